From an optimization exercise on the open Yosys and OpenROAD flow, aimed at small area, a short achievable clock period and few clock cycles per item; shortcuts taken in it are not production practice.
Function was checked by simulation only, so behaviour that the tests miss may differ from the original.
Order is by start time. A run may have started before the one above it ended, and the first run may already hold edits.
The series may have gaps, and a smaller design here may also do less where the tests do not look.

### flow/config.mk
export PLATFORM = sky130hd
export DESIGN_NAME = blowfish_dec_iter
export DESIGN_NICKNAME = blowfish_dec_iter
export VERILOG_FILES = /design/flow/design.v
export SDC_FILE = /design/flow/constraint.sdc
export NUM_CORES = 4
export LEC_CHECK = 0
export CAP_MARGIN = 20
export CORE_MARGIN = 2
export CORE_UTILIZATION = 40
export SLEW_MARGIN = 20
### flow/constraint.sdc
create_clock -name core_clock -period 12.5 [get_ports {clk}]
set_input_delay 2.5000 -clock core_clock [delete_from_list [all_inputs] [get_ports {clk}]]
set_output_delay 2.5000 -clock core_clock [all_outputs]
set_load 0.01 [all_outputs]
### flow/design.v
package blowfish_pkg;
  localparam int unsigned NUM_ROUNDS = 16;
  localparam int unsigned KEY_WORDS  = 14;
  localparam logic [18*32-1:0] P_ARRAY = {
    32'h243f6a88, 32'h85a308d3, 32'h13198a2e, 32'h03707344,
    32'ha4093822, 32'h299f31d0, 32'h082efa98, 32'hec4e6c89,
    32'h452821e6, 32'h38d01377, 32'hbe5466cf, 32'h34e90c6c,
    32'hc0ac29b7, 32'hc97c50dd, 32'h3f84d5b5, 32'hb5470917,
    32'h9216d5d9, 32'h8979fb1b
  };
endpackage
module feistel (
  input  logic [31:0] x,
  output logic [31:0] f
);
  localparam logic [127:0] SboxMul = {32'h9e3779b1, 32'h85ebca6b, 32'hc2b2ae35, 32'h27d4eb2f};
  localparam logic [127:0] SboxXor = {32'h7f4a7c15, 32'h165667b1, 32'hd3a2646c, 32'hfd7046c5};
  logic [31:0] s [4];
  always_comb begin
    for (int i = 0; i < 4; i++) begin
      s[i] = ({24'd0, x[31-8*i -: 8]} * SboxMul[32*(3-i) +: 32]) ^ SboxXor[32*(3-i) +: 32];
    end
    f = ((s[0] + s[1]) ^ s[2]) + s[3];
  end
endmodule
module blowfish_dec_iter (
  input  logic         clk,
  input  logic         rst_n,
  input  logic         in_valid,
  output logic         in_ready,
  input  logic [63:0]  ct,
  input  logic [448:0] key,
  output logic         out_valid,
  input  logic         out_ready,
  output logic [63:0]  pt
);
  function automatic logic [31:0] kw(input logic [447:0] k, input int n);
    kw = k[32*(14-n) +: 32];
  endfunction
  function automatic logic [31:0] pc(input int n);
    pc = blowfish_pkg::P_ARRAY[32*(18-n) +: 32];
  endfunction
  function automatic logic [31:0] pr(input logic [3:0] r);
    pr = 32'd0;
    for (int i = 0; i < 16; i++) begin
      if (r == 4'(i)) pr = pc(16 - i);
    end
  endfunction
  logic        busy_q, ld_q, out_valid_q;
  logic [3:0]  cnt_q, sc_q;
  logic [31:0] t_q, u_q;
  logic [31:0] ring_q [14];
  logic [63:0] pt_q;
  logic        last, fire, stall, accept, busy_d, out_valid_d;
  logic [31:0] f, t_n, u_n;
  logic        unused_key_msb;
  assign unused_key_msb = key[448];
  assign last   = busy_q && (cnt_q == 4'd15);
  assign fire   = last && (sc_q == 4'd0) && !out_valid_q;
  assign stall  = last && !fire;
  assign accept = in_valid && ld_q;
  feistel u_feistel (
    .x (t_q),
    .f (f)
  );
  assign t_n = u_q ^ f;
  assign u_n = t_q ^ ring_q[0] ^ pr(cnt_q);
  assign busy_d      = accept || (busy_q && !fire);
  assign out_valid_d = fire || (out_valid_q && !out_ready);
  always_ff @(posedge clk) begin
    if (!rst_n) begin
      busy_q      <= 1'b0;
      out_valid_q <= 1'b0;
      ld_q        <= 1'b0;
      cnt_q       <= 4'd0;
      sc_q        <= 4'd0;
    end else begin
      busy_q      <= busy_d;
      out_valid_q <= out_valid_d;
      ld_q        <= (!busy_d || (busy_q && cnt_q == 4'd14)) && !out_valid_d;
      cnt_q       <= !busy_q ? 4'd0 : stall ? cnt_q : cnt_q + 4'd1;
      sc_q        <= !stall ? 4'd0 : (sc_q == 4'd13) ? 4'd0 : sc_q + 4'd1;
    end
  end
  always_ff @(posedge clk) begin
    if (ld_q) begin
      t_q <= ct[63:32] ^ kw(key[447:0], 4) ^ pc(18);
      u_q <= ct[31:0]  ^ kw(key[447:0], 3) ^ pc(17);
      for (int i = 0; i < 14; i++) ring_q[i] <= kw(key[447:0], ((15 - i) % 14) + 1);
    end else begin
      if (!stall) begin
        t_q <= t_n;
        u_q <= u_n;
      end
      for (int i = 0; i < 14; i++) ring_q[i] <= ring_q[(i + 1) % 14];
    end
  end
  always_ff @(posedge clk) begin
    if (fire) pt_q <= {u_n, t_n};
  end
  assign in_ready  = ld_q;
  assign out_valid = out_valid_q;
  assign pt        = pt_q;
endmodule
### flow/run.sh
#!/bin/bash
# synth_recipe.tcl (not shown) runs the flow's synth.tcl, then flattens the netlist and writes it again
# the make line also repeats each setting of config.mk as NAME=value (left out here)
make -C /OpenROAD-flow-scripts/flow DESIGN_CONFIG=/design/flow/config.mk WORK_HOME=/design/flow/orfs CLKGATE_MAP_FILE= SYNTH_SCRIPT=/design/flow/synth_recipe.tcl finish
==> results.json, run 1 <==
{
  "area_delta_synth_final_pct": 25.5,
  "layout-drive-gt1-share": 0.151,
  "synth_cell_types": 77,
  "synth_simple_gate_area_share": 0.0445,
  "clock.fmax_mhz": 109,
  "synth_fa_ha_area_frac": 0.241,
  "drc_errors": 0,
  "relSlewSlack": 0.282,
  "start_util": 0.402,
  "critPathArrivalTime_ps": 9660,
  "nNetsFinal": 5056,
  "die-area_um2": 95800,
  "synth_nets": 4481,
  "numPortBuffers": 581,
  "min_path_cells": 1,
  "synth_edf_count": 128,
  "die_h_um": 310,
  "cp-start-kind": "register",
  "wl_per_cell_um": 22.6,
  "firstDrtPassIters": 5,
  "synth_comb_area_leader": "adder cells",
  "tightest_slew_ps": 1080,
  "vias": 26200,
  "final_antenna_net_count": 0,
  "finalClockSkew_ps": 62.2,
  "setup_viol": 0,
  "synth_xor_area_frac": 0.0876,
  "cts-hold-fix-buffers": 0,
  "cp_slowest_cell": "edfxtp_1",
  "rrSetupSlack_ps": 3320,
  "drt_wl_total_um": 119000,
  "first_iter_violations": 1508,
  "rsz0062_at_grt": "no",
  "synth.cells.most_frequent": "459 x dfxtp_1, 458 x mux2_2, 402 x inv_1",
  "finalHoldViolCount": 0,
  "cts_inserted_buffers": 69,
  "synthTopCellsByArea": "dfxtp_1 25%, mux2_2 14%, fa_1 12%",
  "yosysTopAreaCellShare": 0.246,
  "via_per_inst": 4.96,
  "reg2reg_depth": 34,
  "outcome": "complete, no violations",
  "ys_ff_latch": 587,
  "grt_antenna_before_repair": 39,
  "synth_flop_cell": "dfxtp_1",
  "clk_path_buf_depth": 3,
  "synth-compound-area-share": 0.0902,
  "final.period_utilization": 0.734,
  "cts_tree": "done",
  "gp_congestion": 0.954,
  "ios": 583,
  "cts_resized": 0,
  "syn-instance-count": 3381,
  "grt_max_degree": 214,
  "fp.dieW_um": 310,
  "syn_area_per_cell_um2": 11.0,
  "dp_hpwl_um": 98500,
  "clock-root-buffer": "clkbuf_16",
  "maxSlewViolCount": 0,
  "fillCellCount": 8502,
  "synth_most_common_cell": "dfxtp_1",
  "synth_area_um2": 37300,
  "cts_max_level": 3,
  "grt_pass1_vias": 27000,
  "maxCapViolCount": 0,
  "postCtsSetupRepairBufs": 0,
  "criticalPathCategory": "register to register",
  "clock_sinks": 587,
  "worstSkewPairLatency_ps": 650,
  "period_minus_slack_ps": 9180,
  "grt_use_total": 0.247,
  "grt_pass1_wl_um": 173000,
  "ys.warnings.count": 4,
  "synth.area.mux_share": 0.138,
  "clk_pin_slew_ps": 60,
  "worstPathRequired_ps": 12990,
  "core_area_um2": 92900,
  "overflow": 0,
  "finalSetupTns_ps": 0,
  "cp_max_fo": 7,
  "synth-seq-area-share": 0.349,
  "critPathMaxStageDelay_ps": 640,
  "yosys.area.top_type": "dfxtp_1",
  "async_flop_share": 0,
  "end_kind": "register",
  "holdCritPathClass": "register to register",
  "rows": 112
}
critical path, delay by kind of cell, from the launching register on:
family | cells | cell delay [ps]
xor gates and xnor gates | 4 | 930
and+or+nand+nor | 6 | 1470
DFF | 1 | 640
adders and majority gates | 7 | 2880
AOI/OAI and AO/OA | 14 | 2800
buffers and inverters | 3 | 310
registers in the layout, indices dropped and copies added (netlist names):
name         count
ring_q         448
pt_q            64
t_q             32
ld_q             1
cnt_q            4
out_valid_q      1
sc_q             4
busy_q           1
u_q             32
cell families (layout without fill, tap and decap cells):
group                      Yosys count  in the layout
AOI/OAI and AO/OA                  533            533
xor gates and xnor gates           372            372
adders and majority gates          583            583
buffers and inverters              492           1122
DFF                                587            587
muxes                              459            459
other                                0             14
and+or+nand+nor                    355            355
metal layers:
metal,part of all wire,global-route usage,vias to the layer above
li1,-,-,12700
met1,0.41,0.301,12500
met2,0.48,0.420,719
met3,0.068,0.0670,190
met4,0.035,0.0869,38
met5,0.0021,0,-
cells in the final DEF, fill, tap and decap left out, types with 11 or more instances in the layout:
master,n
and3_1,12
fa_1,225
inv_1,401
clkbuf_16,73
a21o_1,75
mux2_2,458
nor2b_1,20
o21a_1,13
xor2_1,97
clkbuf_8,11
clkbuf_1,15
clkdlybuf4s50_1,581
ha_1,358
nand4_1,11
nand2b_1,19
clkinv_2,11
nand3_1,27
a31oi_1,16
nand2_1,68
nor2_1,138
edfxtp_1,128
dfxtp_1,458
diode_2,14
xnor2_1,274
a21oi_1,209
o21ai_0,78
o21bai_1,30
nor3_1,25
metrics by stage:
step / instance area [um2] / setup WS, ps / hold slack [ps] / std cells / utilization
2_1_floorplan: 37300 / 4780 / 434 / 3381 / -
3_3_place_gp: 44500 / 3450 / 436 / 5139 / 0.479
3_5_place_dp: 44500 / 3390 / 440 / 5139 / 0.479
4_1_cts: 46800 / 3320 / 420 / 5265 / 0.504
5_1_grt: 46800 / 2800 / 446 / 5271 / 0.504
6_report: 46800 / 3320 / 432 / 5279 / 0.504
final timing paths:
kind                                              from                      to
worst max-delay path                 t_q[18]$_DFFE_PP_       t_q[31]$_DFFE_PP_
worst min-delay path            ring_q[11][16]$_DFF_P_  ring_q[10][16]$_DFF_P_
worst max register to register       t_q[18]$_DFFE_PP_       t_q[31]$_DFFE_PP_
worst min register to register  ring_q[11][16]$_DFF_P_  ring_q[10][16]$_DFF_P_
layout make-up:
cell class                      instances  area, um2  area share
Clock inverter                         27        269     0.00574
Antenna cell                           14       35.0    0.000748
Multi-Input combinational cell       2302      22500       0.479
Inverter                              403       1510      0.0323
Sequential cell                       587      13000       0.278
Clock buffer                           99       2030      0.0434
Timing Repair Buffer                  593       5930       0.127
Tap cell                             1254       1570      0.0335
Testbench counts, summed over its fixed seeds: cycles 5,144, items 320.
Power of run 1 is left out: the tool's default activity adds up to more than one toggle a clock period on the data nets, which glitch-free logic cannot reach.
==> run 2, diff against run 1 <==
--- a/flow/design.v
+++ b/flow/design.v
@@ -13,15 +13,300 @@
   input  logic [31:0] x,
   output logic [31:0] f
 );
-  localparam logic [127:0] SboxMul = {32'h9e3779b1, 32'h85ebca6b, 32'hc2b2ae35, 32'h27d4eb2f};
-  localparam logic [127:0] SboxXor = {32'h7f4a7c15, 32'h165667b1, 32'hd3a2646c, 32'hfd7046c5};
-  logic [31:0] s [4];
-  always_comb begin
-    for (int i = 0; i < 4; i++) begin
-      s[i] = ({24'd0, x[31-8*i -: 8]} * SboxMul[32*(3-i) +: 32]) ^ SboxXor[32*(3-i) +: 32];
-    end
-    f = ((s[0] + s[1]) ^ s[2]) + s[3];
-  end
+  function automatic logic [31:0] hi1(input logic [3:0] n);
+    logic [15:0] tt [32];
+    tt[0] = 16'h0000;
+    tt[1] = 16'h0000;
+    tt[2] = 16'h0000;
+    tt[3] = 16'h0000;
+    tt[4] = 16'haaaa;
+    tt[5] = 16'hcccc;
+    tt[6] = 16'hf0f0;
+    tt[7] = 16'hff00;
+    tt[8] = 16'haaaa;
+    tt[9] = 16'h6666;
+    tt[10] = 16'hb4b4;
+    tt[11] = 16'h6d92;
+    tt[12] = 16'he38e;
+    tt[13] = 16'h4ad4;
+    tt[14] = 16'h7318;
+    tt[15] = 16'h294a;
+    tt[16] = 16'h18c6;
+    tt[17] = 16'hf83e;
+    tt[18] = 16'h07fe;
+    tt[19] = 16'h5554;
+    tt[20] = 16'h3332;
+    tt[21] = 16'h0f0e;
+    tt[22] = 16'h00fe;
+    tt[23] = 16'h5554;
+    tt[24] = 16'h3332;
+    tt[25] = 16'h0f0e;
+    tt[26] = 16'haa54;
+    tt[27] = 16'h3398;
+    tt[28] = 16'hc3e0;
+    tt[29] = 16'h56aa;
+    tt[30] = 16'hce66;
+    tt[31] = 16'h3e1e;
+    for (int k = 0; k < 32; k++) hi1[k] = tt[k][n];
+  endfunction
+  function automatic logic [31:0] lo1(input logic [3:0] n);
+    logic [15:0] tt [32];
+    tt[0] = 16'haaaa;
+    tt[1] = 16'hcccc;
+    tt[2] = 16'hf0f0;
+    tt[3] = 16'hff00;
+    tt[4] = 16'haaaa;
+    tt[5] = 16'h6666;
+    tt[6] = 16'hb4b4;
+    tt[7] = 16'h6d92;
+    tt[8] = 16'he38e;
+    tt[9] = 16'h4ad4;
+    tt[10] = 16'h7318;
+    tt[11] = 16'h294a;
+    tt[12] = 16'h18c6;
+    tt[13] = 16'hf83e;
+    tt[14] = 16'h07fe;
+    tt[15] = 16'h5554;
+    tt[16] = 16'h3332;
+    tt[17] = 16'h0f0e;
+    tt[18] = 16'h00fe;
+    tt[19] = 16'h5554;
+    tt[20] = 16'h3332;
+    tt[21] = 16'h0f0e;
+    tt[22] = 16'haa54;
+    tt[23] = 16'h3398;
+    tt[24] = 16'hc3e0;
+    tt[25] = 16'h56aa;
+    tt[26] = 16'hce66;
+    tt[27] = 16'h3e1e;
+    tt[28] = 16'h01fe;
+    tt[29] = 16'h5554;
+    tt[30] = 16'h9998;
+    tt[31] = 16'h4b4a;
+    for (int k = 0; k < 32; k++) lo1[k] = tt[k][n];
+  endfunction
+  function automatic logic [31:0] hi2(input logic [3:0] n);
+    logic [15:0] tt [32];
+    tt[0] = 16'h0000;
+    tt[1] = 16'h0000;
+    tt[2] = 16'h0000;
+    tt[3] = 16'h0000;
+    tt[4] = 16'haaaa;
+    tt[5] = 16'h6666;
+    tt[6] = 16'hb4b4;
+    tt[7] = 16'h6d92;
+    tt[8] = 16'h4924;
+    tt[9] = 16'h2492;
+    tt[10] = 16'he38e;
+    tt[11] = 16'h4ad4;
+    tt[12] = 16'h7318;
+    tt[13] = 16'h294a;
+    tt[14] = 16'hb26c;
+    tt[15] = 16'h96da;
+    tt[16] = 16'hdb6c;
+    tt[17] = 16'h1c70;
+    tt[18] = 16'hb52a;
+    tt[19] = 16'h8ce6;
+    tt[20] = 16'h7c1e;
+    tt[21] = 16'h03fe;
+    tt[22] = 16'h5554;
+    tt[23] = 16'h3332;
+    tt[24] = 16'ha5a4;
+    tt[25] = 16'h6c92;
+    tt[26] = 16'he38e;
+    tt[27] = 16'he07e;
+    tt[28] = 16'h1ffe;
+    tt[29] = 16'h5554;
+    tt[30] = 16'h3332;
+    tt[31] = 16'ha5a4;
+    for (int k = 0; k < 32; k++) hi2[k] = tt[k][n];
+  endfunction
+  function automatic logic [31:0] lo2(input logic [3:0] n);
+    logic [15:0] tt [32];
+    tt[0] = 16'haaaa;
+    tt[1] = 16'h6666;
+    tt[2] = 16'hb4b4;
+    tt[3] = 16'h6d92;
+    tt[4] = 16'h4924;
+    tt[5] = 16'h2492;
+    tt[6] = 16'he38e;
+    tt[7] = 16'h4ad4;
+    tt[8] = 16'h7318;
+    tt[9] = 16'h294a;
+    tt[10] = 16'hb26c;
+    tt[11] = 16'h96da;
+    tt[12] = 16'hdb6c;
+    tt[13] = 16'h1c70;
+    tt[14] = 16'hb52a;
+    tt[15] = 16'h8ce6;
+    tt[16] = 16'h7c1e;
+    tt[17] = 16'h03fe;
+    tt[18] = 16'h5554;
+    tt[19] = 16'h3332;
+    tt[20] = 16'ha5a4;
+    tt[21] = 16'h6c92;
+    tt[22] = 16'he38e;
+    tt[23] = 16'he07e;
+    tt[24] = 16'h1ffe;
+    tt[25] = 16'h5554;
+    tt[26] = 16'h3332;
+    tt[27] = 16'ha5a4;
+    tt[28] = 16'hc638;
+    tt[29] = 16'h07c0;
+    tt[30] = 16'hf800;
+    tt[31] = 16'haaaa;
+    for (int k = 0; k < 32; k++) lo2[k] = tt[k][n];
+  endfunction
+  function automatic logic [31:0] hi3(input logic [3:0] n);
+    logic [15:0] tt [32];
+    tt[0] = 16'h0000;
+    tt[1] = 16'h0000;
+    tt[2] = 16'h0000;
+    tt[3] = 16'h0000;
+    tt[4] = 16'haaaa;
+    tt[5] = 16'hcccc;
+    tt[6] = 16'h5a5a;
+    tt[7] = 16'h936c;
+    tt[8] = 16'hb6da;
+    tt[9] = 16'h71c6;
+    tt[10] = 16'h5a94;
+    tt[11] = 16'h6318;
+    tt[12] = 16'h83e0;
+    tt[13] = 16'h56aa;
+    tt[14] = 16'hce66;
+    tt[15] = 16'h3e1e;
+    tt[16] = 16'hab54;
+    tt[17] = 16'h9932;
+    tt[18] = 16'h2da4;
+    tt[19] = 16'h6492;
+    tt[20] = 16'h4924;
+    tt[21] = 16'h2492;
+    tt[22] = 16'h4924;
+    tt[23] = 16'h8e38;
+    tt[24] = 16'ha56a;
+    tt[25] = 16'h9ce6;
+    tt[26] = 16'hd6b4;
+    tt[27] = 16'h4d92;
+    tt[28] = 16'h6924;
+    tt[29] = 16'h2492;
+    tt[30] = 16'h4924;
+    tt[31] = 16'h8e38;
+    for (int k = 0; k < 32; k++) hi3[k] = tt[k][n];
+  endfunction
+  function automatic logic [31:0] lo3(input logic [3:0] n);
+    logic [15:0] tt [32];
+    tt[0] = 16'haaaa;
+    tt[1] = 16'hcccc;
+    tt[2] = 16'h5a5a;
+    tt[3] = 16'h936c;
+    tt[4] = 16'hb6da;
+    tt[5] = 16'h71c6;
+    tt[6] = 16'h5a94;
+    tt[7] = 16'h6318;
+    tt[8] = 16'h83e0;
+    tt[9] = 16'h56aa;
+    tt[10] = 16'hce66;
+    tt[11] = 16'h3e1e;
+    tt[12] = 16'hab54;
+    tt[13] = 16'h9932;
+    tt[14] = 16'h2da4;
+    tt[15] = 16'h6492;
+    tt[16] = 16'h4924;
+    tt[17] = 16'h2492;
+    tt[18] = 16'h4924;
+    tt[19] = 16'h8e38;
+    tt[20] = 16'ha56a;
+    tt[21] = 16'h9ce6;
+    tt[22] = 16'hd6b4;
+    tt[23] = 16'h4d92;
+    tt[24] = 16'h6924;
+    tt[25] = 16'h2492;
+    tt[26] = 16'h4924;
+    tt[27] = 16'h8e38;
+    tt[28] = 16'h0fc0;
+    tt[29] = 16'hf000;
+    tt[30] = 16'haaaa;
+    tt[31] = 16'h6666;
+    for (int k = 0; k < 32; k++) lo3[k] = tt[k][n];
+  endfunction
+  function automatic logic [31:0] hi4(input logic [3:0] n);
+    logic [15:0] tt [32];
+    tt[0] = 16'h0000;
+    tt[1] = 16'h0000;
+    tt[2] = 16'h0000;
+    tt[3] = 16'h0000;
+    tt[4] = 16'haaaa;
+    tt[5] = 16'h6666;
+    tt[6] = 16'h1e1e;
+    tt[7] = 16'h01fe;
+    tt[8] = 16'h5554;
+    tt[9] = 16'h3332;
+    tt[10] = 16'ha5a4;
+    tt[11] = 16'hc638;
+    tt[12] = 16'had6a;
+    tt[13] = 16'h9ce6;
+    tt[14] = 16'hd6b4;
+    tt[15] = 16'h4d92;
+    tt[16] = 16'h6924;
+    tt[17] = 16'h2492;
+    tt[18] = 16'he38e;
+    tt[19] = 16'he07e;
+    tt[20] = 16'hb554;
+    tt[21] = 16'h3998;
+    tt[22] = 16'h6b4a;
+    tt[23] = 16'hb26c;
+    tt[24] = 16'h96da;
+    tt[25] = 16'hdb6c;
+    tt[26] = 16'hb6da;
+    tt[27] = 16'h71c6;
+    tt[28] = 16'hf03e;
+    tt[29] = 16'h0ffe;
+    tt[30] = 16'hfffe;
+    tt[31] = 16'h5554;
+    for (int k = 0; k < 32; k++) hi4[k] = tt[k][n];
+  endfunction
+  function automatic logic [31:0] lo4(input logic [3:0] n);
+    logic [15:0] tt [32];
+    tt[0] = 16'haaaa;
+    tt[1] = 16'h6666;
+    tt[2] = 16'h1e1e;
+    tt[3] = 16'h01fe;
+    tt[4] = 16'h5554;
+    tt[5] = 16'h3332;
+    tt[6] = 16'ha5a4;
+    tt[7] = 16'hc638;
+    tt[8] = 16'had6a;
+    tt[9] = 16'h9ce6;
+    tt[10] = 16'hd6b4;
+    tt[11] = 16'h4d92;
+    tt[12] = 16'h6924;
+    tt[13] = 16'h2492;
+    tt[14] = 16'he38e;
+    tt[15] = 16'he07e;
+    tt[16] = 16'hb554;
+    tt[17] = 16'h3998;
+    tt[18] = 16'h6b4a;
+    tt[19] = 16'hb26c;
+    tt[20] = 16'h96da;
+    tt[21] = 16'hdb6c;
+    tt[22] = 16'hb6da;
+    tt[23] = 16'h71c6;
+    tt[24] = 16'hf03e;
+    tt[25] = 16'h0ffe;
+    tt[26] = 16'hfffe;
+    tt[27] = 16'h5554;
+    tt[28] = 16'h9998;
+    tt[29] = 16'h4b4a;
+    tt[30] = 16'h926c;
+    tt[31] = 16'h1c70;
+    for (int k = 0; k < 32; k++) lo4[k] = tt[k][n];
+  endfunction
+  logic [31:0] s1, s2, s3, s4;
+  assign s1 = (hi1(x[31:28]) + lo1(x[27:24])) ^ 32'h7f4a7c15;
+  assign s2 = (hi2(x[23:20]) + lo2(x[19:16])) ^ 32'h165667b1;
+  assign s3 = (hi3(x[15:12]) + lo3(x[11:8])) ^ 32'hd3a2646c;
+  assign s4 = (hi4(x[7:4]) + lo4(x[3:0])) ^ 32'hfd7046c5;
+  assign f = ((s1 + s2) ^ s3) + s4;
 endmodule
 module blowfish_dec_iter (
   input  logic         clk,
==> run 2 against run 1 <==
  * Count of clock-buffer cells in the layout down 1
  * Final area fell by 8.1%
  * Die area fell by 8.9%
  * Hold slack worse by 8.5 ps
  * Non-clock buffer count up 15
  * First-iteration DRC count up 43%
  * Critical path depth down 4
  * Sequential share of layout area grew 2.5 points
  * Global-route usage grew 1.6 points
  * Clock skew fell by 19 ps
  * Critical endpoint unchanged
==> results.json, run 2 <==
{
  "gp_congestion": 0.940,
  "clk_path_buf_depth": 3,
  "synth_area_um2": 34000,
  "outcome": "complete, no violations",
  "die-area_um2": 87300,
  "dp.cells": 4994,
  "synth-seq-area-share": 0.384,
  "rows": 106,
  "die_h_um": 295,
  "clk_pin_slew_ps": 70,
  "first_iter_violations": 2155,
  "cp_common_cell": "ha_1",
  "clock-root-buffer": "clkbuf_16",
  "grt_max_degree": 192,
  "via_per_inst": 5.28,
  "finalHoldViolCount": 0,
  "cts_tree": "done",
  "firstDrtPassIters": 6,
  "synthTopCellsByArea": "dfxtp_1 27%, mux2_2 15%, edfxtp_1 11%",
  "ys.warnings.count": 11,
  "core_area_um2": 83800,
  "fp.dieW_um": 295,
  "finalSetupTns_ps": 0,
  "synth.cells.most_frequent": "459 x dfxtp_1, 455 x mux2_2, 271 x a21oi_1",
  "synth_cell_types": 84,
  "largest_registers": "ring_q x448, pt_q x64",
  "syn-instance-count": 3414,
  "postCtsSetupRepairBufs": 0,
  "yosysTopAreaCellShare": 0.270,
  "cp.buffers_inverters": 1,
  "synth_edf_count": 128,
  "placed_area_um2": 40800,
  "cp_max_fo": 12,
  "cp-start-kind": "register",
  "top_register": "ring_q",
  "holdCritPathClass": "register to register",
  "period_minus_slack_ps": 8910,
  "start_util": 0.405,
  "synth_most_common_cell": "dfxtp_1",
  "synth_nets": 4181,
  "largest_reg_flops": 448,
  "drt_wl_total_um": 118000,
  "maxSlewViolCount": 0,
  "drc_errors": 0,
  "fin_ws_ps": 3590,
  "async_flop_share": 0,
  "pre_cts_ws_ps": 3640,
  "cp_slowest_cell": "edfxtp_1",
  "cts_resized": 0,
  "ios": 583,
  "layout-drive-gt1-share": 0.154,
  "critPathArrivalTime_ps": 9280,
  "wl_per_cell_um": 23.0,
  "area_delta_synth_final_pct": 26.7,
  "cp_top_family": "compound AO/OA/AOI/OAI gates",
  "ys_ff_latch": 587,
  "final_cells": 5124,
  "fillCellCount": 7902,
  "criticalPathCategory": "register to register",
  "grt_pass1_vias": 26000,
  "maxCapViolCount": 0,
  "overflow": 0,
  "vias": 27000,
  "worstPathRequired_ps": 12870,
  "finalClockSkew_ps": 43.0,
  "layout_common_cells": "581 x clkdlybuf4s50_1, 458 x dfxtp_1, 455 x mux2_2, 271 x a21oi_1, 244 x ha_1",
  "numPortBuffers": 581,
  "grt_use_total": 0.263,
  "synth_flop_cell": "dfxtp_1",
  "syn_area_per_cell_um2": 9.95,
  "critPathMaxStageDelay_ps": 750,
  "final_area_um2": 43100,
  "final.period_utilization": 0.713,
  "layout_commonest_cell": "clkdlybuf4s50_1",
  "relSlewSlack": 0.289,
  "grt_pass1_wl_um": 169000,
  "worstSkewPairLatency_ps": 640,
  "final_antenna_net_count": 0,
  "end_kind": "register",
  "cts-hold-fix-buffers": 0,
  "cts_max_level": 3,
  "setup_viol": 0,
  "yosys.area.top_type": "dfxtp_1",
  "rsz0062_at_grt": "no",
  "clock.fmax_mhz": 112,
  "dp_hpwl_um": 95000,
  "grt_antenna_before_repair": 31,
  "cts_inserted_buffers": 66,
  "nNetsFinal": 4696,
  "clock_sinks": 587,
  "tightest_slew_ps": 1070
}
run 2: path summary, 6_finish.rpt:
path | start | endpoint | slack (ps) | cells past startpoint
setup / recovery | t_q[17]$_DFFE_PP_ | t_q[31]$_DFFE_PP_ | 3590 | 30
hold / removal | ring_q[9][15]$_DFF_P_ | ring_q[8][15]$_DFF_P_ | 420 | 1
setup reg to reg | t_q[17]$_DFFE_PP_ | t_q[31]$_DFFE_PP_ | 3590 | 30
hold reg to reg | ring_q[9][15]$_DFF_P_ | ring_q[8][15]$_DFF_P_ | 420 | 1
run 2: layout make-up:
class                   instances  area, um2  share of cell area
multi-input cells            2569      20000               0.464
flip-flops and latches        587      13000               0.303
repair buffers                608       6050               0.140
clock buffers                  98       1940              0.0450
well taps                    1134       1420              0.0330
inverters                      97        364             0.00846
clock inverters                20        243             0.00564
diodes                         11       27.5            0.000639
run 2: per-stage QoR:
| step | hold slack [ps] | util |
|---|---|---|
| 4_1_cts | 429 | 0.513 |
| 3_5_place_dp | 440 | 0.487 |
| 3_3_place_gp | 437 | 0.487 |
| 2_1_floorplan | 434 | - |
| 5_1_grt | 445 | 0.514 |
| 6_report | 424 | 0.514 |
run 2: cells by family (layout without fill, tap and decap cells):
kind of cell,Yosys count,in the layout,share of synthesized area
compound gates,837,837,0.153
buf+inv,258,823,0.0286
simple gates,649,649,0.0893
flops,587,587,0.384
xor+xnor,361,361,0.0939
other cells,0,11,0
fa+ha+maj,250,250,0.0934
mux,472,472,0.158
run 2: worst reg2reg max path: cells and delay by family (launching register included):
family | cells | cell delay (ps)
AO/OA/AOI/OAI | 13 | 3420
XOR/XNOR | 5 | 1250
adder cells (fa/ha/maj) | 5 | 1960
buffers and inverters | 1 | 230
flip-flops | 1 | 750
multiplexers | 1 | 300
AND/OR/NAND/NOR | 5 | 720
run 2: per-layer routing:
layer / global-route usage / wire (um) / vias to the layer above
met5: 0 / 184 / -
met3: 0.0654 / 8750 / 168
li1: - / - / 13300
met2: 0.435 / 55700 / 872
met4: 0.0813 / 3370 / 28
met1: 0.337 / 49800 / 12700
Testbench counts for the RTL of run 2, summed over its fixed seeds: cycles 5,144, items 320.
Power of run 2 is left out for the same reason.
==> run 3, diff against run 2 <==
--- a/flow/design.v
+++ b/flow/design.v
@@ -9,9 +9,12 @@
     32'h9216d5d9, 32'h8979fb1b
   };
 endpackage
-module feistel (
+module feistel_sbox (
   input  logic [31:0] x,
-  output logic [31:0] f
+  output logic [31:0] s1,
+  output logic [31:0] s2,
+  output logic [31:0] s3,
+  output logic [31:0] s4
 );
   function automatic logic [31:0] hi1(input logic [3:0] n);
     logic [15:0] tt [32];
@@ -301,11 +304,18 @@
     tt[31] = 16'h1c70;
     for (int k = 0; k < 32; k++) lo4[k] = tt[k][n];
   endfunction
-  logic [31:0] s1, s2, s3, s4;
   assign s1 = (hi1(x[31:28]) + lo1(x[27:24])) ^ 32'h7f4a7c15;
   assign s2 = (hi2(x[23:20]) + lo2(x[19:16])) ^ 32'h165667b1;
   assign s3 = (hi3(x[15:12]) + lo3(x[11:8])) ^ 32'hd3a2646c;
   assign s4 = (hi4(x[7:4]) + lo4(x[3:0])) ^ 32'hfd7046c5;
+endmodule
+module feistel_mix (
+  input  logic [31:0] s1,
+  input  logic [31:0] s2,
+  input  logic [31:0] s3,
+  input  logic [31:0] s4,
+  output logic [31:0] f
+);
   assign f = ((s1 + s2) ^ s3) + s4;
 endmodule
 module blowfish_dec_iter (
@@ -331,57 +341,94 @@
       if (r == 4'(i)) pr = pc(16 - i);
     end
   endfunction
-  logic        busy_q, ld_q, out_valid_q;
-  logic [3:0]  cnt_q, sc_q;
-  logic [31:0] t_q, u_q;
-  logic [31:0] ring_q [14];
+  logic [31:0] t1_q, u1_q;
+  logic        v1_q, d1_q, f1_q, q1_q;
+  logic [3:0]  c1_q;
+  logic [31:0] s1_q, s2_q, s3_q, s4_q, up2_q, tp2_q;
+  logic        v2_q, d2_q, f2_q, q2_q;
+  logic [3:0]  c2_q;
+  logic [31:0] ring_q [28];
   logic [63:0] pt_q;
-  logic        last, fire, stall, accept, busy_d, out_valid_d;
-  logic [31:0] f, t_n, u_n;
+  logic        out_valid_q, ld_q, acc_seq_q, head_seq_q;
+  logic [31:0] par, sb1, sb2, sb3, sb4, f, tn;
+  logic        fin2, cand, leave, head_seq_d, out_valid_d;
   logic        unused_key_msb;
   assign unused_key_msb = key[448];
-  assign last   = busy_q && (cnt_q == 4'd15);
-  assign fire   = last && (sc_q == 4'd0) && !out_valid_q;
-  assign stall  = last && !fire;
-  assign accept = in_valid && ld_q;
-  feistel u_feistel (
-    .x (t_q),
-    .f (f)
+  assign par = ring_q[0] ^ pr(c1_q);
+  feistel_sbox u_sbox (
+    .x  (t1_q),
+    .s1 (sb1),
+    .s2 (sb2),
+    .s3 (sb3),
+    .s4 (sb4)
   );
-  assign t_n = u_q ^ f;
-  assign u_n = t_q ^ ring_q[0] ^ pr(cnt_q);
-  assign busy_d      = accept || (busy_q && !fire);
-  assign out_valid_d = fire || (out_valid_q && !out_ready);
+  always_ff @(posedge clk) begin
+    s1_q  <= sb1;
+    s2_q  <= sb2;
+    s3_q  <= sb3;
+    s4_q  <= sb4;
+    up2_q <= u1_q;
+    tp2_q <= t1_q ^ (d1_q ? 32'd0 : par);
+    c2_q  <= c1_q;
+    d2_q  <= d1_q;
+    f2_q  <= f1_q;
+    q2_q  <= q1_q;
+  end
+  feistel_mix u_mix (
+    .s1 (s1_q),
+    .s2 (s2_q),
+    .s3 (s3_q),
+    .s4 (s4_q),
+    .f  (f)
+  );
+  assign tn   = d2_q ? up2_q : (up2_q ^ f);
+  assign fin2 = !d2_q && (c2_q == 4'd15);
+  assign cand = v2_q && (fin2 || (d2_q && f2_q)) && (q2_q == head_seq_q);
+  assign leave = cand && (!out_valid_q || out_ready);
+  assign head_seq_d  = head_seq_q ^ leave;
+  assign out_valid_d = leave || (out_valid_q && !out_ready);
+  always_ff @(posedge clk) begin
+    if (ld_q) begin
+      t1_q <= ct[63:32] ^ kw(key[447:0], 4) ^ pc(18);
+      u1_q <= ct[31:0]  ^ kw(key[447:0], 3) ^ pc(17);
+      c1_q <= 4'd0;
+      d1_q <= 1'b0;
+      f1_q <= 1'b0;
+      q1_q <= acc_seq_q;
+    end else begin
+      t1_q <= tn;
+      u1_q <= tp2_q;
+      c1_q <= c2_q + 4'd1;
+      d1_q <= d2_q || fin2;
+      f1_q <= d2_q && !f2_q;
+      q1_q <= q2_q;
+    end
+  end
   always_ff @(posedge clk) begin
     if (!rst_n) begin
-      busy_q      <= 1'b0;
+      v1_q        <= 1'b0;
+      v2_q        <= 1'b0;
       out_valid_q <= 1'b0;
       ld_q        <= 1'b0;
-      cnt_q       <= 4'd0;
-      sc_q        <= 4'd0;
+      acc_seq_q   <= 1'b0;
+      head_seq_q  <= 1'b0;
     end else begin
-      busy_q      <= busy_d;
+      v1_q        <= ld_q ? in_valid : (v2_q && !leave);
+      v2_q        <= v1_q;
       out_valid_q <= out_valid_d;
-      ld_q        <= (!busy_d || (busy_q && cnt_q == 4'd14)) && !out_valid_d;
-      cnt_q       <= !busy_q ? 4'd0 : stall ? cnt_q : cnt_q + 4'd1;
-      sc_q        <= !stall ? 4'd0 : (sc_q == 4'd13) ? 4'd0 : sc_q + 4'd1;
+      acc_seq_q   <= acc_seq_q ^ (ld_q && in_valid);
+      head_seq_q  <= head_seq_d;
+      ld_q        <= !v1_q || (!d1_q && (c1_q == 4'd15) && (q1_q == head_seq_d) && !out_valid_d);
     end
   end
   always_ff @(posedge clk) begin
-    if (ld_q) begin
-      t_q <= ct[63:32] ^ kw(key[447:0], 4) ^ pc(18);
-      u_q <= ct[31:0]  ^ kw(key[447:0], 3) ^ pc(17);
-      for (int i = 0; i < 14; i++) ring_q[i] <= kw(key[447:0], ((15 - i) % 14) + 1);
-    end else begin
-      if (!stall) begin
-        t_q <= t_n;
-        u_q <= u_n;
-      end
-      for (int i = 0; i < 14; i++) ring_q[i] <= ring_q[(i + 1) % 14];
-    end
+    if (leave) pt_q <= {tp2_q, tn};
   end
   always_ff @(posedge clk) begin
-    if (fire) pt_q <= {u_n, t_n};
+    for (int i = 0; i < 28; i++) begin
+      if (i % 2 == 0 && ld_q) ring_q[i] <= kw(key[447:0], ((15 - i / 2) % 14) + 1);
+      else                    ring_q[i] <= ring_q[(i + 1) % 28];
+    end
   end
   assign in_ready  = ld_q;
   assign out_valid = out_valid_q;
==> run 3 against run 2 <==
  * Still clean
  * Hold slack worse by 140 ps
  * Synthesized area is 37% higher
  * First-iteration DRC count is 12% lower
  * Maximum frequency is 52% higher
  * Non-clock buffer count is 7 lower
  * Wire length is 13% higher
  * Register-to-register slack better by 3000 ps
  * Synthesized cell count is 21% higher
  * Via count is 15% higher
  * Critical endpoint is now t1_q[26]$_DFF_P_
==> results.json, run 3 <==
{
  "maxSlewViolCount": 0,
  "grt_max_degree": 160,
  "largest_registers": "ring_q x896, pt_q x64",
  "drt_wl_total_um": 133000,
  "clock-root-buffer": "clkbuf_16",
  "drc_errors": 0,
  "ys_ff_latch": 1236,
  "finalHoldViolCount": 0,
  "async_flop_share": 0,
  "grt_pass1_vias": 30600,
  "rrSetupSlack_ps": 6640,
  "largest_reg_flops": 896,
  "layout_common_cells": "1,171 x dfxtp_1, 581 x clkdlybuf4s50_1, 478 x mux2_2, 253 x a21oi_1, 251 x nor2_1",
  "layout.area.seq_um2": 25400,
  "critPathArrivalTime_ps": 6460,
  "reg2reg_from": "s1_q[0]$_DFF_P_",
  "postCtsSetupRepairBufs": 0,
  "critPathMaxStageDelay_ps": 700,
  "cts_tree": "done",
  "maxCapViolCount": 0,
  "min_path_cells": 0,
  "placed_area_um2": 53900,
  "clk_pin_slew_ps": 60,
  "synth_nets": 4893,
  "syn_area_per_cell_um2": 11.3,
  "clock.fmax_mhz": 171,
  "nNetsFinal": 5464,
  "cts_resized": 0,
  "layout-drive-gt1-share": 0.153,
  "cp_num_cells": 23,
  "clock_sinks": 1236,
  "cts_inserted_buffers": 130,
  "dp_hpwl_um": 103000,
  "syn-instance-count": 4138,
  "synth_cell_types": 88,
  "synthTopCellsByArea": "dfxtp_1 50%, mux2_2 12%, ha_1 6.2%",
  "overflow": 0,
  "synth_edf_count": 64,
  "clk_path_buf_depth": 3,
  "finalClockSkew_ps": 54.3,
  "die-area_um2": 119000,
  "grt_antenna_before_repair": 50,
  "cp_slowest_cell": "nor3_1",
  "synth_flop_cell": "dfxtp_1",
  "end_kind": "register",
  "fillCellCount": 10500,
  "criticalPathCategory": "register to register",
  "cp_common_cell": "a21oi_1",
  "yosys.area.top_type": "dfxtp_1",
  "cp.buffers_inverters": 1,
  "die_h_um": 345,
  "final_antenna_net_count": 0,
  "synth-seq-area-share": 0.545,
  "rsz0062_at_grt": "no",
  "setup_viol": 0,
  "start_util": 0.402,
  "worstPathRequired_ps": 13100,
  "rows": 125,
  "synth.cells.most_frequent": "1,172 x dfxtp_1, 478 x mux2_2, 253 x a21oi_1",
  "layout_commonest_cell": "dfxtp_1",
  "synth_area_um2": 46600,
  "via_per_inst": 4.91,
  "ios": 583,
  "ys.warnings.count": 11,
  "firstDrtPassIters": 5,
  "area_delta_synth_final_pct": 25.2,
  "cp-start-kind": "register",
  "core_area_um2": 116000,
  "multiInputGateArea_um2": 20200,
  "final.period_utilization": 0.469,
  "relSlewSlack": 0.300,
  "gp_congestion": 0.916,
  "cp_max_fo": 7,
  "first_iter_violations": 1903,
  "synth_most_common_cell": "dfxtp_1",
  "fp.dieW_um": 345,
  "outcome": "complete, no violations",
  "vias": 31200,
  "cp_top_family": "simple AND/OR/NAND/NOR gates",
  "grt_pass1_wl_um": 194000,
  "cts_max_level": 4,
  "period_minus_slack_ps": 5860,
  "hold_start": "u1_q[21]$_DFF_P_",
  "yosysTopAreaCellShare": 0.504,
  "grt_use_total": 0.218,
  "worstSkewPairLatency_ps": 740,
  "reg2reg_depth": 23,
  "cts-hold-fix-buffers": 0,
  "hold-path-endpoint": "up2_q[21]$_DFF_P_",
  "wl_per_cell_um": 20.9,
  "final_area_um2": 58300,
  "finalSetupTns_ps": 0,
  "cp_cell_sequence": "ha_1 -> inv_1 -> fa_1 -> nor2b_1 -> o21ai_1 -> a21oi_1 -> o31a_1 -> a21o_1 -> a21oi_1 -> o21ai_1 -> a21o_1 -> a21oi_1 -> xnor2_1 -> ha_1 -> nand3_2 -> or2_4 -> nor2_1 -> a211oi_1 -> nor3_1 -> nor4_1 -> nor3_1 -> xor2_1 -> mux2_2",
  "reg2reg_to": "t1_q[26]$_DFF_P_",
  "holdCritPathClass": "register to register",
  "numPortBuffers": 581,
  "tightest_slew_ps": 1050,
  "top_register": "ring_q"
}
==> run 3: logic make-up (layout without fill, tap and decap cells) <==
family | count (synthesis) | after routing | synth area share
buf+inv | 264 | 937 | 0.0213
compound gates | 801 | 801 | 0.106
fa+ha+maj | 238 | 238 | 0.0649
flops | 1236 | 1236 | 0.545
simple gates | 742 | 742 | 0.0743
other cells | 0 | 15 | 0
mux | 502 | 502 | 0.122
xor+xnor | 355 | 355 | 0.0668
==> run 3: per-stage QoR <==
stage / cells / hold WS (ps) / setup slack, ps / utilization
after CTS: 6335 / 268 / 6620 / 0.503
after global placement: 6100 / 310 / 6720 / 0.465
after global routing: 6343 / 289 / 6210 / 0.503
after detailed placement: 6101 / 312 / 6660 / 0.465
final: 6350 / 283 / 6640 / 0.503
after floorplan: 4138 / 310 / 6430 / -
==> run 3: final cells by class <==
class	instances	share of cell area
sequential	1236	0.436
multi-input combinational	2638	0.347
timing repair buffer	601	0.103
clock buffer	195	0.0653
tap	1524	0.0327
clock inverter	39	0.00949
inverter	102	0.00657
antenna	15	0.000644
==> run 3: layer usage <==
metal | track usage | up-vias | share of wire
met5 | 0 | - | 0.0027
met4 | 0.0781 | 60 | 0.032
met2 | 0.356 | 840 | 0.47
met1 | 0.268 | 14500 | 0.42
met3 | 0.0714 | 240 | 0.076
li1 | - | 15500 | -
==> run 3: worst max path at each step <==
stage	to	slack (ps)	start
floorplan	v1_q$_SDFF_PN0_	6430	out_ready
global placement	t1_q[26]$_DFF_P_	6720	s1_q[0]$_DFF_P_
detailed placement	t1_q[26]$_DFF_P_	6660	s1_q[0]$_DFF_P_
CTS	t1_q[26]$_DFF_P_	6620	s1_q[0]$_DFF_P_
global route	t1_q[26]$_DFF_P_	6210	s1_q[0]$_DFF_P_
finish	t1_q[26]$_DFF_P_	6640	s1_q[0]$_DFF_P_
==> run 3: worst register-to-register path, cell delays in order, from the launching register on <==
cell and delay (ps):
dfxtp_1 310, ha_1 190, inv_1 60, fa_1 400, nor2b_1 140, o21ai_1 100, a21oi_1 270, o31a_1 330
a21o_1 160, a21oi_1 90, o21ai_1 220, a21o_1 140, a21oi_1 70, xnor2_1 380, ha_1 340, nand3_2 140
or2_4 270, nor2_1 350, a211oi_1 190, nor3_1 320, nor4_1 80, nor3_1 700, xor2_1 180, mux2_2 310
Testbench counts for the RTL of run 3, summed over its fixed seeds: cycles 5,168, items 320.
Power of run 3 is left out for the same reason.
==> run 4, diff against run 3 <==
--- a/flow/design.v
+++ b/flow/design.v
@@ -11,10 +11,12 @@
 endpackage
 module feistel_sbox (
   input  logic [31:0] x,
-  output logic [31:0] s1,
-  output logic [31:0] s2,
-  output logic [31:0] s3,
-  output logic [31:0] s4
+  output logic [15:0] s1h,
+  output logic [15:0] s2h,
+  output logic [15:0] s3h,
+  output logic [31:0] s4,
+  output logic [15:0] zl,
+  output logic        cl
 );
   function automatic logic [31:0] hi1(input logic [3:0] n);
     logic [15:0] tt [32];
@@ -304,19 +306,35 @@
     tt[31] = 16'h1c70;
     for (int k = 0; k < 32; k++) lo4[k] = tt[k][n];
   endfunction
-  assign s1 = (hi1(x[31:28]) + lo1(x[27:24])) ^ 32'h7f4a7c15;
-  assign s2 = (hi2(x[23:20]) + lo2(x[19:16])) ^ 32'h165667b1;
-  assign s3 = (hi3(x[15:12]) + lo3(x[11:8])) ^ 32'hd3a2646c;
-  assign s4 = (hi4(x[7:4]) + lo4(x[3:0])) ^ 32'hfd7046c5;
+  logic [31:0] s1_w;
+  assign s1_w = (hi1(x[31:28]) + lo1(x[27:24])) ^ 32'h7f4a7c15;
+  logic [31:0] s2_w;
+  assign s2_w = (hi2(x[23:20]) + lo2(x[19:16])) ^ 32'h165667b1;
+  logic [31:0] s3_w;
+  assign s3_w = (hi3(x[15:12]) + lo3(x[11:8])) ^ 32'hd3a2646c;
+  logic [31:0] s4_w;
+  assign s4_w = (hi4(x[7:4]) + lo4(x[3:0])) ^ 32'hfd7046c5;
+  logic [16:0] ql;
+  assign ql  = {1'b0, s1_w[15:0]} + {1'b0, s2_w[15:0]};
+  assign zl  = ql[15:0] ^ s3_w[15:0];
+  assign cl  = ql[16];
+  assign s1h = s1_w[31:16];
+  assign s2h = s2_w[31:16];
+  assign s3h = s3_w[31:16];
+  assign s4  = s4_w;
 endmodule
 module feistel_mix (
-  input  logic [31:0] s1,
-  input  logic [31:0] s2,
-  input  logic [31:0] s3,
+  input  logic [15:0] s1h,
+  input  logic [15:0] s2h,
+  input  logic [15:0] s3h,
   input  logic [31:0] s4,
+  input  logic [15:0] zl,
+  input  logic        cl,
   output logic [31:0] f
 );
-  assign f = ((s1 + s2) ^ s3) + s4;
+  logic [15:0] zh;
+  assign zh = (s1h + s2h + 16'(cl)) ^ s3h;
+  assign f  = {zh, zl} + s4;
 endmodule
 module blowfish_dec_iter (
   input  logic         clk,
@@ -344,29 +362,40 @@
   logic [31:0] t1_q, u1_q;
   logic        v1_q, d1_q, f1_q, q1_q;
   logic [3:0]  c1_q;
-  logic [31:0] s1_q, s2_q, s3_q, s4_q, up2_q, tp2_q;
+  localparam int FLo = 16;
+  logic [31-FLo:0] s1h_q, s2h_q, s3h_q;
+  logic [FLo-1:0]  zl_q;
+  logic            cl_q;
+  logic [31:0]     s4_q, up2_q, tp2_q;
   logic        v2_q, d2_q, f2_q, q2_q;
   logic [3:0]  c2_q;
   logic [31:0] ring_q [28];
   logic [63:0] pt_q;
   logic        out_valid_q, ld_q, acc_seq_q, head_seq_q;
-  logic [31:0] par, sb1, sb2, sb3, sb4, f, tn;
+  logic [31-FLo:0] sb1h, sb2h, sb3h;
+  logic [FLo-1:0]  sbzl;
+  logic            sbcl;
+  logic [31:0]     par, sb4, f, tn;
   logic        fin2, cand, leave, head_seq_d, out_valid_d;
   logic        unused_key_msb;
   assign unused_key_msb = key[448];
   assign par = ring_q[0] ^ pr(c1_q);
   feistel_sbox u_sbox (
-    .x  (t1_q),
-    .s1 (sb1),
-    .s2 (sb2),
-    .s3 (sb3),
-    .s4 (sb4)
+    .x   (t1_q),
+    .s1h (sb1h),
+    .s2h (sb2h),
+    .s3h (sb3h),
+    .s4  (sb4),
+    .zl  (sbzl),
+    .cl  (sbcl)
   );
   always_ff @(posedge clk) begin
-    s1_q  <= sb1;
-    s2_q  <= sb2;
-    s3_q  <= sb3;
+    s1h_q <= sb1h;
+    s2h_q <= sb2h;
+    s3h_q <= sb3h;
     s4_q  <= sb4;
+    zl_q  <= sbzl;
+    cl_q  <= sbcl;
     up2_q <= u1_q;
     tp2_q <= t1_q ^ (d1_q ? 32'd0 : par);
     c2_q  <= c1_q;
@@ -375,11 +404,13 @@
     q2_q  <= q1_q;
   end
   feistel_mix u_mix (
-    .s1 (s1_q),
-    .s2 (s2_q),
-    .s3 (s3_q),
-    .s4 (s4_q),
-    .f  (f)
+    .s1h (s1h_q),
+    .s2h (s2h_q),
+    .s3h (s3h_q),
+    .s4  (s4_q),
+    .zl  (zl_q),
+    .cl  (cl_q),
+    .f   (f)
   );
   assign tn   = d2_q ? up2_q : (up2_q ^ f);
   assign fin2 = !d2_q && (c2_q == 4'd15);
==> run 4 against run 3 <==
  * Still clean
  * Non-clock buffer count rose by 3
  * Die area shrank 1.1%
  * Flip-flop and latch count is 31 lower
  * Count of clock-buffer cells in the layout is 17 lower
  * Hold slack better by 21 ps
  * Synthesized cell count shrank 0.82%
  * Wire length increased by 1.2%
  * First-iteration DRC count decreased by 2.0%
  * Critical path depth shrank 5
  * Largest cell class unchanged
  * Highest routed layer unchanged
==> results.json, run 4 <==
{
  "criticalPathCategory": "register to register",
  "fillCellCount": 10300,
  "largest_reg_flops": 896,
  "synth_cell_types": 83,
  "pre_cts_ws_ps": 7360,
  "syn-instance-count": 4104,
  "numPortBuffers": 581,
  "dp_hpwl_um": 106000,
  "grt_max_degree": 74,
  "maxSlewViolCount": 0,
  "area_delta_synth_final_pct": 24.6,
  "fp.dieW_um": 343,
  "syn_area_per_cell_um2": 11.2,
  "grt_pass1_wl_um": 195000,
  "cp_common_cell": "o21ai_0",
  "drc_errors": 0,
  "setup_viol": 0,
  "clock-root-buffer": "clkbuf_16",
  "die_h_um": 343,
  "maxCapViolCount": 0,
  "cts_max_level": 3,
  "clk_path_buf_depth": 3,
  "min_path_cells": 0,
  "top_register": "ring_q",
  "period_minus_slack_ps": 5130,
  "cts_inserted_buffers": 118,
  "critPathMaxStageDelay_ps": 650,
  "layout-drive-gt1-share": 0.153,
  "synth_area_um2": 46000,
  "ios": 583,
  "grt_pass1_vias": 31100,
  "critPathArrivalTime_ps": 5690,
  "synth_nets": 4866,
  "synth_flop_cell": "dfxtp_1",
  "synth-seq-area-share": 0.538,
  "rsz0062_at_grt": "no",
  "fin_ws_ps": 7370,
  "wl_per_cell_um": 21.3,
  "hold_start": "u1_q[20]$_DFF_P_",
  "cts_tree": "done",
  "cts-hold-fix-buffers": 0,
  "async_flop_share": 0,
  "rows": 124,
  "largest_registers": "ring_q x896, pt_q x64",
  "final_antenna_net_count": 0,
  "tightest_slew_ps": 1040,
  "grt_antenna_before_repair": 70,
  "start_util": 0.403,
  "overflow": 0,
  "cp_max_fo": 11,
  "core_area_um2": 114000,
  "synthTopCellsByArea": "dfxtp_1 50%, mux2_2 12%, ha_1 6.4%",
  "nNetsFinal": 5438,
  "synth_most_common_cell": "dfxtp_1",
  "layout_common_cells": "1,139 x dfxtp_1, 581 x clkdlybuf4s50_1, 481 x mux2_2, 251 x a21oi_1, 244 x nor2_1",
  "ys.warnings.count": 11,
  "cp_slowest_cell": "ha_1",
  "vias": 31700,
  "finalHoldViolCount": 0,
  "layout_commonest_cell": "dfxtp_1",
  "finalSetupTns_ps": 0,
  "reg2reg_depth": 18,
  "cts_resized": 0,
  "dp.cells": 6067,
  "worstSkewPairLatency_ps": 710,
  "cp_cell_sequence": "inv_1 -> ha_1 -> nor2_1 -> a21oi_1 -> nand2_1 -> o21ai_0 -> ha_1 -> inv_1 -> fa_1 -> nor2b_1 -> o21ai_0 -> o221ai_1 -> nand2_1 -> o211a_1 -> nor4_1 -> o21ai_0 -> mux2i_1 -> a2111oi_0",
  "cp-start-kind": "register",
  "ys_ff_latch": 1205,
  "worstPathRequired_ps": 13060,
  "gp_congestion": 0.913,
  "clock.fmax_mhz": 195,
  "final_cells": 6298,
  "reg2reg_from": "t1_q[9]$_DFF_P_",
  "relSlewSlack": 0.307,
  "clock_sinks": 1205,
  "cp_top_family": "compound AO/OA/AOI/OAI gates",
  "grt_use_total": 0.223,
  "final.period_utilization": 0.410,
  "die-area_um2": 118000,
  "postCtsSetupRepairBufs": 0,
  "hold-path-endpoint": "up2_q[20]$_DFF_P_",
  "outcome": "complete, no violations",
  "finalClockSkew_ps": 35.3,
  "first_iter_violations": 1864,
  "yosysTopAreaCellShare": 0.496,
  "synth.cells.most_frequent": "1,141 x dfxtp_1, 481 x mux2_2, 251 x a21oi_1",
  "fin_util": 0.502,
  "yosys.area.top_type": "dfxtp_1",
  "end_kind": "register",
  "synth_edf_count": 64,
  "drt_wl_total_um": 134000,
  "clk_pin_slew_ps": 60,
  "cp.buffers_inverters": 2,
  "via_per_inst": 5.03,
  "holdCritPathClass": "register to register",
  "rrSetupSlack_ps": 7370,
  "firstDrtPassIters": 5,
  "reg2reg_to": "s3h_q[12]$_DFF_P_"
}
## run 4: cell types whose count changed after synthesis, moves of 8 or more
cell	before	now
a21o_1	79	48
dfxtp_1	1172	1141
nand2_1	214	194
nor3_1	42	56
a211oi_1	26	38
clkbuf_1	142	131
o21bai_1	28	17
and3_1	11	20
o21a_1	25	34
xnor2_1	225	216
nand3_1	45	53
o22ai_1	6	14
## run 4: worst max path at each step
stage / start / slack, ps / endpoint / cells past startpoint
finish: t1_q[9]$_DFF_P_ / 7370 / s3h_q[12]$_DFF_P_ / 18
global route: t1_q[9]$_DFF_P_ / 6780 / s3h_q[12]$_DFF_P_ / 18
CTS: t1_q[8]$_DFF_P_ / 7330 / s3h_q[12]$_DFF_P_ / 18
detailed placement: t1_q[8]$_DFF_P_ / 7360 / s3h_q[12]$_DFF_P_ / 18
global placement: t1_q[16]$_DFF_P_ / 7390 / cl_q$_DFF_P_ / 19
floorplan: out_ready / 6430 / v1_q$_SDFF_PN0_ / 4
## run 4: final cells by class
class / count / area, um2 / area share
Antenna cell: 14 / 35.0 / 0.000611
Clock inverter: 38 / 522 / 0.00910
Clock buffer: 178 / 3430 / 0.0598
Multi-Input combinational cell: 2636 / 20300 / 0.354
Timing Repair Buffer: 604 / 6000 / 0.105
Tap cell: 1512 / 1890 / 0.0330
Sequential cell: 1205 / 24800 / 0.432
Inverter: 111 / 417 / 0.00726
## run 4: per-stage QoR
step | cell area, um2 | hold WS [ps]
after global routing | 57300 | 310
after detailed placement | 53300 | 312
after global placement | 53300 | 310
final | 57400 | 304
after CTS | 57300 | 306
after floorplan | 46000 | 310
## run 4: logic make-up after synthesis
family,Yosys count,share of synthesized area
DFF,1205,0.538
AOI/OAI and AO/OA,792,0.107
and+or+nand+nor,757,0.0778
muxes,503,0.124
xor gates and xnor gates,339,0.0645
buffers and inverters,263,0.0217
adders and majority gates,245,0.0679
## run 4: per-layer routing
metal | vias up | share of wire | track usage
met2 | 830 | 0.47 | 0.371
met3 | 266 | 0.079 | 0.0727
met4 | 90 | 0.028 | 0.0699
met1 | 14900 | 0.42 | 0.273
li1 | 15500 | - | -
met5 | - | 0.0044 | 0
Testbench counts for the RTL of run 4, summed over its fixed seeds: cycles 5,168, items 320.
Power of run 4 is left out for the same reason.
==> run 5, diff against run 4 <==
--- a/flow/config.mk
+++ b/flow/config.mk
@@ -5,7 +5,8 @@
 export SDC_FILE = /design/flow/constraint.sdc
 export NUM_CORES = 4
 export LEC_CHECK = 0
-export CAP_MARGIN = 20
+export CAP_MARGIN = 0
 export CORE_MARGIN = 2
-export CORE_UTILIZATION = 40
-export SLEW_MARGIN = 20
+export CORE_UTILIZATION = 60
+export CTS_BUF_LIST = sky130_fd_sc_hd__clkbuf_8
+export SLEW_MARGIN = 0
==> run 5 against run 4 <==
  * Via count increased by 1.6%
  * Synthesized area unchanged
  * Non-clock buffer count decreased by 3
  * Final area decreased by 1.2%
==> results.json, run 5 <==
{
  "synthTopCellsByArea": "dfxtp_1 50%, mux2_2 12%, ha_1 6.4%",
  "period_minus_slack_ps": 5270,
  "worstSkewPairLatency_ps": 880,
  "cp_cell_sequence": "inv_1 -> ha_1 -> nor2_1 -> a21oi_1 -> nand2_1 -> o21ai_0 -> ha_1 -> inv_1 -> fa_1 -> nor2b_1 -> o21ai_0 -> o221ai_1 -> nand2_1 -> o211a_1 -> nor4_1 -> o21ai_0 -> mux2i_1 -> a2111oi_0",
  "synth.cells.most_frequent": "1,141 x dfxtp_1, 481 x mux2_2, 251 x a21oi_1",
  "whs_ps": 267,
  "largest_registers": "ring_q x896, pt_q x64",
  "finalHoldViolCount": 0,
  "synth_flop_cell": "dfxtp_1",
  "cts_max_level": 4,
  "ys.warnings.count": 11,
  "yosys.area.top_type": "dfxtp_1",
  "cts_resized": 0,
  "end_kind": "register",
  "dp_hpwl_um": 100000,
  "grt_pass1_wl_um": 190000,
  "final.period_utilization": 0.422,
  "synth_xor_area_frac": 0.0645,
  "fp.dieW_um": 281,
  "wl_per_cell_um": 22.0,
  "vias": 32200,
  "overflow": 0,
  "final_antenna_net_count": 0,
  "die_h_um": 281,
  "reg2reg_to": "s3h_q[12]$_DFF_P_",
  "critPathArrivalTime_ps": 5940,
  "maxCapViolCount": 0,
  "setup_viol": 0,
  "cts-hold-fix-buffers": 0,
  "ios": 583,
  "drt_wl_total_um": 131000,
  "clock.fmax_mhz": 190,
  "start_util": 0.606,
  "tightest_slew_ps": 1190,
  "synth_edf_count": 64,
  "criticalPathCategory": "register to register",
  "first_iter_violations": 2446,
  "die-area_um2": 79000,
  "relSlewSlack": 0.194,
  "hold-path-endpoint": "ring_q[5][8]$_DFF_P_",
  "worstPathRequired_ps": 13160,
  "rsz0062_at_grt": "no",
  "clock-root-buffer": "clkbuf_8",
  "drc_errors": 0,
  "fin_util": 0.746,
  "yosysTopAreaCellShare": 0.496,
  "firstDrtPassIters": 6,
  "cp-start-kind": "register",
  "cts_tree": "done",
  "nNetsFinal": 5494,
  "via_per_inst": 5.42,
  "synth.area.mux_share": 0.124,
  "critPathMaxStageDelay_ps": 650,
  "syn_area_per_cell_um2": 11.2,
  "maxSlewViolCount": 0,
  "rows": 101,
  "layout-drive-gt1-share": 0.165,
  "cp_max_fo": 11,
  "cp_common_cell": "o21ai_0",
  "grt_antenna_before_repair": 51,
  "outcome": "complete, no violations",
  "hold_start": "ring_q[6][8]$_DFF_P_",
  "synth_nets": 4866,
  "finalClockSkew_ps": 78.2,
  "synth_cell_types": 83,
  "min_path_cells": 0,
  "clk_path_buf_depth": 3,
  "reg2reg_from": "t1_q[8]$_DFF_P_",
  "postCtsSetupRepairBufs": 0,
  "synth_simple_gate_area_share": 0.0778,
  "grt_pass1_vias": 31500,
  "synth_most_common_cell": "dfxtp_1",
  "grt_use_total": 0.325,
  "layout_common_cells": "1,140 x dfxtp_1, 581 x clkdlybuf4s50_1, 481 x mux2_2, 251 x a21oi_1, 244 x nor2_1",
  "cp_slowest_cell": "dfxtp_1",
  "cts_inserted_buffers": 177,
  "ys_ff_latch": 1205,
  "rrSetupSlack_ps": 7230,
  "finalSetupTns_ps": 0,
  "clk_pin_slew_ps": 60,
  "area_delta_synth_final_pct": 23.0,
  "largest_reg_flops": 896,
  "holdCritPathClass": "register to register",
  "synth-seq-area-share": 0.538,
  "numPortBuffers": 581,
  "core_area_um2": 75900,
  "reg2reg_depth": 18,
  "layout_commonest_cell": "dfxtp_1",
  "synth_area_um2": 46000,
  "grt_max_degree": 169,
  "async_flop_share": 0,
  "synth_fa_ha_area_frac": 0.0679,
  "top_register": "ring_q",
  "synth_comb_area_leader": "multiplexers",
  "syn-instance-count": 4104,
  "clock_sinks": 1205,
  "gp_congestion": 0.959,
  "synth-compound-area-share": 0.107
}
-- run 5: cell counts after synthesis --
No cell type changed its count.
-- run 5: cell families (layout without fill, tap and decap cells) --
| logic type | after synthesis | count (layout) |
|---|---|---|
| other | 0 | 28 |
| multiplexers | 503 | 503 |
| AO/OA/AOI/OAI | 792 | 792 |
| flip-flops | 1205 | 1205 |
| adder cells (fa/ha/maj) | 245 | 245 |
| buffers and inverters | 263 | 1039 |
| AND/OR/NAND/NOR | 757 | 757 |
| XOR/XNOR | 339 | 339 |
-- run 5: per-stage QoR --
stage	setup WS, ps	area (um2)	std cells
6_report	7230	56600	5938
5_1_grt	6820	56600	5931
3_5_place_dp	7360	52700	5583
2_1_floorplan	6430	46000	4104
4_1_cts	7340	56600	5910
3_3_place_gp	7380	52700	5583
-- run 5: how the worst max path moves through the flow --
stage / startpoint / endpoint / slack (ps) / depth (start not counted)
after floorplan: out_ready / v1_q$_SDFF_PN0_ / 6430 / 4
final: t1_q[8]$_DFF_P_ / s3h_q[12]$_DFF_P_ / 7230 / 18
after CTS: t1_q[16]$_DFF_P_ / cl_q$_DFF_P_ / 7340 / 19
after global routing: t1_q[8]$_DFF_P_ / s3h_q[12]$_DFF_P_ / 6820 / 18
after detailed placement: t1_q[8]$_DFF_P_ / s3h_q[12]$_DFF_P_ / 7360 / 18
after global placement: t1_q[8]$_DFF_P_ / s3h_q[12]$_DFF_P_ / 7380 / 18
-- run 5: final cells by class --
cell class                      instances  area, um2
Fill cell                            5210      19300
Clock inverter                        108        813
Antenna cell                           28       70.1
Multi-Input combinational cell       2636      20300
Tap cell                             1030       1290
Sequential cell                      1205      24800
Timing Repair Buffer                  601       5980
Clock buffer                          219       3010
Inverter                              111        417
-- run 5: critical path: cells and delay by family (launching register included) --
kind            cells  cell delay (ps)
mux                 1              150
flops               1              650
compound gates      7             1780
simple gates        5              880
buf+inv             2              360
fa+ha+maj           3             1270
-- run 5: routing by layer --
layer  global-route usage  wire length (um)  vias to the layer above  share of wire
li1                     -                 -                    15700              -
met2                0.546             63700                     1004           0.49
met1                0.392             52500                    15200           0.40
met3               0.0919              9650                      247          0.074
met4                0.135              4640                       50          0.035
met5                    0               333                        -         0.0025
Power of run 5 is left out for the same reason.
==> run 6, diff against run 5 <==
==> flow/flow/run.sh (new file) <==
#!/bin/bash
# The standard layout, with two changes to how it is made: the port buffers are the smallest
# buffer (buf_1) and timing repair aims for more setup slack than the clock period needs.
# make's full output goes to standard.log; each ORFS step logs under orfs/logs/.
set -euo pipefail
bash standard.sh \
  "BUFFER_PORTS_ARGS=-buffer_cell sky130_fd_sc_hd__buf_1" \
  "SETUP_SLACK_MARGIN=${FLOW_SETUP_MARGIN:-8}" \
  finish > standard.log 2>&1
==> flow/standard.sh (new file) <==
#!/bin/bash
# synth_recipe.tcl (not shown) runs the flow's synth.tcl, then flattens the netlist and writes it again
# the make line also repeats each setting of config.mk as NAME=value (left out here)
make -C /OpenROAD-flow-scripts/flow DESIGN_CONFIG=/design/flow/config.mk WORK_HOME=/design/flow/orfs CLKGATE_MAP_FILE= SYNTH_SCRIPT=/design/flow/synth_recipe.tcl "${@:-finish}"
removed: flow/run.sh
==> run 6 against run 5 <==
  * Still clean
  * Clock skew fell by 19 ps
  * Maximum frequency rose by 22%
  * Critical path depth rose by 3
  * Sequential share of layout area rose by 2.3 points
  * Worst setup slack improved by 940 ps
  * Die area did not move
  * Synthesized area did not move
  * Count of clock-buffer cells in the layout rose by 7
  * Utilization fell by 3.6 points
  * Via count fell by 0.16%
  * Critical endpoint is now pt_q[30]$_DFFE_PP_
  * Highest routed layer unchanged
==> results.json, run 6 <==
{
  "finalHoldViolCount": 0,
  "synthTopCellsByArea": "dfxtp_1 50%, mux2_2 12%, ha_1 6.4%",
  "outcome": "complete, no violations",
  "die-area_um2": 79000,
  "end_kind": "register",
  "start_util": 0.606,
  "maxCapViolCount": 0,
  "finalSetupTns_ps": 0,
  "worstSkewPairLatency_ps": 860,
  "rows": 101,
  "synth.area.mux_share": 0.124,
  "cp-start-kind": "register",
  "synth_nets": 4866,
  "numPortBuffers": 581,
  "synth_cell_types": 83,
  "first_iter_violations": 2188,
  "gp_congestion": 0.965,
  "dp_hpwl_um": 98500,
  "grt_antenna_before_repair": 57,
  "syn-instance-count": 4104,
  "synth_comb_area_leader": "multiplexers",
  "layout-drive-gt1-share": 0.190,
  "clock_sinks": 1205,
  "layout_commonest_cell": "dfxtp_1",
  "cts_tree": "done",
  "cts_inserted_buffers": 180,
  "final.period_utilization": 0.347,
  "vias": 32100,
  "rsz0062_at_grt": "yes",
  "fp.dieW_um": 281,
  "synth_fa_ha_area_frac": 0.0679,
  "holdCritPathClass": "register to register",
  "critPathArrivalTime_ps": 4970,
  "firstDrtPassIters": 5,
  "yosys.area.top_type": "dfxtp_1",
  "drc_errors": 0,
  "synth_area_um2": 46000,
  "synth.cells.most_frequent": "1,141 x dfxtp_1, 481 x mux2_2, 251 x a21oi_1",
  "grt_max_degree": 87,
  "cts-hold-fix-buffers": 0,
  "ios": 583,
  "grt_pass1_vias": 30800,
  "area_delta_synth_final_pct": 17.1,
  "top_register": "ring_q",
  "cp_max_fo": 6,
  "grt_pass1_wl_um": 187000,
  "synth_edf_count": 64,
  "synth_xor_area_frac": 0.0645,
  "relSlewSlack": 0.211,
  "clock-root-buffer": "clkbuf_8",
  "maxSlewViolCount": 0,
  "nNetsFinal": 5533,
  "core_area_um2": 75900,
  "ys.warnings.count": 11,
  "synth_simple_gate_area_share": 0.0778,
  "overflow": 0,
  "criticalPathCategory": "register to register",
  "die_h_um": 281,
  "synth-seq-area-share": 0.538,
  "via_per_inst": 5.38,
  "period_minus_slack_ps": 4330,
  "syn_area_per_cell_um2": 11.2,
  "fin_util": 0.710,
  "worstPathRequired_ps": 13140,
  "dp.cells": 5585,
  "grt_use_total": 0.320,
  "drt_wl_total_um": 129000,
  "async_flop_share": 0,
  "cts_max_level": 4,
  "tightest_slew_ps": 1170,
  "clock.fmax_mhz": 231,
  "ys_ff_latch": 1205,
  "finalClockSkew_ps": 58.8,
  "wl_per_cell_um": 21.6,
  "final_antenna_net_count": 0,
  "clk_path_buf_depth": 3,
  "layout_common_cells": "1,119 x dfxtp_1, 581 x buf_1, 481 x mux2_2, 248 x a21oi_1, 244 x nor2_1",
  "clk_pin_slew_ps": 60,
  "synth_most_common_cell": "dfxtp_1",
  "final_cells": 5974,
  "largest_registers": "ring_q x896, pt_q x64",
  "yosysTopAreaCellShare": 0.496,
  "synth_flop_cell": "dfxtp_1",
  "setup_viol": 0,
  "synth-compound-area-share": 0.107,
  "fillCellCount": 5641,
  "largest_reg_flops": 896
}
-- run 6: what timing repair did --
item | CTS | global route
setup endpoints to repair | 31 | 38
pin swaps | 1 | 12
gates resized for setup | 34 | 69
setup buffers | 9 | 25
-- run 6: metrics by stage --
stage	hold slack, ps	area (um2)	setup WS [ps]
floorplan	310	46000	8350
detailed placement	312	49100	7560
global placement	309	49100	7520
finish	285	53900	8170
CTS	284	53400	7990
global route	295	53900	7920
-- run 6: critical path, stage by stage, from the launching register on --
cell and delay, ps:
dfxtp_1 330, fa_2 420, inv_1 90, fa_2 210, nor2b_1 60, o21ai_2 150, a21boi_2 80, o21ai_2 170
a21boi_2 80, o21a_1 170, nor2_1 130, xnor2_1 150, ha_2 340, inv_2 80, o21bai_1 90, a21oi_2 180
nand2b_1 90, a2111o_1 410, a31o_2 300, a31oi_4 250, a21oi_1 90, nor3_2 300
-- run 6: path summary, 6_finish.rpt --
check / startpoint / to / depth (start not counted) / slack (ps)
hold reg to reg: ring_q[26][8]$_DFF_P_ / ring_q[25][8]$_DFF_P_ / 0 / 290
setup reg to reg: s1h_q[0]$_DFF_P_ / pt_q[30]$_DFFE_PP_ / 21 / 8170
hold / removal: ring_q[26][8]$_DFF_P_ / ring_q[25][8]$_DFF_P_ / 0 / 290
setup / recovery: s1h_q[0]$_DFF_P_ / pt_q[30]$_DFFE_PP_ / 21 / 8170
-- run 6: area by class of cell --
type | instances | area, um2 | area share
flip-flops and latches | 1205 | 24800 | 0.460
clock inverters | 102 | 1040 | 0.0193
diodes | 27 | 67.6 | 0.00125
clock buffers | 226 | 3110 | 0.0577
repair buffers | 637 | 2610 | 0.0484
multi-input cells | 2636 | 20500 | 0.381
inverters | 111 | 460 | 0.00854
well taps | 1030 | 1290 | 0.0239
-- run 6: logic make-up after synthesis --
logic type,count (synthesis)
mux,503
simple gates,757
buf+inv,263
xor+xnor,339
compound gates,792
flops,1205
fa+ha+maj,245
-- run 6: metal layers --
layer | share of wire | up-vias | GRT usage
met3 | 0.069 | 251 | 0.0890
met1 | 0.42 | 15100 | 0.400
met2 | 0.48 | 988 | 0.524
met4 | 0.033 | 44 | 0.123
li1 | - | 15800 | -
met5 | 0.0021 | - | 0
Power of run 6 is left out for the same reason.
==> run 7, diff against run 6 <==
--- a/flow/design.v
+++ b/flow/design.v
@@ -371,7 +371,8 @@
   logic [3:0]  c2_q;
   logic [31:0] ring_q [28];
   logic [63:0] pt_q;
-  logic        out_valid_q, ld_q, acc_seq_q, head_seq_q;
+  logic        out_valid_q, ld_q, rdy_q, acc_seq_q, head_seq_q;
+  logic        ld_d;
   logic [31-FLo:0] sb1h, sb2h, sb3h;
   logic [FLo-1:0]  sbzl;
   logic            sbcl;
@@ -440,18 +441,22 @@
       v1_q        <= 1'b0;
       v2_q        <= 1'b0;
       out_valid_q <= 1'b0;
-      ld_q        <= 1'b0;
+      rdy_q       <= 1'b0;
       acc_seq_q   <= 1'b0;
       head_seq_q  <= 1'b0;
     end else begin
-      v1_q        <= ld_q ? in_valid : (v2_q && !leave);
+      v1_q        <= rdy_q ? in_valid : (v2_q && !leave);
       v2_q        <= v1_q;
       out_valid_q <= out_valid_d;
-      acc_seq_q   <= acc_seq_q ^ (ld_q && in_valid);
+      acc_seq_q   <= acc_seq_q ^ (rdy_q && in_valid);
       head_seq_q  <= head_seq_d;
-      ld_q        <= !v1_q || (!d1_q && (c1_q == 4'd15) && (q1_q == head_seq_d) && !out_valid_d);
+      rdy_q       <= ld_d;
     end
   end
+  assign ld_d = !v1_q || (!d1_q && (c1_q == 4'd15) && (q1_q == head_seq_d) && !out_valid_d);
+  always_ff @(posedge clk) begin
+    ld_q <= ld_d;
+  end
   always_ff @(posedge clk) begin
     if (leave) pt_q <= {tp2_q, tn};
   end
@@ -461,7 +466,7 @@
       else                    ring_q[i] <= ring_q[(i + 1) % 28];
     end
   end
-  assign in_ready  = ld_q;
+  assign in_ready  = rdy_q;
   assign out_valid = out_valid_q;
   assign pt        = pt_q;
 endmodule
==> run 7 against run 6 <==
  * Still clean on timing, DRC and antenna
  * Die area decreased by 0.16%
  * Register-to-register slack about the same
  * Global-route usage decreased by 0.84 points
  * Via count decreased by 1.2%
  * Critical path type unchanged
  * Critical endpoint is now t1_q[31]$_DFF_P_
  * Largest cell class unchanged
==> results.json, run 7 <==
{
  "core_area_um2": 75900,
  "placed_area_um2": 49000,
  "synth_cell_types": 88,
  "layout-drive-gt1-share": 0.188,
  "clock_sinks": 1206,
  "outcome": "complete, no violations",
  "cp.buffers_inverters": 1,
  "rsz0062_at_grt": "yes",
  "syn-instance-count": 4068,
  "cp_max_fo": 5,
  "first_iter_violations": 2282,
  "wl_met3_um": 8500,
  "fp.dieW_um": 281,
  "vias": 31700,
  "synth_edf_count": 64,
  "period_minus_slack_ps": 4340,
  "cp_cell_sequence": "fa_2 -> inv_1 -> fa_2 -> nor2b_1 -> o21ai_2 -> a21boi_2 -> o21ai_2 -> nand2_1 -> xnor2_2 -> ha_4 -> a21o_1 -> a21oi_1 -> nor2b_1 -> o41a_1 -> a221oi_4 -> a311oi_2 -> xnor2_1 -> or3_1 -> a31oi_1",
  "worstPathRequired_ps": 13250,
  "ys.warnings.count": 11,
  "wl_met2_um": 60900,
  "finalClockSkew_ps": 55.4,
  "synthTopCellsByArea": "dfxtp_1 50%, mux2_2 12%, ha_1 6.5%",
  "die_h_um": 281,
  "relSlewSlack": 0.195,
  "end_kind": "register",
  "start_util": 0.605,
  "grt_max_degree": 207,
  "ios": 583,
  "wl_per_cell_um": 21.2,
  "maxCapViolCount": 0,
  "yosysTopAreaCellShare": 0.497,
  "cts_max_level": 4,
  "nNetsFinal": 5485,
  "cp_slowest_cell": "o41a_1",
  "synth_nets": 4830,
  "top_register": "ring_q",
  "clock.fmax_mhz": 231,
  "clk_path_buf_depth": 3,
  "finalHoldViolCount": 0,
  "wl_met1_um": 51200,
  "synth_area_um2": 46000,
  "setup_viol": 0,
  "cp-start-kind": "register",
  "gp_congestion": 0.950,
  "tightest_slew_ps": 1210,
  "fillCellCount": 5716,
  "drc_errors": 0,
  "area_delta_synth_final_pct": 16.6,
  "finalSetupTns_ps": 0,
  "numPortBuffers": 581,
  "grt_pass1_vias": 31000,
  "cts_tree": "done",
  "critPathMaxStageDelay_ps": 470,
  "final_area_um2": 53600,
  "worstSkewPairLatency_ps": 840,
  "syn_area_per_cell_um2": 11.3,
  "final.period_utilization": 0.347,
  "critPathArrivalTime_ps": 5080,
  "dp_hpwl_um": 96200,
  "clk_pin_slew_ps": 60,
  "fin_util": 0.706,
  "synth.cells.most_frequent": "1,142 x dfxtp_1, 484 x mux2_2, 237 x ha_1",
  "criticalPathCategory": "register to register",
  "rows": 101,
  "clock-root-buffer": "clkbuf_8",
  "synth_most_common_cell": "dfxtp_1",
  "synth_flop_cell": "dfxtp_1",
  "grt_use_total": 0.311,
  "async_flop_share": 0,
  "via_per_inst": 5.36,
  "layout_common_cells": "1,125 x dfxtp_1, 581 x buf_1, 484 x mux2_2, 235 x nor2_1, 229 x xnor2_1",
  "yosys.area.top_type": "dfxtp_1",
  "ys_ff_latch": 1206,
  "fin_ws_ps": 8160,
  "maxSlewViolCount": 0,
  "dr.max_layer_used": "met5",
  "final_antenna_net_count": 0,
  "synth-seq-area-share": 0.539,
  "cts_inserted_buffers": 179,
  "layout_commonest_cell": "dfxtp_1",
  "cp_top_family": "compound AO/OA/AOI/OAI gates",
  "largest_registers": "ring_q x896, pt_q x64",
  "overflow": 0,
  "grt_pass1_wl_um": 182000,
  "firstDrtPassIters": 6,
  "pre_cts_ws_ps": 7570,
  "grt_antenna_before_repair": 64,
  "largest_reg_flops": 896,
  "drt_wl_total_um": 126000,
  "holdCritPathClass": "register to register",
  "die-area_um2": 78800
}
## run 7: cell types whose count changed in the layout (fill, tap and decap cells not counted), sizes merged, moves of 11 or more
cell / delta
xnor2: +19
buf: -14
xor2: -12
a21oi: -19
o21ai: -11
inv: +14
a21o: +14
nand3: +13
## run 7: path summary, 6_finish.rpt
path,to,depth (start not counted),slack (ps),from
worst max-delay path,t1_q[31]$_DFF_P_,19,8160,cl_q$_DFF_P_
worst min-delay path,ring_q[1][2]$_DFF_P_,0,300,ring_q[2][2]$_DFF_P_
worst max register to register,t1_q[31]$_DFF_P_,19,8160,cl_q$_DFF_P_
worst min register to register,ring_q[1][2]$_DFF_P_,0,300,ring_q[2][2]$_DFF_P_
## run 7: cell type report
type                            instances  area (um2)  area share
Clock inverter                        105         863      0.0161
Tap cell                             1030        1290      0.0240
Sequential cell                      1206       24800       0.463
Timing Repair Buffer                  623        2510      0.0469
Clock buffer                          221        3040      0.0567
Antenna cell                           28        70.1     0.00131
Multi-Input combinational cell       2604       20600       0.384
Inverter                              109         435     0.00812
## run 7: cell families after synthesis
group / Yosys count / share of synthesized area
mux: 502 / 0.124
compound gates: 766 / 0.105
fa+ha+maj: 245 / 0.0680
xor+xnor: 346 / 0.0659
flops: 1206 / 0.539
simple gates: 745 / 0.0769
buf+inv: 258 / 0.0211
## run 7: layer usage
layer / vias up / GRT usage
li1: 15600 / -
met1: 14900 / 0.369
met2: 942 / 0.526
met3: 276 / 0.0866
met4: 62 / 0.137
met5: - / 0
## run 7: worst reg2reg max path, stage by stage (launching register included)
cell and delay (ps):
dfxtp_1 320, fa_2 410, inv_1 80, fa_2 210, nor2b_1 70, o21ai_2 150, a21boi_2 70, o21ai_2 150
nand2_1 110, xnor2_2 340, ha_4 280, a21o_1 170, a21oi_1 140, nor2b_1 90, o41a_1 470, a221oi_4 320
a311oi_2 160, xnor2_1 160, or3_1 390, a31oi_1 180
## run 7: what timing repair did
item,in CTS,in global routing
hold buffers,0,0
setup buffers,4,21
gates resized for setup,32,67
setup endpoints to repair,18,31
pin swaps,4,25
## run 7: stage by stage
stage          cells  hold slack [ps]
6_report        5926              296
5_1_grt         5915              298
4_1_cts         5877              287
3_5_place_dp    5547              312
3_3_place_gp    5547              310
2_1_floorplan   4068              310
Testbench counts for the RTL of run 7, summed over its fixed seeds: cycles 5,168, items 320.
Power of run 7 is not shown: the default activity estimate is doubtful for this run.
==> run 8, diff against run 7 <==
--- a/flow/design.v
+++ b/flow/design.v
@@ -371,8 +371,7 @@
   logic [3:0]  c2_q;
   logic [31:0] ring_q [28];
   logic [63:0] pt_q;
-  logic        out_valid_q, ld_q, rdy_q, acc_seq_q, head_seq_q;
-  logic        ld_d;
+  logic        out_valid_q, ld_q, acc_seq_q, head_seq_q;
   logic [31-FLo:0] sb1h, sb2h, sb3h;
   logic [FLo-1:0]  sbzl;
   logic            sbcl;
@@ -441,22 +440,18 @@
       v1_q        <= 1'b0;
       v2_q        <= 1'b0;
       out_valid_q <= 1'b0;
-      rdy_q       <= 1'b0;
+      ld_q        <= 1'b0;
       acc_seq_q   <= 1'b0;
       head_seq_q  <= 1'b0;
     end else begin
-      v1_q        <= rdy_q ? in_valid : (v2_q && !leave);
+      v1_q        <= ld_q ? in_valid : (v2_q && !leave);
       v2_q        <= v1_q;
       out_valid_q <= out_valid_d;
-      acc_seq_q   <= acc_seq_q ^ (rdy_q && in_valid);
+      acc_seq_q   <= acc_seq_q ^ (ld_q && in_valid);
       head_seq_q  <= head_seq_d;
-      rdy_q       <= ld_d;
+      ld_q        <= !v1_q || (!d1_q && (c1_q == 4'd15) && (q1_q == head_seq_d) && !out_valid_d);
     end
   end
-  assign ld_d = !v1_q || (!d1_q && (c1_q == 4'd15) && (q1_q == head_seq_d) && !out_valid_d);
-  always_ff @(posedge clk) begin
-    ld_q <= ld_d;
-  end
   always_ff @(posedge clk) begin
     if (leave) pt_q <= {tp2_q, tn};
   end
@@ -466,7 +461,7 @@
       else                    ring_q[i] <= ring_q[(i + 1) % 28];
     end
   end
-  assign in_ready  = rdy_q;
+  assign in_ready  = ld_q;
   assign out_valid = out_valid_q;
   assign pt        = pt_q;
 endmodule
--- a/flow/flow/run.sh
+++ b/flow/flow/run.sh
@@ -5,5 +5,5 @@
 set -euo pipefail
 bash standard.sh \
   "BUFFER_PORTS_ARGS=-buffer_cell sky130_fd_sc_hd__buf_1" \
-  "SETUP_SLACK_MARGIN=${FLOW_SETUP_MARGIN:-8}" \
+  "SETUP_SLACK_MARGIN=${FLOW_SETUP_MARGIN:-10}" \
   finish > standard.log 2>&1
==> run 8 against run 7 <==
  * Still clean
  * First-iteration DRC count up 26%
  * Utilization up 10 points
  * Non-clock buffer count up 246
  * Via count up 8.7%
  * Worst setup slack better by 120 ps
  * Register-to-register slack better by 120 ps
  * Clock skew down 9.0 ps
  * Maximum frequency up 2.9%
==> results.json, run 8 <==
{
  "firstDrtPassIters": 6,
  "finalHoldViolCount": 0,
  "layout.area.seq_um2": 24900,
  "clock.fmax_mhz": 237,
  "syn-instance-count": 4104,
  "maxCapViolCount": 0,
  "via_per_inst": 5.54,
  "synth_cell_types": 83,
  "grt_max_degree": 148,
  "cts-hold-fix-buffers": 0,
  "period_minus_slack_ps": 4220,
  "area_delta_synth_final_pct": 33.0,
  "yosys.area.top_type": "dfxtp_1",
  "holdCritPathClass": "register to register",
  "synthTopCellsByArea": "dfxtp_1 50%, mux2_2 12%, ha_1 6.4%",
  "start_util": 0.606,
  "dp_hpwl_um": 102000,
  "end_kind": "register",
  "syn_area_per_cell_um2": 11.2,
  "ios": 583,
  "layout-drive-gt1-share": 0.325,
  "synth_area_um2": 46000,
  "overflow": 0,
  "rsz0062_at_grt": "yes",
  "largest_reg_flops": 896,
  "nNetsFinal": 5763,
  "synth_flop_cell": "dfxtp_1",
  "finalSetupTns_ps": 0,
  "top_register": "ring_q",
  "multiInputGateArea_um2": 25300,
  "cts_tree": "done",
  "synth-seq-area-share": 0.538,
  "clk_pin_slew_ps": 70,
  "die-area_um2": 79000,
  "clk_path_buf_depth": 3,
  "ys_ff_latch": 1205,
  "worstSkewPairLatency_ps": 860,
  "clock-root-buffer": "clkbuf_8",
  "drc_errors": 0,
  "cts_inserted_buffers": 178,
  "synth.cells.most_frequent": "1,141 x dfxtp_1, 481 x mux2_2, 251 x a21oi_1",
  "largest_registers": "ring_q x896, pt_q x64",
  "yosysTopAreaCellShare": 0.496,
  "layout_commonest_cell": "dfxtp_1",
  "tightest_slew_ps": 1040,
  "final_antenna_net_count": 0,
  "synth_nets": 4866,
  "critPathArrivalTime_ps": 4960,
  "grt_pass1_vias": 33200,
  "wl_per_cell_um": 23.6,
  "drt_wl_total_um": 147000,
  "numPortBuffers": 581,
  "grt_pass1_wl_um": 205000,
  "synth_most_common_cell": "dfxtp_1",
  "cts_max_level": 4,
  "outcome": "complete, no violations",
  "cp_max_fo": 7,
  "ys.warnings.count": 11,
  "synth_edf_count": 64,
  "vias": 34500,
  "cp-start-kind": "register",
  "final.period_utilization": 0.337,
  "die_h_um": 281,
  "grt_use_total": 0.354,
  "async_flop_share": 0,
  "layout_common_cells": "1,097 x dfxtp_1, 514 x buf_1, 450 x mux2_4, 230 x clkbuf_8, 219 x nor2_1",
  "rows": 101,
  "grt_antenna_before_repair": 65,
  "clock_sinks": 1205,
  "criticalPathCategory": "register to register",
  "finalClockSkew_ps": 46.3,
  "gp_congestion": 0.959,
  "fp.dieW_um": 281,
  "fillCellCount": 4485,
  "worstPathRequired_ps": 13240,
  "first_iter_violations": 2882,
  "relSlewSlack": 0.305,
  "core_area_um2": 75900,
  "maxSlewViolCount": 0,
  "setup_viol": 0
}
-- run 8: cell count changes after synthesis, moves of 7 or more --
cell,change
a21oi_1,+21
xnor2_1,-19
o21ai_0,+18
a21o_1,-13
nand3_1,-12
xor2_1,+12
nor2_1,+8
nor4_1,+8
buf_1,+7
-- run 8: per-layer routing --
layer | routed length, um | global-route usage
met3 | 11400 | 0.0973
met2 | 71100 | 0.582
met5 | 283 | 0
met4 | 6450 | 0.163
met1 | 57800 | 0.431
-- run 8: final cells by class --
type / count / area share
multi-input combinational: 2636 / 0.413
inverter: 111 / 0.00908
sequential: 1205 / 0.407
antenna: 41 / 0.00168
timing repair buffer: 869 / 0.0848
tap: 1030 / 0.0211
clock inverter: 102 / 0.0124
clock buffer: 230 / 0.0517
-- run 8: path summary, 6_finish.rpt --
path / depth (start not counted) / start / to / slack (ps)
worst max-delay path: 19 / s1h_q[0]$_DFF_P_ / t1_q[31]$_DFF_P_ / 8280
worst min-delay path: 0 / ring_q[24][28]$_DFF_P_ / ring_q[23][28]$_DFF_P_ / 300
worst max register to register: 19 / s1h_q[0]$_DFF_P_ / t1_q[31]$_DFF_P_ / 8280
worst min register to register: 0 / ring_q[24][28]$_DFF_P_ / ring_q[23][28]$_DFF_P_ / 300
-- run 8: cell families after synthesis --
logic type      share of synthesized area
fa+ha+maj                          0.0679
buf+inv                            0.0217
mux                                 0.124
flops                               0.538
xor+xnor                           0.0645
simple gates                       0.0778
compound gates                      0.107
-- run 8: repair_timing --
action,4_1_cts,5_1_grt
setup buffers,189,73
setup endpoints to repair,471,420
pin swaps,185,151
gates resized for setup,448,265
gates cloned,8,1
-- run 8: critical path, stage by stage (launching register included) --
cell      delay (ps)
dfxtp_2          330
fa_2             420
inv_2             70
fa_2             190
nor2b_1           50
o21ai_1          150
a21boi_1         100
o21ai_2          170
nand2_1          110
xnor2_2          230
ha_4             280
a21o_1           170
a21o_1           180
a31o_4           230
a31oi_4          160
a211oi_2         110
o211a_1          250
or4_4            500
a21o_1           210
a31oi_2          210
-- run 8: per-stage QoR --
stage	area [um2]	instances	setup slack, ps	utilization	hold slack (ps)
after floorplan	48900	4104	8520	-	310
after global placement	51800	5580	7900	0.682	310
after detailed placement	51800	5580	7880	0.682	312
after CTS	59400	6109	8370	0.782	297
after global routing	61200	6213	8130	0.806	299
final	61200	6224	8280	0.806	299
Testbench counts for the RTL of run 8, summed over its fixed seeds: cycles 5,168, items 320.
Power of run 8 is left out: the tool's default activity adds up to more than one toggle a clock period on the data nets, which glitch-free logic cannot reach.
==> run 9, diff against run 8 <==
--- a/flow/design.v
+++ b/flow/design.v
@@ -371,7 +371,8 @@
   logic [3:0]  c2_q;
   logic [31:0] ring_q [28];
   logic [63:0] pt_q;
-  logic        out_valid_q, ld_q, acc_seq_q, head_seq_q;
+  logic        out_valid_q, ld_q, rdy_q, acc_seq_q, head_seq_q;
+  logic        ld_d;
   logic [31-FLo:0] sb1h, sb2h, sb3h;
   logic [FLo-1:0]  sbzl;
   logic            sbcl;
@@ -440,18 +441,22 @@
       v1_q        <= 1'b0;
       v2_q        <= 1'b0;
       out_valid_q <= 1'b0;
-      ld_q        <= 1'b0;
+      rdy_q       <= 1'b0;
       acc_seq_q   <= 1'b0;
       head_seq_q  <= 1'b0;
     end else begin
-      v1_q        <= ld_q ? in_valid : (v2_q && !leave);
+      v1_q        <= rdy_q ? in_valid : (v2_q && !leave);
       v2_q        <= v1_q;
       out_valid_q <= out_valid_d;
-      acc_seq_q   <= acc_seq_q ^ (ld_q && in_valid);
+      acc_seq_q   <= acc_seq_q ^ (rdy_q && in_valid);
       head_seq_q  <= head_seq_d;
-      ld_q        <= !v1_q || (!d1_q && (c1_q == 4'd15) && (q1_q == head_seq_d) && !out_valid_d);
+      rdy_q       <= ld_d;
     end
   end
+  assign ld_d = !v1_q || (!d1_q && (c1_q == 4'd15) && (q1_q == head_seq_d) && !out_valid_d);
+  always_ff @(posedge clk) begin
+    ld_q <= ld_d;
+  end
   always_ff @(posedge clk) begin
     if (leave) pt_q <= {tp2_q, tn};
   end
@@ -461,7 +466,7 @@
       else                    ring_q[i] <= ring_q[(i + 1) % 28];
     end
   end
-  assign in_ready  = ld_q;
+  assign in_ready  = rdy_q;
   assign out_valid = out_valid_q;
   assign pt        = pt_q;
 endmodule
--- a/flow/flow/run.sh
+++ b/flow/flow/run.sh
@@ -5,5 +5,5 @@
 set -euo pipefail
 bash standard.sh \
   "BUFFER_PORTS_ARGS=-buffer_cell sky130_fd_sc_hd__buf_1" \
-  "SETUP_SLACK_MARGIN=${FLOW_SETUP_MARGIN:-10}" \
+  "SETUP_SLACK_MARGIN=${FLOW_SETUP_MARGIN:-9}" \
   finish > standard.log 2>&1
==> run 9 against run 8 <==
  * Global-route usage down 3.3 points
  * Critical path depth unchanged
  * First-iteration DRC count shrank 16%
  * Flip-flop and latch count increased by 1
  * Utilization fell by 5.4 points
  * Register-to-register slack worse by 20 ps
  * Cell count is 2.1% lower
  * Wire length shrank 10%
==> results.json, run 9 <==
{
  "grt_pass1_wl_um": 188000,
  "cp_max_fo": 3,
  "synth_comb_area_leader": "multiplexers",
  "worstPathRequired_ps": 13280,
  "critPathArrivalTime_ps": 5010,
  "ios": 583,
  "grt_pass1_vias": 31600,
  "final.period_utilization": 0.339,
  "gp_congestion": 0.957,
  "largest_registers": "ring_q x896, pt_q x64",
  "finalClockSkew_ps": 59.3,
  "use_met2": 0.541,
  "rsz0062_at_grt": "yes",
  "drt_wl_total_um": 132000,
  "syn-instance-count": 4068,
  "critPathMaxStageDelay_ps": 460,
  "synth_area_um2": 46000,
  "layout_common_cells": "1,108 x dfxtp_1, 518 x buf_1, 482 x mux2_2, 223 x clkbuf_8, 221 x nor2_1",
  "setup_viol": 0,
  "maxSlewViolCount": 0,
  "synth_xor_area_frac": 0.0659,
  "area_delta_synth_final_pct": 24.2,
  "synth.cells.most_frequent": "1,142 x dfxtp_1, 484 x mux2_2, 237 x ha_1",
  "cts-hold-fix-buffers": 0,
  "die-area_um2": 78800,
  "die_h_um": 281,
  "cp_cell_sequence": "fa_2 -> inv_2 -> fa_2 -> nor2b_1 -> o21ai_1 -> a21boi_1 -> o21ai_2 -> nand2_2 -> xnor2_4 -> ha_4 -> a21o_1 -> a21oi_2 -> nor2b_4 -> o41a_1 -> a221oi_4 -> a311oi_4 -> xnor2_2 -> or3_4 -> a31oi_1",
  "nNetsFinal": 5668,
  "firstDrtPassIters": 6,
  "criticalPathCategory": "register to register",
  "worstSkewPairLatency_ps": 860,
  "overflow": 0,
  "holdCritPathClass": "register to register",
  "layout-drive-gt1-share": 0.288,
  "wl_per_cell_um": 21.6,
  "fillCellCount": 5334,
  "core_area_um2": 75900,
  "ys_ff_latch": 1206,
  "synth-seq-area-share": 0.539,
  "clk_path_buf_depth": 3,
  "numPortBuffers": 581,
  "outcome": "complete, no violations",
  "syn_area_per_cell_um2": 11.3,
  "async_flop_share": 0,
  "cts_inserted_buffers": 175,
  "cts_max_level": 4,
  "end_kind": "register",
  "first_iter_violations": 2419,
  "synth-compound-area-share": 0.105,
  "synth_most_common_cell": "dfxtp_1",
  "multiInputGateArea_um2": 22300,
  "synthTopCellsByArea": "dfxtp_1 50%, mux2_2 12%, ha_1 6.5%",
  "maxCapViolCount": 0,
  "layout_commonest_cell": "dfxtp_1",
  "grtUsageMet3": 0.0886,
  "period_minus_slack_ps": 4240,
  "yosys.area.top_type": "dfxtp_1",
  "final_antenna_net_count": 0,
  "ys.warnings.count": 11,
  "finalSetupTns_ps": 0,
  "synth_cell_types": 88,
  "largest_reg_flops": 896,
  "top_register": "ring_q",
  "cts_tree": "done",
  "synth_nets": 4830,
  "grt_antenna_before_repair": 51,
  "clk_pin_slew_ps": 70,
  "layout.area.seq_um2": 24900,
  "synth.area.mux_share": 0.124,
  "relSlewSlack": 0.255,
  "vias": 33000,
  "clock-root-buffer": "clkbuf_8",
  "via_per_inst": 5.41,
  "rows": 101,
  "drc_errors": 0,
  "start_util": 0.605,
  "gr-usage-met1": 0.393,
  "cp-start-kind": "register",
  "synth_fa_ha_area_frac": 0.0680,
  "grt_max_degree": 86,
  "cp_top_family": "compound AO/OA/AOI/OAI gates",
  "fp.dieW_um": 281,
  "clock.fmax_mhz": 236,
  "synth_simple_gate_area_share": 0.0769,
  "whs_ps": 278,
  "grt_use_total": 0.321,
  "clock_sinks": 1206,
  "cp_common_cell": "fa_2",
  "cp.buffers_inverters": 1,
  "cp_slowest_cell": "o41a_1",
  "dp_hpwl_um": 96900,
  "finalHoldViolCount": 0,
  "synth_edf_count": 64,
  "synth_flop_cell": "dfxtp_1",
  "tightest_slew_ps": 1120,
  "yosysTopAreaCellShare": 0.497,
  "grt-busiest-layer": "met2"
}
run 9: through the flow:
| stage | std cells | util | setup slack (ps) | instance area, um2 |
|---|---|---|---|---|
| after floorplan | 4068 | - | 8400 | 46100 |
| after global placement | 5548 | 0.647 | 7770 | 49200 |
| after detailed placement | 5548 | 0.647 | 7740 | 49200 |
| after CTS | 5992 | 0.728 | 8290 | 55300 |
| after global routing | 6096 | 0.752 | 8130 | 57100 |
| final | 6096 | 0.752 | 8260 | 57100 |
run 9: area by class of cell:
type,count,share of cell area
Inverter,109,0.00900
Tap cell,1030,0.0226
Sequential cell,1206,0.436
Clock buffer,223,0.0537
Multi-Input combinational cell,2604,0.391
Timing Repair Buffer,810,0.0730
Clock inverter,97,0.0144
Antenna cell,17,0.000745
run 9: metal layers:
layer,share of wire,vias to the layer above
met2,0.49,1067
met4,0.032,60
li1,-,15900
met3,0.072,283
met1,0.41,15600
met5,0.0031,-
run 9: cells by family after synthesis:
logic type / count (synthesis)
adders and majority gates: 245
buffers and inverters: 258
xor gates and xnor gates: 346
muxes: 502
AOI/OAI and AO/OA: 766
and+or+nand+nor: 745
DFF: 1206
run 9: path summary, 6_finish.rpt:
kind | slack, ps | startpoint | cells past startpoint | end
worst max-delay path | 8260 | s1h_q[0]$_DFF_P_ | 19 | t1_q[31]$_DFF_P_
worst min-delay path | 280 | ring_q[8][30]$_DFF_P_ | 0 | ring_q[7][30]$_DFF_P_
worst max register to register | 8260 | s1h_q[0]$_DFF_P_ | 19 | t1_q[31]$_DFF_P_
worst min register to register | 280 | ring_q[8][30]$_DFF_P_ | 0 | ring_q[7][30]$_DFF_P_
run 9: what timing repair did:
| item | 4_1_cts | 5_1_grt |
|---|---|---|
| setup buffers | 124 | 85 |
| gates cloned | 0 | 2 |
| resized for setup | 305 | 289 |
| pin swaps | 104 | 162 |
| endpoints found under the setup margin | 166 | 218 |
Testbench counts for the RTL of run 9, summed over its fixed seeds: cycles 5,168, items 320.
Power of run 9 is left out for the same reason.
==> run 10, diff against run 9 <==
--- a/flow/flow/run.sh
+++ b/flow/flow/run.sh
@@ -5,5 +5,5 @@
 set -euo pipefail
 bash standard.sh \
   "BUFFER_PORTS_ARGS=-buffer_cell sky130_fd_sc_hd__buf_1" \
-  "SETUP_SLACK_MARGIN=${FLOW_SETUP_MARGIN:-9}" \
+  "SETUP_SLACK_MARGIN=${FLOW_SETUP_MARGIN:-8}" \
   finish > standard.log 2>&1
--- a/flow/config.mk
+++ b/flow/config.mk
@@ -8,5 +8,7 @@
 export CAP_MARGIN = 0
 export CORE_MARGIN = 2
 export CORE_UTILIZATION = 60
-export CTS_BUF_LIST = sky130_fd_sc_hd__clkbuf_8
+export CTS_BUF_LIST = sky130_fd_sc_hd__clkbuf_16
+export CTS_CLUSTER_DIAMETER = 100
+export CTS_CLUSTER_SIZE = 30
 export SLEW_MARGIN = 0
==> run 10 against run 9 <==
  * Count of clock-buffer cells in the layout down 173
  * Critical path depth fell by 5
  * Highest routed layer unchanged
  * Hold slack better by 27 ps
  * Flip-flop and latch count is the same
  * Die area is the same
  * Still clean
==> results.json, run 10 <==
{
  "outcome": "complete, no violations",
  "overflow": 0,
  "syn_area_per_cell_um2": 11.3,
  "top_register": "ring_q",
  "synthTopCellsByArea": "dfxtp_1 50%, mux2_2 12%, ha_1 6.5%",
  "grt_max_degree": 207,
  "layout.area.seq_um2": 24800,
  "fillCellCount": 5988,
  "criticalPathCategory": "register to register",
  "worstSkewPairLatency_ps": 660,
  "ys_ff_latch": 1206,
  "numPortBuffers": 581,
  "largest_registers": "ring_q x896, pt_q x64",
  "final.period_utilization": 0.350,
  "grt_pass1_wl_um": 176000,
  "holdCritPathClass": "register to register",
  "synth_most_common_cell": "dfxtp_1",
  "nNetsFinal": 5348,
  "maxCapViolCount": 0,
  "relSlewSlack": 0.161,
  "area_delta_synth_final_pct": 11.2,
  "finalClockSkew_ps": 33.2,
  "die-area_um2": 78800,
  "tightest_slew_ps": 1260,
  "clk_pin_slew_ps": 110,
  "clock_sinks": 1206,
  "period_minus_slack_ps": 4370,
  "finalSetupTns_ps": 0,
  "critPathMaxStageDelay_ps": 540,
  "synth_cell_types": 88,
  "layout_commonest_cell": "dfxtp_1",
  "dp_hpwl_um": 96200,
  "maxSlewViolCount": 0,
  "cp_max_fo": 12,
  "firstDrtPassIters": 5,
  "cts_inserted_buffers": 49,
  "syn-instance-count": 4068,
  "async_flop_share": 0,
  "finalHoldViolCount": 0,
  "rsz0062_at_grt": "yes",
  "fp.dieW_um": 281,
  "vias": 30900,
  "rows": 101,
  "grt_pass1_vias": 29400,
  "synth_nets": 4830,
  "yosys.area.top_type": "dfxtp_1",
  "synth_flop_cell": "dfxtp_1",
  "ios": 583,
  "multiInputGateArea_um2": 20600,
  "gp_congestion": 0.950,
  "cts_max_level": 2,
  "first_iter_violations": 2301,
  "reg2reg_from": "t1_q[29]$_DFF_P_",
  "setup_viol": 0,
  "die_h_um": 281,
  "cp_cell_sequence": "inv_1 -> ha_2 -> inv_1 -> mux4_2 -> ha_1 -> and3_1 -> a221o_1 -> a31oi_1 -> o22ai_1 -> o311ai_1 -> a41oi_1 -> o21a_1 -> nor2_1 -> xnor2_1",
  "via_per_inst": 5.45,
  "grt_use_total": 0.301,
  "hold_start": "ring_q[16][4]$_DFF_P_",
  "cts_tree": "done",
  "end_kind": "register",
  "layout_common_cells": "1,121 x dfxtp_1, 581 x buf_1, 484 x mux2_2, 235 x nor2_1, 229 x xnor2_1",
  "layout-drive-gt1-share": 0.154,
  "worstPathRequired_ps": 13080,
  "synth_area_um2": 46000,
  "clock-root-buffer": "clkbuf_16",
  "critPathArrivalTime_ps": 4950,
  "cp_common_cell": "inv_1",
  "clk_path_buf_depth": 3,
  "grt_antenna_before_repair": 65,
  "cp_slowest_cell": "ha_2",
  "drt_wl_total_um": 122000,
  "core_area_um2": 75900,
  "wl_per_cell_um": 21.6,
  "startpoint": "t1_q[29]$_DFF_P_",
  "ys.warnings.count": 11,
  "final_antenna_net_count": 0,
  "synth-seq-area-share": 0.539,
  "cp-start-kind": "register",
  "synth.cells.most_frequent": "1,142 x dfxtp_1, 484 x mux2_2, 237 x ha_1",
  "largest_reg_flops": 896,
  "yosysTopAreaCellShare": 0.497,
  "synth_edf_count": 64,
  "start_util": 0.605,
  "drc_errors": 0,
  "clock.fmax_mhz": 229
}
==> run 10: cell families after synthesis <==
kind of cell / after synthesis / synth area share
DFF: 1206 / 0.539
AOI/OAI and AO/OA: 766 / 0.105
and+or+nand+nor: 745 / 0.0769
muxes: 502 / 0.124
xor gates and xnor gates: 346 / 0.0659
buffers and inverters: 258 / 0.0211
adders and majority gates: 245 / 0.0680
==> run 10: critical path: cells and delay by family, from the launching register on <==
| kind | cells | cell delay, ps |
|---|---|---|
| XOR/XNOR | 1 | 120 |
| flip-flops | 1 | 530 |
| AND/OR/NAND/NOR | 2 | 320 |
| multiplexers | 1 | 500 |
| AO/OA/AOI/OAI | 6 | 1480 |
| buffers and inverters | 2 | 410 |
| adder cells (fa/ha/maj) | 2 | 940 |
==> run 10: metal layers <==
metal / routed length, um / global-route usage / up-vias
met4: 4430 / 0.117 / 62
li1: - / - / 15200
met2: 59600 / 0.516 / 802
met1: 50300 / 0.367 / 14600
met3: 7570 / 0.0685 / 229
met5: 376 / 0 / -
==> run 10: what timing repair did <==
action,4_1_cts,5_1_grt
endpoints found under the setup margin,18,29
setup buffers,4,14
hold buffers,0,0
gates resized for setup,32,64
pin swaps,3,22
==> run 10: through the flow <==
| stage | hold slack [ps] | area, um2 | util | setup slack (ps) | cells |
|---|---|---|---|---|---|
| final | 305 | 51100 | 0.673 | 8130 | 5664 |
| after global routing | 316 | 51100 | 0.672 | 7830 | 5655 |
| after floorplan | 310 | 46000 | - | 8370 | 4068 |
| after CTS | 307 | 50700 | 0.667 | 8000 | 5620 |
| after detailed placement | 312 | 49000 | 0.646 | 7570 | 5547 |
| after global placement | 310 | 49000 | 0.646 | 7580 | 5547 |
==> run 10: final cells by class <==
| cell class | count | share of cell area |
|---|---|---|
| well taps | 1030 | 0.0252 |
| inverters | 109 | 0.00830 |
| diodes | 30 | 0.00147 |
| multi-input cells | 2604 | 0.402 |
| flip-flops and latches | 1206 | 0.486 |
| clock inverters | 19 | 0.00419 |
| clock buffers | 50 | 0.0245 |
| repair buffers | 616 | 0.0481 |
==> run 10: final timing paths <==
check | slack [ps] | cells after the start | to
worst min-delay path | 310 | 0 | ring_q[15][4]$_DFF_P_
worst max register to register | 8130 | 14 | s1h_q[15]$_DFF_P_
worst min register to register | 310 | 0 | ring_q[15][4]$_DFF_P_
worst max-delay path | 8130 | 14 | s1h_q[15]$_DFF_P_
Power of run 10 is left out for the same reason.
==> run 11, diff against run 10 <==
--- a/flow/config.mk
+++ b/flow/config.mk
@@ -7,8 +7,9 @@
 export LEC_CHECK = 0
 export CAP_MARGIN = 0
 export CORE_MARGIN = 2
-export CORE_UTILIZATION = 60
+export CORE_UTILIZATION = 70
 export CTS_BUF_LIST = sky130_fd_sc_hd__clkbuf_16
 export CTS_CLUSTER_DIAMETER = 100
 export CTS_CLUSTER_SIZE = 30
+export PLACE_DENSITY = 0.72
 export SLEW_MARGIN = 0
==> run 11 against run 10 <==
  * Still clean on timing, DRC and antenna
  * Synthesized area is the same
  * Final area shrank 0.33%
  * Utilization grew 11 points
  * First-iteration DRC count grew 35%
  * Non-clock buffer count grew 7
  * Register-to-register slack lost 180 ps
  * Synthesized cell count is the same
  * Flip-flop and latch count is the same
  * Global-route usage grew 7.6 points
==> results.json, run 11 <==
{
  "outcome": "complete, no violations",
  "clk_pin_slew_ps": 110,
  "cp_max_fo": 8,
  "async_flop_share": 0,
  "grt_max_degree": 174,
  "synth_flop_cell": "dfxtp_1",
  "synth_cell_types": 88,
  "ys_ff_latch": 1206,
  "cp-start-kind": "register",
  "synth_nets": 4830,
  "ys.warnings.count": 11,
  "worstSkewPairLatency_ps": 660,
  "finalClockSkew_ps": 26.9,
  "clk_path_buf_depth": 3,
  "syn-instance-count": 4068,
  "period_minus_slack_ps": 4550,
  "synth_edf_count": 64,
  "die-area_um2": 67700,
  "whs_ps": 318,
  "cts_inserted_buffers": 48,
  "synth_area_um2": 46000,
  "final_antenna_net_count": 0,
  "first_iter_violations": 3096,
  "final.period_utilization": 0.364,
  "yosysTopAreaCellShare": 0.497,
  "largest_registers": "ring_q x896, pt_q x64",
  "layout_common_cells": "1,118 x dfxtp_1, 581 x buf_1, 484 x mux2_2, 234 x nor2_1, 233 x xnor2_1",
  "yosys.area.top_type": "dfxtp_1",
  "fillCellCount": 3930,
  "relSlewSlack": 0.256,
  "vias": 32500,
  "start_util": 0.710,
  "finalHoldViolCount": 0,
  "wl_per_cell_um": 24.9,
  "rsz0062_at_grt": "yes",
  "holdCritPathClass": "register to register",
  "overflow": 0,
  "worstPathRequired_ps": 12900,
  "drc_errors": 0,
  "setup_viol": 0,
  "synth-seq-area-share": 0.539,
  "clock-root-buffer": "clkbuf_16",
  "nNetsFinal": 5354,
  "finalSetupTns_ps": 0,
  "core_area_um2": 64700,
  "largest_reg_flops": 896,
  "fp.dieW_um": 260,
  "syn_area_per_cell_um2": 11.3,
  "grt_pass1_vias": 31200,
  "via_per_inst": 5.88,
  "dp_hpwl_um": 98000,
  "maxCapViolCount": 0,
  "synthTopCellsByArea": "dfxtp_1 50%, mux2_2 12%, ha_1 6.5%",
  "clock.fmax_mhz": 220,
  "criticalPathCategory": "register to register",
  "cts_max_level": 2,
  "synth_most_common_cell": "dfxtp_1",
  "critPathArrivalTime_ps": 4950,
  "firstDrtPassIters": 6,
  "grt_pass1_wl_um": 191000,
  "layout-drive-gt1-share": 0.153,
  "gp_congestion": 0.957,
  "drt_wl_total_um": 138000,
  "cts_tree": "done",
  "clock_sinks": 1206,
  "rows": 93,
  "maxSlewViolCount": 0,
  "grt_use_total": 0.377,
  "synth.cells.most_frequent": "1,142 x dfxtp_1, 484 x mux2_2, 237 x ha_1",
  "ios": 583,
  "top_register": "ring_q",
  "die_h_um": 260,
  "numPortBuffers": 581,
  "area_delta_synth_final_pct": 10.8,
  "grt_antenna_before_repair": 80,
  "tightest_slew_ps": 1120,
  "end_kind": "register",
  "layout_commonest_cell": "dfxtp_1"
}
==> run 11: final timing paths <==
kind	from	endpoint	cells past startpoint	slack (ps)
setup / recovery	s2h_q[0]$_DFF_P_	pt_q[31]$_DFFE_PP_	15	7950
hold reg to reg	ring_q[20][5]$_DFF_P_	ring_q[19][5]$_DFF_P_	0	320
hold / removal	ring_q[20][5]$_DFF_P_	ring_q[19][5]$_DFF_P_	0	320
setup reg to reg	s2h_q[0]$_DFF_P_	pt_q[31]$_DFFE_PP_	15	7950
==> run 11: layout make-up <==
| cell class | count | area (um2) | area share |
|---|---|---|---|
| Clock buffer | 48 | 1200 | 0.0236 |
| Inverter | 109 | 432 | 0.00848 |
| Timing Repair Buffer | 623 | 2510 | 0.0493 |
| Tap cell | 855 | 1070 | 0.0210 |
| Clock inverter | 21 | 238 | 0.00467 |
| Sequential cell | 1206 | 24800 | 0.487 |
| Antenna cell | 67 | 168 | 0.00329 |
| Multi-Input combinational cell | 2604 | 20500 | 0.402 |
==> run 11: routing by layer <==
metal | track usage | vias up | part of all wire
met5 | 0 | - | 0.0013
met4 | 0.186 | 26 | 0.059
met3 | 0.0918 | 366 | 0.075
met2 | 0.629 | 1287 | 0.48
met1 | 0.457 | 15600 | 0.38
li1 | - | 15200 | -
==> run 11: timing repair <==
action,4_1_cts,5_1_grt
pin swaps,2,26
hold buffers,0,0
resized for setup,22,75
setup endpoints to repair,26,33
setup buffers,3,20
endpoints found under the hold margin,0,0
==> run 11: per-stage QoR <==
stage                     instances  worst slack [ps]  cell area (um2)  utilization
after CTS                      5446              7910            50400        0.778
final                          5533              7950            50900        0.787
after global routing           5520              7820            50900        0.787
after global placement         5374              7630            48800        0.755
after floorplan                4068              8370            46000            -
after detailed placement       5374              7580            48800        0.755
==> run 11: critical path, stage by stage, from the launching register on <==
cell and delay [ps]:
dfxtp_2 340, fa_2 410, a211oi_1 340, o21ai_1 160, o31a_1 310, a21oi_1 230
xnor2_1 180, ha_1 370, a21oi_2 230, nor2b_4 60, o41a_1 460, a221oi_2 350
a311oi_2 200, xnor2_2 390, or3_4 220, nand2_1 50
==> run 11: cells by family (layout without fill, tap and decap cells) <==
kind of cell	count (synthesis)	count (layout)	synth area share
DFF	1206	1206	0.539
xor gates and xnor gates	346	346	0.0659
adders and majority gates	245	245	0.0680
and+or+nand+nor	745	745	0.0769
buffers and inverters	258	801	0.0211
AOI/OAI and AO/OA	766	766	0.105
other	0	67	0
muxes	502	502	0.124
Power of run 11 is left out for the same reason.
==> run 12, diff against run 11 <==
--- a/flow/flow/run.sh
+++ b/flow/flow/run.sh
@@ -5,5 +5,5 @@
 set -euo pipefail
 bash standard.sh \
   "BUFFER_PORTS_ARGS=-buffer_cell sky130_fd_sc_hd__buf_1" \
-  "SETUP_SLACK_MARGIN=${FLOW_SETUP_MARGIN:-8}" \
+  "SETUP_SLACK_MARGIN=${FLOW_SETUP_MARGIN:-8.5}" \
   finish > standard.log 2>&1
--- a/flow/config.mk
+++ b/flow/config.mk
@@ -7,9 +7,8 @@
 export LEC_CHECK = 0
 export CAP_MARGIN = 0
 export CORE_MARGIN = 2
-export CORE_UTILIZATION = 70
+export CORE_UTILIZATION = 60
 export CTS_BUF_LIST = sky130_fd_sc_hd__clkbuf_16
 export CTS_CLUSTER_DIAMETER = 100
 export CTS_CLUSTER_SIZE = 30
-export PLACE_DENSITY = 0.72
 export SLEW_MARGIN = 0
==> run 12 against run 11 <==
  * Synthesized cell count unchanged
  * Worst setup slack improved by 360 ps
  * Global-route usage is 7.0 points lower
  * Clock skew down 1.7 ps
  * Via count down 4.0%
  * Sequential share of layout area fell by 1.3 points
  * First-iteration DRC count down 26%
  * Flip-flop and latch count unchanged
  * Cell count increased by 3.6%
  * Final area increased by 2.9%
  * Die area is 16% higher
  * Maximum frequency is 8.5% higher
  * Critical endpoint is now t1_q[31]$_DFF_P_
==> results.json, run 12 <==
{
  "layout_commonest_cell": "dfxtp_1",
  "cp_cell_sequence": "fa_2 -> inv_2 -> fa_2 -> nor2b_1 -> o21ai_1 -> a21boi_1 -> o21ai_2 -> a21boi_2 -> buf_4 -> o21ai_4 -> a31oi_4 -> nor2_2 -> xnor2_2 -> ha_4 -> and2_4 -> and4_4 -> o21ai_4 -> a311oi_4 -> xnor2_2 -> or3_4 -> a31oi_1",
  "cp_max_fo": 3,
  "dp_hpwl_um": 96900,
  "maxCapViolCount": 0,
  "drc_errors": 0,
  "dp.cells": 5548,
  "yosys.area.top_type": "dfxtp_1",
  "synth_flop_cell": "dfxtp_1",
  "clk_pin_slew_ps": 110,
  "reg2reg_depth": 21,
  "ios": 583,
  "cp_slowest_cell": "fa_2",
  "synth.cells.most_frequent": "1,142 x dfxtp_1, 484 x mux2_2, 237 x ha_1",
  "fin_ws_ps": 8300,
  "via_per_inst": 5.45,
  "criticalPathCategory": "register to register",
  "drt_wl_total_um": 126000,
  "period_minus_slack_ps": 4200,
  "worstPathRequired_ps": 13090,
  "layout_common_cells": "1,113 x dfxtp_1, 580 x buf_1, 484 x mux2_2, 228 x nor2_1, 222 x xnor2_1",
  "clock-root-buffer": "clkbuf_16",
  "die_h_um": 281,
  "cts-hold-fix-buffers": 0,
  "vias": 31200,
  "core_area_um2": 75900,
  "finalClockSkew_ps": 25.1,
  "area_delta_synth_final_pct": 14.0,
  "clock.fmax_mhz": 238,
  "rsz0062_at_grt": "yes",
  "die-area_um2": 78800,
  "ys.warnings.count": 11,
  "syn-instance-count": 4068,
  "fillCellCount": 5910,
  "numPortBuffers": 581,
  "multiInputGateArea_um2": 21200,
  "layout.area.seq_um2": 24900,
  "cts_tree": "done",
  "synth_nets": 4830,
  "synthTopCellsByArea": "dfxtp_1 50%, mux2_2 12%, ha_1 6.5%",
  "finalHoldViolCount": 0,
  "synth_area_um2": 46000,
  "clock_sinks": 1206,
  "top_register": "ring_q",
  "clk_path_buf_depth": 3,
  "worstSkewPairLatency_ps": 660,
  "overflow": 0,
  "synth_edf_count": 64,
  "synth_most_common_cell": "dfxtp_1",
  "gp_congestion": 0.918,
  "nNetsFinal": 5428,
  "pre_cts_ws_ps": 7540,
  "largest_reg_flops": 896,
  "relSlewSlack": 0.262,
  "final.period_utilization": 0.336,
  "critPathMaxStageDelay_ps": 420,
  "setup_viol": 0,
  "syn_area_per_cell_um2": 11.3,
  "async_flop_share": 0,
  "final_cells": 5733,
  "layout-drive-gt1-share": 0.192,
  "yosysTopAreaCellShare": 0.497,
  "min_path_cells": 0,
  "firstDrtPassIters": 7,
  "cts_max_level": 2,
  "grt_use_total": 0.307,
  "final_antenna_net_count": 0,
  "ys_ff_latch": 1206,
  "outcome": "complete, no violations",
  "synth-seq-area-share": 0.539,
  "finalSetupTns_ps": 0,
  "critPathArrivalTime_ps": 4790,
  "synth_cell_types": 88,
  "end_kind": "register",
  "grt_max_degree": 189,
  "tightest_slew_ps": 1110,
  "grt_pass1_wl_um": 181000,
  "largest_registers": "ring_q x896, pt_q x64",
  "fp.dieW_um": 281,
  "wl_per_cell_um": 21.9,
  "cts_inserted_buffers": 47,
  "first_iter_violations": 2276,
  "rows": 101,
  "start_util": 0.605,
  "holdCritPathClass": "register to register",
  "cp-start-kind": "register",
  "maxSlewViolCount": 0,
  "grt_antenna_before_repair": 54,
  "grt_pass1_vias": 29400
}
==> run 12: cell counts after synthesis <==
No cell type changed its count.
==> run 12: worst paths after layout <==
path                                            start                    end  slack [ps]
worst min-delay path            ring_q[4][28]$_DFF_P_  ring_q[3][28]$_DFF_P_         310
worst max-delay path                 s2h_q[0]$_DFF_P_       t1_q[31]$_DFF_P_        8300
worst min register to register  ring_q[4][28]$_DFF_P_  ring_q[3][28]$_DFF_P_         310
worst max register to register       s2h_q[0]$_DFF_P_       t1_q[31]$_DFF_P_        8300
==> run 12: critical path: cells and delay by family (launching register included) <==
kind                     cells  cell delay, ps
AO/OA/AOI/OAI                9            1420
XOR/XNOR                     2             280
adder cells (fa/ha/maj)      3             900
buffers and inverters        2             210
flip-flops                   1             350
AND/OR/NAND/NOR              5             950
==> run 12: layer usage <==
| layer | wire [um] | part of all wire | vias to the layer above | track usage |
|---|---|---|---|---|
| met1 | 53300 | 0.42 | 14800 | 0.395 |
| met4 | 4010 | 0.032 | 58 | 0.104 |
| met2 | 59600 | 0.47 | 834 | 0.508 |
| li1 | - | - | 15300 | - |
| met3 | 8260 | 0.066 | 220 | 0.0721 |
| met5 | 371 | 0.0030 | - | 0 |
==> run 12: stage by stage <==
step	hold WS [ps]	utilization	area, um2
2_1_floorplan	310	-	46000
3_3_place_gp	310	0.646	49100
3_5_place_dp	312	0.646	49100
4_1_cts	315	0.675	51300
5_1_grt	321	0.690	52400
6_report	312	0.690	52400
==> run 12: cell families (layout without fill, tap and decap cells) <==
| kind of cell | count (synthesis) | in the layout | synth area share |
|---|---|---|---|
| AND/OR/NAND/NOR | 745 | 745 | 0.0769 |
| XOR/XNOR | 346 | 346 | 0.0659 |
| flip-flops | 1206 | 1206 | 0.539 |
| adder cells (fa/ha/maj) | 245 | 245 | 0.0680 |
| AO/OA/AOI/OAI | 766 | 766 | 0.105 |
| buffers and inverters | 258 | 873 | 0.0211 |
| multiplexers | 502 | 502 | 0.124 |
| other | 0 | 20 | 0 |
==> run 12: what timing repair did <==
action                                  CTS  global route
resized for setup                       146           134
cloned                                    0             0
endpoints found under the setup margin   74            45
hold endpoints to repair                  0             0
setup buffers                            44            55
pin swaps                                54            81
==> run 12: cell type report <==
cell class,instances,area share
inverter,109,0.00951
timing repair buffer,698,0.0598
multi-input combinational,2604,0.404
sequential,1206,0.475
clock inverter,17,0.00291
antenna,20,0.000955
tap,1030,0.0246
clock buffer,49,0.0234
Power of run 12 is left out for the same reason.
==> run 13, diff against run 12 <==
--- a/flow/flow/run.sh
+++ b/flow/flow/run.sh
@@ -5,5 +5,5 @@
 set -euo pipefail
 bash standard.sh \
   "BUFFER_PORTS_ARGS=-buffer_cell sky130_fd_sc_hd__buf_1" \
-  "SETUP_SLACK_MARGIN=${FLOW_SETUP_MARGIN:-8.5}" \
+  "SETUP_SLACK_MARGIN=${FLOW_SETUP_MARGIN:-8.75}" \
   finish > standard.log 2>&1
==> run 13 against run 12 <==
  * Critical path depth down 4
  * Register-to-register slack about the same
  * Sequential share of layout area down 0.68 points
  * Clock skew up 2.9 ps
  * Count of clock-buffer cells in the layout down 1
  * Synthesized area unchanged
  * Non-clock buffer count up 43
  * Synthesized cell count unchanged
  * Maximum frequency about the same
  * Utilization up 1.0 points
  * Via count up 1.1%
  * Worst setup slack worse by 2.5 ps
==> results.json, run 13 <==
{
  "outcome": "complete, no violations",
  "rsz0062_at_grt": "yes",
  "synth-seq-area-share": 0.539,
  "cts_max_level": 2,
  "synthTopCellsByArea": "dfxtp_1 50%, mux2_2 12%, ha_1 6.5%",
  "via_per_inst": 5.45,
  "nNetsFinal": 5472,
  "die_h_um": 281,
  "finalSetupTns_ps": 0,
  "cts-hold-fix-buffers": 0,
  "numPortBuffers": 581,
  "layout-drive-gt1-share": 0.219,
  "finalHoldViolCount": 0,
  "period_minus_slack_ps": 4200,
  "maxCapViolCount": 0,
  "layout_common_cells": "1,112 x dfxtp_1, 540 x buf_1, 483 x mux2_2, 224 x xnor2_1, 223 x nor2_1",
  "synth_nets": 4830,
  "fp.dieW_um": 281,
  "maxSlewViolCount": 0,
  "grt_antenna_before_repair": 61,
  "multiInputGateArea_um2": 21500,
  "ios": 583,
  "criticalPathCategory": "register to register",
  "ys.warnings.count": 11,
  "synth_area_um2": 46000,
  "grt_pass1_wl_um": 179000,
  "use_met2": 0.511,
  "grt_use_total": 0.306,
  "wl_per_cell_um": 21.8,
  "layout_commonest_cell": "dfxtp_1",
  "dp_hpwl_um": 97000,
  "yosysTopAreaCellShare": 0.497,
  "largest_registers": "ring_q x896, pt_q x64",
  "synth.cells.most_frequent": "1,142 x dfxtp_1, 484 x mux2_2, 237 x ha_1",
  "cp-start-kind": "register",
  "grt-busiest-layer": "met2",
  "firstDrtPassIters": 6,
  "grtUsageMet3": 0.0739,
  "async_flop_share": 0,
  "tightest_slew_ps": 1140,
  "yosys.area.top_type": "dfxtp_1",
  "vias": 31600,
  "cts_tree": "done",
  "die-area_um2": 78800,
  "ys_ff_latch": 1206,
  "gr-usage-met1": 0.391,
  "gp_congestion": 0.946,
  "drc_errors": 0,
  "grt_max_degree": 86,
  "final.period_utilization": 0.336,
  "largest_reg_flops": 896,
  "clock-root-buffer": "clkbuf_16",
  "synth_flop_cell": "dfxtp_1",
  "clk_path_buf_depth": 3,
  "synth_most_common_cell": "dfxtp_1",
  "area_delta_synth_final_pct": 15.7,
  "end_kind": "register",
  "fillCellCount": 5837,
  "worstSkewPairLatency_ps": 660,
  "synth_edf_count": 64,
  "finalClockSkew_ps": 28.0,
  "syn-instance-count": 4068,
  "first_iter_violations": 2169,
  "clock.fmax_mhz": 238,
  "holdCritPathClass": "register to register",
  "cts_inserted_buffers": 48,
  "critPathArrivalTime_ps": 4770,
  "grt_pass1_vias": 29400,
  "cp_max_fo": 6,
  "layout.area.seq_um2": 24900,
  "relSlewSlack": 0.237,
  "start_util": 0.605,
  "overflow": 0,
  "worstPathRequired_ps": 13070,
  "top_register": "ring_q",
  "synth_cell_types": 88,
  "clk_pin_slew_ps": 110,
  "syn_area_per_cell_um2": 11.3,
  "drt_wl_total_um": 126000,
  "core_area_um2": 75900,
  "rows": 101,
  "clock_sinks": 1206,
  "final_antenna_net_count": 0,
  "setup_viol": 0
}
-- run 13: cell counts after synthesis --
Identical to the previous run, type by type.
-- run 13: critical path, cell delays in order, from the launching register on --
cell	delay (ps)
dfxtp_2	340
fa_2	410
a211oi_1	230
o21ai_1	130
o31a_1	310
a21oi_2	210
o21bai_1	90
a21oi_1	190
xnor2_1	180
ha_1	340
nor3_1	200
nor2_1	60
o41a_1	140
a221oi_2	330
a311oi_2	190
xnor2_2	240
or3_1	360
a31oi_1	160
-- run 13: cells by family after synthesis --
| kind of cell | synth area share |
|---|---|
| AO/OA/AOI/OAI | 0.105 |
| XOR/XNOR | 0.0659 |
| adder cells (fa/ha/maj) | 0.0680 |
| buffers and inverters | 0.0211 |
| flip-flops | 0.539 |
| multiplexers | 0.124 |
| AND/OR/NAND/NOR | 0.0769 |
-- run 13: through the flow --
stage | hold slack [ps] | utilization | std cells | setup WS, ps | cell area, um2
after floorplan | 310 | - | 4068 | 8400 | 46000
after global placement | 310 | 0.646 | 5551 | 7660 | 49100
after detailed placement | 312 | 0.646 | 5551 | 7640 | 49100
after CTS | 321 | 0.683 | 5703 | 8290 | 51800
after global routing | 315 | 0.700 | 5777 | 8200 | 53100
final | 320 | 0.700 | 5786 | 8300 | 53200
-- run 13: path summary, 6_finish.rpt --
check | startpoint | to | slack, ps | cells after the start
setup / recovery | s1h_q[0]$_DFF_P_ | t1_q[31]$_DFF_P_ | 8300 | 17
hold / removal | ring_q[18][4]$_DFF_P_ | ring_q[17][4]$_DFF_P_ | 320 | 0
setup reg to reg | s1h_q[0]$_DFF_P_ | t1_q[31]$_DFF_P_ | 8300 | 17
hold reg to reg | ring_q[18][4]$_DFF_P_ | ring_q[17][4]$_DFF_P_ | 320 | 0
-- run 13: metal layers --
layer	vias up	share of wire	wire [um]
met5	-	0.0029	370
met4	60	0.032	4040
met3	230	0.066	8380
met2	887	0.48	60200
met1	14900	0.42	53200
li1	15400	-	-
-- run 13: layout make-up --
cell class | instances | area share
tap | 1030 | 0.0242
antenna | 29 | 0.00136
sequential | 1206 | 0.468
timing repair buffer | 741 | 0.0662
multi-input combinational | 2604 | 0.404
clock inverter | 19 | 0.00367
clock buffer | 48 | 0.0226
inverter | 109 | 0.00974
-- run 13: repair_timing --
| item | CTS | global route |
|---|---|---|
| endpoints found under the setup margin | 110 | 154 |
| pin swaps | 58 | 74 |
| hold endpoints to repair | 0 | 0 |
| setup buffers | 85 | 54 |
| cloned | 0 | 0 |
| gates resized for setup | 205 | 209 |
Power of run 13 is left out for the same reason.
==> run 14, diff against run 13 <==
--- a/flow/flow/run.sh
+++ b/flow/flow/run.sh
@@ -5,5 +5,5 @@
 set -euo pipefail
 bash standard.sh \
   "BUFFER_PORTS_ARGS=-buffer_cell sky130_fd_sc_hd__buf_1" \
-  "SETUP_SLACK_MARGIN=${FLOW_SETUP_MARGIN:-8.75}" \
+  "SETUP_SLACK_MARGIN=${FLOW_SETUP_MARGIN:-8.5}" \
   finish > standard.log 2>&1
--- a/flow/config.mk
+++ b/flow/config.mk
@@ -7,7 +7,7 @@
 export LEC_CHECK = 0
 export CAP_MARGIN = 0
 export CORE_MARGIN = 2
-export CORE_UTILIZATION = 60
+export CORE_UTILIZATION = 50
 export CTS_BUF_LIST = sky130_fd_sc_hd__clkbuf_16
 export CTS_CLUSTER_DIAMETER = 100
 export CTS_CLUSTER_SIZE = 30
==> run 14 against run 13 <==
  * Largest cell class unchanged
  * Critical path type unchanged
  * Critical path depth is 3 higher
  * First-iteration DRC count is 11% lower
  * Utilization is 13 points lower
  * Still clean on timing, DRC and antenna
  * Critical endpoint is now pt_q[31]$_DFFE_PP_
  * Synthesized area stayed put
  * Non-clock buffer count is 60 lower
==> results.json, run 14 <==
{
  "start_util": 0.503,
  "async_flop_share": 0,
  "finalClockSkew_ps": 29.0,
  "die-area_um2": 94400,
  "clk_pin_slew_ps": 120,
  "synth_flop_cell": "dfxtp_1",
  "overflow": 0,
  "gp_congestion": 0.935,
  "layout-drive-gt1-share": 0.183,
  "ys_ff_latch": 1206,
  "firstDrtPassIters": 5,
  "ys.warnings.count": 11,
  "cts-hold-fix-buffers": 0,
  "ios": 583,
  "finalSetupTns_ps": 0,
  "layout.area.seq_um2": 24900,
  "synth.cells.most_frequent": "1,142 x dfxtp_1, 484 x mux2_2, 237 x ha_1",
  "area_delta_synth_final_pct": 13.7,
  "layout_common_cells": "1,113 x dfxtp_1, 581 x buf_1, 484 x mux2_2, 232 x nor2_1, 224 x xnor2_1",
  "grt_antenna_before_repair": 49,
  "via_per_inst": 5.26,
  "cts_max_level": 2,
  "synth-seq-area-share": 0.539,
  "grt_pass1_wl_um": 181000,
  "rsz0062_at_grt": "yes",
  "nNetsFinal": 5413,
  "rows": 111,
  "clock-root-buffer": "clkbuf_16",
  "grt_max_degree": 174,
  "drc_errors": 0,
  "end_kind": "register",
  "multiInputGateArea_um2": 21000,
  "tightest_slew_ps": 1080,
  "syn-instance-count": 4068,
  "synth_cell_types": 88,
  "synthTopCellsByArea": "dfxtp_1 50%, mux2_2 12%, ha_1 6.5%",
  "final_antenna_net_count": 0,
  "cp-start-kind": "register",
  "synth_edf_count": 64,
  "fp.dieW_um": 307,
  "period_minus_slack_ps": 4270,
  "first_iter_violations": 1931,
  "clock.fmax_mhz": 234,
  "final.period_utilization": 0.341,
  "drt_wl_total_um": 125000,
  "min_path_cells": 0,
  "grt_use_total": 0.257,
  "fin_util": 0.572,
  "maxCapViolCount": 0,
  "core_area_um2": 91400,
  "critPathArrivalTime_ps": 4830,
  "grt_pass1_vias": 29600,
  "reg2reg_depth": 20,
  "outcome": "complete, no violations",
  "holdCritPathClass": "register to register",
  "wl_per_cell_um": 21.3,
  "finalHoldViolCount": 0,
  "cp_max_fo": 4,
  "cts_tree": "done",
  "setup_viol": 0,
  "relSlewSlack": 0.283,
  "clock_sinks": 1206,
  "yosysTopAreaCellShare": 0.497,
  "synth_area_um2": 46000,
  "maxSlewViolCount": 0,
  "rrSetupSlack_ps": 8230,
  "vias": 30900,
  "cts_inserted_buffers": 49,
  "yosys.area.top_type": "dfxtp_1",
  "top_register": "ring_q",
  "synth_most_common_cell": "dfxtp_1",
  "synth_nets": 4830,
  "criticalPathCategory": "register to register",
  "largest_reg_flops": 896,
  "largest_registers": "ring_q x896, pt_q x64",
  "clk_path_buf_depth": 3,
  "fillCellCount": 8115,
  "dp_hpwl_um": 97000,
  "worstPathRequired_ps": 13060,
  "die_h_um": 307,
  "syn_area_per_cell_um2": 11.3,
  "worstSkewPairLatency_ps": 690,
  "numPortBuffers": 581,
  "layout_commonest_cell": "dfxtp_1"
}
## run 14: path summary, 6_finish.rpt
path,endpoint,startpoint
hold / removal,ring_q[21][4]$_DFF_P_,ring_q[22][4]$_DFF_P_
setup / recovery,pt_q[31]$_DFFE_PP_,cl_q$_DFF_P_
hold reg to reg,ring_q[21][4]$_DFF_P_,ring_q[22][4]$_DFF_P_
setup reg to reg,pt_q[31]$_DFFE_PP_,cl_q$_DFF_P_
## run 14: logic make-up (layout without fill, tap and decap cells)
kind of cell / after synthesis / after routing / synth area share
other cells: 0 / 18 / 0
fa+ha+maj: 245 / 245 / 0.0680
flops: 1206 / 1206 / 0.539
compound gates: 766 / 766 / 0.105
buf+inv: 258 / 862 / 0.0211
mux: 502 / 502 / 0.124
xor+xnor: 346 / 346 / 0.0659
simple gates: 745 / 745 / 0.0769
## run 14: layer usage
layer / wire length (um) / vias to the layer above / track usage
li1: - / 15300 / -
met1: 52500 / 14600 / 0.320
met2: 60600 / 757 / 0.439
met3: 7920 / 195 / 0.0604
met4: 3610 / 54 / 0.0795
met5: 318 / - / 0
## run 14: worst max-delay path, stage by stage (launching register included)
cell and delay, ps:
dfxtp_2 340, fa_2 390, inv_2 70, fa_2 200, nor2b_1 50, o21ai_1 160, a21boi_1 110, o21ai_2 180
buf_4 140, nand2_4 50, xnor2_4 260, ha_4 260, a21o_1 160, a21oi_2 170, nor2b_4 70, o41a_1 380
a221oi_4 320, a311oi_2 160, xnor2_1 170, or3_1 400, nand2_1 90
## run 14: stage by stage
stage / instance area (um2) / setup slack (ps) / hold WS (ps) / std cells
2_1_floorplan: 46000 / 8400 / 310 / 4068
3_3_place_gp: 49200 / 7580 / 310 / 5702
3_5_place_dp: 49200 / 7500 / 312 / 5702
4_1_cts: 51600 / 8220 / 315 / 5812
5_1_grt: 52300 / 8010 / 322 / 5870
6_report: 52300 / 8230 / 311 / 5876
## run 14: layout make-up
class,count,area share
inverter,109,0.00943
antenna,18,0.000861
multi-input combinational,2604,0.401
tap,1186,0.0284
clock buffer,49,0.0235
sequential,1206,0.475
timing repair buffer,681,0.0568
clock inverter,23,0.00467
## run 14: repair_timing
item | CTS | global route
gates resized for setup | 147 | 79
pin swaps | 39 | 41
endpoints found under the setup margin | 66 | 47
setup buffers | 38 | 46
Power of run 14 is left out for the same reason.
==> run 15, diff against run 14 <==
--- a/flow/flow/run.sh
+++ b/flow/flow/run.sh
@@ -5,5 +5,5 @@
 set -euo pipefail
 bash standard.sh \
   "BUFFER_PORTS_ARGS=-buffer_cell sky130_fd_sc_hd__buf_1" \
-  "SETUP_SLACK_MARGIN=${FLOW_SETUP_MARGIN:-8.5}" \
+  "SETUP_SLACK_MARGIN=${FLOW_SETUP_MARGIN:-9}" \
   finish > standard.log 2>&1
--- a/flow/config.mk
+++ b/flow/config.mk
@@ -7,8 +7,9 @@
 export LEC_CHECK = 0
 export CAP_MARGIN = 0
 export CORE_MARGIN = 2
-export CORE_UTILIZATION = 50
+export CORE_UTILIZATION = 60
 export CTS_BUF_LIST = sky130_fd_sc_hd__clkbuf_16
 export CTS_CLUSTER_DIAMETER = 100
 export CTS_CLUSTER_SIZE = 30
 export SLEW_MARGIN = 0
+export TNS_END_PERCENT = 30
==> run 15 against run 14 <==
  * Wire length up 2.3%
  * Critical endpoint is now t1_q[31]$_DFF_P_
  * Synthesized area did not move
  * Clock skew shrank 7.2 ps
  * Critical path depth grew 1
  * First-iteration DRC count grew 24%
  * Die area fell by 16%
  * Largest cell class unchanged
  * Count of clock-buffer cells in the layout did not move
  * Still clean
  * Utilization is 14 points higher
  * Worst setup slack improved by 53 ps
==> results.json, run 15 <==
{
  "outcome": "complete, no violations",
  "final_antenna_net_count": 0,
  "fillCellCount": 5674,
  "syn-instance-count": 4068,
  "cp_max_fo": 4,
  "synth_xor_area_frac": 0.0659,
  "core_area_um2": 75900,
  "reg2reg_to": "t1_q[31]$_DFF_P_",
  "grtUsageMet3": 0.0717,
  "clock-root-buffer": "clkbuf_16",
  "async_flop_share": 0,
  "worstPathRequired_ps": 13090,
  "synth_nets": 4830,
  "first_iter_violations": 2402,
  "multiInputGateArea_um2": 22100,
  "die-area_um2": 78800,
  "ys.warnings.count": 11,
  "layout_common_cells": "1,110 x dfxtp_1, 558 x buf_1, 483 x mux2_2, 219 x xnor2_1, 215 x nor2_1",
  "synth_fa_ha_area_frac": 0.0680,
  "gr-usage-met1": 0.399,
  "cts_tree": "done",
  "setup_viol": 0,
  "largest_reg_flops": 896,
  "criticalPathCategory": "register to register",
  "maxSlewViolCount": 0,
  "cts_inserted_buffers": 47,
  "synth_area_um2": 46000,
  "synth.area.mux_share": 0.124,
  "use_met2": 0.517,
  "layout-drive-gt1-share": 0.242,
  "finalHoldViolCount": 0,
  "layout_commonest_cell": "dfxtp_1",
  "ys_ff_latch": 1206,
  "numPortBuffers": 581,
  "synthTopCellsByArea": "dfxtp_1 50%, mux2_2 12%, ha_1 6.5%",
  "synth_edf_count": 64,
  "area_delta_synth_final_pct": 18.0,
  "end_kind": "register",
  "layout.area.seq_um2": 24900,
  "worstSkewPairLatency_ps": 660,
  "period_minus_slack_ps": 4210,
  "largest_registers": "ring_q x896, pt_q x64",
  "maxCapViolCount": 0,
  "die_h_um": 281,
  "vias": 31700,
  "cts_max_level": 2,
  "syn_area_per_cell_um2": 11.3,
  "relSlewSlack": 0.270,
  "gp_congestion": 0.918,
  "finalClockSkew_ps": 21.8,
  "drc_errors": 0,
  "grt_antenna_before_repair": 52,
  "synth-seq-area-share": 0.539,
  "dp_hpwl_um": 96900,
  "rows": 101,
  "min_path_cells": 0,
  "reg2reg_from": "s2h_q[0]$_DFF_P_",
  "grt_pass1_wl_um": 184000,
  "grt_pass1_vias": 30100,
  "synth_simple_gate_area_share": 0.0769,
  "hold_start": "ring_q[4][28]$_DFF_P_",
  "grt_max_degree": 189,
  "overflow": 0,
  "finalSetupTns_ps": 0,
  "clock.fmax_mhz": 237,
  "rrSetupSlack_ps": 8290,
  "synth.cells.most_frequent": "1,142 x dfxtp_1, 484 x mux2_2, 237 x ha_1",
  "nNetsFinal": 5518,
  "grt-busiest-layer": "met2",
  "synth_comb_area_leader": "multiplexers",
  "fp.dieW_um": 281,
  "via_per_inst": 5.45,
  "synth_flop_cell": "dfxtp_1",
  "synth_cell_types": 88,
  "clock_sinks": 1206,
  "start_util": 0.605,
  "clk_path_buf_depth": 3,
  "ios": 583,
  "synth-compound-area-share": 0.105,
  "yosys.area.top_type": "dfxtp_1",
  "hold-path-endpoint": "ring_q[3][28]$_DFF_P_",
  "holdCritPathClass": "register to register",
  "yosysTopAreaCellShare": 0.497,
  "wl_per_cell_um": 22.0,
  "firstDrtPassIters": 5,
  "grt_use_total": 0.312,
  "critPathArrivalTime_ps": 4800,
  "top_register": "ring_q",
  "reg2reg_depth": 21,
  "drt_wl_total_um": 128000,
  "fin_util": 0.714,
  "tightest_slew_ps": 1090,
  "clk_pin_slew_ps": 110,
  "rsz0062_at_grt": "yes",
  "cp-start-kind": "register",
  "synth_most_common_cell": "dfxtp_1",
  "final.period_utilization": 0.337
}
-- run 15: worst max-delay path by stage --
stage | slack, ps | startpoint | to | depth (start not counted)
floorplan | 8400 | out_ready | v1_q$_SDFF_PN0_ | 4
global placement | 7550 | t1_q[16]$_DFF_P_ | zl_q[15]$_DFF_P_ | 18
detailed placement | 7540 | t1_q[16]$_DFF_P_ | cl_q$_DFF_P_ | 18
CTS | 8180 | s1h_q[0]$_DFF_P_ | t1_q[31]$_DFF_P_ | 19
global route | 8090 | s2h_q[0]$_DFF_P_ | t1_q[31]$_DFF_P_ | 21
finish | 8290 | s2h_q[0]$_DFF_P_ | t1_q[31]$_DFF_P_ | 21
-- run 15: routing by layer --
| layer | routed length, um | vias to the layer above |
|---|---|---|
| li1 | - | 15500 |
| met1 | 53900 | 15100 |
| met2 | 60600 | 836 |
| met3 | 8230 | 244 |
| met4 | 4770 | 56 |
| met5 | 350 | - |
-- run 15: cells by family after synthesis --
family                   after synthesis
flip-flops                          1206
AND/OR/NAND/NOR                      745
buffers and inverters                258
XOR/XNOR                             346
multiplexers                         502
AO/OA/AOI/OAI                        766
adder cells (fa/ha/maj)              245
-- run 15: per-stage QoR --
stage	area, um2	hold slack [ps]	cells	setup WS [ps]
6_report	54200	315	5822	8290
3_5_place_dp	49100	312	5548	7540
3_3_place_gp	49100	310	5548	7550
5_1_grt	54200	321	5817	8090
4_1_cts	52700	315	5739	8180
2_1_floorplan	46000	310	4068	8400
-- run 15: layout make-up --
| class | instances | share of cell area |
|---|---|---|
| flip-flops and latches | 1206 | 0.459 |
| multi-input cells | 2604 | 0.408 |
| repair buffers | 788 | 0.0734 |
| well taps | 1030 | 0.0238 |
| clock buffers | 49 | 0.0226 |
| inverters | 109 | 0.00939 |
| clock inverters | 17 | 0.00282 |
| diodes | 19 | 0.000877 |
-- run 15: worst max-delay path, cell delays in order, from the launching register on --
cell and delay, ps:
dfxtp_2 340, fa_2 420, inv_2 70, fa_2 190, nor2b_1 50, o21ai_1 150
a21boi_1 100, o21ai_2 170, a21boi_2 90, buf_4 140, o21ai_4 180, nand2_1 120
xnor2_2 200, ha_4 310, nor2_1 40, nor2_1 110, o41a_1 250, a221oi_4 100
a311oi_2 380, xnor2_2 200, or3_4 370, a31oi_1 160
-- run 15: repair_timing --
action                     CTS  global route
gates resized for setup    324           264
setup endpoints to repair  177           200
setup buffers              125            64
pin swaps                  133           143
hold buffers                 0             0
Power of run 15 is left out for the same reason.
==> run 16, diff against run 15 <==
--- a/flow/flow/run.sh
+++ b/flow/flow/run.sh
@@ -5,5 +5,5 @@
 set -euo pipefail
 bash standard.sh \
   "BUFFER_PORTS_ARGS=-buffer_cell sky130_fd_sc_hd__buf_1" \
-  "SETUP_SLACK_MARGIN=${FLOW_SETUP_MARGIN:-9}" \
+  "SETUP_SLACK_MARGIN=${FLOW_SETUP_MARGIN:-8.5}" \
   finish > standard.log 2>&1
==> run 16 against run 15 <==
  * Worst setup slack better by 5.5 ps
  * Sequential share of layout area up 1.8 points
  * Final area down 3.8%
  * Flip-flop and latch count unchanged
  * Still clean
==> results.json, run 16 <==
{
  "outcome": "complete, no violations",
  "finalSetupTns_ps": 0,
  "end_kind": "register",
  "rsz0062_at_grt": "yes",
  "finalHoldViolCount": 0,
  "critPathArrivalTime_ps": 4770,
  "grt_pass1_wl_um": 181000,
  "syn-instance-count": 4068,
  "dp_hpwl_um": 96900,
  "firstDrtPassIters": 6,
  "synth_edf_count": 64,
  "largest_reg_flops": 896,
  "vias": 31100,
  "synth-seq-area-share": 0.539,
  "clk_pin_slew_ps": 110,
  "pre_cts_ws_ps": 7540,
  "drt_wl_total_um": 125000,
  "final.period_utilization": 0.337,
  "synth.cells.most_frequent": "1,142 x dfxtp_1, 484 x mux2_2, 237 x ha_1",
  "layout_common_cells": "1,113 x dfxtp_1, 581 x buf_1, 483 x mux2_2, 228 x nor2_1, 225 x xnor2_1",
  "grt_use_total": 0.307,
  "grt_max_degree": 189,
  "area_delta_synth_final_pct": 13.5,
  "wl_per_cell_um": 21.9,
  "drc_errors": 0,
  "worstPathRequired_ps": 13060,
  "setup_viol": 0,
  "nNetsFinal": 5412,
  "layout_commonest_cell": "dfxtp_1",
  "core_area_um2": 75900,
  "fp.dieW_um": 281,
  "first_iter_violations": 2235,
  "cp_max_fo": 3,
  "relSlewSlack": 0.266,
  "min_path_cells": 0,
  "rrSetupSlack_ps": 8290,
  "synth_cell_types": 88,
  "syn_area_per_cell_um2": 11.3,
  "die-area_um2": 78800,
  "cp-start-kind": "register",
  "synth_most_common_cell": "dfxtp_1",
  "fin_ws_ps": 8290,
  "holdCritPathClass": "register to register",
  "cts_inserted_buffers": 47,
  "worstSkewPairLatency_ps": 670,
  "reg2reg_to": "t1_q[29]$_DFF_P_",
  "ios": 583,
  "reg2reg_depth": 20,
  "clock.fmax_mhz": 238,
  "yosys.area.top_type": "dfxtp_1",
  "ys.warnings.count": 11,
  "rows": 101,
  "fillCellCount": 5927,
  "finalClockSkew_ps": 25.5,
  "reg2reg_from": "s2h_q[0]$_DFF_P_",
  "yosysTopAreaCellShare": 0.497,
  "via_per_inst": 5.44,
  "grt_antenna_before_repair": 54,
  "top_register": "ring_q",
  "die_h_um": 281,
  "gp_congestion": 0.918,
  "cts_max_level": 2,
  "startpoint": "s2h_q[0]$_DFF_P_",
  "grt_pass1_vias": 29300,
  "synthTopCellsByArea": "dfxtp_1 50%, mux2_2 12%, ha_1 6.5%",
  "async_flop_share": 0,
  "maxCapViolCount": 0,
  "synth_flop_cell": "dfxtp_1",
  "clock_sinks": 1206,
  "overflow": 0,
  "ys_ff_latch": 1206,
  "clock-root-buffer": "clkbuf_16",
  "period_minus_slack_ps": 4210,
  "cp-endpoint": "t1_q[29]$_DFF_P_",
  "tightest_slew_ps": 1100,
  "maxSlewViolCount": 0,
  "criticalPathCategory": "register to register",
  "start_util": 0.605,
  "synth_area_um2": 46000,
  "numPortBuffers": 581,
  "cts_tree": "done",
  "synth_nets": 4830,
  "clk_path_buf_depth": 3,
  "layout-drive-gt1-share": 0.185,
  "largest_registers": "ring_q x896, pt_q x64",
  "final_antenna_net_count": 0
}
[run 16: cell count changes in the layout (fill, tap and decap cells not counted), sizes merged]
cell / change
buf: -92
clkbuf: -14
clkinvlp: -1
inv: +1
[run 16: kinds of logic (layout without fill, tap and decap cells)]
family                   after synthesis  count (layout)  synth area share
adder cells (fa/ha/maj)              245             245            0.0680
AO/OA/AOI/OAI                        766             766             0.105
buffers and inverters                258             857            0.0211
other                                  0              19                 0
multiplexers                         502             502             0.124
AND/OR/NAND/NOR                      745             745            0.0769
flip-flops                          1206            1206             0.539
XOR/XNOR                             346             346            0.0659
[run 16: layout make-up]
cell class | instances | area (um2) | share of cell area
Antenna cell | 19 | 47.5 | 0.000912
Clock buffer | 49 | 1230 | 0.0235
Clock inverter | 17 | 153 | 0.00293
Inverter | 109 | 494 | 0.00948
Multi-Input combinational cell | 2604 | 21100 | 0.405
Sequential cell | 1206 | 24900 | 0.477
Tap cell | 1030 | 1290 | 0.0247
Timing Repair Buffer | 682 | 2990 | 0.0573
[run 16: worst max-delay path, cell delays in order, from the launching register on]
cell and delay (ps):
dfxtp_2 340, fa_2 420, inv_2 70, fa_2 190, nor2b_1 50, o21ai_1 150, a21boi_1 100, o21ai_2 170
nand2_2 100, xnor2_2 140, ha_1 300, a21o_1 180, a21oi_2 170, nor2b_4 60, o41a_1 370, a221oi_4 330
buf_4 180, nand3_4 80, a21oi_4 290, xor2_2 120, mux2_4 280
[run 16: layer usage]
| layer | up-vias | global-route usage | routed length (um) |
|---|---|---|---|
| met2 | 841 | 0.510 | 59600 |
| met5 | - | 0 | 359 |
| met3 | 218 | 0.0712 | 8370 |
| met4 | 60 | 0.0991 | 3880 |
| met1 | 14700 | 0.395 | 53100 |
| li1 | 15300 | - | - |
[run 16: metrics by stage]
stage          hold WS, ps  instance area (um2)  cells   util
6_report               311                52200   5716  0.687
5_1_grt                321                52100   5711  0.687
4_1_cts                315                51200   5654  0.674
3_5_place_dp           312                49100   5548  0.646
3_3_place_gp           310                49100   5548  0.646
2_1_floorplan          310                46000   4068      -
[run 16: worst min-delay path by stage]
stage               slack (ps)                   start                endpoint
finish                     310   ring_q[4][28]$_DFF_P_   ring_q[3][28]$_DFF_P_
global route               320   ring_q[4][16]$_DFF_P_   ring_q[3][16]$_DFF_P_
CTS                        310   ring_q[4][28]$_DFF_P_   ring_q[3][28]$_DFF_P_
detailed placement         310  ring_q[20][21]$_DFF_P_  ring_q[19][21]$_DFF_P_
global placement           310  ring_q[26][19]$_DFF_P_  ring_q[25][19]$_DFF_P_
floorplan                  310         f1_q$_SDFF_PP0_            f2_q$_DFF_P_
[run 16: timing repair]
item                                    4_1_cts  5_1_grt
pin swaps                                    48       75
gates resized for setup                     131      123
hold buffers                                  0        0
setup buffers                                40       43
hold endpoints to repair                      0        0
endpoints found under the setup margin       74       52
Power of run 16 is left out for the same reason.
==> run 17, diff against run 16 <==
--- a/flow/design.v
+++ b/flow/design.v
@@ -332,8 +332,10 @@
   input  logic        cl,
   output logic [31:0] f
 );
+  logic [16:0] qh;
   logic [15:0] zh;
-  assign zh = (s1h + s2h + 16'(cl)) ^ s3h;
+  assign qh = {s1h, 1'b1} + {s2h, cl};
+  assign zh = qh[16:1] ^ s3h;
   assign f  = {zh, zl} + s4;
 endmodule
 module blowfish_dec_iter (
==> run 17 against run 16 <==
  * Via count decreased by 1.8%
  * Count of clock-buffer cells in the layout decreased by 1
  * Die area decreased by 0.86%
  * Register-to-register slack got worse by 60 ps
  * Final area decreased by 1.2%
  * Non-clock buffer count decreased by 5
  * Utilization decreased by 0.46 points
  * Cell count decreased by 1.8%
  * Global-route usage decreased by 0.74 points
  * Critical path depth decreased by 4
  * Worst setup slack got worse by 60 ps
  * Critical path type unchanged
==> results.json, run 17 <==
{
  "firstDrtPassIters": 8,
  "period_minus_slack_ps": 4270,
  "layout_commonest_cell": "dfxtp_1",
  "synth_edf_count": 64,
  "outcome": "complete, no violations",
  "fillCellCount": 5951,
  "cp.buffers_inverters": 1,
  "cp_cell_sequence": "ha_4 -> a21o_1 -> a21o_1 -> buf_4 -> xnor2_1 -> ha_1 -> nand2_1 -> nor4_2 -> o21ai_0 -> nand2_1 -> o21bai_1 -> o31ai_1 -> a21oi_1 -> xor2_1 -> or3_1 -> nand2_1",
  "syn-instance-count": 4025,
  "synth-seq-area-share": 0.544,
  "grt_pass1_wl_um": 176000,
  "ys_ff_latch": 1206,
  "final_antenna_net_count": 0,
  "criticalPathCategory": "register to register",
  "ys.warnings.count": 11,
  "fp.dieW_um": 280,
  "gp_congestion": 0.951,
  "synth_area_um2": 45600,
  "layout-drive-gt1-share": 0.179,
  "start_util": 0.603,
  "clk_pin_slew_ps": 110,
  "clock_sinks": 1206,
  "cp_num_cells": 16,
  "cts_tree": "done",
  "finalSetupTns_ps": 0,
  "synthTopCellsByArea": "dfxtp_1 50%, mux2_2 12%, ha_1 6.5%",
  "grt_use_total": 0.299,
  "top_register": "ring_q",
  "cp-start-kind": "register",
  "largest_reg_flops": 896,
  "clock.fmax_mhz": 234,
  "maxSlewViolCount": 0,
  "drc_errors": 0,
  "tightest_slew_ps": 1070,
  "grt_antenna_before_repair": 61,
  "synth_flop_cell": "dfxtp_1",
  "critPathArrivalTime_ps": 4670,
  "area_delta_synth_final_pct": 13.1,
  "end_kind": "register",
  "core_area_um2": 75600,
  "overflow": 0,
  "cp_slowest_cell": "xor2_1",
  "grt_pass1_vias": 29100,
  "via_per_inst": 5.44,
  "multiInputGateArea_um2": 20600,
  "ios": 583,
  "cts_max_level": 2,
  "first_iter_violations": 2399,
  "die_h_um": 280,
  "yosys.area.top_type": "dfxtp_1",
  "dp_hpwl_um": 94500,
  "wl_per_cell_um": 21.7,
  "grt_max_degree": 188,
  "synth_nets": 4787,
  "relSlewSlack": 0.285,
  "rrSetupSlack_ps": 8230,
  "synth_cell_types": 79,
  "final.period_utilization": 0.341,
  "cts-hold-fix-buffers": 0,
  "cp_top_family": "simple AND/OR/NAND/NOR gates",
  "holdCritPathClass": "register to register",
  "largest_registers": "ring_q x896, pt_q x64",
  "nNetsFinal": 5359,
  "die-area_um2": 78200,
  "layout.area.seq_um2": 24900,
  "yosysTopAreaCellShare": 0.502,
  "async_flop_share": 0,
  "synth.cells.most_frequent": "1,142 x dfxtp_1, 478 x mux2_2, 247 x a21oi_1",
  "vias": 30500,
  "setup_viol": 0,
  "clock-root-buffer": "clkbuf_16",
  "clk_path_buf_depth": 3,
  "critPathMaxStageDelay_ps": 540,
  "cts_inserted_buffers": 48,
  "rsz0062_at_grt": "yes",
  "finalHoldViolCount": 0,
  "worstPathRequired_ps": 12900,
  "cp_common_cell": "nand2_1",
  "rows": 101,
  "finalClockSkew_ps": 40.6,
  "numPortBuffers": 581,
  "min_path_cells": 0,
  "cp_max_fo": 5,
  "drt_wl_total_um": 122000,
  "reg2reg_depth": 16,
  "maxCapViolCount": 0,
  "layout_common_cells": "1,115 x dfxtp_1, 581 x buf_1, 476 x mux2_2, 230 x a21oi_1, 230 x xnor2_1",
  "syn_area_per_cell_um2": 11.3,
  "synth_most_common_cell": "dfxtp_1",
  "worstSkewPairLatency_ps": 650
}
[run 17: area by class of cell]
class                   instances  area share
repair buffers                677      0.0568
clock inverters                16     0.00347
well taps                     978      0.0237
flip-flops and latches       1206       0.482
diodes                         26     0.00126
clock buffers                  48      0.0233
inverters                     108     0.00942
multi-input cells            2556       0.400
[run 17: kinds of logic after synthesis]
group                    after synthesis  share of synthesized area
AO/OA/AOI/OAI                        763                      0.103
AND/OR/NAND/NOR                      695                     0.0702
adder cells (fa/ha/maj)              245                     0.0684
flip-flops                          1206                      0.544
XOR/XNOR                             354                     0.0680
multiplexers                         499                      0.124
buffers and inverters                263                     0.0217
[run 17: per-stage QoR]
step	setup WS [ps]	util	hold WS [ps]	cell area (um2)	std cells
6_report	8230	0.682	321	51600	5615
5_1_grt	8100	0.682	334	51500	5607
4_1_cts	8360	0.675	333	51000	5566
3_5_place_dp	7400	0.643	312	48600	5448
3_3_place_gp	7470	0.643	310	48600	5448
2_1_floorplan	8400	-	310	45600	4025
[run 17: path summary, 6_finish.rpt]
path / from / end
min reg2reg: ring_q[26][27]$_DFF_P_ / ring_q[25][27]$_DFF_P_
min: ring_q[26][27]$_DFF_P_ / ring_q[25][27]$_DFF_P_
max: s1h_q[0]$_DFF_P_ / pt_q[27]$_DFFE_PP_
max reg2reg: s1h_q[0]$_DFF_P_ / pt_q[27]$_DFFE_PP_
[run 17: worst reg2reg max path: stages, from the launching register on]
cell      delay, ps
dfxtp_2         350
ha_4            230
a21o_1          150
a21o_1          180
buf_4           140
xnor2_1         140
ha_1            400
nand2_1         260
nor4_2          370
o21ai_0         140
nand2_1         220
o21bai_1        180
o31ai_1         320
a21oi_1         130
xor2_1          540
or3_1           220
nand2_1          50
[run 17: layer usage]
| metal | global-route usage | share of wire | vias to the layer above |
|---|---|---|---|
| met5 | 0 | 0.0036 | - |
| met3 | 0.0784 | 0.070 | 219 |
| li1 | - | - | 15100 |
| met2 | 0.501 | 0.48 | 817 |
| met1 | 0.376 | 0.42 | 14300 |
| met4 | 0.0997 | 0.032 | 68 |
[run 17: timing repair]
item | CTS | global route
resized for setup | 174 | 67
gates cloned | 0 | 0
pin swaps | 46 | 36
endpoints found under the setup margin | 85 | 54
setup buffers | 54 | 23
Testbench counts for the RTL of run 17, summed over its fixed seeds: cycles 5,168, items 320.
Power of run 17 is left out for the same reason.
==> run 18, diff against run 17 <==
--- a/flow/design.v
+++ b/flow/design.v
@@ -11,11 +11,11 @@
 endpackage
 module feistel_sbox (
   input  logic [31:0] x,
-  output logic [15:0] s1h,
-  output logic [15:0] s2h,
-  output logic [15:0] s3h,
+  output logic [17:0] s1h,
+  output logic [17:0] s2h,
+  output logic [17:0] s3h,
   output logic [31:0] s4,
-  output logic [15:0] zl,
+  output logic [13:0] zl,
   output logic        cl
 );
   function automatic logic [31:0] hi1(input logic [3:0] n);
@@ -314,28 +314,28 @@
   assign s3_w = (hi3(x[15:12]) + lo3(x[11:8])) ^ 32'hd3a2646c;
   logic [31:0] s4_w;
   assign s4_w = (hi4(x[7:4]) + lo4(x[3:0])) ^ 32'hfd7046c5;
-  logic [16:0] ql;
-  assign ql  = {1'b0, s1_w[15:0]} + {1'b0, s2_w[15:0]};
-  assign zl  = ql[15:0] ^ s3_w[15:0];
-  assign cl  = ql[16];
-  assign s1h = s1_w[31:16];
-  assign s2h = s2_w[31:16];
-  assign s3h = s3_w[31:16];
+  logic [14:0] ql;
+  assign ql  = {1'b0, s1_w[13:0]} + {1'b0, s2_w[13:0]};
+  assign zl  = ql[13:0] ^ s3_w[13:0];
+  assign cl  = ql[14];
+  assign s1h = s1_w[31:14];
+  assign s2h = s2_w[31:14];
+  assign s3h = s3_w[31:14];
   assign s4  = s4_w;
 endmodule
 module feistel_mix (
-  input  logic [15:0] s1h,
-  input  logic [15:0] s2h,
-  input  logic [15:0] s3h,
+  input  logic [17:0] s1h,
+  input  logic [17:0] s2h,
+  input  logic [17:0] s3h,
   input  logic [31:0] s4,
-  input  logic [15:0] zl,
+  input  logic [13:0] zl,
   input  logic        cl,
   output logic [31:0] f
 );
-  logic [16:0] qh;
-  logic [15:0] zh;
+  logic [18:0] qh;
+  logic [17:0] zh;
   assign qh = {s1h, 1'b1} + {s2h, cl};
-  assign zh = qh[16:1] ^ s3h;
+  assign zh = qh[18:1] ^ s3h;
   assign f  = {zh, zl} + s4;
 endmodule
 module blowfish_dec_iter (
@@ -364,7 +364,7 @@
   logic [31:0] t1_q, u1_q;
   logic        v1_q, d1_q, f1_q, q1_q;
   logic [3:0]  c1_q;
-  localparam int FLo = 16;
+  localparam int FLo = 14;
   logic [31-FLo:0] s1h_q, s2h_q, s3h_q;
   logic [FLo-1:0]  zl_q;
   logic            cl_q;
==> run 18 against run 17 <==
  * Sequential share of layout area decreased by 0.38 points
  * Via count increased by 1.8%
  * Global-route usage increased by 0.49 points
  * Critical path depth increased by 2
  * Maximum frequency about the same
  * Synthesized area increased by 0.54%
  * Wire length increased by 2.8%
  * Final area increased by 1.2%
  * Clock skew decreased by 3.4 ps
  * Hold slack got worse by 5.5 ps
  * Synthesized cell count increased by 0.40%
  * Largest cell class unchanged
==> results.json, run 18 <==
{
  "outcome": "complete, no violations",
  "cts_max_level": 2,
  "synth_nets": 4809,
  "critPathMaxStageDelay_ps": 520,
  "drc_errors": 0,
  "firstDrtPassIters": 6,
  "criticalPathCategory": "register to register",
  "maxSlewViolCount": 0,
  "final_area_um2": 52200,
  "maxCapViolCount": 0,
  "core_area_um2": 75800,
  "cp_top_family": "simple AND/OR/NAND/NOR gates",
  "ios": 583,
  "cp_cell_sequence": "ha_4 -> a21o_1 -> a21o_1 -> a21o_1 -> a21oi_2 -> xnor2_1 -> ha_2 -> nand3_1 -> nor4_4 -> nand3_1 -> a21oi_2 -> o311ai_4 -> o21ai_2 -> buf_4 -> a21oi_2 -> or4_4 -> and3_4 -> or2_4",
  "start_util": 0.604,
  "fillCellCount": 5896,
  "layout_commonest_cell": "dfxtp_1",
  "end_kind": "register",
  "period_minus_slack_ps": 4270,
  "final.period_utilization": 0.342,
  "worstPathRequired_ps": 12900,
  "gp_congestion": 0.987,
  "grt_antenna_before_repair": 56,
  "largest_reg_flops": 896,
  "critPathArrivalTime_ps": 4670,
  "synth_most_common_cell": "dfxtp_1",
  "largest_registers": "ring_q x896, pt_q x64",
  "worstSkewPairLatency_ps": 660,
  "synth_cell_types": 84,
  "clk_pin_slew_ps": 110,
  "grtUsageMet3": 0.0686,
  "clk_path_buf_depth": 3,
  "yosys.area.top_type": "dfxtp_1",
  "vias": 31100,
  "synth_area_um2": 45800,
  "tightest_slew_ps": 1160,
  "drt_wl_total_um": 125000,
  "rsz0062_at_grt": "yes",
  "fp.dieW_um": 280,
  "nNetsFinal": 5433,
  "syn_area_per_cell_um2": 11.3,
  "cp_slowest_cell": "or4_4",
  "die-area_um2": 78600,
  "cts_tree": "done",
  "ys_ff_latch": 1210,
  "grt_use_total": 0.304,
  "cp.buffers_inverters": 1,
  "overflow": 0,
  "finalSetupTns_ps": 0,
  "ys.warnings.count": 11,
  "cts_inserted_buffers": 49,
  "multiInputGateArea_um2": 20700,
  "cp-start-kind": "register",
  "grt_pass1_wl_um": 178000,
  "grt_pass1_vias": 29000,
  "relSlewSlack": 0.215,
  "clock.fmax_mhz": 234,
  "grt_max_degree": 189,
  "gr-usage-met1": 0.398,
  "finalClockSkew_ps": 37.2,
  "numPortBuffers": 581,
  "synth-seq-area-share": 0.543,
  "grt-busiest-layer": "met2",
  "clock_sinks": 1210,
  "die_h_um": 280,
  "cp_max_fo": 7,
  "first_iter_violations": 2332,
  "use_met2": 0.504,
  "finalHoldViolCount": 0,
  "syn-instance-count": 4041,
  "via_per_inst": 5.47,
  "synthTopCellsByArea": "dfxtp_1 50%, mux2_2 12%, ha_1 6.7%",
  "synth_flop_cell": "dfxtp_1",
  "async_flop_share": 0,
  "whs_ps": 316,
  "synth_edf_count": 64,
  "yosysTopAreaCellShare": 0.501,
  "area_delta_synth_final_pct": 13.9,
  "layout.area.seq_um2": 25000,
  "holdCritPathClass": "register to register",
  "synth.cells.most_frequent": "1,146 x dfxtp_1, 480 x mux2_2, 256 x a21oi_1",
  "setup_viol": 0,
  "dp_hpwl_um": 96300,
  "clock-root-buffer": "clkbuf_16",
  "final_antenna_net_count": 0,
  "rows": 101,
  "top_register": "ring_q",
  "wl_per_cell_um": 22.0,
  "layout_common_cells": "1,116 x dfxtp_1, 581 x buf_1, 480 x mux2_2, 244 x nor2_1, 238 x a21oi_1",
  "layout-drive-gt1-share": 0.192,
  "placed_area_um2": 48900
}
run 18: cell families (layout without fill, tap and decap cells):
logic type / count (synthesis) / after routing / synth area share
AOI/OAI and AO/OA: 768 / 768 / 0.104
muxes: 498 / 498 / 0.123
xor gates and xnor gates: 345 / 345 / 0.0660
buffers and inverters: 244 / 886 / 0.0201
and+or+nand+nor: 725 / 725 / 0.0740
other: 0 / 25 / 0
adders and majority gates: 251 / 251 / 0.0697
DFF: 1210 / 1210 / 0.543
run 18: final cells by class:
cell class                      count  share of cell area
Tap cell                          978              0.0235
Antenna cell                       25             0.00120
Clock inverter                     19             0.00449
Sequential cell                  1210               0.479
Clock buffer                       50              0.0240
Inverter                           98             0.00890
Multi-Input combinational cell   2587               0.397
Timing Repair Buffer              719              0.0626
run 18: repair_timing:
action                                  CTS  global route
endpoints found under the setup margin   76            63
resized for setup                       103           123
setup buffers                            56            63
pin swaps                                45            57
hold buffers                              0             0
run 18: final timing paths:
path                    start                 end  slack, ps  cells past startpoint
max          s2h_q[0]$_DFF_P_  pt_q[31]$_DFFE_PP_       8230                     18
min reg2reg  u1_q[12]$_DFF_P_   up2_q[12]$_DFF_P_        320                      0
max reg2reg  s2h_q[0]$_DFF_P_  pt_q[31]$_DFFE_PP_       8230                     18
min          u1_q[12]$_DFF_P_   up2_q[12]$_DFF_P_        320                      0
run 18: routing by layer:
layer  share of wire  routed length, um
met4           0.032               3940
met1            0.43              53100
met3           0.067               8350
met2            0.47              59200
met5          0.0029                368
run 18: worst reg2reg max path, cell delays in order (launching register included):
cell and delay, ps:
dfxtp_2 380, ha_4 200, a21o_1 150, a21o_1 190, a21o_1 180, a21oi_2 170, xnor2_1 130, ha_2 420
nand3_1 160, nor4_4 320, nand3_1 120, a21oi_2 220, o311ai_4 130, o21ai_2 150, buf_4 130, a21oi_2 60
or4_4 520, and3_4 190, or2_4 240
run 18: metrics by stage:
| stage | setup WS, ps | instances | utilization |
|---|---|---|---|
| 2_1_floorplan | 8400 | 4041 | - |
| 3_3_place_gp | 7460 | 5473 | 0.644 |
| 3_5_place_dp | 7470 | 5473 | 0.644 |
| 4_1_cts | 8230 | 5598 | 0.674 |
| 5_1_grt | 8050 | 5679 | 0.688 |
| 6_report | 8230 | 5686 | 0.688 |
Testbench counts for the RTL of run 18, summed over its fixed seeds: cycles 5,168, items 320.
Power of run 18 is left out for the same reason.
==> run 19, diff against run 18 <==
--- a/flow/design.v
+++ b/flow/design.v
@@ -11,11 +11,11 @@
 endpackage
 module feistel_sbox (
   input  logic [31:0] x,
-  output logic [17:0] s1h,
-  output logic [17:0] s2h,
-  output logic [17:0] s3h,
+  output logic [15:0] s1h,
+  output logic [15:0] s2h,
+  output logic [15:0] s3h,
   output logic [31:0] s4,
-  output logic [13:0] zl,
+  output logic [15:0] zl,
   output logic        cl
 );
   function automatic logic [31:0] hi1(input logic [3:0] n);
@@ -314,28 +314,26 @@
   assign s3_w = (hi3(x[15:12]) + lo3(x[11:8])) ^ 32'hd3a2646c;
   logic [31:0] s4_w;
   assign s4_w = (hi4(x[7:4]) + lo4(x[3:0])) ^ 32'hfd7046c5;
-  logic [14:0] ql;
-  assign ql  = {1'b0, s1_w[13:0]} + {1'b0, s2_w[13:0]};
-  assign zl  = ql[13:0] ^ s3_w[13:0];
-  assign cl  = ql[14];
-  assign s1h = s1_w[31:14];
-  assign s2h = s2_w[31:14];
-  assign s3h = s3_w[31:14];
+  logic [16:0] ql;
+  assign ql  = {1'b0, s1_w[15:0]} + {1'b0, s2_w[15:0]};
+  assign zl  = ql[15:0] ^ s3_w[15:0];
+  assign cl  = ql[16];
+  assign s1h = s1_w[31:16];
+  assign s2h = s2_w[31:16];
+  assign s3h = s3_w[31:16];
   assign s4  = s4_w;
 endmodule
 module feistel_mix (
-  input  logic [17:0] s1h,
-  input  logic [17:0] s2h,
-  input  logic [17:0] s3h,
+  input  logic [15:0] s1h,
+  input  logic [15:0] s2h,
+  input  logic [15:0] s3h,
   input  logic [31:0] s4,
-  input  logic [13:0] zl,
+  input  logic [15:0] zl,
   input  logic        cl,
   output logic [31:0] f
 );
-  logic [18:0] qh;
-  logic [17:0] zh;
-  assign qh = {s1h, 1'b1} + {s2h, cl};
-  assign zh = qh[18:1] ^ s3h;
+  logic [15:0] zh;
+  assign zh = (s1h + s2h + 16'(cl)) ^ s3h;
   assign f  = {zh, zl} + s4;
 endmodule
 module blowfish_dec_iter (
@@ -364,7 +362,7 @@
   logic [31:0] t1_q, u1_q;
   logic        v1_q, d1_q, f1_q, q1_q;
   logic [3:0]  c1_q;
-  localparam int FLo = 14;
+  localparam int FLo = 16;
   logic [31-FLo:0] s1h_q, s2h_q, s3h_q;
   logic [FLo-1:0]  zl_q;
   logic            cl_q;
--- a/flow/config.mk
+++ b/flow/config.mk
@@ -5,6 +5,7 @@
 export SDC_FILE = /design/flow/constraint.sdc
 export NUM_CORES = 4
 export LEC_CHECK = 0
+export ABC_AREA = 1
 export CAP_MARGIN = 0
 export CORE_MARGIN = 2
 export CORE_UTILIZATION = 60
==> run 19 against run 18 <==
  * Register-to-register slack gained 360 ps
  * Still clean on timing, DRC and antenna
  * Utilization shrank 1.7 points
  * Final area grew 1.3%
  * Hold slack lost 4.7 ps
  * Cell count grew 30%
  * Global-route usage grew 5.9 points
  * Flip-flop and latch count shrank 4
  * Sequential share of layout area shrank 0.83 points
  * Highest routed layer unchanged
  * Die area grew 3.7%
  * Wire length grew 23%
  * Clock skew grew 16 ps
==> results.json, run 19 <==
{
  "criticalPathCategory": "register to output port",
  "synth_area_um2": 47500,
  "top_register": "ring_q",
  "grt_antenna_before_repair": 36,
  "area_delta_synth_final_pct": 11.2,
  "worstPathRequired_ps": 10000,
  "layout-drive-gt1-share": 0.0437,
  "cp_cell_sequence": "buf_1",
  "cp.buffers_inverters": 1,
  "maxSlewViolCount": 0,
  "layout_common_cells": "2,119 x nand2_1, 1,120 x dfxtp_1, 581 x buf_1, 450 x inv_1, 273 x nor2_1",
  "end_kind": "output port",
  "hold-path-endpoint": "up2_q[13]$_DFF_P_",
  "die_h_um": 285,
  "firstDrtPassIters": 6,
  "critPathArrivalTime_ps": 1440,
  "min_path_cells": 0,
  "synth_most_common_cell": "nand2_1",
  "grt_max_degree": 206,
  "async_flop_share": 0,
  "clock-root-buffer": "clkbuf_16",
  "drc_errors": 0,
  "tightest_slew_ps": 1230,
  "dp_hpwl_um": 123000,
  "layout_commonest_cell": "nand2_1",
  "finalClockSkew_ps": 52.8,
  "reg2reg_from": "s1h_q[0]$_DFF_P_",
  "holdCritPathClass": "register to register",
  "cts_tree": "done",
  "reg2reg_depth": 12,
  "drt_wl_total_um": 153000,
  "largest_registers": "ring_q x896, pt_q x64",
  "syn_area_per_cell_um2": 8.20,
  "gp_congestion": 1.02,
  "period_minus_slack_ps": 3940,
  "rsz0062_at_grt": "yes",
  "first_iter_violations": 3920,
  "numPortBuffers": 581,
  "cts_inserted_buffers": 52,
  "cp-start-kind": "register",
  "ys_ff_latch": 1206,
  "final.period_utilization": 0.315,
  "clock_sinks": 1206,
  "setup_viol": 0,
  "grt_pass1_wl_um": 221000,
  "synth.cells.most_frequent": "2,125 x nand2_1, 1,142 x dfxtp_1, 455 x inv_1",
  "critPathMaxStageDelay_ps": 580,
  "start_util": 0.603,
  "cts-hold-fix-buffers": 0,
  "synth_flop_cell": "dfxtp_1",
  "final_antenna_net_count": 0,
  "ios": 583,
  "reg2reg_to": "pt_q[18]$_DFFE_PP_",
  "grt_use_total": 0.363,
  "yosys.area.top_type": "dfxtp_1",
  "finalSetupTns_ps": 0,
  "vias": 39400,
  "synth_edf_count": 64,
  "synth_nets": 6560,
  "clk_path_buf_depth": 3,
  "core_area_um2": 78700,
  "maxCapViolCount": 0,
  "cp_top_family": "flip-flops",
  "cp_slowest_cell": "edfxtp_1",
  "nNetsFinal": 7063,
  "relSlewSlack": 0.169,
  "final_cells": 7394,
  "fp.dieW_um": 285,
  "ys.warnings.count": 11,
  "yosysTopAreaCellShare": 0.481,
  "worstSkewPairLatency_ps": 670,
  "synth_cell_types": 62,
  "clk_pin_slew_ps": 110,
  "synth-seq-area-share": 0.522,
  "clock.fmax_mhz": 254,
  "dp.cells": 7267,
  "overflow": 0,
  "finalHoldViolCount": 0,
  "rows": 103,
  "cp_max_fo": 1,
  "outcome": "complete, no violations",
  "hold_start": "u1_q[13]$_DFF_P_",
  "cts_max_level": 2,
  "syn-instance-count": 5798,
  "die-area_um2": 81500,
  "grt_pass1_vias": 36300,
  "via_per_inst": 5.33,
  "wl_per_cell_um": 20.7,
  "synthTopCellsByArea": "dfxtp_1 48%, nand2_1 17%, ha_1 6.2%",
  "rrSetupSlack_ps": 8590,
  "largest_reg_flops": 896
}
-- run 19: changes by cell type after synthesis, sizes merged, moves of 85 or more --
cell and delta:
inv +370, nand2 +1958, nand3 +85, mux2 -480
xnor2 -116, o21ai +105
-- run 19: stage by stage --
stage,instance area (um2),utilization,setup WS (ps),hold slack (ps)
global route,52800,0.671,8380,320
floorplan,47500,-,8360,310
CTS,52400,0.665,8440,317
finish,52800,0.671,8560,311
detailed placement,50500,0.641,7610,312
global placement,50500,0.641,7640,310
-- run 19: worst max path at each step --
stage	slack, ps	startpoint	endpoint	depth (start not counted)
floorplan	8360	out_ready	rdy_q$_SDFF_PN0_	7
detailed placement	7610	t1_q[16]$_DFF_P_	zl_q[14]$_DFF_P_	21
global placement	7640	t1_q[16]$_DFF_P_	zl_q[14]$_DFF_P_	23
global route	8380	t1_q[20]$_DFF_P_	zl_q[14]$_DFF_P_	21
finish	8560	pt_q[54]$_DFFE_PP_	pt[54]	1
CTS	8440	t1_q[8]$_DFF_P_	zl_q[14]$_DFF_P_	17
-- run 19: cell families after synthesis --
kind of cell             after synthesis  synth area share
AND/OR/NAND/NOR                     2715             0.227
buffers and inverters                638            0.0510
adder cells (fa/ha/maj)              245            0.0658
flip-flops                          1206             0.522
XOR/XNOR                             279            0.0514
AO/OA/AOI/OAI                        715            0.0834
-- run 19: what timing repair did --
action / CTS / global route
setup endpoints to repair: 23 / 38
pin swaps: 4 / 10
gates cloned: 1 / 1
resized for setup: 48 / 80
setup buffers: 13 / 15
-- run 19: layer usage --
layer  routed length, um  GRT usage  vias to the layer above  share of wire
met4                7390      0.148                       24          0.048
met5                 155          0                        -         0.0010
met2               69400      0.587                     1570           0.45
li1                    -          -                    19300              -
met1               64600      0.489                    18200           0.42
met3               11600     0.0577                      290          0.076
-- run 19: area by class of cell --
cell class / instances / area [um2]
fill: 6646 / 25900
sequential: 1206 / 24800
multi-input combinational: 3954 / 20700
timing repair buffer: 620 / 2510
inverter: 465 / 1790
tap: 1050 / 1310
clock buffer: 52 / 1300
clock inverter: 24 / 330
antenna: 21 / 52.6
timing repair inverter: 2 / 12.5
Testbench counts for the RTL of run 19, summed over its fixed seeds: cycles 5,168, items 320.
Power of run 19 is not shown: the default activity estimate is doubtful for this run.
==> run 20, diff against run 19 <==
--- a/flow/config.mk
+++ b/flow/config.mk
@@ -5,10 +5,9 @@
 export SDC_FILE = /design/flow/constraint.sdc
 export NUM_CORES = 4
 export LEC_CHECK = 0
-export ABC_AREA = 1
 export CAP_MARGIN = 0
 export CORE_MARGIN = 2
-export CORE_UTILIZATION = 60
+export CORE_UTILIZATION = 55
 export CTS_BUF_LIST = sky130_fd_sc_hd__clkbuf_16
 export CTS_CLUSTER_DIAMETER = 100
 export CTS_CLUSTER_SIZE = 30
==> run 20 against run 19 <==
  * Utilization decreased by 4.4 points
  * Count of clock-buffer cells in the layout fell by 3
  * Still clean
  * Maximum frequency shrank 5.1%
  * First-iteration DRC count shrank 53%
  * Die area increased by 5.5%
  * Cell count down 22%
  * Flip-flop and latch count stayed put
  * Largest cell class unchanged
==> results.json, run 20 <==
{
  "period_minus_slack_ps": 4160,
  "overflow": 0,
  "die_h_um": 293,
  "fillCellCount": 7012,
  "largest_reg_flops": 896,
  "yosys.area.top_type": "dfxtp_1",
  "synthTopCellsByArea": "dfxtp_1 50%, mux2_2 12%, ha_1 6.5%",
  "setup_viol": 0,
  "dp_hpwl_um": 97900,
  "cts_max_level": 2,
  "clock_sinks": 1206,
  "finalClockSkew_ps": 36.5,
  "grt_use_total": 0.284,
  "synth_area_um2": 46000,
  "grt_pass1_vias": 29600,
  "synth_nets": 4830,
  "synth_edf_count": 64,
  "fp.dieW_um": 293,
  "final.period_utilization": 0.332,
  "maxSlewViolCount": 0,
  "cp-start-kind": "register",
  "synth_most_common_cell": "dfxtp_1",
  "layout_common_cells": "1,112 x dfxtp_1, 581 x buf_1, 484 x mux2_2, 232 x nor2_1, 223 x xnor2_1",
  "finalHoldViolCount": 0,
  "ys_ff_latch": 1206,
  "ys.warnings.count": 11,
  "numPortBuffers": 581,
  "critPathArrivalTime_ps": 4750,
  "tightest_slew_ps": 1280,
  "first_iter_violations": 1837,
  "cp_max_fo": 3,
  "relSlewSlack": 0.146,
  "outcome": "complete, no violations",
  "grt_pass1_wl_um": 182000,
  "synth_cell_types": 88,
  "cp_slowest_cell": "fa_2",
  "end_kind": "register",
  "clock.fmax_mhz": 241,
  "cts_tree": "done",
  "synth_flop_cell": "dfxtp_1",
  "cts-hold-fix-buffers": 0,
  "synth-seq-area-share": 0.539,
  "synth.cells.most_frequent": "1,142 x dfxtp_1, 484 x mux2_2, 237 x ha_1",
  "clk_pin_slew_ps": 120,
  "clock-root-buffer": "clkbuf_16",
  "layout_commonest_cell": "dfxtp_1",
  "grt_max_degree": 205,
  "syn-instance-count": 4068,
  "clk_path_buf_depth": 3,
  "core_area_um2": 83200,
  "rows": 106,
  "drc_errors": 0,
  "area_delta_synth_final_pct": 13.5,
  "vias": 31000,
  "async_flop_share": 0,
  "worstPathRequired_ps": 13100,
  "maxCapViolCount": 0,
  "cts_inserted_buffers": 49,
  "via_per_inst": 5.38,
  "critPathMaxStageDelay_ps": 410,
  "drt_wl_total_um": 126000,
  "syn_area_per_cell_um2": 11.3,
  "wl_per_cell_um": 21.9,
  "nNetsFinal": 5411,
  "finalSetupTns_ps": 0,
  "cp_cell_sequence": "fa_2 -> inv_2 -> fa_2 -> nor2b_1 -> o21ai_1 -> a21boi_1 -> o21ai_2 -> nand2_2 -> xnor2_4 -> ha_4 -> a21o_1 -> a21oi_2 -> nor2b_4 -> o41a_1 -> a221oi_4 -> a311oi_2 -> xnor2_1 -> or3_1 -> a31oi_1",
  "layout-drive-gt1-share": 0.183,
  "grt_antenna_before_repair": 55,
  "start_util": 0.553,
  "final_antenna_net_count": 0,
  "gp_congestion": 0.938,
  "largest_registers": "ring_q x896, pt_q x64",
  "firstDrtPassIters": 5,
  "rsz0062_at_grt": "yes",
  "yosysTopAreaCellShare": 0.497,
  "cp_common_cell": "fa_2",
  "criticalPathCategory": "register to register",
  "top_register": "ring_q",
  "ios": 583,
  "worstSkewPairLatency_ps": 680,
  "die-area_um2": 85900,
  "holdCritPathClass": "register to register"
}
## run 20: cell count changes in the layout (fill, tap and decap cells not counted), sizes merged, moves of 60 or more
| cell | delta |
|---|---|
| nand3 | -69 |
| o21ai | -99 |
| xnor2 | +127 |
| xor2 | -60 |
| nand2 | -1956 |
| inv | -373 |
| mux2 | +484 |
## run 20: final timing paths
kind | startpoint | end | slack (ps) | depth (start not counted)
hold reg to reg | ring_q[2][7]$_DFF_P_ | ring_q[1][7]$_DFF_P_ | 300 | 0
hold / removal | ring_q[2][7]$_DFF_P_ | ring_q[1][7]$_DFF_P_ | 300 | 0
setup / recovery | s1h_q[0]$_DFF_P_ | t1_q[31]$_DFF_P_ | 8340 | 19
setup reg to reg | s1h_q[0]$_DFF_P_ | t1_q[31]$_DFF_P_ | 8340 | 19
## run 20: cells by family after synthesis
logic type | count (synthesis) | share of synthesized area
AO/OA/AOI/OAI | 766 | 0.105
XOR/XNOR | 346 | 0.0659
adder cells (fa/ha/maj) | 245 | 0.0680
buffers and inverters | 258 | 0.0211
flip-flops | 1206 | 0.539
multiplexers | 502 | 0.124
AND/OR/NAND/NOR | 745 | 0.0769
## run 20: routing by layer
layer	vias to the layer above	GRT usage	wire length, um
met3	255	0.0652	7570
met5	-	0	379
met4	62	0.105	4860
li1	15300	-	-
met1	14700	0.347	52100
met2	764	0.489	61500
## run 20: layout make-up
| cell class | count | area, um2 | area share |
|---|---|---|---|
| Clock buffer | 49 | 1230 | 0.0235 |
| Timing Repair Buffer | 679 | 2940 | 0.0564 |
| Sequential cell | 1206 | 24900 | 0.477 |
| Inverter | 109 | 505 | 0.00969 |
| Multi-Input combinational cell | 2604 | 21000 | 0.402 |
| Antenna cell | 21 | 52.6 | 0.00101 |
| Clock inverter | 20 | 233 | 0.00446 |
| Tap cell | 1080 | 1350 | 0.0259 |
## run 20: stage by stage
step	setup slack (ps)	cells	hold WS, ps	util	instance area (um2)
floorplan	8400	4068	310	-	46000
global placement	7610	5597	309	0.591	49100
detailed placement	7580	5597	312	0.591	49100
CTS	8310	5705	313	0.618	51400
global route	8130	5761	318	0.627	52100
finish	8340	5768	303	0.627	52200
## run 20: critical path, delay by kind of cell (launching register included)
family / cells / cell delay (ps)
fa+ha+maj: 3 / 840
xor+xnor: 2 / 420
simple gates: 4 / 610
flops: 1 / 340
compound gates: 9 / 1820
buf+inv: 1 / 70
## run 20: repair_timing
item                       4_1_cts  5_1_grt
resized for setup              135       91
setup buffers                   39       42
setup endpoints to repair       67       51
pin swaps                       34       30
Power of run 20 is left out: the tool's default activity adds up to more than one toggle a clock period on the data nets, which glitch-free logic cannot reach.
==> run 21, diff against run 20 <==
--- a/flow/flow/run.sh
+++ b/flow/flow/run.sh
@@ -5,5 +5,5 @@
 set -euo pipefail
 bash standard.sh \
   "BUFFER_PORTS_ARGS=-buffer_cell sky130_fd_sc_hd__buf_1" \
-  "SETUP_SLACK_MARGIN=${FLOW_SETUP_MARGIN:-8.5}" \
+  "SETUP_SLACK_MARGIN=${FLOW_SETUP_MARGIN:-9}" \
   finish > standard.log 2>&1
--- a/flow/config.mk
+++ b/flow/config.mk
@@ -5,9 +5,10 @@
 export SDC_FILE = /design/flow/constraint.sdc
 export NUM_CORES = 4
 export LEC_CHECK = 0
+export ABC_AREA = 1
 export CAP_MARGIN = 0
 export CORE_MARGIN = 2
-export CORE_UTILIZATION = 55
+export CORE_UTILIZATION = 60
 export CTS_BUF_LIST = sky130_fd_sc_hd__clkbuf_16
 export CTS_CLUSTER_DIAMETER = 100
 export CTS_CLUSTER_SIZE = 30
==> run 21 against run 20 <==
  * Global-route usage is 8.7 points higher
  * Cell count is 30% higher
  * Count of clock-buffer cells in the layout is 3 higher
  * Clock skew is 9.9 ps lower
  * Via count is 30% higher
  * Critical path depth is 18 lower
  * Wire length is 25% higher
  * Worst setup slack better by 210 ps
  * Non-clock buffer count is 41 higher
  * Sequential share of layout area is 2.4 points lower
  * Die area is 5.2% lower
  * Critical path type is now register to output port
==> results.json, run 21 <==
{
  "outcome": "complete, no violations",
  "grt_max_degree": 190,
  "finalHoldViolCount": 0,
  "numPortBuffers": 581,
  "cp_max_fo": 1,
  "fillCellCount": 6408,
  "yosysTopAreaCellShare": 0.481,
  "top_register": "ring_q",
  "worstSkewPairLatency_ps": 670,
  "grt-busiest-layer": "met2",
  "syn-instance-count": 5798,
  "rows": 103,
  "gr-usage-met1": 0.491,
  "drc_errors": 0,
  "grt_pass1_wl_um": 226000,
  "final.period_utilization": 0.316,
  "cts-hold-fix-buffers": 0,
  "clk_pin_slew_ps": 120,
  "die-area_um2": 81500,
  "relSlewSlack": 0.237,
  "cp_num_cells": 1,
  "cts_max_level": 2,
  "holdCritPathClass": "register to register",
  "hold_start": "u1_q[2]$_DFF_P_",
  "grt_use_total": 0.372,
  "grt_antenna_before_repair": 44,
  "clock-root-buffer": "clkbuf_16",
  "cp-start-kind": "register",
  "start_util": 0.603,
  "synth.cells.most_frequent": "2,125 x nand2_1, 1,142 x dfxtp_1, 455 x inv_1",
  "final_cells": 7504,
  "tightest_slew_ps": 1140,
  "ios": 583,
  "layout.area.seq_um2": 24900,
  "core_area_um2": 78700,
  "finalClockSkew_ps": 26.6,
  "layout_commonest_cell": "nand2_1",
  "worstPathRequired_ps": 10000,
  "cts_inserted_buffers": 51,
  "clk_path_buf_depth": 3,
  "synth_comb_area_leader": "simple AND/OR/NAND/NOR gates",
  "fp.dieW_um": 285,
  "startpoint": "pt_q[54]$_DFFE_PP_",
  "synth_nets": 6560,
  "wl_per_cell_um": 21.1,
  "synth-compound-area-share": 0.0834,
  "setup_viol": 0,
  "async_flop_share": 0,
  "min_path_cells": 0,
  "synth_fa_ha_area_frac": 0.0658,
  "first_iter_violations": 3742,
  "final_antenna_net_count": 0,
  "layout-drive-gt1-share": 0.0928,
  "via_per_inst": 5.36,
  "synth_simple_gate_area_share": 0.227,
  "cp_top_family": "flip-flops",
  "vias": 40200,
  "nNetsFinal": 7163,
  "synth_edf_count": 64,
  "period_minus_slack_ps": 3950,
  "gp_congestion": 0.995,
  "synth-seq-area-share": 0.522,
  "criticalPathCategory": "register to output port",
  "cp.buffers_inverters": 1,
  "dp_hpwl_um": 124000,
  "layout_common_cells": "2,085 x nand2_1, 1,105 x dfxtp_1, 571 x buf_1, 424 x inv_1",
  "multiInputGateArea_um2": 21900,
  "synth_flop_cell": "dfxtp_1",
  "syn_area_per_cell_um2": 8.20,
  "synth_area_um2": 47500,
  "largest_registers": "ring_q x896, pt_q x64",
  "grtUsageMet3": 0.0654,
  "maxCapViolCount": 0,
  "rsz0062_at_grt": "yes",
  "synthTopCellsByArea": "dfxtp_1 48%, nand2_1 17%, ha_1 6.2%",
  "dp.cells": 7269,
  "finalSetupTns_ps": 0,
  "synth_xor_area_frac": 0.0514,
  "cp_cell_sequence": "clkbuf_2",
  "use_met2": 0.611,
  "end_kind": "output port",
  "critPathMaxStageDelay_ps": 570,
  "grt_pass1_vias": 37300,
  "reg2reg_depth": 23,
  "ys_ff_latch": 1206,
  "ys.warnings.count": 11,
  "drt_wl_total_um": 158000,
  "largest_reg_flops": 896,
  "critPathArrivalTime_ps": 1450,
  "synth_most_common_cell": "nand2_1",
  "die_h_um": 285,
  "overflow": 0,
  "clock_sinks": 1206,
  "firstDrtPassIters": 5,
  "synth.area.mux_share": 0,
  "maxSlewViolCount": 0,
  "reg2reg_from": "t1_q[16]$_DFF_P_",
  "cts_tree": "done",
  "synth_cell_types": 62,
  "yosys.area.top_type": "dfxtp_1",
  "cp_slowest_cell": "edfxtp_1",
  "clock.fmax_mhz": 253,
  "area_delta_synth_final_pct": 15.7
}
[run 21: cell types whose count changed in the layout (fill, tap and decap cells not counted), sizes merged, moves of 39 or more]
| cell | previous run | this run |
|---|---|---|
| a21o | 62 | 18 |
| inv | 98 | 453 |
| mux2 | 484 | 0 |
| nand2 | 190 | 2146 |
| nand2b | 47 | 3 |
| nand3 | 66 | 135 |
| nand4 | 6 | 45 |
| nor2 | 236 | 295 |
| o21ai | 200 | 299 |
| xnor2 | 235 | 108 |
| xor2 | 111 | 171 |
[run 21: cell families after synthesis]
kind of cell    count (synthesis)
compound gates                715
fa+ha+maj                     245
buf+inv                       638
xor+xnor                      279
flops                        1206
simple gates                 2715
[run 21: cell type report]
type | instances | area share
clock buffer | 52 | 0.0237
timing repair inverter | 3 | 0.000364
antenna | 33 | 0.00150
clock inverter | 21 | 0.00528
tap | 1050 | 0.0239
multi-input combinational | 3954 | 0.398
timing repair buffer | 720 | 0.0606
sequential | 1206 | 0.453
inverter | 465 | 0.0337
[run 21: path summary, 6_finish.rpt]
check	endpoint	slack, ps
setup / recovery	pt[54]	8550
hold / removal	up2_q[2]$_DFF_P_	320
setup reg to reg	zl_q[14]$_DFF_P_	8830
hold reg to reg	up2_q[2]$_DFF_P_	320
[run 21: through the flow]
step,hold slack (ps),utilization,instance area (um2),worst slack [ps]
5_1_grt,329,0.698,54900,8500
4_1_cts,326,0.676,53200,8580
3_3_place_gp,309,0.641,50500,7880
3_5_place_dp,312,0.641,50500,7850
2_1_floorplan,310,-,47500,8360
6_report,320,0.698,55000,8550
[run 21: metal layers]
layer	wire length [um]	share of wire	vias to the layer above
met1	65100	0.41	18700
met4	6910	0.044	24
li1	-	-	19500
met5	149	0.00094	-
met3	12700	0.080	308
met2	73200	0.46	1689
[run 21: timing repair]
action,CTS,global route
setup buffers,60,66
hold endpoints to repair,0,0
pin swaps,42,106
setup endpoints to repair,150,129
gates cloned,2,1
resized for setup,186,282
Power of run 21 is not shown: the default activity estimate is doubtful for this run.
==> run 22, diff against run 21 <==
--- a/flow/design.v
+++ b/flow/design.v
@@ -416,7 +416,7 @@
   assign tn   = d2_q ? up2_q : (up2_q ^ f);
   assign fin2 = !d2_q && (c2_q == 4'd15);
   assign cand = v2_q && (fin2 || (d2_q && f2_q)) && (q2_q == head_seq_q);
-  assign leave = cand && (!out_valid_q || out_ready);
+  assign leave = cand && !out_valid_q;
   assign head_seq_d  = head_seq_q ^ leave;
   assign out_valid_d = leave || (out_valid_q && !out_ready);
   always_ff @(posedge clk) begin
==> run 22 against run 21 <==
  * Still clean on timing, DRC and antenna
  * Final area barely moved
  * Maximum frequency grew 2.3%
  * Die area rose by 0.29%
  * Via count is 0.38% lower
  * Critical path depth unchanged
  * First-iteration DRC count rose by 6.2%
  * Clock skew rose by 1.4 ps
  * Worst setup slack gained 88 ps
  * Non-clock buffer count fell by 2
==> results.json, run 22 <==
{
  "tightest_slew_ps": 1130,
  "setup_viol": 0,
  "clock_sinks": 1206,
  "async_flop_share": 0,
  "ys.warnings.count": 11,
  "clock.fmax_mhz": 259,
  "grt_use_total": 0.367,
  "clk_path_buf_depth": 3,
  "clk_pin_slew_ps": 110,
  "outcome": "complete, no violations",
  "holdCritPathClass": "register to register",
  "nNetsFinal": 7160,
  "die_h_um": 286,
  "cp_slowest_cell": "edfxtp_1",
  "reg2reg_from": "t1_q[24]$_DFF_P_",
  "final.period_utilization": 0.309,
  "synth_nets": 6562,
  "yosys.area.top_type": "dfxtp_1",
  "layout_common_cells": "2,067 x nand2_1, 1,107 x dfxtp_1, 566 x buf_1, 423 x inv_1, 258 x o21ai_0",
  "start_util": 0.604,
  "synth_flop_cell": "dfxtp_1",
  "end_kind": "output port",
  "rsz0062_at_grt": "yes",
  "gp_congestion": 1.07,
  "core_area_um2": 78900,
  "cts_max_level": 2,
  "drt_wl_total_um": 155000,
  "synth_area_um2": 47700,
  "layout-drive-gt1-share": 0.0975,
  "maxSlewViolCount": 0,
  "top_register": "ring_q",
  "cp_max_fo": 1,
  "grt_pass1_vias": 37000,
  "fin_util": 0.697,
  "overflow": 0,
  "layout.area.seq_um2": 24900,
  "syn-instance-count": 5800,
  "synthTopCellsByArea": "dfxtp_1 48%, nand2_1 17%, ha_1 6.2%",
  "maxCapViolCount": 0,
  "cts_tree": "done",
  "rows": 103,
  "first_iter_violations": 3975,
  "worstPathRequired_ps": 10000,
  "finalClockSkew_ps": 28.0,
  "area_delta_synth_final_pct": 15.3,
  "clock-root-buffer": "clkbuf_16",
  "synth_most_common_cell": "nand2_1",
  "final_antenna_net_count": 0,
  "cts-hold-fix-buffers": 0,
  "fillCellCount": 6578,
  "cp.buffers_inverters": 1,
  "largest_reg_flops": 896,
  "relSlewSlack": 0.237,
  "synth-seq-area-share": 0.520,
  "reg2reg_to": "zl_q[14]$_DFF_P_",
  "rrSetupSlack_ps": 8790,
  "dp_hpwl_um": 121000,
  "syn_area_per_cell_um2": 8.22,
  "cts_inserted_buffers": 49,
  "multiInputGateArea_um2": 22000,
  "drc_errors": 0,
  "die-area_um2": 81700,
  "largest_registers": "ring_q x896, pt_q x64",
  "finalSetupTns_ps": 0,
  "critPathArrivalTime_ps": 1360,
  "reg2reg_depth": 20,
  "via_per_inst": 5.35,
  "synth.cells.most_frequent": "2,117 x nand2_1, 1,142 x dfxtp_1, 453 x inv_1",
  "min_path_cells": 0,
  "synth_edf_count": 64,
  "period_minus_slack_ps": 3860,
  "cp_top_family": "flip-flops",
  "criticalPathCategory": "register to output port",
  "finalHoldViolCount": 0,
  "yosysTopAreaCellShare": 0.480,
  "fp.dieW_um": 286,
  "firstDrtPassIters": 7,
  "synth_cell_types": 66,
  "hold-path-endpoint": "ring_q[9][25]$_DFF_P_",
  "worstSkewPairLatency_ps": 660,
  "layout_commonest_cell": "nand2_1",
  "vias": 40100,
  "grt_max_degree": 240,
  "grt_pass1_wl_um": 224000,
  "ios": 583,
  "ys_ff_latch": 1206,
  "cp-start-kind": "register",
  "critPathMaxStageDelay_ps": 520,
  "numPortBuffers": 581,
  "hold_start": "ring_q[10][25]$_DFF_P_",
  "wl_per_cell_um": 20.7,
  "grt_antenna_before_repair": 38,
  "cp_cell_sequence": "clkbuf_2"
}
==> run 22: final cells by class <==
| class | instances | share of cell area |
|---|---|---|
| Clock inverter | 22 | 0.00430 |
| Timing Repair Buffer | 718 | 0.0610 |
| Sequential cell | 1206 | 0.453 |
| Tap cell | 1050 | 0.0239 |
| Multi-Input combinational cell | 3953 | 0.400 |
| Inverter | 468 | 0.0340 |
| Timing Repair inverter | 2 | 0.000228 |
| Clock buffer | 49 | 0.0223 |
| Antenna cell | 27 | 0.00123 |
==> run 22: logic make-up after synthesis <==
family	after synthesis	synth area share
AO/OA/AOI/OAI	715	0.0831
XOR/XNOR	280	0.0521
adder cells (fa/ha/maj)	245	0.0656
buffers and inverters	641	0.0522
flip-flops	1206	0.520
AND/OR/NAND/NOR	2713	0.227
==> run 22: how the worst max path moves through the flow <==
stage	startpoint	to	slack, ps	depth (start not counted)
global placement	t1_q[16]$_DFF_P_	zl_q[13]$_DFF_P_	7910	23
floorplan	t1_q[16]$_DFF_P_	zl_q[14]$_DFF_P_	8760	23
finish	pt_q[51]$_DFFE_PP_	pt[51]	8640	1
detailed placement	t1_q[16]$_DFF_P_	zl_q[15]$_DFF_P_	7870	21
CTS	pt_q[51]$_DFFE_PP_	pt[51]	8630	1
global route	pt_q[51]$_DFFE_PP_	pt[51]	8630	1
==> run 22: stage by stage <==
stage               hold slack, ps  std cells  setup WS [ps]  area, um2
finish                         299       7495           8640      55000
CTS                            302       7413           8630      53500
global route                   311       7488           8630      54900
global placement               310       7271           7910      50600
floorplan                      310       5800           8760      47700
detailed placement             312       7271           7870      50600
==> run 22: metal layers <==
layer / GRT usage / part of all wire
met1: 0.481 / 0.41
met2: 0.586 / 0.45
met3: 0.0730 / 0.089
met4: 0.172 / 0.054
met5: 0 / 0.0013
==> run 22: timing repair <==
item,CTS,global route
cloned,2,0
gates resized for setup,231,246
setup buffers,69,55
setup endpoints to repair,171,156
pin swaps,47,93
Testbench counts for the RTL of run 22, summed over its fixed seeds: cycles 5,200, items 320.
Power of run 22 is left out: the tool's default activity adds up to more than one toggle a clock period on the data nets, which glitch-free logic cannot reach.
==> run 23, diff against run 22 <==
--- a/flow/design.v
+++ b/flow/design.v
@@ -11,11 +11,11 @@
 endpackage
 module feistel_sbox (
   input  logic [31:0] x,
-  output logic [15:0] s1h,
-  output logic [15:0] s2h,
-  output logic [15:0] s3h,
+  output logic [23:0] s1h,
+  output logic [23:0] s2h,
+  output logic [23:0] s3h,
   output logic [31:0] s4,
-  output logic [15:0] zl,
+  output logic [7:0] zl,
   output logic        cl
 );
   function automatic logic [31:0] hi1(input logic [3:0] n);
@@ -314,26 +314,28 @@
   assign s3_w = (hi3(x[15:12]) + lo3(x[11:8])) ^ 32'hd3a2646c;
   logic [31:0] s4_w;
   assign s4_w = (hi4(x[7:4]) + lo4(x[3:0])) ^ 32'hfd7046c5;
-  logic [16:0] ql;
-  assign ql  = {1'b0, s1_w[15:0]} + {1'b0, s2_w[15:0]};
-  assign zl  = ql[15:0] ^ s3_w[15:0];
-  assign cl  = ql[16];
-  assign s1h = s1_w[31:16];
-  assign s2h = s2_w[31:16];
-  assign s3h = s3_w[31:16];
+  logic [8:0] ql;
+  assign ql  = {1'b0, s1_w[7:0]} + {1'b0, s2_w[7:0]};
+  assign zl  = ql[7:0] ^ s3_w[7:0];
+  assign cl  = ql[8];
+  assign s1h = s1_w[31:8];
+  assign s2h = s2_w[31:8];
+  assign s3h = s3_w[31:8];
   assign s4  = s4_w;
 endmodule
 module feistel_mix (
-  input  logic [15:0] s1h,
-  input  logic [15:0] s2h,
-  input  logic [15:0] s3h,
+  input  logic [23:0] s1h,
+  input  logic [23:0] s2h,
+  input  logic [23:0] s3h,
   input  logic [31:0] s4,
-  input  logic [15:0] zl,
+  input  logic [7:0] zl,
   input  logic        cl,
   output logic [31:0] f
 );
-  logic [15:0] zh;
-  assign zh = (s1h + s2h + 16'(cl)) ^ s3h;
+  logic [24:0] qh;
+  logic [23:0] zh;
+  assign qh = {s1h, 1'b1} + {s2h, cl};
+  assign zh = qh[24:1] ^ s3h;
   assign f  = {zh, zl} + s4;
 endmodule
 module blowfish_dec_iter (
@@ -362,7 +364,7 @@
   logic [31:0] t1_q, u1_q;
   logic        v1_q, d1_q, f1_q, q1_q;
   logic [3:0]  c1_q;
-  localparam int FLo = 16;
+  localparam int FLo = 8;
   logic [31-FLo:0] s1h_q, s2h_q, s3h_q;
   logic [FLo-1:0]  zl_q;
   logic            cl_q;
@@ -416,7 +418,7 @@
   assign tn   = d2_q ? up2_q : (up2_q ^ f);
   assign fin2 = !d2_q && (c2_q == 4'd15);
   assign cand = v2_q && (fin2 || (d2_q && f2_q)) && (q2_q == head_seq_q);
-  assign leave = cand && !out_valid_q;
+  assign leave = cand && (!out_valid_q || out_ready);
   assign head_seq_d  = head_seq_q ^ leave;
   assign out_valid_d = leave || (out_valid_q && !out_ready);
   always_ff @(posedge clk) begin
--- a/flow/flow/run.sh
+++ b/flow/flow/run.sh
@@ -5,5 +5,5 @@
 set -euo pipefail
 bash standard.sh \
   "BUFFER_PORTS_ARGS=-buffer_cell sky130_fd_sc_hd__buf_1" \
-  "SETUP_SLACK_MARGIN=${FLOW_SETUP_MARGIN:-9}" \
+  "SETUP_SLACK_MARGIN=${FLOW_SETUP_MARGIN:-8.5}" \
   finish > standard.log 2>&1
==> run 23 against run 22 <==
  * Utilization shrank 3.4 points
  * Count of clock-buffer cells in the layout grew 1
  * Worst setup slack lost 57 ps
  * Non-clock buffer count shrank 123
  * Critical path type is now register to register
  * Critical endpoint is now s3h_q[10]$_DFF_P_
  * Largest cell class unchanged
==> results.json, run 23 <==
{
  "tightest_slew_ps": 1080,
  "vias": 38300,
  "ys_ff_latch": 1222,
  "ys.warnings.count": 11,
  "core_area_um2": 78600,
  "async_flop_share": 0,
  "grtUsageMet3": 0.0519,
  "rsz0062_at_grt": "yes",
  "synth_edf_count": 64,
  "use_met2": 0.584,
  "holdCritPathClass": "register to register",
  "synthTopCellsByArea": "dfxtp_1 49%, nand2_1 16%, ha_1 6.3%",
  "relSlewSlack": 0.281,
  "reg2reg_depth": 16,
  "criticalPathCategory": "register to register",
  "pre_cts_ws_ps": 8260,
  "first_iter_violations": 3553,
  "grt_pass1_vias": 35800,
  "reg2reg_to": "s3h_q[10]$_DFF_P_",
  "synth.cells.most_frequent": "2,038 x nand2_1, 1,158 x dfxtp_1, 382 x inv_1",
  "final.period_utilization": 0.313,
  "gr-usage-met1": 0.480,
  "drc_errors": 0,
  "setup_viol": 0,
  "period_minus_slack_ps": 3920,
  "synth_nets": 6407,
  "maxCapViolCount": 0,
  "critPathMaxStageDelay_ps": 550,
  "clock_sinks": 1222,
  "fp.dieW_um": 285,
  "layout_commonest_cell": "nand2_1",
  "finalHoldViolCount": 0,
  "end_kind": "register",
  "firstDrtPassIters": 6,
  "cp_max_fo": 8,
  "grt_use_total": 0.356,
  "syn-instance-count": 5646,
  "grt-busiest-layer": "met2",
  "rows": 103,
  "gp_congestion": 0.997,
  "fin_ws_ps": 8580,
  "top_register": "ring_q",
  "rrSetupSlack_ps": 8580,
  "worstPathRequired_ps": 13030,
  "cts_inserted_buffers": 50,
  "final_antenna_net_count": 0,
  "outcome": "complete, no violations",
  "wl_per_cell_um": 20.7,
  "synth_area_um2": 47400,
  "maxSlewViolCount": 0,
  "grt_antenna_before_repair": 35,
  "yosysTopAreaCellShare": 0.489,
  "yosys.area.top_type": "dfxtp_1",
  "cts_max_level": 2,
  "worstSkewPairLatency_ps": 690,
  "finalSetupTns_ps": 0,
  "hold_start": "ring_q[26][29]$_DFF_P_",
  "cts-hold-fix-buffers": 0,
  "cp-start-kind": "register",
  "drt_wl_total_um": 149000,
  "layout_common_cells": "2,038 x nand2_1, 1,145 x dfxtp_1, 581 x buf_1, 385 x inv_1, 280 x o21ai_0",
  "largest_registers": "ring_q x896, pt_q x64",
  "area_delta_synth_final_pct": 9.82,
  "synth-seq-area-share": 0.529,
  "cp_common_cell": "inv_1",
  "layout-drive-gt1-share": 0.0386,
  "clk_path_buf_depth": 3,
  "hold-path-endpoint": "ring_q[25][29]$_DFF_P_",
  "die_h_um": 285,
  "start_util": 0.603,
  "reg2reg_from": "t1_q[8]$_DFF_P_",
  "largest_reg_flops": 896,
  "cts_tree": "done",
  "overflow": 0,
  "dp_hpwl_um": 119000,
  "die-area_um2": 81300,
  "ios": 583,
  "numPortBuffers": 581,
  "synth_most_common_cell": "nand2_1",
  "min_path_cells": 0,
  "clk_pin_slew_ps": 110,
  "via_per_inst": 5.30,
  "grt_pass1_wl_um": 216000,
  "cp_slowest_cell": "dfxtp_2",
  "syn_area_per_cell_um2": 8.40,
  "clock.fmax_mhz": 255,
  "critPathArrivalTime_ps": 4450,
  "synth_cell_types": 65,
  "nNetsFinal": 6885,
  "finalClockSkew_ps": 75.4,
  "clock-root-buffer": "clkbuf_16",
  "cp_cell_sequence": "inv_1 -> ha_2 -> nor2_1 -> nor2_1 -> inv_1 -> o21ai_0 -> ha_1 -> inv_1 -> fa_1 -> nand3b_1 -> nand2_1 -> a21boi_2 -> o21ai_2 -> a21oi_2 -> o21ai_2 -> xor2_1",
  "grt_max_degree": 243,
  "synth_flop_cell": "dfxtp_1"
}
[run 23: cell types whose count changed in the layout (fill, tap and decap cells not counted), sizes merged, moves of 8 or more]
cell	delta
inv	-55
nand2	-82
o21ai	+20
o22ai	+8
clkinvlp	-19
nand3	-16
nor3	-18
dfxtp	+16
clkbuf	-8
buf	-114
[run 23: how the worst max path moves through the flow]
| stage | from | end | depth (start not counted) |
|---|---|---|---|
| 2_1_floorplan | out_ready | rdy_q$_SDFF_PN0_ | 6 |
| 3_3_place_gp | t1_q[4]$_DFF_P_ | s4_q[30]$_DFF_P_ | 14 |
| 3_5_place_dp | out_ready | ld_q$_DFF_P_ | 8 |
| 4_1_cts | t1_q[4]$_DFF_P_ | s4_q[30]$_DFF_P_ | 14 |
| 5_1_grt | t1_q[8]$_DFF_P_ | s3h_q[10]$_DFF_P_ | 16 |
| 6_report | t1_q[8]$_DFF_P_ | s3h_q[10]$_DFF_P_ | 16 |
[run 23: worst max-delay path, delay by kind of cell, from the launching register on]
| kind | cells | cell delay (ps) |
|---|---|---|
| buf+inv | 3 | 440 |
| compound gates | 5 | 740 |
| simple gates | 4 | 570 |
| xor+xnor | 1 | 300 |
| fa+ha+maj | 3 | 1150 |
| flops | 1 | 550 |
[run 23: area by class of cell]
| class | instances | area [um2] |
|---|---|---|
| clock buffer | 50 | 1250 |
| antenna | 24 | 60.1 |
| tap | 1050 | 1310 |
| timing repair buffer | 595 | 2310 |
| clock inverter | 20 | 264 |
| inverter | 402 | 1550 |
| sequential | 1222 | 25100 |
| multi-input combinational | 3853 | 20200 |
| fill | 6701 | 26500 |
[run 23: cells by family after synthesis]
family	after synthesis	share of synthesized area
adders and majority gates	244	0.0655
muxes	1	0.000211
xor gates and xnor gates	278	0.0517
buffers and inverters	571	0.0467
AOI/OAI and AO/OA	729	0.0872
and+or+nand+nor	2601	0.219
DFF	1222	0.529
[run 23: timing repair]
item	CTS	global route
setup buffers	0	5
endpoints found under the setup margin	7	56
gates resized for setup	4	42
hold endpoints to repair	0	0
[run 23: metrics by stage]
step                      utilization  area [um2]  std cells  hold slack [ps]
after global placement          0.640       50300       7117              310
after global routing            0.662       52100       7208              300
final                           0.662       52100       7216              295
after floorplan                     -       47400       5646              310
after CTS                       0.660       51900       7187              297
after detailed placement        0.640       50300       7117              312
[run 23: layer usage]
layer  vias to the layer above  share of wire
met5                         -        0.00084
met4                        20          0.038
met3                       251          0.080
met2                      1495           0.46
met1                     17700           0.42
li1                      18800              -
Testbench counts for the RTL of run 23, summed over its fixed seeds: cycles 5,168, items 320.
Power of run 23 is not shown: the default activity estimate is doubtful for this run.
==> run 24, diff against run 23 <==
--- a/flow/design.v
+++ b/flow/design.v
@@ -11,11 +11,11 @@
 endpackage
 module feistel_sbox (
   input  logic [31:0] x,
-  output logic [23:0] s1h,
-  output logic [23:0] s2h,
-  output logic [23:0] s3h,
+  output logic [21:0] s1h,
+  output logic [21:0] s2h,
+  output logic [21:0] s3h,
   output logic [31:0] s4,
-  output logic [7:0] zl,
+  output logic [9:0] zl,
   output logic        cl
 );
   function automatic logic [31:0] hi1(input logic [3:0] n);
@@ -314,28 +314,28 @@
   assign s3_w = (hi3(x[15:12]) + lo3(x[11:8])) ^ 32'hd3a2646c;
   logic [31:0] s4_w;
   assign s4_w = (hi4(x[7:4]) + lo4(x[3:0])) ^ 32'hfd7046c5;
-  logic [8:0] ql;
-  assign ql  = {1'b0, s1_w[7:0]} + {1'b0, s2_w[7:0]};
-  assign zl  = ql[7:0] ^ s3_w[7:0];
-  assign cl  = ql[8];
-  assign s1h = s1_w[31:8];
-  assign s2h = s2_w[31:8];
-  assign s3h = s3_w[31:8];
+  logic [10:0] ql;
+  assign ql  = {1'b0, s1_w[9:0]} + {1'b0, s2_w[9:0]};
+  assign zl  = ql[9:0] ^ s3_w[9:0];
+  assign cl  = ql[10];
+  assign s1h = s1_w[31:10];
+  assign s2h = s2_w[31:10];
+  assign s3h = s3_w[31:10];
   assign s4  = s4_w;
 endmodule
 module feistel_mix (
-  input  logic [23:0] s1h,
-  input  logic [23:0] s2h,
-  input  logic [23:0] s3h,
+  input  logic [21:0] s1h,
+  input  logic [21:0] s2h,
+  input  logic [21:0] s3h,
   input  logic [31:0] s4,
-  input  logic [7:0] zl,
+  input  logic [9:0] zl,
   input  logic        cl,
   output logic [31:0] f
 );
-  logic [24:0] qh;
-  logic [23:0] zh;
+  logic [22:0] qh;
+  logic [21:0] zh;
   assign qh = {s1h, 1'b1} + {s2h, cl};
-  assign zh = qh[24:1] ^ s3h;
+  assign zh = qh[22:1] ^ s3h;
   assign f  = {zh, zl} + s4;
 endmodule
 module blowfish_dec_iter (
@@ -364,7 +364,7 @@
   logic [31:0] t1_q, u1_q;
   logic        v1_q, d1_q, f1_q, q1_q;
   logic [3:0]  c1_q;
-  localparam int FLo = 8;
+  localparam int FLo = 10;
   logic [31-FLo:0] s1h_q, s2h_q, s3h_q;
   logic [FLo-1:0]  zl_q;
   logic            cl_q;
==> run 24 against run 23 <==
  * Worst setup slack worse by 4.1 ps
  * Wire length up 0.85%
  * Flip-flop and latch count down 4
  * Via count about the same
  * Critical path depth down 8
  * Maximum frequency down 0.10%
  * Final area down 0.66%
  * Clock skew down 34 ps
  * Count of clock-buffer cells in the layout down 2
  * Global-route usage up 0.41 points
  * Largest cell class unchanged
==> results.json, run 24 <==
{
  "top_register": "ring_q",
  "synth_flop_cell": "dfxtp_1",
  "gp_congestion": 1.04,
  "ios": 583,
  "grt_use_total": 0.361,
  "cp-start-kind": "input port",
  "clk_path_buf_depth": 3,
  "grt_antenna_before_repair": 52,
  "synth.cells.most_frequent": "2,029 x nand2_1, 1,154 x dfxtp_1, 374 x inv_1",
  "syn-instance-count": 5631,
  "rows": 102,
  "synth-seq-area-share": 0.530,
  "final.period_utilization": 0.314,
  "cp.buffers_inverters": 2,
  "cp_top_family": "simple AND/OR/NAND/NOR gates",
  "maxSlewViolCount": 0,
  "ys_ff_latch": 1218,
  "cts_inserted_buffers": 48,
  "reg2reg_from": "s1h_q[5]$_DFF_P_",
  "worstSkewPairLatency_ps": 660,
  "outcome": "complete, no violations",
  "hold_start": "ring_q[26][10]$_DFF_P_",
  "async_flop_share": 0,
  "syn_area_per_cell_um2": 8.38,
  "synth_nets": 6387,
  "fin_ws_ps": 8580,
  "hold-path-endpoint": "ring_q[25][10]$_DFF_P_",
  "synth_fa_ha_area_frac": 0.0645,
  "layout_commonest_cell": "nand2_1",
  "die_h_um": 284,
  "critPathMaxStageDelay_ps": 700,
  "holdCritPathClass": "register to register",
  "nNetsFinal": 6863,
  "overflow": 0,
  "core_area_um2": 77700,
  "layout_common_cells": "2,027 x nand2_1, 1,146 x dfxtp_1, 581 x buf_1, 380 x inv_1, 284 x nor2_1",
  "final_antenna_net_count": 0,
  "reg2reg_depth": 17,
  "dp_hpwl_um": 121000,
  "fp.dieW_um": 284,
  "worstPathRequired_ps": 13060,
  "clock_sinks": 1218,
  "cp_slowest_cell": "buf_4",
  "cts_max_level": 2,
  "synth.area.mux_share": 0,
  "synth_simple_gate_area_share": 0.220,
  "drt_wl_total_um": 151000,
  "synth-compound-area-share": 0.0870,
  "largest_reg_flops": 896,
  "area_delta_synth_final_pct": 9.60,
  "synth_area_um2": 47200,
  "via_per_inst": 5.32,
  "whs_ps": 325,
  "clock.fmax_mhz": 255,
  "cts_tree": "done",
  "die-area_um2": 80900,
  "rsz0062_at_grt": "yes",
  "finalHoldViolCount": 0,
  "fin_util": 0.666,
  "end_kind": "register",
  "rrSetupSlack_ps": 8700,
  "finalClockSkew_ps": 41.7,
  "criticalPathCategory": "input port to register",
  "synth_most_common_cell": "nand2_1",
  "layout-drive-gt1-share": 0.0299,
  "setup_viol": 0,
  "grt_pass1_wl_um": 217000,
  "cts-hold-fix-buffers": 0,
  "clock-root-buffer": "clkbuf_16",
  "firstDrtPassIters": 6,
  "drc_errors": 0,
  "maxCapViolCount": 0,
  "finalSetupTns_ps": 0,
  "synth_comb_area_leader": "simple AND/OR/NAND/NOR gates",
  "synthTopCellsByArea": "dfxtp_1 49%, nand2_1 16%, ha_1 6.1%",
  "grt_max_degree": 178,
  "postCtsSetupRepairBufs": 0,
  "relSlewSlack": 0.248,
  "vias": 38300,
  "min_path_cells": 0,
  "grt_pass1_vias": 35500,
  "wl_per_cell_um": 20.9,
  "clk_pin_slew_ps": 120,
  "cp_common_cell": "nor2_4",
  "synth_xor_area_frac": 0.0529,
  "largest_registers": "ring_q x896, pt_q x64",
  "critPathArrivalTime_ps": 4480,
  "period_minus_slack_ps": 3920,
  "numPortBuffers": 581,
  "ys.warnings.count": 11,
  "start_util": 0.607,
  "synth_cell_types": 71,
  "synth_edf_count": 64,
  "yosysTopAreaCellShare": 0.489,
  "cp_max_fo": 45,
  "reg2reg_to": "pt_q[25]$_DFFE_PP_",
  "first_iter_violations": 4068,
  "yosys.area.top_type": "dfxtp_1",
  "cp_cell_sequence": "buf_1 -> nor2_4 -> nor2_4 -> buf_4 -> xnor2_2 -> or2_0 -> nand3_1 -> a21oi_1",
  "tightest_slew_ps": 1120,
  "pre_cts_ws_ps": 7890
}
==> run 24: how the worst max path moves through the flow <==
stage | startpoint | to | slack (ps) | depth (start not counted)
3_5_place_dp | out_ready | rdy_q$_SDFF_PN0_ | 7890 | 8
3_3_place_gp | out_ready | rdy_q$_SDFF_PN0_ | 7980 | 8
2_1_floorplan | out_ready | rdy_q$_SDFF_PN0_ | 8370 | 6
5_1_grt | out_ready | rdy_q$_SDFF_PN0_ | 8420 | 8
4_1_cts | t1_q[16]$_DFF_P_ | zl_q[8]$_DFF_P_ | 8480 | 15
6_report | out_ready | rdy_q$_SDFF_PN0_ | 8580 | 8
==> run 24: cell families after synthesis <==
family          Yosys count
flops                  1218
xor+xnor                284
buf+inv                 563
fa+ha+maj               239
simple gates           2602
compound gates          725
==> run 24: final cells by class <==
cell class              count  area, um2
diodes                     32       80.1
clock buffers              48       1200
clock inverters            17        168
fillers                  6536      26000
inverters                 394       1500
multi-input cells        3850      20100
flip-flops and latches   1218      25000
well taps                1040       1300
repair buffers            595       2300
==> run 24: per-stage QoR <==
| stage | instance area, um2 | instances |
|---|---|---|
| after floorplan | 47200 | 5631 |
| after detailed placement | 50200 | 7097 |
| final | 51700 | 7194 |
| after global placement | 50200 | 7097 |
| after CTS | 51500 | 7162 |
| after global routing | 51700 | 7186 |
==> run 24: metal layers <==
layer / global-route usage / up-vias / share of wire
met4: 0.131 / 36 / 0.037
met1: 0.483 / 17600 / 0.42
met2: 0.582 / 1557 / 0.46
li1: - / 18900 / -
met5: 0 / - / 0.0016
met3: 0.0681 / 240 / 0.088
==> run 24: timing repair <==
item	CTS	global route
pin swaps	0	1
setup endpoints to repair	4	43
resized for setup	4	33
Testbench counts for the RTL of run 24, summed over its fixed seeds: cycles 5,168, items 320.
Power of run 24 is not shown: the default activity estimate is doubtful for this run.
==> run 25, diff against run 24 <==
--- a/flow/design.v
+++ b/flow/design.v
@@ -418,7 +418,7 @@
   assign tn   = d2_q ? up2_q : (up2_q ^ f);
   assign fin2 = !d2_q && (c2_q == 4'd15);
   assign cand = v2_q && (fin2 || (d2_q && f2_q)) && (q2_q == head_seq_q);
-  assign leave = cand && (!out_valid_q || out_ready);
+  assign leave = cand && !out_valid_q;
   assign head_seq_d  = head_seq_q ^ leave;
   assign out_valid_d = leave || (out_valid_q && !out_ready);
   always_ff @(posedge clk) begin
==> run 25 against run 24 <==
  * Global-route usage fell by 0.14 points
  * First-iteration DRC count is 6.5% lower
  * Utilization grew 0.14 points
  * Hold slack worse by 8.4 ps
  * Via count rose by 1.0%
  * Wire length is essentially flat
  * Cell count rose by 0.17%
  * Die area is 0.18% higher
  * Final area increased by 0.21%
  * Sequential share of layout area shrank 0.10 points
  * Flip-flop and latch count unchanged
  * Critical path type is now register to output port
  * Largest cell class unchanged
==> results.json, run 25 <==
{
  "cp_max_fo": 1,
  "final_antenna_net_count": 0,
  "start_util": 0.608,
  "layout_commonest_cell": "nand2_1",
  "finalHoldViolCount": 0,
  "critPathMaxStageDelay_ps": 520,
  "gp_congestion": 0.997,
  "synth_edf_count": 64,
  "largest_registers": "ring_q x896, pt_q x64",
  "maxSlewViolCount": 0,
  "fillCellCount": 6450,
  "synth_cell_types": 68,
  "core_area_um2": 77700,
  "syn-instance-count": 5640,
  "synth-seq-area-share": 0.529,
  "maxCapViolCount": 0,
  "overflow": 0,
  "worstSkewPairLatency_ps": 670,
  "wl_per_cell_um": 20.9,
  "grt_max_degree": 209,
  "worstPathRequired_ps": 10000,
  "largest_reg_flops": 896,
  "grt_use_total": 0.359,
  "drt_wl_total_um": 150000,
  "numPortBuffers": 581,
  "cp_num_cells": 1,
  "rsz0062_at_grt": "yes",
  "clock_sinks": 1218,
  "pre_cts_ws_ps": 8260,
  "outcome": "complete, no violations",
  "layout-drive-gt1-share": 0.0329,
  "nNetsFinal": 6871,
  "clk_path_buf_depth": 3,
  "cp_cell_sequence": "buf_1",
  "vias": 38600,
  "dp_hpwl_um": 119000,
  "area_delta_synth_final_pct": 9.63,
  "rows": 102,
  "cp-start-kind": "register",
  "whs_ps": 317,
  "final.period_utilization": 0.308,
  "tightest_slew_ps": 1200,
  "cp_top_family": "flip-flops",
  "synth_most_common_cell": "nand2_1",
  "end_kind": "output port",
  "yosysTopAreaCellShare": 0.489,
  "firstDrtPassIters": 7,
  "synth_nets": 6396,
  "synth.cells.most_frequent": "2,042 x nand2_1, 1,154 x dfxtp_1, 376 x inv_1",
  "reg2reg_depth": 15,
  "yosys.area.top_type": "dfxtp_1",
  "criticalPathCategory": "register to output port",
  "cts_inserted_buffers": 49,
  "die_h_um": 285,
  "via_per_inst": 5.36,
  "finalSetupTns_ps": 0,
  "grt_pass1_vias": 36400,
  "fp.dieW_um": 285,
  "async_flop_share": 0,
  "startpoint": "pt_q[50]$_DFFE_PP_",
  "cts_tree": "done",
  "fin_ws_ps": 8650,
  "synth_area_um2": 47300,
  "finalClockSkew_ps": 42.8,
  "grt_antenna_before_repair": 45,
  "min_path_cells": 0,
  "clock.fmax_mhz": 260,
  "first_iter_violations": 3802,
  "period_minus_slack_ps": 3850,
  "die-area_um2": 81100,
  "cp_slowest_cell": "edfxtp_1",
  "synth_flop_cell": "dfxtp_1",
  "ys.warnings.count": 11,
  "clock-root-buffer": "clkbuf_16",
  "holdCritPathClass": "register to register",
  "hold_start": "ring_q[18][9]$_DFF_P_",
  "top_register": "ring_q",
  "layout_common_cells": "2,042 x nand2_1, 1,146 x dfxtp_1, 581 x buf_1, 381 x inv_1, 282 x nor2_1",
  "syn_area_per_cell_um2": 8.38,
  "grt_pass1_wl_um": 218000,
  "ios": 583,
  "drc_errors": 0,
  "cp.buffers_inverters": 1,
  "clk_pin_slew_ps": 120,
  "synthTopCellsByArea": "dfxtp_1 49%, nand2_1 16%, ha_1 6.1%",
  "setup_viol": 0,
  "cts-hold-fix-buffers": 0,
  "critPathArrivalTime_ps": 1350,
  "reg2reg_from": "t1_q[25]$_DFF_P_",
  "ys_ff_latch": 1218,
  "relSlewSlack": 0.193,
  "cts_max_level": 2
}
## run 25: layout make-up
type / instances / area [um2] / area share
sequential: 1218 / 25000 / 0.483
multi-input combinational: 3852 / 20100 / 0.388
timing repair buffer: 596 / 2330 / 0.0450
inverter: 398 / 1520 / 0.0293
tap: 1040 / 1300 / 0.0251
clock buffer: 49 / 1230 / 0.0237
clock inverter: 20 / 213 / 0.00410
antenna: 33 / 82.6 / 0.00159
## run 25: layer usage
| layer | track usage | routed length, um | vias to the layer above |
|---|---|---|---|
| met3 | 0.0549 | 11600 | 299 |
| met1 | 0.465 | 61400 | 18000 |
| li1 | - | - | 18900 |
| met2 | 0.599 | 70300 | 1512 |
| met5 | 0 | 122 | - |
| met4 | 0.154 | 7070 | 18 |
## run 25: through the flow
step / instance area [um2] / util / instances
3_3_place_gp: 50200 / 0.646 / 7099
6_report: 51800 / 0.667 / 7206
2_1_floorplan: 47300 / - / 5640
5_1_grt: 51800 / 0.667 / 7201
3_5_place_dp: 50200 / 0.646 / 7099
4_1_cts: 51600 / 0.664 / 7168
## run 25: path summary, 6_finish.rpt
check	endpoint	slack, ps
worst max-delay path	pt[50]	8650
worst min-delay path	ring_q[17][9]$_DFF_P_	320
worst max register to register	zl_q[9]$_DFF_P_	8660
worst min register to register	ring_q[17][9]$_DFF_P_	320
## run 25: timing repair
item | in CTS | in global routing
setup buffers | 0 | 5
setup endpoints to repair | 5 | 37
pin swaps | 0 | 0
hold endpoints to repair | 0 | 0
gates resized for setup | 4 | 31
## run 25: kinds of logic after synthesis
logic type | after synthesis | share of synthesized area
xor gates and xnor gates | 287 | 0.0533
and+or+nand+nor | 2622 | 0.222
DFF | 1218 | 0.529
AOI/OAI and AO/OA | 704 | 0.0848
buffers and inverters | 570 | 0.0467
adders and majority gates | 239 | 0.0644
Testbench counts for the RTL of run 25, summed over its fixed seeds: cycles 5,200, items 320.
Power of run 25 is not shown: the default activity estimate is doubtful for this run.
==> run 26, diff against run 25 <==
--- a/flow/flow/run.sh
+++ b/flow/flow/run.sh
@@ -5,5 +5,5 @@
 set -euo pipefail
 bash standard.sh \
   "BUFFER_PORTS_ARGS=-buffer_cell sky130_fd_sc_hd__buf_1" \
-  "SETUP_SLACK_MARGIN=${FLOW_SETUP_MARGIN:-8.5}" \
+  "SETUP_SLACK_MARGIN=${FLOW_SETUP_MARGIN:-8.75}" \
   finish > standard.log 2>&1
==> run 26 against run 25 <==
  * Global-route usage about the same
  * Maximum frequency down 0.24%
  * Synthesized area unchanged
  * Sequential share of layout area down 0.27 points
  * Hold slack better by 3.4 ps
  * Final area up 0.63%
  * Highest routed layer unchanged
  * Die area unchanged
  * Still clean on timing, DRC and antenna
==> results.json, run 26 <==
{
  "grt_antenna_before_repair": 44,
  "grt_use_total": 0.359,
  "final.period_utilization": 0.309,
  "tightest_slew_ps": 1130,
  "relSlewSlack": 0.237,
  "async_flop_share": 0,
  "fp.dieW_um": 285,
  "rsz0062_at_grt": "yes",
  "firstDrtPassIters": 8,
  "ys.warnings.count": 11,
  "ys_ff_latch": 1218,
  "dp_hpwl_um": 119000,
  "final_cells": 7213,
  "area_delta_synth_final_pct": 10.3,
  "cp_max_fo": 1,
  "finalClockSkew_ps": 37.0,
  "setup_viol": 0,
  "maxSlewViolCount": 0,
  "maxCapViolCount": 0,
  "end_kind": "output port",
  "cp.buffers_inverters": 1,
  "cp-start-kind": "register",
  "vias": 38500,
  "layout_commonest_cell": "nand2_1",
  "clock-root-buffer": "clkbuf_16",
  "grt_max_degree": 209,
  "largest_reg_flops": 896,
  "final_antenna_net_count": 0,
  "cp_top_family": "flip-flops",
  "cts_inserted_buffers": 49,
  "layout-drive-gt1-share": 0.0438,
  "cp_cell_sequence": "buf_1",
  "reg2reg_from": "t1_q[31]$_DFF_P_",
  "overflow": 0,
  "synth_most_common_cell": "nand2_1",
  "grt_pass1_vias": 36400,
  "cts_tree": "done",
  "synth_area_um2": 47300,
  "synth_edf_count": 64,
  "yosys.area.top_type": "dfxtp_1",
  "outcome": "complete, no violations",
  "syn_area_per_cell_um2": 8.38,
  "synth-seq-area-share": 0.529,
  "worstPathRequired_ps": 10000,
  "fillCellCount": 6417,
  "critPathArrivalTime_ps": 1360,
  "synth_flop_cell": "dfxtp_1",
  "grt_pass1_wl_um": 218000,
  "die_h_um": 285,
  "drt_wl_total_um": 151000,
  "drc_errors": 0,
  "via_per_inst": 5.34,
  "syn-instance-count": 5640,
  "clk_path_buf_depth": 3,
  "critPathMaxStageDelay_ps": 530,
  "synthTopCellsByArea": "dfxtp_1 49%, nand2_1 16%, ha_1 6.1%",
  "nNetsFinal": 6878,
  "top_register": "ring_q",
  "synth.cells.most_frequent": "2,042 x nand2_1, 1,154 x dfxtp_1, 376 x inv_1",
  "synth_nets": 6396,
  "gp_congestion": 0.997,
  "finalSetupTns_ps": 0,
  "first_iter_violations": 3763,
  "finalHoldViolCount": 0,
  "cts_max_level": 2,
  "ios": 583,
  "clock_sinks": 1218,
  "criticalPathCategory": "register to output port",
  "yosysTopAreaCellShare": 0.489,
  "period_minus_slack_ps": 3860,
  "worstSkewPairLatency_ps": 670,
  "largest_registers": "ring_q x896, pt_q x64",
  "core_area_um2": 77700,
  "start_util": 0.608,
  "clk_pin_slew_ps": 110,
  "holdCritPathClass": "register to register",
  "clock.fmax_mhz": 259,
  "layout_common_cells": "2,038 x nand2_1, 1,139 x dfxtp_1, 580 x buf_1, 377 x inv_1, 277 x nor2_1",
  "dp.cells": 7099,
  "wl_per_cell_um": 20.9,
  "synth_cell_types": 68,
  "hold_start": "ring_q[8][1]$_DFF_P_",
  "cts-hold-fix-buffers": 0,
  "startpoint": "pt_q[51]$_DFFE_PP_",
  "die-area_um2": 81100,
  "rows": 102,
  "numPortBuffers": 581,
  "cp_slowest_cell": "edfxtp_1"
}
[run 26: routing by layer]
metal | share of wire | up-vias | track usage
li1 | - | 18900 | -
met1 | 0.41 | 17900 | 0.464
met2 | 0.46 | 1454 | 0.598
met3 | 0.075 | 289 | 0.0564
met4 | 0.049 | 18 | 0.156
met5 | 0.00083 | - | 0
[run 26: cell type report]
cell class	instances	area, um2	share of cell area
inverter	398	1540	0.0296
clock inverter	20	213	0.00408
clock buffer	49	1230	0.0235
multi-input combinational	3852	20400	0.390
timing repair buffer	603	2380	0.0457
sequential	1218	25100	0.480
tap	1040	1300	0.0249
antenna	33	82.6	0.00158
[run 26: what timing repair did]
action,4_1_cts,5_1_grt
endpoints found under the setup margin,54,89
resized for setup,18,98
hold endpoints to repair,0,0
setup buffers,1,11
pin swaps,1,14
[run 26: path summary, 6_finish.rpt]
kind	endpoint	slack (ps)	depth (start not counted)
worst max register to register	s1h_q[17]$_DFF_P_	8760	12
worst min-delay path	ring_q[7][1]$_DFF_P_	320	0
worst min register to register	ring_q[7][1]$_DFF_P_	320	0
worst max-delay path	pt[51]	8640	1
[run 26: logic make-up after synthesis]
logic type               synth area share
AO/OA/AOI/OAI                      0.0848
AND/OR/NAND/NOR                     0.222
flip-flops                          0.529
buffers and inverters              0.0467
XOR/XNOR                           0.0533
adder cells (fa/ha/maj)            0.0644
[run 26: through the flow]
step	hold WS [ps]	util	setup slack, ps	instance area (um2)
finish	320	0.671	8640	52200
global route	321	0.671	8620	52200
CTS	314	0.665	8640	51700
detailed placement	312	0.646	8260	50200
global placement	310	0.646	8220	50200
floorplan	310	-	9250	47300
[run 26: worst register-to-register path: cells and delay by family (launching register included)]
family	cells	cell delay [ps]
buffers and inverters	1	660
adders and majority gates	1	380
AOI/OAI and AO/OA	6	1260
and+or+nand+nor	4	820
DFF	1	540
Power of run 26 is not shown: the default activity estimate is doubtful for this run.

-- what the ideal ports hide --
How much do the figures lean on ideal ports? The routed layouts below were timed once more, with nothing changed but the port constraints. Step 1, drivers: a clkbuf_16 drives clk and a buf_2 each remaining input, both assumed. Step 2, shift: input delay + t, output delay - t, t = (earliest + latest rising clock arrival at the registers) / 2. This alone moves slack from input paths to output paths. a / b / c = ideal ports / drivers / drivers and shift; a / b = the first two.
| run | t, ns | slack for setup (ns) | worst register clock-pin slew, ns |
|---|---|---|---|
| run 1 | 0.685 | 3.323 / 3.323 / 3.323 | 0.07 / 0.07 |
| run 2 | 0.683 | 3.592 / 3.592 / 3.592 | 0.07 / 0.07 |
| run 3 | 0.779 | 6.639 / 6.639 / 6.639 | 0.06 / 0.06 |
| run 4 | 0.765 | 7.371 / 7.371 / 7.371 | 0.07 / 0.07 |
| run 5 | 0.908 | 7.227 / 7.227 / 7.227 | 0.07 / 0.07 |
| run 6 | 0.901 | 8.168 / 8.099 / 8.168 | 0.07 / 0.07 |
| run 7 | 0.894 | 8.164 / 8.164 / 8.164 | 0.08 / 0.08 |
| run 8 | 0.912 | 8.284 / 8.284 / 8.284 | 0.09 / 0.09 |
| run 9 | 0.908 | 8.263 / 8.263 / 8.168 | 0.07 / 0.07 |
| run 10 | 0.710 | 8.127 / 8.127 / 8.127 | 0.11 / 0.11 |
| run 11 | 0.726 | 7.948 / 7.948 / 7.948 | 0.12 / 0.12 |
| run 12 | 0.720 | 8.303 / 8.303 / 8.222 | 0.12 / 0.12 |
| run 13 | 0.716 | 8.300 / 8.300 / 8.243 | 0.11 / 0.11 |
| run 14 | 0.754 | 8.234 / 8.234 / 8.196 | 0.12 / 0.12 |
| run 15 | 0.718 | 8.286 / 8.286 / 8.232 | 0.12 / 0.12 |
| run 16 | 0.722 | 8.292 / 8.292 / 8.228 | 0.12 / 0.12 |
| run 17 | 0.698 | 8.232 / 8.232 / 8.215 | 0.12 / 0.12 |
| run 18 | 0.714 | 8.230 / 8.230 / 8.230 | 0.11 / 0.11 |
| run 19 | 0.721 | 8.558 / 8.480 / 8.004 | 0.12 / 0.12 |
| run 20 | 0.726 | 8.345 / 8.345 / 8.173 | 0.12 / 0.12 |
| run 21 | 0.733 | 8.551 / 8.476 / 8.447 | 0.12 / 0.12 |
| run 22 | 0.718 | 8.639 / 8.570 / 8.593 | 0.12 / 0.12 |
| run 23 | 0.732 | 8.581 / 8.534 / 8.247 | 0.12 / 0.12 |
| run 24 | 0.712 | 8.577 / 8.590 / 7.879 | 0.12 / 0.12 |
| run 25 | 0.726 | 8.647 / 8.574 / 8.614 | 0.12 / 0.12 |
| run 26 | 0.728 | 8.637 / 8.564 / 8.666 | 0.12 / 0.12 |
After both steps every run listed still meets setup and hold. For run 24, which loses most, drivers alone change the setup slack by +0.013 ns; drivers and shift together by -0.698 ns.
